Background: an optimization exercise with open tools, aiming at a short achievable clock period and few clock cycles. Do not read the settings as production practice. In this exercise RTL edits were held to simulation tests only and were not proved equivalent to the original. The runs stand in the order in which they began. Some may have run side by side, so a run need not build on the results above it, and the first need not be the original design. Not every run is shown, and edits may drop behaviour that the tests do not exercise.

<file path="flow/config.mk">
export PLATFORM = sky130hd
export DESIGN_NAME = pn_top
export DESIGN_NICKNAME = pn_top
export VERILOG_FILES = /design/flow/design.v
export SDC_FILE = /design/flow/constraint.sdc
export NUM_CORES = 4
export LEC_CHECK = 0
export CAP_MARGIN = 20
export CORE_MARGIN = 2
export CORE_UTILIZATION = 40
export SLEW_MARGIN = 20
</file>
<file path="flow/constraint.sdc">
create_clock -name core_clock -period 11.0 [get_ports {clk}]
set_input_delay 2.2000 -clock core_clock [delete_from_list [all_inputs] [get_ports {clk}]]
set_output_delay 2.2000 -clock core_clock [all_outputs]
set_load 0.01 [all_outputs]
</file>
<file path="flow/design.v">
`timescale 1ns/1ps
package pn_pkg;
    localparam int PN_MAX_TOKENS  = 16;
    localparam int PN_TOKEN_IDX_W = 4;
    localparam int PN_STACK_DEPTH = 8;
    localparam int PN_STACK_PTR_W = 4;
    localparam int PN_DATA_W      = 32;
    typedef logic signed [PN_DATA_W-1:0] pn_data_t;
    typedef logic [PN_TOKEN_IDX_W-1:0] pn_tok_idx_t;
    typedef enum logic [2:0] {
        OP_ADD     = 3'd0,
        OP_SUB     = 3'd1,
        OP_MUL     = 3'd2,
        OP_ABS_SUM = 3'd3
    } pn_op_e;
    typedef enum logic {
        MODE_PREFIX  = 1'b0,
        MODE_POSTFIX = 1'b1
    } pn_mode_e;
endpackage
`timescale 1ns/1ps
module pn_alu (
    input  pn_pkg::pn_data_t lhs,
    input  pn_pkg::pn_data_t rhs,
    input  pn_pkg::pn_op_e   op,
    output pn_pkg::pn_data_t result
);
    pn_pkg::pn_data_t sum;
    assign sum = lhs + rhs;
    always_comb begin
        case (op)
            pn_pkg::OP_ADD: begin
                result = sum;
            end
            pn_pkg::OP_SUB: begin
                result = lhs - rhs;
            end
            pn_pkg::OP_MUL: begin
                result = lhs * rhs;
            end
            pn_pkg::OP_ABS_SUM: begin
                result = (sum < 0) ? -sum : sum;
            end
            default: begin
                result = sum;
            end
        endcase
    end
endmodule
`timescale 1ns/1ps
module pn_operand_stack (
    input  logic             clk,
    input  logic             rst_n,
    input  logic             push,
    input  logic             pop,
    input  pn_pkg::pn_data_t push_data,
    output pn_pkg::pn_data_t top
);
    localparam int ADDR_W = $clog2(pn_pkg::PN_STACK_DEPTH);
    pn_pkg::pn_data_t                   entries [pn_pkg::PN_STACK_DEPTH];
    logic [pn_pkg::PN_STACK_PTR_W-1:0] ptr;
    logic [ADDR_W-1:0]          wr_addr;
    logic [ADDR_W-1:0]          top_addr;
    assign wr_addr  = ptr[ADDR_W-1:0];
    assign top_addr = wr_addr - 1'b1;
    always_ff @(posedge clk or negedge rst_n) begin
        if (!rst_n) begin
            ptr <= '0;
        end else if (push) begin
            ptr <= ptr + 1'b1;
        end else if (pop) begin
            ptr <= ptr - 1'b1;
        end
    end
    always_ff @(posedge clk) begin
        if (push) begin
            entries[wr_addr] <= push_data;
        end
    end
    assign top = entries[top_addr];
endmodule
`timescale 1ns/1ps
module pn_token_buffer (
    input  logic                clk,
    input  logic                rst_n,
    input  logic                in_valid,
    input  logic                mode,
    input  logic                operator,
    input  logic [2:0]          in,
    input  pn_pkg::pn_tok_idx_t rd_idx,
    output logic [3:0]          token,
    output pn_pkg::pn_tok_idx_t token_count,
    output pn_pkg::pn_mode_e    frame_mode,
    output logic                frame_done
);
    logic [3:0]  entries [pn_pkg::PN_MAX_TOKENS];
    logic [3:0]  new_tok;
    pn_pkg::pn_tok_idx_t count_q;
    pn_pkg::pn_tok_idx_t wr_idx;
    pn_pkg::pn_mode_e    mode_q;
    logic        in_valid_q;
    logic        frame_start;
    assign frame_start = in_valid && !in_valid_q;
    assign wr_idx      = frame_start ? '0 : count_q;
    always_ff @(posedge clk or negedge rst_n) begin
        if (!rst_n) begin
            in_valid_q <= 1'b0;
            count_q    <= '0;
            mode_q     <= pn_pkg::MODE_PREFIX;
        end else begin
            in_valid_q <= in_valid;
            if (in_valid) begin
                count_q <= wr_idx + pn_pkg::pn_tok_idx_t'(1);
            end
            if (frame_start) begin
                mode_q <= pn_pkg::pn_mode_e'(mode);
            end
        end
    end
    assign new_tok = {operator, in};
    always_ff @(posedge clk) begin
        if (in_valid) begin
            entries[wr_idx] <= new_tok;
        end
    end
    assign token       = entries[rd_idx];
    assign token_count = count_q;
    assign frame_mode  = mode_q;
    assign frame_done  = in_valid_q && !in_valid;
endmodule
`timescale 1ns/1ps
module pn_evaluator (
    input  logic             clk,
    input  logic             rst_n,
    output pn_pkg::pn_tok_idx_t tok_rd_idx,
    input  logic [3:0]          tok_token,
    input  pn_pkg::pn_tok_idx_t tok_token_count,
    input  pn_pkg::pn_mode_e    tok_frame_mode,
    input  logic                tok_frame_done,
    output logic             out_valid,
    output pn_pkg::pn_data_t out
);
    typedef enum logic [2:0] {
        IDLE,
        DECODE,
        POP_FIRST,
        POP_SECOND,
        CALC,
        FINISH
    } state_e;
    state_e      state;
    state_e      state_nxt;
    pn_pkg::pn_tok_idx_t rd_idx;
    pn_pkg::pn_tok_idx_t next_idx;
    pn_pkg::pn_data_t    first_q;
    pn_pkg::pn_data_t    second_q;
    pn_pkg::pn_data_t    lhs;
    pn_pkg::pn_data_t    rhs;
    pn_pkg::pn_data_t    alu_result;
    logic        postfix;
    logic        last_tok;
    logic        is_oper;
    logic     stk_push;
    logic     stk_pop;
    pn_pkg::pn_data_t stk_push_data;
    pn_pkg::pn_data_t stk_top;
    assign postfix  = (tok_frame_mode == pn_pkg::MODE_POSTFIX);
    assign is_oper  = tok_token[3];
    assign next_idx = postfix ? rd_idx + pn_pkg::pn_tok_idx_t'(1) : rd_idx - pn_pkg::pn_tok_idx_t'(1);
    assign last_tok = postfix ? (rd_idx == tok_token_count - pn_pkg::pn_tok_idx_t'(1))
                              : (rd_idx == '0);
    assign tok_rd_idx = rd_idx;
    always_ff @(posedge clk or negedge rst_n) begin
        if (!rst_n) begin
            rd_idx <= '0;
        end else if (state == IDLE && tok_frame_done) begin
            rd_idx <= postfix ? '0 : tok_token_count - pn_pkg::pn_tok_idx_t'(1);
        end else if ((state == DECODE && !is_oper) || state == CALC) begin
            rd_idx <= next_idx;
        end
    end
    always_ff @(posedge clk or negedge rst_n) begin
        if (!rst_n) begin
            state <= IDLE;
        end else begin
            state <= state_nxt;
        end
    end
    always_comb begin
        state_nxt = state;
        case (state)
            IDLE: begin
                if (tok_frame_done) begin
                    state_nxt = DECODE;
                end
            end
            DECODE: begin
                if (is_oper) begin
                    state_nxt = POP_FIRST;
                end else if (last_tok) begin
                    state_nxt = FINISH;
                end
            end
            POP_FIRST: begin
                state_nxt = POP_SECOND;
            end
            POP_SECOND: begin
                state_nxt = CALC;
            end
            CALC: begin
                state_nxt = last_tok ? FINISH : DECODE;
            end
            FINISH: begin
                state_nxt = IDLE;
            end
            default: begin
                state_nxt = IDLE;
            end
        endcase
    end
    assign stk_push      = (state == DECODE && !is_oper) || state == CALC;
    assign stk_pop       = state == POP_FIRST || state == POP_SECOND || state == FINISH;
    assign stk_push_data = (state == CALC) ? alu_result
                                               : pn_pkg::pn_data_t'(tok_token[2:0]);
    always_ff @(posedge clk) begin
        if (state == POP_FIRST) begin
            first_q <= stk_top;
        end
        if (state == POP_SECOND) begin
            second_q <= stk_top;
        end
    end
    assign lhs = postfix ? second_q : first_q;
    assign rhs = postfix ? first_q  : second_q;
    pn_alu u_alu (
        .lhs    (lhs),
        .rhs    (rhs),
        .op     (pn_pkg::pn_op_e'(tok_token[2:0])),
        .result (alu_result)
    );
    pn_operand_stack u_stack (
        .clk   (clk),
        .rst_n (rst_n),
        .push      (stk_push),
        .pop       (stk_pop),
        .push_data (stk_push_data),
        .top       (stk_top)
    );
    always_ff @(posedge clk or negedge rst_n) begin
        if (!rst_n) begin
            out_valid <= 1'b0;
            out       <= '0;
        end else begin
            out_valid <= (state == FINISH);
            out       <= (state == FINISH) ? stk_top : '0;
        end
    end
endmodule
`timescale 1ns/1ps
module pn_top (
    input  logic             clk,
    input  logic             rst_n,
    input  logic             in_valid,
    input  logic             mode,
    input  logic             operator,
    input  logic [2:0]       in,
    output logic             out_valid,
    output pn_pkg::pn_data_t out
);
    pn_pkg::pn_tok_idx_t tok_rd_idx;
    logic [3:0]          tok_token;
    pn_pkg::pn_tok_idx_t tok_token_count;
    pn_pkg::pn_mode_e    tok_frame_mode;
    logic                tok_frame_done;
    pn_token_buffer u_token_buffer (
        .clk      (clk),
        .rst_n    (rst_n),
        .in_valid (in_valid),
        .mode     (mode),
        .operator (operator),
        .in       (in),
        .rd_idx      (tok_rd_idx),
        .token       (tok_token),
        .token_count (tok_token_count),
        .frame_mode  (tok_frame_mode),
        .frame_done  (tok_frame_done)
    );
    pn_evaluator u_evaluator (
        .clk       (clk),
        .rst_n     (rst_n),
        .tok_rd_idx      (tok_rd_idx),
        .tok_token       (tok_token),
        .tok_token_count (tok_token_count),
        .tok_frame_mode  (tok_frame_mode),
        .tok_frame_done  (tok_frame_done),
        .out_valid (out_valid),
        .out       (out)
    );
endmodule
</file>
<file path="flow/run.sh">
#!/bin/bash
# synth_recipe.tcl (not shown) runs the flow's synth.tcl, then flattens the netlist and writes it again
# the make line also repeats each setting of config.mk as NAME=value (left out here)
make -C /OpenROAD-flow-scripts/flow DESIGN_CONFIG=/design/flow/config.mk WORK_HOME=/design/flow/orfs CLKGATE_MAP_FILE= SYNTH_SCRIPT=/design/flow/synth_recipe.tcl finish
</file>
==> results of run 1 <==
layer usage:
metal | part of all wire [%] | GRT usage (%) | up-vias
met5 | 0.050 | 0 | -
met4 | 4.1 | 8.64 | 2
met3 | 6.8 | 2.68 | 202
met2 | 46 | 38.8 | 1035
met1 | 43 | 33.4 | 13465
li1 | - | - | 11499
cells in the final DEF, fill, tap and decap left out, drive strengths merged, types with 53 or more instances in the layout:
cell type / count
inv: 516
nor2: 476
fa: 412
edfxtp: 384
nand2: 223
ha: 221
a21oi: 129
xnor2: 129
buf: 87
o21ai: 86
mux4: 81
mux2i: 72
clkbuf: 59
nor2b: 53
flip-flops by register name, indices dropped and copies added, names as in the netlist, 3 cells and up:
signal,count
u_evaluator.first_q,32
u_evaluator.out,32
u_evaluator.rd_idx,4
u_evaluator.second_q,32
u_evaluator.state,3
u_evaluator.u_stack.entries,256
u_evaluator.u_stack.ptr,3
u_token_buffer.count_q,4
u_token_buffer.entries,64
cells by family after synthesis:
kind of cell    after synthesis  synth area share [%]
compound gates              431                  7.52
xor+xnor                    157                  3.69
flops                       433                  34.0
mux                         189                  7.87
simple gates                922                  10.8
buf+inv                     667                  6.75
fa+ha+maj                   633                  29.4
per-stage QoR:
step           utilization, %  std cells
4_1_cts                  44.3       4745
5_1_grt                  44.3       4746
3_3_place_gp             42.7       4667
2_1_floorplan               -       3432
3_5_place_dp             42.7       4667
6_report                 44.3       4747
critical path, delay by kind of cell, from the launching register on:
| kind | cells | cell delay [ns] |
|---|---|---|
| adder cells (fa/ha/maj) | 10 | 4.02 |
| AO/OA/AOI/OAI | 7 | 2.54 |
| buffers and inverters | 8 | 1.23 |
| flip-flops | 1 | 0.95 |
| AND/OR/NAND/NOR | 2 | 0.36 |
| multiplexers | 1 | 0.27 |
| XOR/XNOR | 1 | 0.26 |
worst max-delay path by stage:
stage | cells after the start | startpoint | end | slack, ns
6_report | 29 | u_token_buffer.mode_q | u_evaluator.u_stack.entries[3][21] | 1.0
5_1_grt | 29 | u_token_buffer.mode_q | u_evaluator.u_stack.entries[3][21] | 0.66
4_1_cts | 29 | u_token_buffer.mode_q | u_evaluator.u_stack.entries[3][21] | 1.19
3_5_place_dp | 30 | u_token_buffer.mode_q | u_evaluator.u_stack.entries[2][25] | 1.28
3_3_place_gp | 26 | u_token_buffer.mode_q | u_evaluator.u_stack.entries[0][25] | 1.40
2_1_floorplan | 31 | u_token_buffer.mode_q | u_evaluator.u_stack.entries[0][23] | 2.36
area by class of cell:
type / count / area, µm²
fillers: 8790 / 51800
flip-flops and latches: 433 / 12800
repair buffers: 127 / 1070
diodes: 1 / 2.50
clock buffers: 58 / 1250
well taps: 1254 / 1570
clock inverters: 20 / 213
inverters: 522 / 1960
multi-input cells: 2332 / 22400
==> results.yml, run 1 <==
run:
  maxCapViolations: 0
synthesis:
  async_reset_ff_share_pct: 11.3
  synth-edff-count: 384
  syn_avg_cell_area_um2: 10.9
  synthDominantCellAreaShare_pct: 30.8
  yosysMostFrequentCell: "inv_1"
  synth.ff_latch_count: 433
  synth_cells: 3432
  synth_area_leader_cell: "edfxtp_1"
  syn_nets: 4073
  yosys-top-cells-area: "edfxtp_1, fa_1, ha_1, inv_1, mux4_2"
  yosys_warnings: 4
  synth_common_cells: "inv_1, nor2_1, fa_1"
  ys_types: 90
  synth_area_um2: 37500
  synth_ff_type: "edfxtp_1"
  yosysSeqAreaShare_pct: 34.0
clocking:
  cts_tree: "done"
  cts.clk_slew.worst_paths_ns: 0.06
  cts.htree.levels: 2
  cts_hold_buf: 0
  cts_setup_buffers: 0
  cts.repair.resized: 0
  root_buffer: "clkbuf_16"
  clk_latency_ns: 0.57
  clkSinkCount: 433
  cts_buffer_depth: 3
  cts_buffers: 42
worst_setup_path:
  slowest_delay_ns: 0.95
  r2r_slack_ns: 1.0
  reg2reg_from: "u_token_buffer.mode_q"
  worst_path_max_delay_cell: "dfrtp_4"
  cp.arrival_ns: 10.23
  crit_type: "reg -> reg"
  startpoint_type: "register"
  r2r-end: "u_evaluator.u_stack.entries[3][21]"
  crit_path_end_kind: "register"
  critPathMaxFanout: 40
  required_ns: 11.23
  r2r_cells: 29
place:
  dp_hpwl_um: 84400
  pre_cts_slack_ns: 1.28
  gp_congestion: 0.999
  port_buffers: 40
  post_dp_cell_area_um2: 39700
drt:
  viasPerCell: 5.52
  drt-total-wl_um: 112000
  drtPass1Iterations: 5
  routedWlPerCell_um: 23.7
  drc_errors: 0
  dr_total_vias: 26203
  antenna_left: 0
  drt_iter0_drc: 2171
status:
  status: "timing/DRC/antenna clean"
timing:
  report.final.slew_viol_count: 0
  hold_slack_ns: 0.583
  setup_ws_ns: 0.999
  grt_setup_unrepaired: "no"
  relSlewSlack_pct: 25.1
  fmax_mhz: 100
  clock_skew_ns: 0.0238
  min_period_over_period_pct: 90.9
  tightest_slew_ns: 1.10
  setup_tns_ns: 0
  setup_viol: 0
  post-route-min-period_ns: 10.00
  hold_violations: 0
floorplanning:
  row_count: 112
  die_w_um: 310
  start_util_pct: 40.3
  io_pins: 41
  dieArea_um2: 96200
  die_h_um: 310
  core_area_um2: 93000
grt:
  grt_max_degree: 50
  grtUsageTotal_pct: 24.0
  antenna_found_initial: 3
  grt-ovfl-total: 0
  grt_pass1_wl_um: 171000
  first_global_vias: 27113
hold_path:
  hold_path_class: "reg -> reg"
  hold_path_startpoint: "u_token_buffer.in_valid_q"
  min_to: "u_token_buffer.count_q[3]"
  hold_depth: 2
layout:
  fin_nets: 4099
  final_area_um2: 41200
  area_delta_synth_final_pct: 10.0
  drive_gt1_share_pct: 10.1
Testbench counts, summed over its fixed seeds: cycles 15,118.
Power of run 1 is left out: the tool's default activity adds up to more than one toggle a clock period on the data nets, which glitch-free logic cannot reach.
--- run 2: outline of the changes from run 1 ---
flow/design.v: 299 -> 2653 lines; modules unchanged: 0
  pn_alu: edited, 28 -> 38 lines
  pn_mul4: new, 17 lines
  pn_bigmul: new, 2233 lines, shown in part
  pn_operand_stack: edited, 31 -> 54 lines
  pn_token_buffer: edited, 48 -> 46 lines
  pn_evaluator: edited, 127 -> 197 lines
  pn_top: edited, 40 -> 43 lines
  code outside the modules changed too, not shown
==> module pn_alu as of run 2 <==
module pn_alu (
    input  pn_pkg::pn_data_t lhs,
    input  pn_pkg::pn_data_t rhs,
    input  logic [2:0]       op,
    input  logic [31:0]      big_s,
    input  logic [31:0]      big_c,
    output pn_pkg::pn_data_t result,
    output logic             need_big
);
    logic [31:0] a, b;
    logic [31:0] sum, diff, nsum, abs_sum, mul;
    logic [31:0] ns_s, ns_c;
    logic        small_a, small_b;
    logic [31:0] prod_a, prod_b, prod_big;
    assign a = lhs;
    assign b = rhs;
    assign sum  = a + b;
    assign diff = a - b;
    assign ns_s = a ^ b ^ 32'd2;
    assign ns_c = ((~a) & (~b)) | (((~a) | (~b)) & 32'd2);
    assign nsum = ns_s + {ns_c[30:0], 1'b0};
    assign abs_sum = sum[31] ? nsum : sum;
    assign small_a = (a[31:3] == '0) || (a[31:3] == '1);
    assign small_b = (b[31:3] == '0) || (b[31:3] == '1);
    pn_mul4 u_mul_a (.big(b), .sm(a[3:0]), .prod(prod_a));
    pn_mul4 u_mul_b (.big(a), .sm(b[3:0]), .prod(prod_b));
    assign prod_big = big_s + big_c;
    assign mul = small_b ? prod_b : (small_a ? prod_a : prod_big);
    assign need_big = (op == pn_pkg::OP_MUL) && !small_a && !small_b;
    always_comb begin
        case (op)
            pn_pkg::OP_SUB:     result = diff;
            pn_pkg::OP_MUL:     result = mul;
            pn_pkg::OP_ABS_SUM: result = abs_sum;
            default:            result = sum;
        endcase
    end
endmodule
==> module pn_mul4 as of run 2 <==
module pn_mul4 (
    input  logic [31:0] big,
    input  logic [3:0]  sm,
    output logic [31:0] prod
);
    logic [31:0] r0, r1, r2, r3;
    logic [31:0] s1, c1, s2, c2;
    assign r0 = sm[0] ? big : '0;
    assign r1 = sm[1] ? {big[30:0], 1'b0} : '0;
    assign r2 = sm[2] ? {big[29:0], 2'b0} : '0;
    assign r3 = sm[3] ? {~big[28:0], 3'b111} : '0;
    assign s1 = r0 ^ r1 ^ r2;
    assign c1 = (r0 & r1) | (r0 & r2) | (r1 & r2);
    assign s2 = s1 ^ {c1[30:0], 1'b0} ^ r3;
    assign c2 = (s1 & {c1[30:0], 1'b0}) | (s1 & r3) | ({c1[30:0], 1'b0} & r3);
    assign prod = s2 + {c2[30:0], sm[3]};
endmodule
==> module pn_bigmul as of run 2, first 114 of 2233 lines <==
module pn_bigmul (
    input  logic        clk,
    input  logic [31:0] a,
    input  logic [31:0] b,
    output logic [31:0] ps,
    output logic [31:0] pc
);
    logic [31:0] a_q, b_q;
    always_ff @(posedge clk) begin
        a_q <= a;
        b_q <= b;
    end
    logic s1;
    logic c2;
    logic s3;
    logic c4;
    logic s5;
    logic c6;
    logic s7;
    logic c8;
    logic s9;
    logic c10;
    logic s11;
    logic c12;
    logic s13;
    logic s14;
    logic s15;
    logic s16;
    logic s17;
    logic c18;
    logic s19;
    logic c20;
    logic s21;
    logic c22;
    logic s23;
    logic c24;
    logic s25;
    logic c26;
    logic s27;
    logic c28;
    logic s29;
    logic c30;
    logic s31;
    logic c32;
    logic s33;
    logic c34;
    logic s35;
    logic c36;
    logic s37;
    logic c38;
    logic s39;
    logic c40;
    logic s41;
    logic c42;
    logic s43;
    logic c44;
    logic s45;
    logic c46;
    logic s47;
    logic c48;
    logic s49;
    logic c50;
    logic s51;
    logic c52;
    logic s53;
    logic c54;
    logic s55;
    logic c56;
    logic s57;
    logic c58;
    logic s59;
    logic c60;
    logic s61;
    logic c62;
    logic s63;
    logic c64;
    logic s65;
    logic c66;
    logic s67;
    logic c68;
    logic s69;
    logic c70;
    logic s71;
    logic c72;
    logic s73;
    logic c74;
    logic s75;
    logic c76;
    logic s77;
    logic c78;
    logic s79;
    logic c80;
    logic s81;
    logic c82;
    logic s83;
    logic c84;
    logic s85;
    logic c86;
    logic s87;
    logic c88;
    logic s89;
    logic c90;
    logic s91;
    logic c92;
    logic s93;
    logic c94;
    logic s95;
    logic c96;
    logic s97;
    logic c98;
    logic s99;
    logic c100;
    logic s101;
    logic c102;
==> module pn_operand_stack as of run 2 <==
module pn_operand_stack (
    input  logic             clk,
    input  logic             rst_n,
    input  logic             clear,
    input  logic             push,
    input  logic             pop,
    input  pn_pkg::pn_data_t push_data,
    input  logic [2:0]       push_op,
    input  logic             push_hl,
    input  logic             push_vld,
    output pn_pkg::pn_data_t top,
    output logic [2:0]       top_op,
    output logic             top_hl,
    output logic             top_vld
);
    localparam int D = pn_pkg::PN_STACK_DEPTH;
    pn_pkg::pn_data_t data [D];
    logic [2:0]       op   [D];
    logic             hl   [D];
    logic [D-1:0]     vld;
    always_ff @(posedge clk) begin
        if (push) begin
            data[0] <= push_data;
            op[0]   <= push_op;
            hl[0]   <= push_hl;
            for (int i = 1; i < D; i++) begin
                data[i] <= data[i-1];
                op[i]   <= op[i-1];
                hl[i]   <= hl[i-1];
            end
        end else if (pop) begin
            for (int i = 0; i < D - 1; i++) begin
                data[i] <= data[i+1];
                op[i]   <= op[i+1];
                hl[i]   <= hl[i+1];
            end
        end
    end
    always_ff @(posedge clk or negedge rst_n) begin
        if (!rst_n) begin
            vld <= '0;
        end else if (clear) begin
            vld <= '0;
        end else if (push) begin
            vld <= {vld[D-2:0], push_vld};
        end else if (pop) begin
            vld <= {1'b0, vld[D-1:1]};
        end
    end
    assign top     = data[0];
    assign top_op  = op[0];
    assign top_hl  = hl[0];
    assign top_vld = vld[0];
endmodule
==> module pn_token_buffer as of run 2 <==
module pn_token_buffer (
    input  logic                clk,
    input  logic                rst_n,
    input  logic                in_valid,
    input  logic                mode,
    input  logic                operator,
    input  logic [2:0]          in,
    input  pn_pkg::pn_tok_idx_t rd_idx,
    output logic [3:0]          token,
    output pn_pkg::pn_tok_idx_t token_count,
    output pn_pkg::pn_mode_e    frame_mode,
    output logic                frame_start,
    output logic                frame_closed
);
    logic [3:0]          entries [pn_pkg::PN_MAX_TOKENS];
    pn_pkg::pn_tok_idx_t count_q;
    pn_pkg::pn_tok_idx_t wr_idx;
    pn_pkg::pn_mode_e    mode_q;
    logic                in_valid_q;
    assign frame_start = in_valid && !in_valid_q;
    assign wr_idx      = frame_start ? '0 : count_q;
    always_ff @(posedge clk or negedge rst_n) begin
        if (!rst_n) begin
            in_valid_q <= 1'b0;
            count_q    <= '0;
            mode_q     <= pn_pkg::MODE_PREFIX;
        end else begin
            in_valid_q <= in_valid;
            if (in_valid) begin
                count_q <= wr_idx + pn_pkg::pn_tok_idx_t'(1);
            end
            if (frame_start) begin
                mode_q <= pn_pkg::pn_mode_e'(mode);
            end
        end
    end
    always_ff @(posedge clk) begin
        if (in_valid) begin
            entries[wr_idx] <= {operator, in};
        end
    end
    assign token        = entries[rd_idx];
    assign token_count  = count_q;
    assign frame_mode   = mode_q;
    assign frame_closed = !in_valid || !in_valid_q;
endmodule
==> module pn_evaluator as of run 2 <==
module pn_evaluator (
    input  logic                clk,
    input  logic                rst_n,
    output pn_pkg::pn_tok_idx_t tok_rd_idx,
    input  logic [3:0]          tok_token,
    input  pn_pkg::pn_tok_idx_t tok_token_count,
    input  pn_pkg::pn_mode_e    tok_frame_mode,
    input  logic                tok_frame_start,
    input  logic                tok_frame_closed,
    output logic                out_valid,
    output pn_pkg::pn_data_t    out
);
    pn_pkg::pn_tok_idx_t rd_q;
    logic                casc_q;
    logic [1:0]          mw_q;
    pn_pkg::pn_data_t    t_q;
    pn_pkg::pn_data_t    n_q;
    logic [2:0]          top_op_q;
    logic                top_hl_q;
    logic                top_vld_q;
    logic                postfix;
    logic                is_oper;
    logic [2:0]          tok_val;
    logic                tok_avail;
    logic                last_pf;
    pn_pkg::pn_data_t    alu_rhs;
    logic [2:0]          alu_op;
    pn_pkg::pn_data_t    alu_res;
    logic                alu_used;
    logic                need_big;
    logic                big_wait;
    logic [31:0]         big_s, big_c;
    logic                stk_push, stk_pop;
    pn_pkg::pn_data_t    stk_top;
    logic [2:0]          stk_top_op;
    logic                stk_top_hl;
    logic                stk_top_vld;
    logic                step;        
    logic                pf_push;     
    logic                pf_oper;     
    logic                px_push;     
    logic                px_left;     
    logic                px_lone;     
    logic                px_reduce;   
    assign postfix  = (tok_frame_mode == pn_pkg::MODE_POSTFIX);
    assign is_oper  = tok_token[3];
    assign tok_val  = tok_token[2:0];
    assign tok_avail = (rd_q != tok_token_count);
    assign tok_rd_idx = rd_q;
    assign last_pf = (rd_q + pn_pkg::pn_tok_idx_t'(1) == tok_token_count) && tok_frame_closed;
    assign alu_rhs = (!postfix && !casc_q) ? pn_pkg::pn_data_t'({29'd0, tok_val}) : t_q;
    assign alu_op  = postfix ? tok_val : top_op_q;
    pn_alu u_alu (
        .lhs      (n_q),
        .rhs      (alu_rhs),
        .op       (alu_op),
        .big_s    (big_s),
        .big_c    (big_c),
        .result   (alu_res),
        .need_big (need_big)
    );
    pn_bigmul u_bigmul (
        .clk (clk),
        .a   (n_q),
        .b   (alu_rhs),
        .ps  (big_s),
        .pc  (big_c)
    );
    always_comb begin
        pf_push   = 1'b0;
        pf_oper   = 1'b0;
        px_push   = 1'b0;
        px_left   = 1'b0;
        px_lone   = 1'b0;
        px_reduce = 1'b0;
        if (postfix) begin
            if (tok_avail) begin
                pf_push = !is_oper;
                pf_oper = is_oper;
            end
        end else if (casc_q) begin
            px_reduce = 1'b1;
        end else if (tok_avail) begin
            if (is_oper) begin
                px_push = 1'b1;
            end else if (!top_vld_q) begin
                px_lone = 1'b1;
            end else if (!top_hl_q) begin
                px_left = 1'b1;
            end else begin
                px_reduce = 1'b1;
            end
        end
    end
    assign alu_used = pf_oper || px_reduce;
    assign big_wait = alu_used && need_big && (mw_q != 2'd3);
    assign step     = !big_wait;
    always_ff @(posedge clk or negedge rst_n) begin
        if (!rst_n) begin
            mw_q <= '0;
        end else if (alu_used && need_big && mw_q != 2'd3) begin
            mw_q <= mw_q + 2'd1;
        end else begin
            mw_q <= '0;
        end
    end
    assign stk_push = step && (pf_push || px_push);
    assign stk_pop  = step && (pf_oper || px_reduce);
    pn_operand_stack u_stack (
        .clk       (clk),
        .rst_n     (rst_n),
        .clear     (tok_frame_start),
        .push      (stk_push),
        .pop       (stk_pop),
        .push_data (n_q),
        .push_op   (top_op_q),
        .push_hl   (top_hl_q),
        .push_vld  (top_vld_q),
        .top       (stk_top),
        .top_op    (stk_top_op),
        .top_hl    (stk_top_hl),
        .top_vld   (stk_top_vld)
    );
    always_ff @(posedge clk or negedge rst_n) begin
        if (!rst_n) begin
            rd_q      <= '0;
            casc_q    <= 1'b0;
            top_vld_q <= 1'b0;
        end else if (tok_frame_start) begin
            rd_q      <= '0;
            casc_q    <= 1'b0;
            top_vld_q <= 1'b0;
        end else if (step) begin
            if (pf_push || pf_oper || px_push || px_left || px_lone ||
                (px_reduce && !casc_q)) begin
                rd_q <= rd_q + pn_pkg::pn_tok_idx_t'(1);
            end
            if (px_push) begin
                top_vld_q <= 1'b1;
            end else if (px_reduce) begin
                top_vld_q <= stk_top_vld;
                casc_q    <= stk_top_vld && stk_top_hl;
            end
        end
    end
    always_ff @(posedge clk) begin
        if (step) begin
            if (pf_push) begin
                t_q <= pn_pkg::pn_data_t'({29'd0, tok_val});
                n_q <= t_q;
            end else if (pf_oper) begin
                t_q <= alu_res;
                n_q <= stk_top;
            end else if (px_push) begin
                top_op_q <= tok_val;
                top_hl_q <= 1'b0;
            end else if (px_left) begin
                n_q      <= pn_pkg::pn_data_t'({29'd0, tok_val});
                top_hl_q <= 1'b1;
            end else if (px_reduce) begin
                top_op_q <= stk_top_op;
                t_q      <= alu_res;
                if (stk_top_hl) begin
                    n_q      <= stk_top;
                    top_hl_q <= 1'b1;
                end else begin
                    n_q      <= alu_res;
                    top_hl_q <= 1'b1;
                end
            end
        end
    end
    always_ff @(posedge clk or negedge rst_n) begin
        if (!rst_n) begin
            out_valid <= 1'b0;
            out       <= '0;
        end else begin
            out_valid <= 1'b0;
            out       <= '0;
            if (step && !tok_frame_start) begin
                if (pf_push && last_pf) begin
                    out_valid <= 1'b1;
                    out       <= pn_pkg::pn_data_t'({29'd0, tok_val});
                end else if (pf_oper && last_pf) begin
                    out_valid <= 1'b1;
                    out       <= alu_res;
                end else if (px_lone) begin
                    out_valid <= 1'b1;
                    out       <= pn_pkg::pn_data_t'({29'd0, tok_val});
                end else if (px_reduce && !stk_top_vld) begin
                    out_valid <= 1'b1;
                    out       <= alu_res;
                end
            end
        end
    end
endmodule
==> module pn_top as of run 2 <==
module pn_top (
    input  logic             clk,
    input  logic             rst_n,
    input  logic             in_valid,
    input  logic             mode,
    input  logic             operator,
    input  logic [2:0]       in,
    output logic             out_valid,
    output pn_pkg::pn_data_t out
);
    pn_pkg::pn_tok_idx_t tok_rd_idx;
    logic [3:0]          tok_token;
    pn_pkg::pn_tok_idx_t tok_token_count;
    pn_pkg::pn_mode_e    tok_frame_mode;
    logic                tok_frame_start;
    logic                tok_frame_closed;
    pn_token_buffer u_token_buffer (
        .clk          (clk),
        .rst_n        (rst_n),
        .in_valid     (in_valid),
        .mode         (mode),
        .operator     (operator),
        .in           (in),
        .rd_idx       (tok_rd_idx),
        .token        (tok_token),
        .token_count  (tok_token_count),
        .frame_mode   (tok_frame_mode),
        .frame_start  (tok_frame_start),
        .frame_closed (tok_frame_closed)
    );
    pn_evaluator u_evaluator (
        .clk              (clk),
        .rst_n            (rst_n),
        .tok_rd_idx       (tok_rd_idx),
        .tok_token        (tok_token),
        .tok_token_count  (tok_token_count),
        .tok_frame_mode   (tok_frame_mode),
        .tok_frame_start  (tok_frame_start),
        .tok_frame_closed (tok_frame_closed),
        .out_valid        (out_valid),
        .out              (out)
    );
endmodule
==> run 2 against run 1 <==
  * Worst hold slack lost 0.26 ns
  * Global-route usage decreased by 0.067 points
  * Setup slack better by 2.7 ns
  * Sequential share of layout area rose by 0.62 points
  * Clock skew up 0.043 ns
  * Critical endpoint is now u_evaluator.t_q[31]
  * Utilization barely moved
  * Flip-flop and latch count grew 272
==> results.yml, run 2 <==
layout:
  final_common_cell: "fa_1"
  top_regs: "u_evaluator.u_stack.data: 192 flops, u_token_buffer.entries: 64 flops"
  area_delta_synth_final_pct: 9.75
  fin_nets: 5639
  fillCellCount: 11906
  regMostFlops: "u_evaluator.u_stack.data"
  drive_gt1_share_pct: 9.73
  largest_reg_flops: 192
  final_cell_mix: "fa_1, inv_1, and2_1"
worst_setup_path:
  crit_chain: "mux4_2, mux2i_1, mux2i_1, buf_4, mux2_2, nand2_1, fa_1, fa_1, inv_1, ha_1, a2111oi_0, o21ai_0, a41oi_1, a21oi_1, a21oi_1, o21ai_0, o21a_1, xnor2_1, o211ai_1, o221a_2, nor2_1"
  crit_path_end_kind: "register"
  startpoint_type: "register"
  crit_type: "reg -> reg"
  slowest_delay_ns: 0.88
  r2r_cells: 21
  required_ns: 11.43
  cp.depth: 21
  critPathBufInv: 2
  critPathTopFamily: "compound AO/OA/AOI/OAI gates"
  worst_path_max_delay_cell: "dfrtp_1"
  critPathMaxFanout: 34
  cp.arrival_ns: 7.75
clocking:
  cts.repair.resized: 0
  cts_tree: "done"
  cts_hold_buf: 0
  root_buffer: "clkbuf_16"
  cts.htree.levels: 3
  cts_setup_buffers: 0
  clkSinkCount: 705
  cts.clk_slew.worst_paths_ns: 0.06
  cts_buffer_depth: 3
  clk_latency_ns: 0.74
  cts_buffers: 80
place:
  dp_hpwl_um: 112000
  port_buffers: 40
  gp_congestion: 1.00
  pre_cts_slack_ns: 3.80
synthesis:
  synth_area_um2: 51600
  ys_types: 94
  synth_ff_type: "edfxtp_1"
  yosysSeqAreaShare_pct: 34.6
  syn_avg_cell_area_um2: 10.7
  async_reset_ff_share_pct: 7.52
  synth_common_cells: "fa_1, inv_1, and2_1"
  yosysMostFrequentCell: "fa_1"
  yosys-top-cells-area: "fa_1, edfxtp_1, dfxtp_1, ha_1, and2_1"
  synth_area_leader_cell: "fa_1"
  syn_nets: 5653
  synth_cells: 4834
  synth.ff_latch_count: 705
  yosys_warnings: 8
  synth-edff-count: 348
  synthDominantCellAreaShare_pct: 20.4
drt:
  routedWlPerCell_um: 23.9
  antenna_left: 0
  viasPerCell: 5.57
  drt-total-wl_um: 156000
  drc_errors: 0
  drt_iter0_drc: 3594
  dr_total_vias: 36480
  drtPass1Iterations: 6
grt:
  first_global_vias: 36864
  grt_max_degree: 182
  antenna_found_initial: 5
  grtUsageTotal_pct: 23.9
  grt-ovfl-total: 0
  grt_pass1_wl_um: 236000
floorplanning:
  die_w_um: 363
  start_util_pct: 40.4
  io_pins: 41
  core_area_um2: 128000
  dieArea_um2: 132000
  row_count: 131
  die_h_um: 363
timing:
  setup_tns_ns: 0
  report.final.slew_viol_count: 0
  tightest_slew_ns: 1.34
  setup_viol: 0
  min_period_over_period_pct: 66.5
  clock_skew_ns: 0.0666
  fmax_mhz: 137
  hold_violations: 0
  grt_setup_unrepaired: "no"
  relSlewSlack_pct: 10.9
  setup_ws_ns: 3.69
  post-route-min-period_ns: 7.31
hold_path:
  hold_depth: 0
  hold_path_class: "reg -> reg"
run:
  maxCapViolations: 0
status:
  status: "timing/DRC/antenna clean"
[run 2: worst paths after layout]
check                                           from                         end  slack (ns)
min reg2reg                u_evaluator.u_bigmul.r1_5  u_evaluator.u_bigmul.pc[2]        0.33
min in group asynchronous                      rst_n          u_evaluator.out[0]        1.66
max reg2reg                      u_evaluator.rd_q[2]         u_evaluator.t_q[31]        3.69
max                              u_evaluator.rd_q[2]         u_evaluator.t_q[31]        3.69
min                        u_evaluator.u_bigmul.r1_5  u_evaluator.u_bigmul.pc[2]        0.33
max in group asynchronous                      rst_n         u_evaluator.out[26]        8.67
[run 2: layer usage]
metal | part of all wire [%] | vias to the layer above | track usage [%]
met5 | 0.0096 | - | 0
met4 | 5.2 | 2 | 11.3
met3 | 8.0 | 361 | 4.19
met2 | 43 | 1605 | 35.8
met1 | 44 | 18382 | 33.6
li1 | - | 16130 | -
[run 2: per-stage QoR]
| step | cells | util, % | instance area [µm²] | hold slack, ns |
|---|---|---|---|---|
| final | 6548 | 44.3 | 56600 | 0.326 |
| after global routing | 6546 | 44.3 | 56600 | 0.333 |
| after CTS | 6545 | 44.3 | 56600 | 0.328 |
| after detailed placement | 6399 | 42.1 | 53800 | 0.315 |
| after global placement | 6399 | 42.1 | 53800 | 0.312 |
| after floorplan | 4834 | - | 51600 | 0.310 |
[run 2: cells by family after synthesis]
kind of cell    count (synthesis)  synth area share (%)
xor+xnor                      245                  4.16
fa+ha+maj                     812                  27.4
mux                           229                  5.31
buf+inv                       694                  5.25
compound gates                728                  9.47
simple gates                 1421                  13.8
flops                         705                  34.6
[run 2: layout make-up]
type	count	area [µm²]	share of cell area [%]
sequential	705	17900	31.6
clock buffer	106	2240	3.96
tap	1662	2080	3.67
antenna	2	5.00	0.00884
clock inverter	40	584	1.03
inverter	498	1870	3.30
multi-input combinational	3435	31100	54.9
timing repair buffer	100	878	1.55
Testbench counts for the RTL of run 2, summed over its fixed seeds: cycles 5,459.
Power of run 2 is left out for the same reason.
==> run 3, diff against run 2 <==
--- a/flow/design.v
+++ b/flow/design.v
@@ -2372,4 +2372,5 @@
     input  logic [2:0]          in,
     input  pn_pkg::pn_tok_idx_t rd_idx,
+    input  logic                rd_advance,
     output logic [3:0]          token,
     output pn_pkg::pn_tok_idx_t token_count,
@@ -2383,4 +2384,6 @@
     pn_pkg::pn_mode_e    mode_q;
     logic                in_valid_q;
+    logic [3:0]          cur_q;
+    pn_pkg::pn_tok_idx_t rd_next;
     assign frame_start = in_valid && !in_valid_q;
     assign wr_idx      = frame_start ? '0 : count_q;
@@ -2405,5 +2408,13 @@
         end
     end
-    assign token        = entries[rd_idx];
+    assign rd_next = rd_idx + pn_pkg::pn_tok_idx_t'(1);
+    always_ff @(posedge clk) begin
+        if (frame_start || rd_idx == count_q) begin
+            cur_q <= {operator, in};
+        end else if (rd_advance) begin
+            cur_q <= (rd_next == count_q) ? {operator, in} : entries[rd_next];
+        end
+    end
+    assign token        = cur_q;
     assign token_count  = count_q;
     assign frame_mode   = mode_q;
@@ -2415,4 +2426,5 @@
     input  logic                rst_n,
     output pn_pkg::pn_tok_idx_t tok_rd_idx,
+    output logic                tok_rd_advance,
     input  logic [3:0]          tok_token,
     input  pn_pkg::pn_tok_idx_t tok_token_count,
@@ -2455,4 +2467,5 @@
     logic                px_lone;     
     logic                px_reduce;   
+    logic                adv;         
     assign postfix  = (tok_frame_mode == pn_pkg::MODE_POSTFIX);
     assign is_oper  = tok_token[3];
@@ -2517,4 +2530,7 @@
         end
     end
+    assign adv = step && (pf_push || pf_oper || px_push || px_left || px_lone ||
+                          (px_reduce && !casc_q));
+    assign tok_rd_advance = adv;
     assign stk_push = step && (pf_push || px_push);
     assign stk_pop  = step && (pf_oper || px_reduce);
@@ -2544,6 +2560,5 @@
             top_vld_q <= 1'b0;
         end else if (step) begin
-            if (pf_push || pf_oper || px_push || px_left || px_lone ||
-                (px_reduce && !casc_q)) begin
+            if (adv) begin
                 rd_q <= rd_q + pn_pkg::pn_tok_idx_t'(1);
             end
@@ -2620,4 +2635,5 @@
 );
     pn_pkg::pn_tok_idx_t tok_rd_idx;
+    logic                tok_rd_advance;
     logic [3:0]          tok_token;
     pn_pkg::pn_tok_idx_t tok_token_count;
@@ -2633,4 +2649,5 @@
         .in           (in),
         .rd_idx       (tok_rd_idx),
+        .rd_advance   (tok_rd_advance),
         .token        (tok_token),
         .token_count  (tok_token_count),
@@ -2643,4 +2660,5 @@
         .rst_n            (rst_n),
         .tok_rd_idx       (tok_rd_idx),
+        .tok_rd_advance   (tok_rd_advance),
         .tok_token        (tok_token),
         .tok_token_count  (tok_token_count),
--- a/flow/config.mk
+++ b/flow/config.mk
@@ -6,6 +6,8 @@
 export NUM_CORES = 4
 export LEC_CHECK = 0
+export ABC_CLOCK_PERIOD_IN_PS = 2500
 export CAP_MARGIN = 20
 export CORE_MARGIN = 2
 export CORE_UTILIZATION = 40
+export SETUP_SLACK_MARGIN = 5
 export SLEW_MARGIN = 20
==> run 3 against run 2 <==
  * Still clean on timing, DRC and antenna
  * Final area increased by 2.2%
  * Clock-buffer cell count grew 4
  * Synthesized cell count rose by 4.3%
  * Final cell count rose by 4.5%
  * Routed wire length is 9.7% higher
  * Setup slack improved by 1.4 ns
  * Maximum frequency rose by 24%
  * First-iteration DRC count down 6.3%
  * Worst hold slack improved by 0.00056 ns
  * Die area grew 1.7%
  * Area after synthesis grew 1.7%
==> results.yml, run 3 <==
floorplanning:
  start_util_pct: 40.4
  io_pins: 41
  die_h_um: 366
  die_w_um: 366
  dieArea_um2: 134000
  core_area_um2: 130000
  row_count: 132
clocking:
  cts_buffer_depth: 3
  root_buffer: "clkbuf_16"
  cts_buffers: 79
  clk_latency_ns: 0.72
  cts_tree: "done"
  clkSinkCount: 709
  cts.clk_slew.worst_paths_ns: 0.07
  cts.htree.levels: 3
drt:
  routedWlPerCell_um: 25.0
  drt-total-wl_um: 171000
  drc_errors: 0
  viasPerCell: 5.56
  drt_iter0_drc: 3367
  drtPass1Iterations: 5
  antenna_left: 0
  dr_total_vias: 38083
synthesis:
  synthDominantCellAreaShare_pct: 20.2
  yosysMostFrequentCell: "inv_1"
  synth_area_leader_cell: "edfxtp_1"
  syn_nets: 5859
  synth-edff-count: 352
  synth_area_um2: 52400
  synth_common_cells: "inv_1, fa_1, nand2_1"
  yosys-top-cells-area: "edfxtp_1, fa_1, dfxtp_1, ha_1, and2_1"
  syn_avg_cell_area_um2: 10.4
  yosys_warnings: 8
  synth.ff_latch_count: 709
  async_reset_ff_share_pct: 7.48
  yosysSeqAreaShare_pct: 34.3
  ys_types: 101
  synth_cells: 5040
  synth_ff_type: "edfxtp_1"
worst_setup_path:
  r2r_slack_ns: 5.10
  worstSetupStartpoint: "u_evaluator.casc_q"
  reg2reg_from: "u_evaluator.casc_q"
  worst_path_max_delay_cell: "fa_1"
  startpoint_type: "register"
  crit_path_end_kind: "register"
  slowest_delay_ns: 0.55
  required_ns: 11.46
  r2r-end: "u_evaluator.t_q[29]"
  crit_chain: "or2_1, buf_12, nand2_1, inv_1, nand2_1, fa_1, fa_1, inv_1, ha_1, nand4_1, nor4_2, nand3_1, a21oi_1, nor3_1, xnor2_1, a32o_1, o21ai_2, o2111a_1, nor2_1"
  cp.arrival_ns: 6.36
  r2r_cells: 19
  crit_type: "reg -> reg"
  critPathMaxFanout: 35
layout:
  regMostFlops: "u_evaluator.u_stack.data"
  final_cell_mix: "inv_1, fa_1, nand2_1"
  largest_reg_flops: 192
  drive_gt1_share_pct: 9.63
  final_area_um2: 57900
  area_delta_synth_final_pct: 10.3
  fin_nets: 5851
  top_regs: "u_evaluator.u_stack.data: 192 flops, u_token_buffer.entries: 64 flops"
  final_common_cell: "inv_1"
timing:
  post-route-min-period_ns: 5.90
  tightest_slew_ns: 1.22
  setup_viol: 0
  clock_skew_ns: 0.0697
  report.final.slew_viol_count: 0
  relSlewSlack_pct: 18.7
  min_period_over_period_pct: 53.6
  grt_setup_unrepaired: "yes"
  setup_tns_ns: 0
  hold_violations: 0
  fmax_mhz: 169
place:
  dp_hpwl_um: 125000
  post_dp_cell_area_um2: 54700
  gp_congestion: 0.967
  port_buffers: 40
hold_path:
  min_to: "u_evaluator.u_bigmul.pc[1]"
  hold_depth: 0
  hold_path_startpoint: "u_evaluator.u_bigmul.r1_2"
  hold_path_class: "reg -> reg"
grt:
  grt-ovfl-total: 0
  grtUsageTotal_pct: 25.5
  first_global_vias: 39074
  grt_max_degree: 160
  grt_pass1_wl_um: 255000
  antenna_found_initial: 9
run:
  maxCapViolations: 0
status:
  status: "timing/DRC/antenna clean"
==> run 3: how the worst max path moves through the flow <==
| stage | endpoint | slack [ns] | cells past startpoint |
|---|---|---|---|
| finish | u_evaluator.t_q[29] | 5.10 | 19 |
| CTS | u_evaluator.n_q[30] | 5.01 | 21 |
| global placement | u_evaluator.n_q[23] | 3.74 | 18 |
| global route | u_evaluator.n_q[18] | 4.93 | 21 |
| floorplan | u_evaluator.u_stack.data[0][0] | 5.55 | 11 |
| detailed placement | u_evaluator.n_q[25] | 3.66 | 18 |
==> run 3: critical path: cells and delay by family (launching register included) <==
kind,cells,cell delay [ns]
DFF,1,0.46
adders and majority gates,3,1.54
AOI/OAI and AO/OA,4,1.11
and+or+nand+nor,8,1.72
buffers and inverters,3,0.60
xor gates and xnor gates,1,0.14
==> run 3: per-stage QoR <==
step                      util, %  instances  hold WS (ns)  setup WS (ns)
after floorplan                 -       5040         0.310           5.55
after global placement       42.1       6681         0.310           3.74
after detailed placement     42.1       6681         0.313           3.66
after CTS                    44.4       6833         0.328           5.01
after global routing         44.6       6841         0.332           4.93
final                        44.6       6844         0.327           5.10
==> run 3: final cells by class <==
| cell class | instances | area, µm² |
|---|---|---|
| Timing Repair Buffer | 117 | 1030 |
| Sequential cell | 709 | 18000 |
| Antenna cell | 3 | 7.51 |
| Inverter | 542 | 2050 |
| Clock inverter | 38 | 563 |
| Tap cell | 1742 | 2180 |
| Fill cell | 12471 | 71900 |
| Multi-Input combinational cell | 3583 | 31800 |
| Clock buffer | 110 | 2280 |
==> run 3: per-layer routing <==
metal	GRT usage [%]	wire length (µm)	vias to the layer above	share of wire, %
li1	-	-	16838	-
met1	34.8	73700	19291	43
met2	40.0	76600	1568	45
met3	4.66	13100	382	7.6
met4	10.5	7940	4	4.6
met5	0	38	-	0.022
==> run 3: cells by family (layout without fill, tap and decap cells) <==
kind of cell             after synthesis  count (layout)  share of synthesized area, %
other                                  0               3                             0
AND/OR/NAND/NOR                     1588            1588                          15.0
flip-flops                           709             709                          34.3
XOR/XNOR                             213             213                          3.56
buffers and inverters                748             807                          5.53
AO/OA/AOI/OAI                        742             742                          9.41
adder cells (fa/ha/maj)              812             812                          26.9
multiplexers                         228             228                          5.29
==> run 3: what timing repair did <==
| action | 4_1_cts | 5_1_grt |
|---|---|---|
| setup endpoints to repair | 93 | 122 |
| gates resized for setup | 25 | 30 |
| pin swaps | 2 | 3 |
| hold buffers | 0 | 0 |
| setup buffers | 4 | 8 |
Testbench counts for the RTL of run 3, summed over its fixed seeds: cycles 5,459.
Power of run 3 is left out for the same reason.
==> run 4, diff against run 3 <==
--- a/flow/config.mk
+++ b/flow/config.mk
@@ -6,5 +6,5 @@
 export NUM_CORES = 4
 export LEC_CHECK = 0
-export ABC_CLOCK_PERIOD_IN_PS = 2500
+export ABC_CLOCK_PERIOD_IN_PS = 1200
 export CAP_MARGIN = 20
 export CORE_MARGIN = 2
==> run 4 against run 3 <==
  * Worst hold slack did not move
  * Die area did not move
  * Via count did not move
  * Highest routed layer unchanged
  * Register-to-register slack barely moved
  * Non-clock buffer count did not move
  * Critical endpoint unchanged
  * Area after synthesis did not move
  * Final area did not move
  * Utilization did not move
  * Routed wire length did not move
  * Final cell count did not move
==> results.yml, run 4 <==
place:
  dp_hpwl_um: 125000
  port_buffers: 40
  dp_cells: 6681
  gp_congestion: 0.967
timing:
  hold_slack_ns: 0.327
  fmax_mhz: 169
  setup_tns_ns: 0
  clock_skew_ns: 0.0697
  min_period_over_period_pct: 53.6
  relSlewSlack_pct: 18.7
  setup_viol: 0
  report.final.slew_viol_count: 0
  post-route-min-period_ns: 5.90
  tightest_slew_ns: 1.22
  hold_violations: 0
  grt_setup_unrepaired: "yes"
synthesis:
  synth_area_leader_cell: "edfxtp_1"
  synth-compound-area-share_pct: 9.41
  synth_area_um2: 52400
  synth_comb_area_leader: "adder cells"
  synth.ff_latch_count: 709
  yosys_warnings: 8
  synth_xor_area_share_pct: 3.56
  synth_common_cells: "inv_1, fa_1, nand2_1"
  ys_types: 101
  synth_fa_ha_area_share_pct: 26.9
  syn_nets: 5859
  async_reset_ff_share_pct: 7.48
  yosysMostFrequentCell: "inv_1"
  syn_avg_cell_area_um2: 10.4
  synth_cells: 5040
  synth_ff_type: "edfxtp_1"
  muxShareOfSynthArea_pct: 5.29
  yosysSeqAreaShare_pct: 34.3
  synth-edff-count: 352
  synthSimpleGateAreaFrac_pct: 15.0
  synthDominantCellAreaShare_pct: 20.2
  yosys-top-cells-area: "edfxtp_1, fa_1, dfxtp_1, ha_1, and2_1"
drt:
  drtPass1Iterations: 5
  drt_iter0_drc: 3367
  routedWlPerCell_um: 25.0
  drc_errors: 0
  dr_total_vias: 38083
  antenna_left: 0
  drt-total-wl_um: 171000
  viasPerCell: 5.56
floorplanning:
  io_pins: 41
  dieArea_um2: 134000
  die_w_um: 366
  start_util_pct: 40.4
  core_area_um2: 130000
  die_h_um: 366
  row_count: 132
grt:
  grtUsageTotal_pct: 25.5
  grt_pass1_wl_um: 255000
  grt-ovfl-total: 0
  first_global_vias: 39074
  antenna_found_initial: 9
  grt_max_degree: 160
clocking:
  root_buffer: "clkbuf_16"
  clk_latency_ns: 0.72
  cts_hold_buf: 0
  cts.htree.levels: 3
  cts_buffer_depth: 3
  clkSinkCount: 709
  cts.clk_slew.worst_paths_ns: 0.07
  cts_tree: "done"
  cts_buffers: 79
layout:
  final_cell_mix: "inv_1, fa_1, nand2_1"
  largest_reg_flops: 192
  final_util_pct: 44.6
  fillCellCount: 12471
  drive_gt1_share_pct: 9.63
  regArea_um2: 18000
  multi_input_area_um2: 31800
  layout.cells.non_filler: 6844
  regMostFlops: "u_evaluator.u_stack.data"
  area_delta_synth_final_pct: 10.3
  fin_nets: 5851
  top_regs: "u_evaluator.u_stack.data: 192 flops, u_token_buffer.entries: 64 flops"
  final_common_cell: "inv_1"
worst_setup_path:
  crit_type: "reg -> reg"
  worst_path_max_delay_cell: "fa_1"
  r2r_slack_ns: 5.10
  crit_path_end_kind: "register"
  startpoint_type: "register"
  reg2reg_from: "u_evaluator.casc_q"
  crit_chain: "or2_1, buf_12, nand2_1, inv_1, nand2_1, fa_1, fa_1, inv_1, ha_1, nand4_1, nor4_2, nand3_1, a21oi_1, nor3_1, xnor2_1, a32o_1, o21ai_2, o2111a_1, nor2_1"
  required_ns: 11.46
  critPathMaxFanout: 35
  critPathTopFamily: "simple AND/OR/NAND/NOR gates"
  cp.arrival_ns: 6.36
  critPathBufInv: 3
  slowest_delay_ns: 0.55
  worstSetupStartpoint: "u_evaluator.casc_q"
run:
  maxCapViolations: 0
hold_path:
  hold_path_startpoint: "u_evaluator.u_bigmul.r1_2"
  hold_path_class: "reg -> reg"
status:
  status: "timing/DRC/antenna clean"
==> run 4: cell counts after synthesis <==
Identical to the previous run, type by type.
==> run 4: layout make-up <==
type / count / area share (%)
flip-flops and latches: 709 / 31.1
clock buffers: 110 / 3.94
repair buffers: 117 / 1.79
multi-input cells: 3583 / 54.9
diodes: 3 / 0.0130
well taps: 1742 / 3.77
inverters: 542 / 3.55
clock inverters: 38 / 0.973
==> run 4: final timing paths <==
path	cells past startpoint	endpoint
hold reg to reg	0	u_evaluator.u_bigmul.pc[1]
min in group asynchronous	2	u_evaluator.u_stack.vld[3]
setup / recovery	19	u_evaluator.t_q[29]
setup reg to reg	19	u_evaluator.t_q[29]
hold / removal	0	u_evaluator.u_bigmul.pc[1]
max in group asynchronous	2	u_evaluator.out[17]
==> run 4: cell families after synthesis <==
logic type / Yosys count
AO/OA/AOI/OAI: 742
flip-flops: 709
XOR/XNOR: 213
adder cells (fa/ha/maj): 812
buffers and inverters: 748
AND/OR/NAND/NOR: 1588
multiplexers: 228
==> run 4: per-stage QoR <==
step / area [µm²] / setup WS (ns)
after floorplan: 52400 / 5.55
after global placement: 54700 / 3.74
after detailed placement: 54700 / 3.66
after CTS: 57700 / 5.01
after global routing: 57900 / 4.93
final: 57900 / 5.10
==> run 4: layer usage <==
metal	vias up	share of wire, %	global-route usage, %
met3	382	7.6	4.66
met1	19291	43	34.8
met5	-	0.022	0
met2	1568	45	40.0
li1	16838	-	-
met4	4	4.6	10.5
==> run 4: timing repair <==
action	CTS	global route
resized for setup	25	30
setup endpoints to repair	93	122
gates cloned	0	0
setup buffers	4	8
pin swaps	2	3
Power of run 4 is left out for the same reason.
==> run 5, diff against run 4 <==
==> flow/design.v (replaced) <==
`timescale 1ns/1ps
package pn_pkg;
    localparam int PN_MAX_TOKENS  = 16;
    localparam int PN_TOKEN_IDX_W = 4;
    localparam int PN_STACK_DEPTH = 6;
    localparam int PN_DATA_W      = 24;
    localparam int PN_WORD_W      = 32;
    typedef logic signed [PN_DATA_W-1:0] pn_data_t;
    localparam int PN_HALF_W      = PN_DATA_W / 2;
    localparam int PN_SV_W        = 3 * PN_HALF_W + 1;
    typedef logic [PN_SV_W-1:0] pn_sv_t;
    typedef logic signed [PN_WORD_W-1:0] pn_word_t;
    typedef logic [PN_TOKEN_IDX_W-1:0] pn_tok_idx_t;
    typedef enum logic [2:0] {
        OP_ADD     = 3'd0,
        OP_SUB     = 3'd1,
        OP_MUL     = 3'd2,
        OP_ABS_SUM = 3'd3
    } pn_op_e;
    typedef enum logic {
        MODE_PREFIX  = 1'b0,
        MODE_POSTFIX = 1'b1
    } pn_mode_e;
endpackage
`timescale 1ns/1ps
module pn_sadd #(
    parameter int H = pn_pkg::PN_HALF_W
) (
    input  logic [2*H-1:0] a,
    input  logic [2*H-1:0] b,
    input  logic           cin,
    output logic [3*H:0]   r
);
    logic [H+1:0] lo;
    logic [H:0]   h0, h1;
    assign lo = {1'b0, a[H-1:0], 1'b1} + {1'b0, b[H-1:0], cin};
    assign h0 = {a[2*H-1:H], 1'b0} + {b[2*H-1:H], 1'b0};
    assign h1 = {a[2*H-1:H], 1'b1} + {b[2*H-1:H], 1'b1};
    assign r  = {lo[H+1], h1[H:1], h0[H:1], lo[H:1]};
endmodule
module pn_sv_bin #(
    parameter int H = pn_pkg::PN_HALF_W
) (
    input  logic [3*H:0]   v,
    output logic [2*H-1:0] b
);
    assign b = {v[3*H] ? v[3*H-1:2*H] : v[2*H-1:H], v[H-1:0]};
endmodule
module pn_sv_small #(
    parameter int H = pn_pkg::PN_HALF_W
) (
    input  logic [3*H:0] v,
    output logic         is_small
);
    assign is_small = (v[H-1:3] == '0) && (v[3*H] ? (v[3*H-1:2*H] == '0) : (v[2*H-1:H] == '0));
endmodule
module pn_alu #(
    parameter int W = pn_pkg::PN_DATA_W,
    parameter int H = pn_pkg::PN_HALF_W
) (
    input  logic [3*H:0] lhs,
    input  logic [3*H:0] rhs,
    input  logic [2:0]   op,
    input  logic [W-1:0] big_s,
    input  logic [W-1:0] big_c,
    output logic [3*H:0] result,
    output logic         need_big
);
    logic [W-1:0] a, b;
    logic [W-1:0] ns_s, ns_c;
    logic [3*H:0] sum, diff, nsum, prod_a, prod_b, prod_big;
    logic [W-1:0] ma_a, ma_b, mb_a, mb_b;
    logic         small_a, small_b, sign;
    pn_sv_bin u_bin_a (.v(lhs), .b(a));
    pn_sv_bin u_bin_b (.v(rhs), .b(b));
    pn_sv_small u_small_a (.v(lhs), .is_small(small_a));
    pn_sv_small u_small_b (.v(rhs), .is_small(small_b));
    pn_sadd u_sum  (.a(a), .b(b), .cin(1'b0), .r(sum));
    pn_sadd u_diff (.a(a), .b(~b), .cin(1'b1), .r(diff));
    assign ns_s = a ^ b ^ {{(W-2){1'b0}}, 2'b10};
    assign ns_c = ((~a) & (~b)) | (((~a) | (~b)) & {{(W-2){1'b0}}, 2'b10});
    pn_sadd u_nsum (.a(ns_s), .b({ns_c[W-2:0], 1'b0}), .cin(1'b0), .r(nsum));
    assign sign = sum[3*H] ? sum[3*H-1] : sum[2*H-1];
    pn_mul3_rows u_rows_a (.big(b), .sm(lhs[2:0]), .ra(ma_a), .rb(ma_b));
    pn_mul3_rows u_rows_b (.big(a), .sm(rhs[2:0]), .ra(mb_a), .rb(mb_b));
    pn_sadd u_prod_a (.a(ma_a), .b(ma_b), .cin(1'b0), .r(prod_a));
    pn_sadd u_prod_b (.a(mb_a), .b(mb_b), .cin(1'b0), .r(prod_b));
    pn_sadd u_prod_big (.a(big_s), .b(big_c), .cin(1'b0), .r(prod_big));
    assign need_big = (op == pn_pkg::OP_MUL) && !small_a && !small_b;
    logic is_sub, is_mul, is_abs, is_add;
    logic sel_mb, sel_ma, sel_mbig;
    assign is_sub   = (op == pn_pkg::OP_SUB);
    assign is_mul   = (op == pn_pkg::OP_MUL);
    assign is_abs   = (op == pn_pkg::OP_ABS_SUM);
    assign is_add   = !is_sub && !is_mul && !is_abs;
    assign sel_mb   = is_mul && small_b;
    assign sel_ma   = is_mul && !small_b && small_a;
    assign sel_mbig = is_mul && !small_b && !small_a;
    assign result = ({(3*H+1){is_add}}            & sum)
                  | ({(3*H+1){is_sub}}            & diff)
                  | ({(3*H+1){sel_mb}}            & prod_b)
                  | ({(3*H+1){sel_ma}}            & prod_a)
                  | ({(3*H+1){sel_mbig}}          & prod_big)
                  | ({(3*H+1){is_abs && !sign}}   & sum)
                  | ({(3*H+1){is_abs &&  sign}}   & nsum);
endmodule
module pn_mul3_rows #(
    parameter int W = pn_pkg::PN_DATA_W
) (
    input  logic [W-1:0] big,
    input  logic [2:0]   sm,
    output logic [W-1:0] ra,
    output logic [W-1:0] rb
);
    always_comb begin
        ra = '0;
        rb = '0;
        case (sm)
            3'd1: ra = big;
            3'd2: ra = {big[W-2:0], 1'b0};
            3'd3: begin ra = big;               rb = {big[W-2:0], 1'b0}; end
            3'd4: ra = {big[W-3:0], 2'b0};
            3'd5: begin ra = big;               rb = {big[W-3:0], 2'b0}; end
            3'd6: begin ra = {big[W-2:0], 1'b0}; rb = {big[W-3:0], 2'b0}; end
            3'd7: begin ra = {big[W-4:0], 3'b001}; rb = ~big; end
            default: ;
        endcase
    end
endmodule
module pn_alu_small #(
    parameter int W = pn_pkg::PN_DATA_W,
    parameter int H = pn_pkg::PN_HALF_W
) (
    input  logic [3*H:0] lhs,
    input  logic [2:0]   op,
    input  logic [2:0]   val,
    output logic [3*H:0] result
);
    localparam int SW = 3 * H + 1;
    logic [W-1:0]    a;
    logic [8*SW-1:0] cands;
    pn_sv_bin u_bin (.v(lhs), .b(a));
    for (genvar v = 0; v < 8; v++) begin : g_val
        localparam logic [W-1:0] VW = v;
        localparam logic [W-1:0] VN = 1 - v;
        logic [W-1:0] ra, rb;
        logic [3*H:0] s, d, ns, m, c;
        logic         sign;
        pn_sadd u_s  (.a(a), .b(VW), .cin(1'b0), .r(s));
        pn_sadd u_d  (.a(a), .b(~VW), .cin(1'b1), .r(d));
        pn_sadd u_ns (.a(~a), .b(VN), .cin(1'b0), .r(ns));
        pn_mul3_rows u_rows (.big(a), .sm(VW[2:0]), .ra(ra), .rb(rb));
        pn_sadd u_m  (.a(ra), .b(rb), .cin(1'b0), .r(m));
        assign sign = s[3*H] ? s[3*H-1] : s[2*H-1];
        always_comb begin
            case (op)
                pn_pkg::OP_SUB:     c = d;
                pn_pkg::OP_MUL:     c = m;
                pn_pkg::OP_ABS_SUM: c = sign ? ns : s;
                default:            c = s;
            endcase
        end
        assign cands[v*SW +: SW] = c;
    end
    assign result = cands[val*SW +: SW];
endmodule
`timescale 1ns/1ps
module pn_bigmul (
    input  logic        clk,
    input  logic [23:0] a,
    input  logic [23:0] b,
    output logic [23:0] ps,
    output logic [23:0] pc
);
    logic [23:0] a_q, b_q;
    always_ff @(posedge clk) begin
        a_q <= a;
        b_q <= b;
    end
    logic s1;
    logic c2;
    logic s3;
    logic c4;
    logic s5;
    logic c6;
    logic s7;
    logic c8;
    logic s9;
    logic c10;
    logic s11;
    logic c12;
    logic s13;
    logic c14;
    logic s15;
    logic c16;
    logic s17;
    logic c18;
    logic s19;
    logic c20;
    logic s21;
    logic s22;
    logic s23;
    logic s24;
    logic s25;
    logic s26;
    logic c27;
    logic s28;
    logic c29;
    logic s30;
    logic c31;
    logic s32;
    logic c33;
    logic s34;
    logic c35;
    logic s36;
    logic c37;
    logic s38;
    logic c39;
    logic s40;
    logic c41;
    logic s42;
    logic c43;
    logic s44;
    logic c45;
    logic s46;
    logic c47;
    logic s48;
    logic c49;
    logic s50;
    logic c51;
    logic s52;
    logic c53;
    logic s54;
    logic c55;
    logic s56;
    logic c57;
    logic s58;
    logic c59;
    logic s60;
    logic c61;
    logic s62;
    logic c63;
    logic s64;
    logic c65;
    logic s66;
    logic c67;
    logic s68;
    logic c69;
    logic s70;
    logic c71;
    logic s72;
    logic c73;
    logic s74;
    logic c75;
    logic s76;
    logic c77;
    logic s78;
    logic c79;
    logic s80;
    logic c81;
    logic s82;
    logic c83;
    logic s84;
    logic c85;
    logic s86;
    logic c87;
    logic s88;
    logic c89;
    logic s90;
    logic c91;
    logic s92;
    logic c93;
    logic s94;
    logic c95;
    logic s96;
    logic c97;
    logic s98;
    logic c99;
    logic s100;
    logic c101;
    logic s102;
    logic c103;
    logic s104;
    logic c105;
    logic s106;
    logic c107;
    logic s108;
    logic c109;
    logic s110;
    logic c111;
    logic s112;
    logic c113;
    logic s114;
    logic c115;
    logic s116;
    logic s117;
    logic s118;
    logic s119;
    logic s120;
    logic s121;
    logic s122;
    logic c123;
    logic s124;
    logic c125;
    logic s126;
    logic c127;
    logic s128;
    logic c129;
    logic s130;
    logic c131;
    logic s132;
    logic c133;
    logic s134;
    logic c135;
    logic s136;
    logic c137;
    logic s138;
    logic c139;
    logic s140;
    logic c141;
    logic s142;
    logic c143;
    logic s144;
    logic c145;
    logic s146;
    logic c147;
    logic s148;
    logic c149;
    logic s150;
    logic c151;
    logic s152;
    logic c153;
    logic s154;
    logic c155;
    logic s156;
    logic c157;
    logic s158;
    logic c159;
    logic s160;
    logic c161;
    logic s162;
    logic c163;
    logic s164;
    logic c165;
    logic s166;
    logic c167;
    logic s168;
    logic c169;
    logic s170;
    logic c171;
    logic s172;
    logic c173;
    logic s174;
    logic c175;
    logic s176;
    logic c177;
    logic s178;
    logic c179;
    logic s180;
    logic c181;
    logic s182;
    logic c183;
    logic s184;
    logic c185;
    logic s186;
    logic c187;
    logic s188;
    logic c189;
    logic s190;
    logic c191;
    logic s192;
    logic c193;
    logic s194;
    logic c195;
    logic s196;
    logic c197;
    logic s198;
    logic c199;
    logic s200;
    logic c201;
    logic s202;
    logic c203;
    logic s204;
    logic c205;
    logic s206;
    logic c207;
    logic s208;
    logic c209;
    logic s210;
    logic c211;
    logic s212;
    logic c213;
    logic s214;
    logic c215;
    logic s216;
    logic c217;
    logic s218;
    logic c219;
    logic s220;
    logic c221;
    logic s222;
    logic s223;
    logic s224;
    logic s225;
    logic s226;
    logic c227;
    logic s228;
    logic c229;
    logic s230;
    logic c231;
    logic s232;
    logic c233;
    logic s234;
    logic c235;
    logic s236;
    logic c237;
    logic s238;
    logic c239;
    logic s240;
    logic c241;
    logic s242;
    logic c243;
    logic s244;
    logic c245;
    logic s246;
    logic c247;
    logic s248;
    logic c249;
    logic s250;
    logic c251;
    logic s252;
    logic c253;
    logic s254;
    logic c255;
    logic s256;
    logic c257;
    logic s258;
    logic c259;
    logic s260;
    logic c261;
    logic s262;
    logic c263;
    logic s264;
    logic c265;
    logic s266;
    logic c267;
    logic s268;
    logic c269;
    logic s270;
    logic c271;
    logic s272;
    logic c273;
    logic s274;
    logic c275;
    logic s276;
    logic c277;
    logic s278;
    logic c279;
    logic s280;
    logic c281;
    logic s282;
    logic c283;
    logic s284;
    logic c285;
    logic s286;
    logic c287;
    logic s288;
    logic c289;
    logic s290;
    logic c291;
    logic s292;
    logic c293;
    logic s294;
    logic c295;
    logic s296;
    logic c297;
    logic s298;
    logic c299;
    logic s300;
    logic c301;
    logic s302;
    logic c303;
    logic s304;
    logic c305;
    logic s306;
    logic c307;
    logic s308;
    logic c309;
    logic s310;
    logic c311;
    logic s312;
    logic c313;
    logic s314;
    logic c315;
    logic s316;
    logic c317;
    logic s318;
    logic c319;
    logic s320;
    logic c321;
    logic s322;
    logic s323;
    logic s324;
    logic s325;
    logic c326;
    logic s327;
    logic c328;
    logic s329;
    logic c330;
    logic s331;
    logic c332;
    logic s333;
    logic c334;
    logic s335;
    logic c336;
    logic s337;
    logic c338;
    logic s339;
    logic c340;
    logic s341;
    logic c342;
    logic s343;
    logic c344;
    logic s345;
    logic c346;
    logic s347;
    logic c348;
    logic s349;
    logic c350;
    logic s351;
    logic c352;
    logic s353;
    logic c354;
    logic s355;
    logic c356;
    logic s357;
    logic c358;
    logic s359;
    logic c360;
    logic s361;
    logic c362;
    logic s363;
    logic c364;
    logic s365;
    logic c366;
    logic s367;
    logic c368;
    logic s369;
    logic c370;
    logic s371;
    logic c372;
    logic s373;
    logic c374;
    logic s375;
    logic c376;
    logic s377;
    logic c378;
    logic s379;
    logic c380;
    logic s381;
    logic c382;
    logic s383;
    logic c384;
    logic s385;
    logic c386;
    logic s387;
    logic c388;
    logic s389;
    logic c390;
    logic s391;
    logic c392;
    logic s393;
    logic c394;
    logic s395;
    logic c396;
    logic s397;
    logic c398;
    logic s399;
    logic s400;
    logic s401;
    logic c402;
    logic s403;
    logic c404;
    logic s405;
    logic c406;
    logic s407;
    logic c408;
    logic s409;
    logic c410;
    logic s411;
    logic c412;
    logic s413;
    logic c414;
    logic s415;
    logic c416;
    logic s417;
    logic c418;
    logic s419;
    logic c420;
    logic s421;
    logic c422;
    logic s423;
    logic c424;
    logic s425;
    logic c426;
    logic s427;
    logic c428;
    logic s429;
    logic c430;
    logic s431;
    logic c432;
    logic s433;
    logic c434;
    logic s435;
    logic c436;
    logic s437;
    logic c438;
    logic s439;
    logic c440;
    logic s441;
    logic s442;
    logic c443;
    logic s444;
    logic c445;
    logic s446;
    logic c447;
    logic s448;
    logic c449;
    logic s450;
    logic c451;
    logic s452;
    logic c453;
    logic s454;
    logic c455;
    logic s456;
    logic c457;
    logic s458;
    logic c459;
    logic s460;
    logic c461;
    logic s462;
    logic c463;
    logic s464;
    logic c465;
    logic s466;
    logic c467;
    logic s468;
    logic c469;
    logic s470;
    logic c471;
    logic s472;
    logic c473;
    logic s474;
    logic c475;
    logic s476;
    logic c477;
    logic s478;
    logic c479;
    logic s480;
    logic c481;
    logic s482;
    logic c483;
    logic s484;
    logic r1_0;
    logic r1_1;
    logic r1_2;
    logic r1_3;
    logic r1_4;
    logic r1_5;
    logic r1_6;
    logic r1_7;
    logic r1_8;
    logic r1_9;
    logic r1_10;
    logic r1_11;
    logic r1_12;
    logic r1_13;
    logic r1_14;
    logic r1_15;
    logic r1_16;
    logic r1_17;
    logic r1_18;
    logic r1_19;
    logic r1_20;
    logic r1_21;
    logic r1_22;
    logic r1_23;
    logic r1_24;
    logic r1_25;
    logic r1_26;
    logic r1_27;
    logic r1_28;
    logic r1_29;
    logic r1_30;
    logic r1_31;
    logic r1_32;
    logic r1_33;
    logic r1_34;
    logic r1_35;
    logic r1_36;
    logic r1_37;
    logic r1_38;
    logic r1_39;
    logic r1_40;
    logic r1_41;
    logic r1_42;
    logic r1_43;
    logic r1_44;
    logic r1_45;
    logic r1_46;
    logic r1_47;
    logic r1_48;
    logic r1_49;
    logic r1_50;
    logic r1_51;
    logic r1_52;
    logic r1_53;
    logic r1_54;
    logic r1_55;
    logic r1_56;
    logic r1_57;
    logic r1_58;
    logic r1_59;
    logic r1_60;
    logic r1_61;
    logic r1_62;
    logic r1_63;
    logic r1_64;
    logic r1_65;
    logic r1_66;
    logic r1_67;
    logic r1_68;
    logic r1_69;
    logic r1_70;
    logic r1_71;
    logic r1_72;
    logic r1_73;
    logic r1_74;
    logic r1_75;
    logic r1_76;
    logic r1_77;
    logic r1_78;
    logic r1_79;
    logic r1_80;
    logic r1_81;
    logic r1_82;
    logic r1_83;
    logic r1_84;
    logic r1_85;
    logic r1_86;
    logic r1_87;
    logic r1_88;
    logic r1_89;
    assign s1 = (a_q[19] & b_q[0]) ^ (a_q[18] & b_q[1]);
    assign c2 = (a_q[19] & b_q[0]) & (a_q[18] & b_q[1]);
    assign s3 = (a_q[20] & b_q[0]) ^ (a_q[19] & b_q[1]) ^ (a_q[18] & b_q[2]);
    assign c4 = ((a_q[20] & b_q[0]) & (a_q[19] & b_q[1])) | ((a_q[20] & b_q[0]) & (a_q[18] & b_q[2])) | ((a_q[19] & b_q[1]) & (a_q[18] & b_q[2]));
    assign s5 = (a_q[17] & b_q[3]) ^ (a_q[16] & b_q[4]);
    assign c6 = (a_q[17] & b_q[3]) & (a_q[16] & b_q[4]);
    assign s7 = (a_q[21] & b_q[0]) ^ (a_q[20] & b_q[1]) ^ (a_q[19] & b_q[2]);
    assign c8 = ((a_q[21] & b_q[0]) & (a_q[20] & b_q[1])) | ((a_q[21] & b_q[0]) & (a_q[19] & b_q[2])) | ((a_q[20] & b_q[1]) & (a_q[19] & b_q[2]));
    assign s9 = (a_q[18] & b_q[3]) ^ (a_q[17] & b_q[4]) ^ (a_q[16] & b_q[5]);
    assign c10 = ((a_q[18] & b_q[3]) & (a_q[17] & b_q[4])) | ((a_q[18] & b_q[3]) & (a_q[16] & b_q[5])) | ((a_q[17] & b_q[4]) & (a_q[16] & b_q[5]));
    assign s11 = (a_q[15] & b_q[6]) ^ (a_q[14] & b_q[7]);
    assign c12 = (a_q[15] & b_q[6]) & (a_q[14] & b_q[7]);
    assign s13 = (a_q[22] & b_q[0]) ^ (a_q[21] & b_q[1]) ^ (a_q[20] & b_q[2]);
    assign c14 = ((a_q[22] & b_q[0]) & (a_q[21] & b_q[1])) | ((a_q[22] & b_q[0]) & (a_q[20] & b_q[2])) | ((a_q[21] & b_q[1]) & (a_q[20] & b_q[2]));
    assign s15 = (a_q[19] & b_q[3]) ^ (a_q[18] & b_q[4]) ^ (a_q[17] & b_q[5]);
    assign c16 = ((a_q[19] & b_q[3]) & (a_q[18] & b_q[4])) | ((a_q[19] & b_q[3]) & (a_q[17] & b_q[5])) | ((a_q[18] & b_q[4]) & (a_q[17] & b_q[5]));
    assign s17 = (a_q[16] & b_q[6]) ^ (a_q[15] & b_q[7]) ^ (a_q[14] & b_q[8]);
    assign c18 = ((a_q[16] & b_q[6]) & (a_q[15] & b_q[7])) | ((a_q[16] & b_q[6]) & (a_q[14] & b_q[8])) | ((a_q[15] & b_q[7]) & (a_q[14] & b_q[8]));
    assign s19 = (a_q[13] & b_q[9]) ^ (a_q[12] & b_q[10]);
    assign c20 = (a_q[13] & b_q[9]) & (a_q[12] & b_q[10]);
    assign s21 = (a_q[23] & b_q[0]) ^ (a_q[22] & b_q[1]) ^ (a_q[21] & b_q[2]);
    assign s22 = (a_q[20] & b_q[3]) ^ (a_q[19] & b_q[4]) ^ (a_q[18] & b_q[5]);
    assign s23 = (a_q[17] & b_q[6]) ^ (a_q[16] & b_q[7]) ^ (a_q[15] & b_q[8]);
    assign s24 = (a_q[14] & b_q[9]) ^ (a_q[13] & b_q[10]) ^ (a_q[12] & b_q[11]);
    assign s25 = (a_q[11] & b_q[12]) ^ (a_q[10] & b_q[13]);
    assign s26 = (a_q[13] & b_q[0]) ^ (a_q[12] & b_q[1]);
    assign c27 = (a_q[13] & b_q[0]) & (a_q[12] & b_q[1]);
    assign s28 = (a_q[14] & b_q[0]) ^ (a_q[13] & b_q[1]) ^ (a_q[12] & b_q[2]);
    assign c29 = ((a_q[14] & b_q[0]) & (a_q[13] & b_q[1])) | ((a_q[14] & b_q[0]) & (a_q[12] & b_q[2])) | ((a_q[13] & b_q[1]) & (a_q[12] & b_q[2]));
    assign s30 = (a_q[11] & b_q[3]) ^ (a_q[10] & b_q[4]);
    assign c31 = (a_q[11] & b_q[3]) & (a_q[10] & b_q[4]);
    assign s32 = (a_q[15] & b_q[0]) ^ (a_q[14] & b_q[1]) ^ (a_q[13] & b_q[2]);
    assign c33 = ((a_q[15] & b_q[0]) & (a_q[14] & b_q[1])) | ((a_q[15] & b_q[0]) & (a_q[13] & b_q[2])) | ((a_q[14] & b_q[1]) & (a_q[13] & b_q[2]));
    assign s34 = (a_q[12] & b_q[3]) ^ (a_q[11] & b_q[4]) ^ (a_q[10] & b_q[5]);
    assign c35 = ((a_q[12] & b_q[3]) & (a_q[11] & b_q[4])) | ((a_q[12] & b_q[3]) & (a_q[10] & b_q[5])) | ((a_q[11] & b_q[4]) & (a_q[10] & b_q[5]));
    assign s36 = (a_q[9] & b_q[6]) ^ (a_q[8] & b_q[7]);
    assign c37 = (a_q[9] & b_q[6]) & (a_q[8] & b_q[7]);
    assign s38 = (a_q[16] & b_q[0]) ^ (a_q[15] & b_q[1]) ^ (a_q[14] & b_q[2]);
    assign c39 = ((a_q[16] & b_q[0]) & (a_q[15] & b_q[1])) | ((a_q[16] & b_q[0]) & (a_q[14] & b_q[2])) | ((a_q[15] & b_q[1]) & (a_q[14] & b_q[2]));
    assign s40 = (a_q[13] & b_q[3]) ^ (a_q[12] & b_q[4]) ^ (a_q[11] & b_q[5]);
    assign c41 = ((a_q[13] & b_q[3]) & (a_q[12] & b_q[4])) | ((a_q[13] & b_q[3]) & (a_q[11] & b_q[5])) | ((a_q[12] & b_q[4]) & (a_q[11] & b_q[5]));
    assign s42 = (a_q[10] & b_q[6]) ^ (a_q[9] & b_q[7]) ^ (a_q[8] & b_q[8]);
    assign c43 = ((a_q[10] & b_q[6]) & (a_q[9] & b_q[7])) | ((a_q[10] & b_q[6]) & (a_q[8] & b_q[8])) | ((a_q[9] & b_q[7]) & (a_q[8] & b_q[8]));
    assign s44 = (a_q[7] & b_q[9]) ^ (a_q[6] & b_q[10]);
    assign c45 = (a_q[7] & b_q[9]) & (a_q[6] & b_q[10]);
    assign s46 = (a_q[17] & b_q[0]) ^ (a_q[16] & b_q[1]) ^ (a_q[15] & b_q[2]);
    assign c47 = ((a_q[17] & b_q[0]) & (a_q[16] & b_q[1])) | ((a_q[17] & b_q[0]) & (a_q[15] & b_q[2])) | ((a_q[16] & b_q[1]) & (a_q[15] & b_q[2]));
    assign s48 = (a_q[14] & b_q[3]) ^ (a_q[13] & b_q[4]) ^ (a_q[12] & b_q[5]);
    assign c49 = ((a_q[14] & b_q[3]) & (a_q[13] & b_q[4])) | ((a_q[14] & b_q[3]) & (a_q[12] & b_q[5])) | ((a_q[13] & b_q[4]) & (a_q[12] & b_q[5]));
    assign s50 = (a_q[11] & b_q[6]) ^ (a_q[10] & b_q[7]) ^ (a_q[9] & b_q[8]);
    assign c51 = ((a_q[11] & b_q[6]) & (a_q[10] & b_q[7])) | ((a_q[11] & b_q[6]) & (a_q[9] & b_q[8])) | ((a_q[10] & b_q[7]) & (a_q[9] & b_q[8]));
    assign s52 = (a_q[8] & b_q[9]) ^ (a_q[7] & b_q[10]) ^ (a_q[6] & b_q[11]);
    assign c53 = ((a_q[8] & b_q[9]) & (a_q[7] & b_q[10])) | ((a_q[8] & b_q[9]) & (a_q[6] & b_q[11])) | ((a_q[7] & b_q[10]) & (a_q[6] & b_q[11]));
    assign s54 = (a_q[5] & b_q[12]) ^ (a_q[4] & b_q[13]);
    assign c55 = (a_q[5] & b_q[12]) & (a_q[4] & b_q[13]);
    assign s56 = (a_q[18] & b_q[0]) ^ (a_q[17] & b_q[1]) ^ (a_q[16] & b_q[2]);
    assign c57 = ((a_q[18] & b_q[0]) & (a_q[17] & b_q[1])) | ((a_q[18] & b_q[0]) & (a_q[16] & b_q[2])) | ((a_q[17] & b_q[1]) & (a_q[16] & b_q[2]));
    assign s58 = (a_q[15] & b_q[3]) ^ (a_q[14] & b_q[4]) ^ (a_q[13] & b_q[5]);
    assign c59 = ((a_q[15] & b_q[3]) & (a_q[14] & b_q[4])) | ((a_q[15] & b_q[3]) & (a_q[13] & b_q[5])) | ((a_q[14] & b_q[4]) & (a_q[13] & b_q[5]));
    assign s60 = (a_q[12] & b_q[6]) ^ (a_q[11] & b_q[7]) ^ (a_q[10] & b_q[8]);
    assign c61 = ((a_q[12] & b_q[6]) & (a_q[11] & b_q[7])) | ((a_q[12] & b_q[6]) & (a_q[10] & b_q[8])) | ((a_q[11] & b_q[7]) & (a_q[10] & b_q[8]));
    assign s62 = (a_q[9] & b_q[9]) ^ (a_q[8] & b_q[10]) ^ (a_q[7] & b_q[11]);
    assign c63 = ((a_q[9] & b_q[9]) & (a_q[8] & b_q[10])) | ((a_q[9] & b_q[9]) & (a_q[7] & b_q[11])) | ((a_q[8] & b_q[10]) & (a_q[7] & b_q[11]));
    assign s64 = (a_q[6] & b_q[12]) ^ (a_q[5] & b_q[13]) ^ (a_q[4] & b_q[14]);
    assign c65 = ((a_q[6] & b_q[12]) & (a_q[5] & b_q[13])) | ((a_q[6] & b_q[12]) & (a_q[4] & b_q[14])) | ((a_q[5] & b_q[13]) & (a_q[4] & b_q[14]));
    assign s66 = (a_q[3] & b_q[15]) ^ (a_q[2] & b_q[16]);
    assign c67 = (a_q[3] & b_q[15]) & (a_q[2] & b_q[16]);
    assign s68 = s1 ^ (a_q[17] & b_q[2]) ^ (a_q[16] & b_q[3]);
    assign c69 = (s1 & (a_q[17] & b_q[2])) | (s1 & (a_q[16] & b_q[3])) | ((a_q[17] & b_q[2]) & (a_q[16] & b_q[3]));
    assign s70 = (a_q[15] & b_q[4]) ^ (a_q[14] & b_q[5]) ^ (a_q[13] & b_q[6]);
    assign c71 = ((a_q[15] & b_q[4]) & (a_q[14] & b_q[5])) | ((a_q[15] & b_q[4]) & (a_q[13] & b_q[6])) | ((a_q[14] & b_q[5]) & (a_q[13] & b_q[6]));
    assign s72 = (a_q[12] & b_q[7]) ^ (a_q[11] & b_q[8]) ^ (a_q[10] & b_q[9]);
    assign c73 = ((a_q[12] & b_q[7]) & (a_q[11] & b_q[8])) | ((a_q[12] & b_q[7]) & (a_q[10] & b_q[9])) | ((a_q[11] & b_q[8]) & (a_q[10] & b_q[9]));
    assign s74 = (a_q[9] & b_q[10]) ^ (a_q[8] & b_q[11]) ^ (a_q[7] & b_q[12]);
    assign c75 = ((a_q[9] & b_q[10]) & (a_q[8] & b_q[11])) | ((a_q[9] & b_q[10]) & (a_q[7] & b_q[12])) | ((a_q[8] & b_q[11]) & (a_q[7] & b_q[12]));
    assign s76 = (a_q[6] & b_q[13]) ^ (a_q[5] & b_q[14]) ^ (a_q[4] & b_q[15]);
    assign c77 = ((a_q[6] & b_q[13]) & (a_q[5] & b_q[14])) | ((a_q[6] & b_q[13]) & (a_q[4] & b_q[15])) | ((a_q[5] & b_q[14]) & (a_q[4] & b_q[15]));
    assign s78 = (a_q[3] & b_q[16]) ^ (a_q[2] & b_q[17]) ^ (a_q[1] & b_q[18]);
    assign c79 = ((a_q[3] & b_q[16]) & (a_q[2] & b_q[17])) | ((a_q[3] & b_q[16]) & (a_q[1] & b_q[18])) | ((a_q[2] & b_q[17]) & (a_q[1] & b_q[18]));
    assign s80 = s3 ^ s5 ^ (a_q[15] & b_q[5]);
    assign c81 = (s3 & s5) | (s3 & (a_q[15] & b_q[5])) | (s5 & (a_q[15] & b_q[5]));
    assign s82 = (a_q[14] & b_q[6]) ^ (a_q[13] & b_q[7]) ^ (a_q[12] & b_q[8]);
    assign c83 = ((a_q[14] & b_q[6]) & (a_q[13] & b_q[7])) | ((a_q[14] & b_q[6]) & (a_q[12] & b_q[8])) | ((a_q[13] & b_q[7]) & (a_q[12] & b_q[8]));
    assign s84 = (a_q[11] & b_q[9]) ^ (a_q[10] & b_q[10]) ^ (a_q[9] & b_q[11]);
    assign c85 = ((a_q[11] & b_q[9]) & (a_q[10] & b_q[10])) | ((a_q[11] & b_q[9]) & (a_q[9] & b_q[11])) | ((a_q[10] & b_q[10]) & (a_q[9] & b_q[11]));
    assign s86 = (a_q[8] & b_q[12]) ^ (a_q[7] & b_q[13]) ^ (a_q[6] & b_q[14]);
    assign c87 = ((a_q[8] & b_q[12]) & (a_q[7] & b_q[13])) | ((a_q[8] & b_q[12]) & (a_q[6] & b_q[14])) | ((a_q[7] & b_q[13]) & (a_q[6] & b_q[14]));
    assign s88 = (a_q[5] & b_q[15]) ^ (a_q[4] & b_q[16]) ^ (a_q[3] & b_q[17]);
    assign c89 = ((a_q[5] & b_q[15]) & (a_q[4] & b_q[16])) | ((a_q[5] & b_q[15]) & (a_q[3] & b_q[17])) | ((a_q[4] & b_q[16]) & (a_q[3] & b_q[17]));
    assign s90 = (a_q[2] & b_q[18]) ^ (a_q[1] & b_q[19]) ^ (a_q[0] & b_q[20]);
    assign c91 = ((a_q[2] & b_q[18]) & (a_q[1] & b_q[19])) | ((a_q[2] & b_q[18]) & (a_q[0] & b_q[20])) | ((a_q[1] & b_q[19]) & (a_q[0] & b_q[20]));
    assign s92 = s7 ^ s9 ^ s11;
    assign c93 = (s7 & s9) | (s7 & s11) | (s9 & s11);
    assign s94 = (a_q[13] & b_q[8]) ^ (a_q[12] & b_q[9]) ^ (a_q[11] & b_q[10]);
    assign c95 = ((a_q[13] & b_q[8]) & (a_q[12] & b_q[9])) | ((a_q[13] & b_q[8]) & (a_q[11] & b_q[10])) | ((a_q[12] & b_q[9]) & (a_q[11] & b_q[10]));
    assign s96 = (a_q[10] & b_q[11]) ^ (a_q[9] & b_q[12]) ^ (a_q[8] & b_q[13]);
    assign c97 = ((a_q[10] & b_q[11]) & (a_q[9] & b_q[12])) | ((a_q[10] & b_q[11]) & (a_q[8] & b_q[13])) | ((a_q[9] & b_q[12]) & (a_q[8] & b_q[13]));
    assign s98 = (a_q[7] & b_q[14]) ^ (a_q[6] & b_q[15]) ^ (a_q[5] & b_q[16]);
    assign c99 = ((a_q[7] & b_q[14]) & (a_q[6] & b_q[15])) | ((a_q[7] & b_q[14]) & (a_q[5] & b_q[16])) | ((a_q[6] & b_q[15]) & (a_q[5] & b_q[16]));
    assign s100 = (a_q[4] & b_q[17]) ^ (a_q[3] & b_q[18]) ^ (a_q[2] & b_q[19]);
    assign c101 = ((a_q[4] & b_q[17]) & (a_q[3] & b_q[18])) | ((a_q[4] & b_q[17]) & (a_q[2] & b_q[19])) | ((a_q[3] & b_q[18]) & (a_q[2] & b_q[19]));
    assign s102 = (a_q[1] & b_q[20]) ^ (a_q[0] & b_q[21]) ^ c4;
    assign c103 = ((a_q[1] & b_q[20]) & (a_q[0] & b_q[21])) | ((a_q[1] & b_q[20]) & c4) | ((a_q[0] & b_q[21]) & c4);
    assign s104 = s13 ^ s15 ^ s17;
    assign c105 = (s13 & s15) | (s13 & s17) | (s15 & s17);
    assign s106 = s19 ^ (a_q[11] & b_q[11]) ^ (a_q[10] & b_q[12]);
    assign c107 = (s19 & (a_q[11] & b_q[11])) | (s19 & (a_q[10] & b_q[12])) | ((a_q[11] & b_q[11]) & (a_q[10] & b_q[12]));
    assign s108 = (a_q[9] & b_q[13]) ^ (a_q[8] & b_q[14]) ^ (a_q[7] & b_q[15]);
    assign c109 = ((a_q[9] & b_q[13]) & (a_q[8] & b_q[14])) | ((a_q[9] & b_q[13]) & (a_q[7] & b_q[15])) | ((a_q[8] & b_q[14]) & (a_q[7] & b_q[15]));
    assign s110 = (a_q[6] & b_q[16]) ^ (a_q[5] & b_q[17]) ^ (a_q[4] & b_q[18]);
    assign c111 = ((a_q[6] & b_q[16]) & (a_q[5] & b_q[17])) | ((a_q[6] & b_q[16]) & (a_q[4] & b_q[18])) | ((a_q[5] & b_q[17]) & (a_q[4] & b_q[18]));
    assign s112 = (a_q[3] & b_q[19]) ^ (a_q[2] & b_q[20]) ^ (a_q[1] & b_q[21]);
    assign c113 = ((a_q[3] & b_q[19]) & (a_q[2] & b_q[20])) | ((a_q[3] & b_q[19]) & (a_q[1] & b_q[21])) | ((a_q[2] & b_q[20]) & (a_q[1] & b_q[21]));
    assign s114 = (a_q[0] & b_q[22]) ^ c8 ^ c10;
    assign c115 = ((a_q[0] & b_q[22]) & c8) | ((a_q[0] & b_q[22]) & c10) | (c8 & c10);
    assign s116 = s21 ^ s22 ^ s23;
    assign s117 = s24 ^ s25 ^ (a_q[9] & b_q[14]);
    assign s118 = (a_q[8] & b_q[15]) ^ (a_q[7] & b_q[16]) ^ (a_q[6] & b_q[17]);
    assign s119 = (a_q[5] & b_q[18]) ^ (a_q[4] & b_q[19]) ^ (a_q[3] & b_q[20]);
    assign s120 = (a_q[2] & b_q[21]) ^ (a_q[1] & b_q[22]) ^ (a_q[0] & b_q[23]);
    assign s121 = c14 ^ c16 ^ c18;
    assign s122 = (a_q[9] & b_q[0]) ^ (a_q[8] & b_q[1]);
    assign c123 = (a_q[9] & b_q[0]) & (a_q[8] & b_q[1]);
    assign s124 = (a_q[10] & b_q[0]) ^ (a_q[9] & b_q[1]) ^ (a_q[8] & b_q[2]);
    assign c125 = ((a_q[10] & b_q[0]) & (a_q[9] & b_q[1])) | ((a_q[10] & b_q[0]) & (a_q[8] & b_q[2])) | ((a_q[9] & b_q[1]) & (a_q[8] & b_q[2]));
    assign s126 = (a_q[7] & b_q[3]) ^ (a_q[6] & b_q[4]);
    assign c127 = (a_q[7] & b_q[3]) & (a_q[6] & b_q[4]);
    assign s128 = (a_q[11] & b_q[0]) ^ (a_q[10] & b_q[1]) ^ (a_q[9] & b_q[2]);
    assign c129 = ((a_q[11] & b_q[0]) & (a_q[10] & b_q[1])) | ((a_q[11] & b_q[0]) & (a_q[9] & b_q[2])) | ((a_q[10] & b_q[1]) & (a_q[9] & b_q[2]));
    assign s130 = (a_q[8] & b_q[3]) ^ (a_q[7] & b_q[4]) ^ (a_q[6] & b_q[5]);
    assign c131 = ((a_q[8] & b_q[3]) & (a_q[7] & b_q[4])) | ((a_q[8] & b_q[3]) & (a_q[6] & b_q[5])) | ((a_q[7] & b_q[4]) & (a_q[6] & b_q[5]));
    assign s132 = (a_q[5] & b_q[6]) ^ (a_q[4] & b_q[7]);
    assign c133 = (a_q[5] & b_q[6]) & (a_q[4] & b_q[7]);
    assign s134 = (a_q[12] & b_q[0]) ^ (a_q[11] & b_q[1]) ^ (a_q[10] & b_q[2]);
    assign c135 = ((a_q[12] & b_q[0]) & (a_q[11] & b_q[1])) | ((a_q[12] & b_q[0]) & (a_q[10] & b_q[2])) | ((a_q[11] & b_q[1]) & (a_q[10] & b_q[2]));
    assign s136 = (a_q[9] & b_q[3]) ^ (a_q[8] & b_q[4]) ^ (a_q[7] & b_q[5]);
    assign c137 = ((a_q[9] & b_q[3]) & (a_q[8] & b_q[4])) | ((a_q[9] & b_q[3]) & (a_q[7] & b_q[5])) | ((a_q[8] & b_q[4]) & (a_q[7] & b_q[5]));
    assign s138 = (a_q[6] & b_q[6]) ^ (a_q[5] & b_q[7]) ^ (a_q[4] & b_q[8]);
    assign c139 = ((a_q[6] & b_q[6]) & (a_q[5] & b_q[7])) | ((a_q[6] & b_q[6]) & (a_q[4] & b_q[8])) | ((a_q[5] & b_q[7]) & (a_q[4] & b_q[8]));
    assign s140 = (a_q[3] & b_q[9]) ^ (a_q[2] & b_q[10]);
    assign c141 = (a_q[3] & b_q[9]) & (a_q[2] & b_q[10]);
    assign s142 = s26 ^ (a_q[11] & b_q[2]) ^ (a_q[10] & b_q[3]);
    assign c143 = (s26 & (a_q[11] & b_q[2])) | (s26 & (a_q[10] & b_q[3])) | ((a_q[11] & b_q[2]) & (a_q[10] & b_q[3]));
    assign s144 = (a_q[9] & b_q[4]) ^ (a_q[8] & b_q[5]) ^ (a_q[7] & b_q[6]);
    assign c145 = ((a_q[9] & b_q[4]) & (a_q[8] & b_q[5])) | ((a_q[9] & b_q[4]) & (a_q[7] & b_q[6])) | ((a_q[8] & b_q[5]) & (a_q[7] & b_q[6]));
    assign s146 = (a_q[6] & b_q[7]) ^ (a_q[5] & b_q[8]) ^ (a_q[4] & b_q[9]);
    assign c147 = ((a_q[6] & b_q[7]) & (a_q[5] & b_q[8])) | ((a_q[6] & b_q[7]) & (a_q[4] & b_q[9])) | ((a_q[5] & b_q[8]) & (a_q[4] & b_q[9]));
    assign s148 = (a_q[3] & b_q[10]) ^ (a_q[2] & b_q[11]) ^ (a_q[1] & b_q[12]);
    assign c149 = ((a_q[3] & b_q[10]) & (a_q[2] & b_q[11])) | ((a_q[3] & b_q[10]) & (a_q[1] & b_q[12])) | ((a_q[2] & b_q[11]) & (a_q[1] & b_q[12]));
    assign s150 = s28 ^ s30 ^ (a_q[9] & b_q[5]);
    assign c151 = (s28 & s30) | (s28 & (a_q[9] & b_q[5])) | (s30 & (a_q[9] & b_q[5]));
    assign s152 = (a_q[8] & b_q[6]) ^ (a_q[7] & b_q[7]) ^ (a_q[6] & b_q[8]);
    assign c153 = ((a_q[8] & b_q[6]) & (a_q[7] & b_q[7])) | ((a_q[8] & b_q[6]) & (a_q[6] & b_q[8])) | ((a_q[7] & b_q[7]) & (a_q[6] & b_q[8]));
    assign s154 = (a_q[5] & b_q[9]) ^ (a_q[4] & b_q[10]) ^ (a_q[3] & b_q[11]);
    assign c155 = ((a_q[5] & b_q[9]) & (a_q[4] & b_q[10])) | ((a_q[5] & b_q[9]) & (a_q[3] & b_q[11])) | ((a_q[4] & b_q[10]) & (a_q[3] & b_q[11]));
    assign s156 = (a_q[2] & b_q[12]) ^ (a_q[1] & b_q[13]) ^ (a_q[0] & b_q[14]);
    assign c157 = ((a_q[2] & b_q[12]) & (a_q[1] & b_q[13])) | ((a_q[2] & b_q[12]) & (a_q[0] & b_q[14])) | ((a_q[1] & b_q[13]) & (a_q[0] & b_q[14]));
    assign s158 = s32 ^ s34 ^ s36;
    assign c159 = (s32 & s34) | (s32 & s36) | (s34 & s36);
    assign s160 = (a_q[7] & b_q[8]) ^ (a_q[6] & b_q[9]) ^ (a_q[5] & b_q[10]);
    assign c161 = ((a_q[7] & b_q[8]) & (a_q[6] & b_q[9])) | ((a_q[7] & b_q[8]) & (a_q[5] & b_q[10])) | ((a_q[6] & b_q[9]) & (a_q[5] & b_q[10]));
    assign s162 = (a_q[4] & b_q[11]) ^ (a_q[3] & b_q[12]) ^ (a_q[2] & b_q[13]);
    assign c163 = ((a_q[4] & b_q[11]) & (a_q[3] & b_q[12])) | ((a_q[4] & b_q[11]) & (a_q[2] & b_q[13])) | ((a_q[3] & b_q[12]) & (a_q[2] & b_q[13]));
    assign s164 = (a_q[1] & b_q[14]) ^ (a_q[0] & b_q[15]) ^ c29;
    assign c165 = ((a_q[1] & b_q[14]) & (a_q[0] & b_q[15])) | ((a_q[1] & b_q[14]) & c29) | ((a_q[0] & b_q[15]) & c29);
    assign s166 = s38 ^ s40 ^ s42;
    assign c167 = (s38 & s40) | (s38 & s42) | (s40 & s42);
    assign s168 = s44 ^ (a_q[5] & b_q[11]) ^ (a_q[4] & b_q[12]);
    assign c169 = (s44 & (a_q[5] & b_q[11])) | (s44 & (a_q[4] & b_q[12])) | ((a_q[5] & b_q[11]) & (a_q[4] & b_q[12]));
    assign s170 = (a_q[3] & b_q[13]) ^ (a_q[2] & b_q[14]) ^ (a_q[1] & b_q[15]);
    assign c171 = ((a_q[3] & b_q[13]) & (a_q[2] & b_q[14])) | ((a_q[3] & b_q[13]) & (a_q[1] & b_q[15])) | ((a_q[2] & b_q[14]) & (a_q[1] & b_q[15]));
    assign s172 = (a_q[0] & b_q[16]) ^ c33 ^ c35;
    assign c173 = ((a_q[0] & b_q[16]) & c33) | ((a_q[0] & b_q[16]) & c35) | (c33 & c35);
    assign s174 = s46 ^ s48 ^ s50;
    assign c175 = (s46 & s48) | (s46 & s50) | (s48 & s50);
    assign s176 = s52 ^ s54 ^ (a_q[3] & b_q[14]);
    assign c177 = (s52 & s54) | (s52 & (a_q[3] & b_q[14])) | (s54 & (a_q[3] & b_q[14]));
    assign s178 = (a_q[2] & b_q[15]) ^ (a_q[1] & b_q[16]) ^ (a_q[0] & b_q[17]);
    assign c179 = ((a_q[2] & b_q[15]) & (a_q[1] & b_q[16])) | ((a_q[2] & b_q[15]) & (a_q[0] & b_q[17])) | ((a_q[1] & b_q[16]) & (a_q[0] & b_q[17]));
    assign s180 = c39 ^ c41 ^ c43;
    assign c181 = (c39 & c41) | (c39 & c43) | (c41 & c43);
    assign s182 = s56 ^ s58 ^ s60;
    assign c183 = (s56 & s58) | (s56 & s60) | (s58 & s60);
    assign s184 = s62 ^ s64 ^ s66;
    assign c185 = (s62 & s64) | (s62 & s66) | (s64 & s66);
    assign s186 = (a_q[1] & b_q[17]) ^ (a_q[0] & b_q[18]) ^ c47;
    assign c187 = ((a_q[1] & b_q[17]) & (a_q[0] & b_q[18])) | ((a_q[1] & b_q[17]) & c47) | ((a_q[0] & b_q[18]) & c47);
    assign s188 = c49 ^ c51 ^ c53;
    assign c189 = (c49 & c51) | (c49 & c53) | (c51 & c53);
    assign s190 = s68 ^ s70 ^ s72;
    assign c191 = (s68 & s70) | (s68 & s72) | (s70 & s72);
    assign s192 = s74 ^ s76 ^ s78;
    assign c193 = (s74 & s76) | (s74 & s78) | (s76 & s78);
    assign s194 = (a_q[0] & b_q[19]) ^ c57 ^ c59;
    assign c195 = ((a_q[0] & b_q[19]) & c57) | ((a_q[0] & b_q[19]) & c59) | (c57 & c59);
    assign s196 = c61 ^ c63 ^ c65;
    assign c197 = (c61 & c63) | (c61 & c65) | (c63 & c65);
    assign s198 = s80 ^ s82 ^ s84;
    assign c199 = (s80 & s82) | (s80 & s84) | (s82 & s84);
    assign s200 = s86 ^ s88 ^ s90;
    assign c201 = (s86 & s88) | (s86 & s90) | (s88 & s90);
    assign s202 = c2 ^ c69 ^ c71;
    assign c203 = (c2 & c69) | (c2 & c71) | (c69 & c71);
    assign s204 = c73 ^ c75 ^ c77;
    assign c205 = (c73 & c75) | (c73 & c77) | (c75 & c77);
    assign s206 = s92 ^ s94 ^ s96;
    assign c207 = (s92 & s94) | (s92 & s96) | (s94 & s96);
    assign s208 = s98 ^ s100 ^ s102;
    assign c209 = (s98 & s100) | (s98 & s102) | (s100 & s102);
    assign s210 = c6 ^ c81 ^ c83;
    assign c211 = (c6 & c81) | (c6 & c83) | (c81 & c83);
    assign s212 = c85 ^ c87 ^ c89;
    assign c213 = (c85 & c87) | (c85 & c89) | (c87 & c89);
    assign s214 = s104 ^ s106 ^ s108;
    assign c215 = (s104 & s106) | (s104 & s108) | (s106 & s108);
    assign s216 = s110 ^ s112 ^ s114;
    assign c217 = (s110 & s112) | (s110 & s114) | (s112 & s114);
    assign s218 = c12 ^ c93 ^ c95;
    assign c219 = (c12 & c93) | (c12 & c95) | (c93 & c95);
    assign s220 = c97 ^ c99 ^ c101;
    assign c221 = (c97 & c99) | (c97 & c101) | (c99 & c101);
    assign s222 = s116 ^ s117 ^ s118;
    assign s223 = s119 ^ s120 ^ s121;
    assign s224 = c20 ^ c105 ^ c107;
    assign s225 = c109 ^ c111 ^ c113;
    assign s226 = (a_q[6] & b_q[0]) ^ (a_q[5] & b_q[1]);
    assign c227 = (a_q[6] & b_q[0]) & (a_q[5] & b_q[1]);
    assign s228 = (a_q[7] & b_q[0]) ^ (a_q[6] & b_q[1]) ^ (a_q[5] & b_q[2]);
    assign c229 = ((a_q[7] & b_q[0]) & (a_q[6] & b_q[1])) | ((a_q[7] & b_q[0]) & (a_q[5] & b_q[2])) | ((a_q[6] & b_q[1]) & (a_q[5] & b_q[2]));
    assign s230 = (a_q[4] & b_q[3]) ^ (a_q[3] & b_q[4]);
    assign c231 = (a_q[4] & b_q[3]) & (a_q[3] & b_q[4]);
    assign s232 = (a_q[8] & b_q[0]) ^ (a_q[7] & b_q[1]) ^ (a_q[6] & b_q[2]);
    assign c233 = ((a_q[8] & b_q[0]) & (a_q[7] & b_q[1])) | ((a_q[8] & b_q[0]) & (a_q[6] & b_q[2])) | ((a_q[7] & b_q[1]) & (a_q[6] & b_q[2]));
    assign s234 = (a_q[5] & b_q[3]) ^ (a_q[4] & b_q[4]) ^ (a_q[3] & b_q[5]);
    assign c235 = ((a_q[5] & b_q[3]) & (a_q[4] & b_q[4])) | ((a_q[5] & b_q[3]) & (a_q[3] & b_q[5])) | ((a_q[4] & b_q[4]) & (a_q[3] & b_q[5]));
    assign s236 = (a_q[2] & b_q[6]) ^ (a_q[1] & b_q[7]);
    assign c237 = (a_q[2] & b_q[6]) & (a_q[1] & b_q[7]);
    assign s238 = s122 ^ (a_q[7] & b_q[2]) ^ (a_q[6] & b_q[3]);
    assign c239 = (s122 & (a_q[7] & b_q[2])) | (s122 & (a_q[6] & b_q[3])) | ((a_q[7] & b_q[2]) & (a_q[6] & b_q[3]));
    assign s240 = (a_q[5] & b_q[4]) ^ (a_q[4] & b_q[5]) ^ (a_q[3] & b_q[6]);
    assign c241 = ((a_q[5] & b_q[4]) & (a_q[4] & b_q[5])) | ((a_q[5] & b_q[4]) & (a_q[3] & b_q[6])) | ((a_q[4] & b_q[5]) & (a_q[3] & b_q[6]));
    assign s242 = (a_q[2] & b_q[7]) ^ (a_q[1] & b_q[8]) ^ (a_q[0] & b_q[9]);
    assign c243 = ((a_q[2] & b_q[7]) & (a_q[1] & b_q[8])) | ((a_q[2] & b_q[7]) & (a_q[0] & b_q[9])) | ((a_q[1] & b_q[8]) & (a_q[0] & b_q[9]));
    assign s244 = s124 ^ s126 ^ (a_q[5] & b_q[5]);
    assign c245 = (s124 & s126) | (s124 & (a_q[5] & b_q[5])) | (s126 & (a_q[5] & b_q[5]));
    assign s246 = (a_q[4] & b_q[6]) ^ (a_q[3] & b_q[7]) ^ (a_q[2] & b_q[8]);
    assign c247 = ((a_q[4] & b_q[6]) & (a_q[3] & b_q[7])) | ((a_q[4] & b_q[6]) & (a_q[2] & b_q[8])) | ((a_q[3] & b_q[7]) & (a_q[2] & b_q[8]));
    assign s248 = (a_q[1] & b_q[9]) ^ (a_q[0] & b_q[10]) ^ c123;
    assign c249 = ((a_q[1] & b_q[9]) & (a_q[0] & b_q[10])) | ((a_q[1] & b_q[9]) & c123) | ((a_q[0] & b_q[10]) & c123);
    assign s250 = s128 ^ s130 ^ s132;
    assign c251 = (s128 & s130) | (s128 & s132) | (s130 & s132);
    assign s252 = (a_q[3] & b_q[8]) ^ (a_q[2] & b_q[9]) ^ (a_q[1] & b_q[10]);
    assign c253 = ((a_q[3] & b_q[8]) & (a_q[2] & b_q[9])) | ((a_q[3] & b_q[8]) & (a_q[1] & b_q[10])) | ((a_q[2] & b_q[9]) & (a_q[1] & b_q[10]));
    assign s254 = (a_q[0] & b_q[11]) ^ c125 ^ c127;
    assign c255 = ((a_q[0] & b_q[11]) & c125) | ((a_q[0] & b_q[11]) & c127) | (c125 & c127);
    assign s256 = s134 ^ s136 ^ s138;
    assign c257 = (s134 & s136) | (s134 & s138) | (s136 & s138);
    assign s258 = s140 ^ (a_q[1] & b_q[11]) ^ (a_q[0] & b_q[12]);
    assign c259 = (s140 & (a_q[1] & b_q[11])) | (s140 & (a_q[0] & b_q[12])) | ((a_q[1] & b_q[11]) & (a_q[0] & b_q[12]));
    assign s260 = c129 ^ c131 ^ c133;
    assign c261 = (c129 & c131) | (c129 & c133) | (c131 & c133);
    assign s262 = s142 ^ s144 ^ s146;
    assign c263 = (s142 & s144) | (s142 & s146) | (s144 & s146);
    assign s264 = s148 ^ (a_q[0] & b_q[13]) ^ c135;
    assign c265 = (s148 & (a_q[0] & b_q[13])) | (s148 & c135) | ((a_q[0] & b_q[13]) & c135);
    assign s266 = c137 ^ c139 ^ c141;
    assign c267 = (c137 & c139) | (c137 & c141) | (c139 & c141);
    assign s268 = s150 ^ s152 ^ s154;
    assign c269 = (s150 & s152) | (s150 & s154) | (s152 & s154);
    assign s270 = s156 ^ c27 ^ c143;
    assign c271 = (s156 & c27) | (s156 & c143) | (c27 & c143);
    assign s272 = c145 ^ c147 ^ c149;
    assign c273 = (c145 & c147) | (c145 & c149) | (c147 & c149);
    assign s274 = s158 ^ s160 ^ s162;
    assign c275 = (s158 & s160) | (s158 & s162) | (s160 & s162);
    assign s276 = s164 ^ c31 ^ c151;
    assign c277 = (s164 & c31) | (s164 & c151) | (c31 & c151);
    assign s278 = c153 ^ c155 ^ c157;
    assign c279 = (c153 & c155) | (c153 & c157) | (c155 & c157);
    assign s280 = s166 ^ s168 ^ s170;
    assign c281 = (s166 & s168) | (s166 & s170) | (s168 & s170);
    assign s282 = s172 ^ c37 ^ c159;
    assign c283 = (s172 & c37) | (s172 & c159) | (c37 & c159);
    assign s284 = c161 ^ c163 ^ c165;
    assign c285 = (c161 & c163) | (c161 & c165) | (c163 & c165);
    assign s286 = s174 ^ s176 ^ s178;
    assign c287 = (s174 & s176) | (s174 & s178) | (s176 & s178);
    assign s288 = s180 ^ c45 ^ c167;
    assign c289 = (s180 & c45) | (s180 & c167) | (c45 & c167);
    assign s290 = c169 ^ c171 ^ c173;
    assign c291 = (c169 & c171) | (c169 & c173) | (c171 & c173);
    assign s292 = s182 ^ s184 ^ s186;
    assign c293 = (s182 & s184) | (s182 & s186) | (s184 & s186);
    assign s294 = s188 ^ c55 ^ c175;
    assign c295 = (s188 & c55) | (s188 & c175) | (c55 & c175);
    assign s296 = c177 ^ c179 ^ c181;
    assign c297 = (c177 & c179) | (c177 & c181) | (c179 & c181);
    assign s298 = s190 ^ s192 ^ s194;
    assign c299 = (s190 & s192) | (s190 & s194) | (s192 & s194);
    assign s300 = s196 ^ c67 ^ c183;
    assign c301 = (s196 & c67) | (s196 & c183) | (c67 & c183);
    assign s302 = c185 ^ c187 ^ c189;
    assign c303 = (c185 & c187) | (c185 & c189) | (c187 & c189);
    assign s304 = s198 ^ s200 ^ s202;
    assign c305 = (s198 & s200) | (s198 & s202) | (s200 & s202);
    assign s306 = s204 ^ c79 ^ c191;
    assign c307 = (s204 & c79) | (s204 & c191) | (c79 & c191);
    assign s308 = c193 ^ c195 ^ c197;
    assign c309 = (c193 & c195) | (c193 & c197) | (c195 & c197);
    assign s310 = s206 ^ s208 ^ s210;
    assign c311 = (s206 & s208) | (s206 & s210) | (s208 & s210);
    assign s312 = s212 ^ c91 ^ c199;
    assign c313 = (s212 & c91) | (s212 & c199) | (c91 & c199);
    assign s314 = c201 ^ c203 ^ c205;
    assign c315 = (c201 & c203) | (c201 & c205) | (c203 & c205);
    assign s316 = s214 ^ s216 ^ s218;
    assign c317 = (s214 & s216) | (s214 & s218) | (s216 & s218);
    assign s318 = s220 ^ c103 ^ c207;
    assign c319 = (s220 & c103) | (s220 & c207) | (c103 & c207);
    assign s320 = c209 ^ c211 ^ c213;
    assign c321 = (c209 & c211) | (c209 & c213) | (c211 & c213);
    assign s322 = s222 ^ s223 ^ s224;
    assign s323 = s225 ^ c115 ^ c215;
    assign s324 = c217 ^ c219 ^ c221;
    assign s325 = (a_q[4] & b_q[0]) ^ (a_q[3] & b_q[1]);
    assign c326 = (a_q[4] & b_q[0]) & (a_q[3] & b_q[1]);
    assign s327 = (a_q[5] & b_q[0]) ^ (a_q[4] & b_q[1]) ^ (a_q[3] & b_q[2]);
    assign c328 = ((a_q[5] & b_q[0]) & (a_q[4] & b_q[1])) | ((a_q[5] & b_q[0]) & (a_q[3] & b_q[2])) | ((a_q[4] & b_q[1]) & (a_q[3] & b_q[2]));
    assign s329 = (a_q[2] & b_q[3]) ^ (a_q[1] & b_q[4]);
    assign c330 = (a_q[2] & b_q[3]) & (a_q[1] & b_q[4]);
    assign s331 = s226 ^ (a_q[4] & b_q[2]) ^ (a_q[3] & b_q[3]);
    assign c332 = (s226 & (a_q[4] & b_q[2])) | (s226 & (a_q[3] & b_q[3])) | ((a_q[4] & b_q[2]) & (a_q[3] & b_q[3]));
    assign s333 = (a_q[2] & b_q[4]) ^ (a_q[1] & b_q[5]) ^ (a_q[0] & b_q[6]);
    assign c334 = ((a_q[2] & b_q[4]) & (a_q[1] & b_q[5])) | ((a_q[2] & b_q[4]) & (a_q[0] & b_q[6])) | ((a_q[1] & b_q[5]) & (a_q[0] & b_q[6]));
    assign s335 = s228 ^ s230 ^ (a_q[2] & b_q[5]);
    assign c336 = (s228 & s230) | (s228 & (a_q[2] & b_q[5])) | (s230 & (a_q[2] & b_q[5]));
    assign s337 = (a_q[1] & b_q[6]) ^ (a_q[0] & b_q[7]) ^ c227;
    assign c338 = ((a_q[1] & b_q[6]) & (a_q[0] & b_q[7])) | ((a_q[1] & b_q[6]) & c227) | ((a_q[0] & b_q[7]) & c227);
    assign s339 = s232 ^ s234 ^ s236;
    assign c340 = (s232 & s234) | (s232 & s236) | (s234 & s236);
    assign s341 = (a_q[0] & b_q[8]) ^ c229 ^ c231;
    assign c342 = ((a_q[0] & b_q[8]) & c229) | ((a_q[0] & b_q[8]) & c231) | (c229 & c231);
    assign s343 = s238 ^ s240 ^ s242;
    assign c344 = (s238 & s240) | (s238 & s242) | (s240 & s242);
    assign s345 = c233 ^ c235 ^ c237;
    assign c346 = (c233 & c235) | (c233 & c237) | (c235 & c237);
    assign s347 = s244 ^ s246 ^ s248;
    assign c348 = (s244 & s246) | (s244 & s248) | (s246 & s248);
    assign s349 = c239 ^ c241 ^ c243;
    assign c350 = (c239 & c241) | (c239 & c243) | (c241 & c243);
    assign s351 = s250 ^ s252 ^ s254;
    assign c352 = (s250 & s252) | (s250 & s254) | (s252 & s254);
    assign s353 = c245 ^ c247 ^ c249;
    assign c354 = (c245 & c247) | (c245 & c249) | (c247 & c249);
    assign s355 = s256 ^ s258 ^ s260;
    assign c356 = (s256 & s258) | (s256 & s260) | (s258 & s260);
    assign s357 = c251 ^ c253 ^ c255;
    assign c358 = (c251 & c253) | (c251 & c255) | (c253 & c255);
    assign s359 = s262 ^ s264 ^ s266;
    assign c360 = (s262 & s264) | (s262 & s266) | (s264 & s266);
    assign s361 = c257 ^ c259 ^ c261;
    assign c362 = (c257 & c259) | (c257 & c261) | (c259 & c261);
    assign s363 = s268 ^ s270 ^ s272;
    assign c364 = (s268 & s270) | (s268 & s272) | (s270 & s272);
    assign s365 = c263 ^ c265 ^ c267;
    assign c366 = (c263 & c265) | (c263 & c267) | (c265 & c267);
    assign s367 = s274 ^ s276 ^ s278;
    assign c368 = (s274 & s276) | (s274 & s278) | (s276 & s278);
    assign s369 = c269 ^ c271 ^ c273;
    assign c370 = (c269 & c271) | (c269 & c273) | (c271 & c273);
    assign s371 = s280 ^ s282 ^ s284;
    assign c372 = (s280 & s282) | (s280 & s284) | (s282 & s284);
    assign s373 = c275 ^ c277 ^ c279;
    assign c374 = (c275 & c277) | (c275 & c279) | (c277 & c279);
    assign s375 = s286 ^ s288 ^ s290;
    assign c376 = (s286 & s288) | (s286 & s290) | (s288 & s290);
    assign s377 = c281 ^ c283 ^ c285;
    assign c378 = (c281 & c283) | (c281 & c285) | (c283 & c285);
    assign s379 = s292 ^ s294 ^ s296;
    assign c380 = (s292 & s294) | (s292 & s296) | (s294 & s296);
    assign s381 = c287 ^ c289 ^ c291;
    assign c382 = (c287 & c289) | (c287 & c291) | (c289 & c291);
    assign s383 = s298 ^ s300 ^ s302;
    assign c384 = (s298 & s300) | (s298 & s302) | (s300 & s302);
    assign s385 = c293 ^ c295 ^ c297;
    assign c386 = (c293 & c295) | (c293 & c297) | (c295 & c297);
    assign s387 = s304 ^ s306 ^ s308;
    assign c388 = (s304 & s306) | (s304 & s308) | (s306 & s308);
    assign s389 = c299 ^ c301 ^ c303;
    assign c390 = (c299 & c301) | (c299 & c303) | (c301 & c303);
    assign s391 = s310 ^ s312 ^ s314;
    assign c392 = (s310 & s312) | (s310 & s314) | (s312 & s314);
    assign s393 = c305 ^ c307 ^ c309;
    assign c394 = (c305 & c307) | (c305 & c309) | (c307 & c309);
    assign s395 = s316 ^ s318 ^ s320;
    assign c396 = (s316 & s318) | (s316 & s320) | (s318 & s320);
    assign s397 = c311 ^ c313 ^ c315;
    assign c398 = (c311 & c313) | (c311 & c315) | (c313 & c315);
    assign s399 = s322 ^ s323 ^ s324;
    assign s400 = c317 ^ c319 ^ c321;
    assign s401 = r1_6 ^ r1_7;
    assign c402 = r1_6 & r1_7;
    assign s403 = r1_10 ^ r1_11 ^ r1_12;
    assign c404 = (r1_10 & r1_11) | (r1_10 & r1_12) | (r1_11 & r1_12);
    assign s405 = r1_14 ^ r1_15 ^ r1_16;
    assign c406 = (r1_14 & r1_15) | (r1_14 & r1_16) | (r1_15 & r1_16);
    assign s407 = r1_18 ^ r1_19 ^ r1_20;
    assign c408 = (r1_18 & r1_19) | (r1_18 & r1_20) | (r1_19 & r1_20);
    assign s409 = r1_22 ^ r1_23 ^ r1_24;
    assign c410 = (r1_22 & r1_23) | (r1_22 & r1_24) | (r1_23 & r1_24);
    assign s411 = r1_26 ^ r1_27 ^ r1_28;
    assign c412 = (r1_26 & r1_27) | (r1_26 & r1_28) | (r1_27 & r1_28);
    assign s413 = r1_30 ^ r1_31 ^ r1_32;
    assign c414 = (r1_30 & r1_31) | (r1_30 & r1_32) | (r1_31 & r1_32);
    assign s415 = r1_34 ^ r1_35 ^ r1_36;
    assign c416 = (r1_34 & r1_35) | (r1_34 & r1_36) | (r1_35 & r1_36);
    assign s417 = r1_38 ^ r1_39 ^ r1_40;
    assign c418 = (r1_38 & r1_39) | (r1_38 & r1_40) | (r1_39 & r1_40);
    assign s419 = r1_42 ^ r1_43 ^ r1_44;
    assign c420 = (r1_42 & r1_43) | (r1_42 & r1_44) | (r1_43 & r1_44);
    assign s421 = r1_46 ^ r1_47 ^ r1_48;
    assign c422 = (r1_46 & r1_47) | (r1_46 & r1_48) | (r1_47 & r1_48);
    assign s423 = r1_50 ^ r1_51 ^ r1_52;
    assign c424 = (r1_50 & r1_51) | (r1_50 & r1_52) | (r1_51 & r1_52);
    assign s425 = r1_54 ^ r1_55 ^ r1_56;
    assign c426 = (r1_54 & r1_55) | (r1_54 & r1_56) | (r1_55 & r1_56);
    assign s427 = r1_58 ^ r1_59 ^ r1_60;
    assign c428 = (r1_58 & r1_59) | (r1_58 & r1_60) | (r1_59 & r1_60);
    assign s429 = r1_62 ^ r1_63 ^ r1_64;
    assign c430 = (r1_62 & r1_63) | (r1_62 & r1_64) | (r1_63 & r1_64);
    assign s431 = r1_66 ^ r1_67 ^ r1_68;
    assign c432 = (r1_66 & r1_67) | (r1_66 & r1_68) | (r1_67 & r1_68);
    assign s433 = r1_70 ^ r1_71 ^ r1_72;
    assign c434 = (r1_70 & r1_71) | (r1_70 & r1_72) | (r1_71 & r1_72);
    assign s435 = r1_74 ^ r1_75 ^ r1_76;
    assign c436 = (r1_74 & r1_75) | (r1_74 & r1_76) | (r1_75 & r1_76);
    assign s437 = r1_78 ^ r1_79 ^ r1_80;
    assign c438 = (r1_78 & r1_79) | (r1_78 & r1_80) | (r1_79 & r1_80);
    assign s439 = r1_82 ^ r1_83 ^ r1_84;
    assign c440 = (r1_82 & r1_83) | (r1_82 & r1_84) | (r1_83 & r1_84);
    assign s441 = r1_86 ^ r1_87 ^ r1_88;
    assign s442 = r1_3 ^ r1_4;
    assign c443 = r1_3 & r1_4;
    assign s444 = s401 ^ r1_8 ^ r1_9;
    assign c445 = (s401 & r1_8) | (s401 & r1_9) | (r1_8 & r1_9);
    assign s446 = s403 ^ r1_13 ^ c402;
    assign c447 = (s403 & r1_13) | (s403 & c402) | (r1_13 & c402);
    assign s448 = s405 ^ r1_17 ^ c404;
    assign c449 = (s405 & r1_17) | (s405 & c404) | (r1_17 & c404);
    assign s450 = s407 ^ r1_21 ^ c406;
    assign c451 = (s407 & r1_21) | (s407 & c406) | (r1_21 & c406);
    assign s452 = s409 ^ r1_25 ^ c408;
    assign c453 = (s409 & r1_25) | (s409 & c408) | (r1_25 & c408);
    assign s454 = s411 ^ r1_29 ^ c410;
    assign c455 = (s411 & r1_29) | (s411 & c410) | (r1_29 & c410);
    assign s456 = s413 ^ r1_33 ^ c412;
    assign c457 = (s413 & r1_33) | (s413 & c412) | (r1_33 & c412);
    assign s458 = s415 ^ r1_37 ^ c414;
    assign c459 = (s415 & r1_37) | (s415 & c414) | (r1_37 & c414);
    assign s460 = s417 ^ r1_41 ^ c416;
    assign c461 = (s417 & r1_41) | (s417 & c416) | (r1_41 & c416);
    assign s462 = s419 ^ r1_45 ^ c418;
    assign c463 = (s419 & r1_45) | (s419 & c418) | (r1_45 & c418);
    assign s464 = s421 ^ r1_49 ^ c420;
    assign c465 = (s421 & r1_49) | (s421 & c420) | (r1_49 & c420);
    assign s466 = s423 ^ r1_53 ^ c422;
    assign c467 = (s423 & r1_53) | (s423 & c422) | (r1_53 & c422);
    assign s468 = s425 ^ r1_57 ^ c424;
    assign c469 = (s425 & r1_57) | (s425 & c424) | (r1_57 & c424);
    assign s470 = s427 ^ r1_61 ^ c426;
    assign c471 = (s427 & r1_61) | (s427 & c426) | (r1_61 & c426);
    assign s472 = s429 ^ r1_65 ^ c428;
    assign c473 = (s429 & r1_65) | (s429 & c428) | (r1_65 & c428);
    assign s474 = s431 ^ r1_69 ^ c430;
    assign c475 = (s431 & r1_69) | (s431 & c430) | (r1_69 & c430);
    assign s476 = s433 ^ r1_73 ^ c432;
    assign c477 = (s433 & r1_73) | (s433 & c432) | (r1_73 & c432);
    assign s478 = s435 ^ r1_77 ^ c434;
    assign c479 = (s435 & r1_77) | (s435 & c434) | (r1_77 & c434);
    assign s480 = s437 ^ r1_81 ^ c436;
    assign c481 = (s437 & r1_81) | (s437 & c436) | (r1_81 & c436);
    assign s482 = s439 ^ r1_85 ^ c438;
    assign c483 = (s439 & r1_85) | (s439 & c438) | (r1_85 & c438);
    assign s484 = s441 ^ r1_89 ^ c440;
    always_ff @(posedge clk) begin
        r1_0 <= (a_q[0] & b_q[0]);
        r1_1 <= (a_q[1] & b_q[0]);
        r1_2 <= (a_q[0] & b_q[1]);
        r1_3 <= (a_q[2] & b_q[0]);
        r1_4 <= (a_q[1] & b_q[1]);
        r1_5 <= (a_q[0] & b_q[2]);
        r1_6 <= (a_q[3] & b_q[0]);
        r1_7 <= (a_q[2] & b_q[1]);
        r1_8 <= (a_q[1] & b_q[2]);
        r1_9 <= (a_q[0] & b_q[3]);
        r1_10 <= s325;
        r1_11 <= (a_q[2] & b_q[2]);
        r1_12 <= (a_q[1] & b_q[3]);
        r1_13 <= (a_q[0] & b_q[4]);
        r1_14 <= s327;
        r1_15 <= s329;
        r1_16 <= (a_q[0] & b_q[5]);
        r1_17 <= c326;
        r1_18 <= s331;
        r1_19 <= s333;
        r1_20 <= c328;
        r1_21 <= c330;
        r1_22 <= s335;
        r1_23 <= s337;
        r1_24 <= c332;
        r1_25 <= c334;
        r1_26 <= s339;
        r1_27 <= s341;
        r1_28 <= c336;
        r1_29 <= c338;
        r1_30 <= s343;
        r1_31 <= s345;
        r1_32 <= c340;
        r1_33 <= c342;
        r1_34 <= s347;
        r1_35 <= s349;
        r1_36 <= c344;
        r1_37 <= c346;
        r1_38 <= s351;
        r1_39 <= s353;
        r1_40 <= c348;
        r1_41 <= c350;
        r1_42 <= s355;
        r1_43 <= s357;
        r1_44 <= c352;
        r1_45 <= c354;
        r1_46 <= s359;
        r1_47 <= s361;
        r1_48 <= c356;
        r1_49 <= c358;
        r1_50 <= s363;
        r1_51 <= s365;
        r1_52 <= c360;
        r1_53 <= c362;
        r1_54 <= s367;
        r1_55 <= s369;
        r1_56 <= c364;
        r1_57 <= c366;
        r1_58 <= s371;
        r1_59 <= s373;
        r1_60 <= c368;
        r1_61 <= c370;
        r1_62 <= s375;
        r1_63 <= s377;
        r1_64 <= c372;
        r1_65 <= c374;
        r1_66 <= s379;
        r1_67 <= s381;
        r1_68 <= c376;
        r1_69 <= c378;
        r1_70 <= s383;
        r1_71 <= s385;
        r1_72 <= c380;
        r1_73 <= c382;
        r1_74 <= s387;
        r1_75 <= s389;
        r1_76 <= c384;
        r1_77 <= c386;
        r1_78 <= s391;
        r1_79 <= s393;
        r1_80 <= c388;
        r1_81 <= c390;
        r1_82 <= s395;
        r1_83 <= s397;
        r1_84 <= c392;
        r1_85 <= c394;
        r1_86 <= s399;
        r1_87 <= s400;
        r1_88 <= c396;
        r1_89 <= c398;
        ps[0] <= r1_0;
        pc[0] <= 1'b0;
        ps[1] <= r1_1;
        pc[1] <= r1_2;
        ps[2] <= s442;
        pc[2] <= r1_5;
        ps[3] <= s444;
        pc[3] <= c443;
        ps[4] <= s446;
        pc[4] <= c445;
        ps[5] <= s448;
        pc[5] <= c447;
        ps[6] <= s450;
        pc[6] <= c449;
        ps[7] <= s452;
        pc[7] <= c451;
        ps[8] <= s454;
        pc[8] <= c453;
        ps[9] <= s456;
        pc[9] <= c455;
        ps[10] <= s458;
        pc[10] <= c457;
        ps[11] <= s460;
        pc[11] <= c459;
        ps[12] <= s462;
        pc[12] <= c461;
        ps[13] <= s464;
        pc[13] <= c463;
        ps[14] <= s466;
        pc[14] <= c465;
        ps[15] <= s468;
        pc[15] <= c467;
        ps[16] <= s470;
        pc[16] <= c469;
        ps[17] <= s472;
        pc[17] <= c471;
        ps[18] <= s474;
        pc[18] <= c473;
        ps[19] <= s476;
        pc[19] <= c475;
        ps[20] <= s478;
        pc[20] <= c477;
        ps[21] <= s480;
        pc[21] <= c479;
        ps[22] <= s482;
        pc[22] <= c481;
        ps[23] <= s484;
        pc[23] <= c483;
    end
endmodule
`timescale 1ns/1ps
module pn_operand_stack (
    input  logic             clk,
    input  logic             rst_n,
    input  logic             clear,
    input  logic             push,
    input  logic             pop,
    input  pn_pkg::pn_sv_t push_data,
    input  logic [2:0]       push_op,
    input  logic             push_hl,
    input  logic             push_vld,
    output pn_pkg::pn_sv_t top,
    output logic [2:0]       top_op,
    output logic             top_hl,
    output logic             top_vld
);
    localparam int D = pn_pkg::PN_STACK_DEPTH;
    pn_pkg::pn_sv_t data [D];
    logic [2:0]       op   [D];
    logic             hl   [D];
    logic [D-1:0]     vld;
    always_ff @(posedge clk) begin
        if (push) begin
            data[0] <= push_data;
            op[0]   <= push_op;
            hl[0]   <= push_hl;
            for (int i = 1; i < D; i++) begin
                data[i] <= data[i-1];
                op[i]   <= op[i-1];
                hl[i]   <= hl[i-1];
            end
        end else if (pop) begin
            for (int i = 0; i < D - 1; i++) begin
                data[i] <= data[i+1];
                op[i]   <= op[i+1];
                hl[i]   <= hl[i+1];
            end
        end
    end
    always_ff @(posedge clk or negedge rst_n) begin
        if (!rst_n) begin
            vld <= '0;
        end else if (clear) begin
            vld <= '0;
        end else if (push) begin
            vld <= {vld[D-2:0], push_vld};
        end else if (pop) begin
            vld <= {1'b0, vld[D-1:1]};
        end
    end
    assign top     = data[0];
    assign top_op  = op[0];
    assign top_hl  = hl[0];
    assign top_vld = vld[0];
endmodule
`timescale 1ns/1ps
module pn_token_buffer (
    input  logic                clk,
    input  logic                rst_n,
    input  logic                in_valid,
    input  logic                mode,
    input  logic                operator,
    input  logic [2:0]          in,
    input  logic                rd_advance,   
    input  logic                frame_done,   
    output logic [3:0]          token,
    output logic                token_avail,
    output logic                bypass,       
    output pn_pkg::pn_tok_idx_t token_count,  
    output logic                last_token,   
    output logic                frame_active,
    output logic                frame_closed,
    output pn_pkg::pn_mode_e    frame_mode
);
    logic [3:0]          entries [pn_pkg::PN_MAX_TOKENS];
    pn_pkg::pn_tok_idx_t count_q;
    pn_pkg::pn_tok_idx_t rd_q;
    pn_pkg::pn_tok_idx_t rd_p1;
    pn_pkg::pn_mode_e    mode_q;
    logic                closed_q;
    logic [3:0]          cur_q;
    logic [3:0]          in_tok;
    logic                first;
    assign in_tok = {operator, in};
    assign first  = (count_q == '0);
    assign rd_p1  = rd_q + pn_pkg::pn_tok_idx_t'(1);
    assign bypass = (rd_q == count_q);
    always_ff @(posedge clk or negedge rst_n) begin
        if (!rst_n) begin
            count_q  <= '0;
            rd_q     <= '0;
            closed_q <= 1'b0;
            mode_q   <= pn_pkg::MODE_PREFIX;
        end else if (frame_done) begin
            count_q  <= '0;
            rd_q     <= '0;
            closed_q <= 1'b0;
        end else begin
            if (in_valid) begin
                count_q <= count_q + pn_pkg::pn_tok_idx_t'(1);
            end else if (!first) begin
                closed_q <= 1'b1;
            end
            if (rd_advance) begin
                rd_q <= rd_p1;
            end
            if (first && in_valid) begin
                mode_q <= pn_pkg::pn_mode_e'(mode);
            end
        end
    end
    always_ff @(posedge clk) begin
        if (in_valid) begin
            entries[count_q] <= in_tok;
        end
        if (rd_advance) begin
            cur_q <= (rd_p1 == count_q) ? in_tok : entries[rd_p1];
        end else if (bypass) begin
            cur_q <= in_tok;
        end
    end
    assign token        = bypass ? in_tok : cur_q;
    assign token_avail  = bypass ? in_valid : 1'b1;
    assign token_count  = count_q;
    assign frame_active = !first;
    assign frame_closed = closed_q || !in_valid;
    assign frame_mode   = first ? pn_pkg::pn_mode_e'(mode) : mode_q;
    assign last_token   = bypass ? (count_q == pn_pkg::pn_tok_idx_t'(14))
                                 : (rd_p1 == count_q &&
                                    (frame_closed || count_q == pn_pkg::pn_tok_idx_t'(15)));
endmodule
`timescale 1ns/1ps
module pn_evaluator (
    input  logic                clk,
    input  logic                rst_n,
    input  logic [3:0]          tok_token,
    input  logic                tok_avail,
    input  logic                tok_last,
    input  logic                tok_frame_active,
    input  logic                tok_frame_closed,
    input  pn_pkg::pn_mode_e    tok_frame_mode,
    output logic                tok_rd_advance,
    output logic                tok_frame_done,
    output logic                out_valid,
    output pn_pkg::pn_word_t    out
);
    logic                casc_q;
    logic [1:0]          mw_q;
    pn_pkg::pn_sv_t      t_q;
    pn_pkg::pn_sv_t      n_q;
    pn_pkg::pn_sv_t      n_spec_q;
    logic [2:0]          top_op_q;
    logic                top_hl_q;
    logic                top_vld_q;
    logic                postfix;
    logic                is_oper;
    logic [2:0]          tok_val;
    pn_pkg::pn_sv_t      tok_data;
    logic [2:0]          alu_op;
    pn_pkg::pn_sv_t      alu_res;
    logic                need_big;
    pn_pkg::pn_data_t    big_s, big_c;
    pn_pkg::pn_sv_t      spec_res;
    pn_pkg::pn_sv_t      red_res;
    logic                stk_push, stk_pop;
    pn_pkg::pn_sv_t      stk_top;
    logic [2:0]          stk_top_op;
    logic                stk_top_hl;
    logic                stk_top_vld;
    logic                step;        
    logic                pf_push;     
    logic                pf_oper;     
    logic                pf_end;      
    logic                px_push;     
    logic                px_left;     
    logic                px_lone;     
    logic                px_reduce;   
    logic                big_use;
    logic                done;
    pn_pkg::pn_sv_t      done_val;
    assign postfix  = (tok_frame_mode == pn_pkg::MODE_POSTFIX);
    assign is_oper  = tok_token[3];
    assign tok_val  = tok_token[2:0];
    assign tok_data = pn_pkg::pn_sv_t'({{(pn_pkg::PN_SV_W-3){1'b0}}, tok_val});
    assign alu_op = postfix ? tok_val : top_op_q;
    pn_alu u_alu (
        .lhs      (n_q),
        .rhs      (t_q),
        .op       (alu_op),
        .big_s    (big_s),
        .big_c    (big_c),
        .result   (alu_res),
        .need_big (need_big)
    );
    pn_pkg::pn_data_t    n_bin, t_bin, done_bin;
    pn_sv_bin u_n_bin (.v(n_q), .b(n_bin));
    pn_sv_bin u_t_bin (.v(t_q), .b(t_bin));
    pn_bigmul u_bigmul (
        .clk (clk),
        .a   (n_bin),
        .b   (t_bin),
        .ps  (big_s),
        .pc  (big_c)
    );
    pn_alu_small u_spec (
        .lhs    (n_spec_q),
        .op     (top_op_q),
        .val    (tok_val),
        .result (spec_res)
    );
    assign red_res = casc_q ? alu_res : spec_res;
    always_comb begin
        pf_push   = 1'b0;
        pf_oper   = 1'b0;
        pf_end    = 1'b0;
        px_push   = 1'b0;
        px_left   = 1'b0;
        px_lone   = 1'b0;
        px_reduce = 1'b0;
        if (postfix) begin
            if (tok_avail) begin
                pf_push = !is_oper;
                pf_oper = is_oper;
            end else begin
                pf_end  = tok_frame_active;
            end
        end else if (casc_q) begin
            px_reduce = 1'b1;
        end else if (tok_avail) begin
            if (is_oper) begin
                px_push = 1'b1;
            end else if (!top_vld_q) begin
                px_lone = 1'b1;
            end else if (!top_hl_q) begin
                px_left = 1'b1;
            end else begin
                px_reduce = 1'b1;
            end
        end
    end
    assign big_use = (pf_oper || (px_reduce && casc_q)) && need_big;
    assign step    = !(big_use && mw_q != 2'd3);
    always_ff @(posedge clk or negedge rst_n) begin
        if (!rst_n) begin
            mw_q <= '0;
        end else if (big_use && mw_q != 2'd3) begin
            mw_q <= mw_q + 2'd1;
        end else begin
            mw_q <= '0;
        end
    end
    assign tok_rd_advance = step && (pf_push || pf_oper || px_push || px_left || px_lone ||
                                     (px_reduce && !casc_q));
    assign stk_push = step && (pf_push || px_push);
    assign stk_pop  = step && (pf_oper || px_reduce);
    pn_operand_stack u_stack (
        .clk       (clk),
        .rst_n     (rst_n),
        .clear     (1'b0),
        .push      (stk_push),
        .pop       (stk_pop),
        .push_data (n_q),
        .push_op   (top_op_q),
        .push_hl   (top_hl_q),
        .push_vld  (top_vld_q),
        .top       (stk_top),
        .top_op    (stk_top_op),
        .top_hl    (stk_top_hl),
        .top_vld   (stk_top_vld)
    );
    always_ff @(posedge clk or negedge rst_n) begin
        if (!rst_n) begin
            casc_q    <= 1'b0;
            top_vld_q <= 1'b0;
        end else if (step) begin
            if (px_push) begin
                top_vld_q <= 1'b1;
            end else if (px_reduce) begin
                top_vld_q <= stk_top_vld;
                casc_q    <= stk_top_vld && stk_top_hl;
            end
        end
    end
    logic             t_en, n_en, n_spec_en;
    logic             t_alu, n_alu;
    pn_pkg::pn_sv_t   t_other, n_other, n_d;
    assign t_en  = step && (pf_push || pf_oper || px_reduce);
    assign t_alu = pf_oper || casc_q;
    assign t_other = pf_push ? tok_data : spec_res;
    assign n_en  = step && (pf_push || pf_oper || px_left || px_reduce);
    assign n_alu = px_reduce && casc_q && !stk_top_hl;
    always_comb begin
        if (pf_push) begin
            n_other = t_q;
        end else if (px_left) begin
            n_other = tok_data;
        end else if (px_reduce && !stk_top_hl) begin
            n_other = spec_res;
        end else begin
            n_other = stk_top;
        end
    end
    assign n_d = n_alu ? alu_res : n_other;
    assign n_spec_en = n_en && !postfix;
    always_ff @(posedge clk) begin
        if (t_en) begin
            t_q <= t_alu ? alu_res : t_other;
        end
        if (n_en) begin
            n_q <= n_d;
        end
        if (n_spec_en) begin
            n_spec_q <= n_d;
        end
        if (step) begin
            if (px_push) begin
                top_op_q <= tok_val;
                top_hl_q <= 1'b0;
            end else if (px_left) begin
                top_hl_q <= 1'b1;
            end else if (px_reduce) begin
                top_op_q <= stk_top_op;
                top_hl_q <= 1'b1;
            end
        end
    end
    logic o_alu, o_spec, o_t, o_x;
    pn_pkg::pn_sv_t   o_other;
    assign o_alu  = step && ((pf_oper && tok_last) || (px_reduce && casc_q && !stk_top_vld));
    assign o_spec = px_reduce && !casc_q && !stk_top_vld;
    assign o_t    = pf_end;
    assign o_x    = (pf_push && tok_last) || px_lone;
    assign done   = o_alu || o_spec || o_t || o_x;
    always_comb begin
        if (o_spec) begin
            o_other = spec_res;
        end else if (o_t) begin
            o_other = t_q;
        end else if (o_x) begin
            o_other = tok_data;
        end else begin
            o_other = '0;
        end
    end
    assign done_val = o_alu ? alu_res : o_other;
    assign tok_frame_done = done;
    pn_sv_bin u_done_bin (.v(done_val), .b(done_bin));
    always_ff @(posedge clk or negedge rst_n) begin
        if (!rst_n) begin
            out_valid <= 1'b0;
            out       <= '0;
        end else begin
            out_valid <= done;
            out       <= pn_pkg::pn_word_t'(done_bin);
        end
    end
endmodule
`timescale 1ns/1ps
module pn_top (
    input  logic             clk,
    input  logic             rst_n,
    input  logic             in_valid,
    input  logic             mode,
    input  logic             operator,
    input  logic [2:0]       in,
    output logic             out_valid,
    output pn_pkg::pn_word_t out
);
    logic [3:0]          tok_token;
    logic                tok_avail;
    logic                tok_bypass;
    pn_pkg::pn_tok_idx_t tok_count;
    logic                tok_last;
    logic                tok_frame_active;
    logic                tok_frame_closed;
    pn_pkg::pn_mode_e    tok_frame_mode;
    logic                tok_rd_advance;
    logic                tok_frame_done;
    pn_token_buffer u_token_buffer (
        .clk          (clk),
        .rst_n        (rst_n),
        .in_valid     (in_valid),
        .mode         (mode),
        .operator     (operator),
        .in           (in),
        .rd_advance   (tok_rd_advance),
        .frame_done   (tok_frame_done),
        .token        (tok_token),
        .token_avail  (tok_avail),
        .bypass       (tok_bypass),
        .token_count  (tok_count),
        .last_token   (tok_last),
        .frame_active (tok_frame_active),
        .frame_closed (tok_frame_closed),
        .frame_mode   (tok_frame_mode)
    );
    pn_evaluator u_evaluator (
        .clk              (clk),
        .rst_n            (rst_n),
        .tok_token        (tok_token),
        .tok_avail        (tok_avail),
        .tok_last         (tok_last),
        .tok_frame_active (tok_frame_active),
        .tok_frame_closed (tok_frame_closed),
        .tok_frame_mode   (tok_frame_mode),
        .tok_rd_advance   (tok_rd_advance),
        .tok_frame_done   (tok_frame_done),
        .out_valid        (out_valid),
        .out              (out)
    );
endmodule
==> flow/flow/run.sh (new file) <==
#!/bin/bash
set -o pipefail
export SETUP_SLACK_MARGIN=${PN_SETUP_MARGIN:-7.6}
bash standard.sh > standard.log 2>&1
==> flow/standard.sh (new file) <==
#!/bin/bash
# synth_recipe.tcl (not shown) runs the flow's synth.tcl, then flattens the netlist and writes it again
# the make line also repeats each setting of config.mk as NAME=value (left out here)
make -C /OpenROAD-flow-scripts/flow DESIGN_CONFIG=/design/flow/config.mk WORK_HOME=/design/flow/orfs CLKGATE_MAP_FILE= SYNTH_SCRIPT=/design/flow/synth_recipe.tcl "${@:-finish}"
--- a/flow/config.mk
+++ b/flow/config.mk
@@ -6,8 +6,8 @@
 export NUM_CORES = 4
 export LEC_CHECK = 0
-export ABC_CLOCK_PERIOD_IN_PS = 1200
+export ABC_CLOCK_PERIOD_IN_PS = 1500
 export CAP_MARGIN = 20
 export CORE_MARGIN = 2
 export CORE_UTILIZATION = 40
-export SETUP_SLACK_MARGIN = 5
 export SLEW_MARGIN = 20
+export TNS_END_PERCENT = 5
removed: flow/run.sh
==> run 5 against run 4 <==
  * Clock skew shrank 0.029 ns
  * Final cell count is 31% higher
  * Sequential share of layout area fell by 5.4 points
  * Still clean on timing, DRC and antenna
  * Via count is 54% higher
  * Routed wire length increased by 59%
  * Highest routed layer unchanged
  * Utilization up 2.6 points
  * Area after synthesis increased by 12%
==> results.yml, run 5 <==
status:
  status: "timing/DRC/antenna clean"
layout:
  fin_nets: 7485
  regArea_um2: 17700
  drive_gt1_share_pct: 14.3
  multi_input_area_um2: 40200
  area_delta_synth_final_pct: 17.2
  final_common_cell: "nand2_1"
  fillCellCount: 14019
  final_util_pct: 47.2
  layout.cells.non_filler: 8942
  top_regs: "u_evaluator.u_stack.data: 222 flops, u_token_buffer.entries: 64 flops"
  final_cell_mix: "nand2_1, nor2_1, a21oi_1"
  largest_reg_flops: 222
  regMostFlops: "u_evaluator.u_stack.data"
timing:
  fmax_mhz: 199
  report.final.slew_viol_count: 0
  hold_violations: 0
  min_period_over_period_pct: 45.8
  clock_skew_ns: 0.0405
  tightest_slew_ns: 1.15
  relSlewSlack_pct: 23.0
  hold_slack_ns: 0.327
  setup_viol: 0
  setup_tns_ns: 0
  post-route-min-period_ns: 5.04
  grt_setup_unrepaired: "yes"
place:
  gp_congestion: 1.03
  dp_cells: 8538
  port_buffers: 40
  dp_hpwl_um: 185000
grt:
  grtUsageTotal_pct: 35.2
  grt_max_degree: 163
  antenna_found_initial: 18
  grt_pass1_wl_um: 391000
  grt-ovfl-total: 0
  first_global_vias: 55045
drt:
  highest_layer: "met5"
  drc_errors: 0
  drt-total-wl_um: 273000
  routedWlPerCell_um: 30.6
  dr_wl_met3_um: 41300
  viasPerCell: 6.57
  dr_total_vias: 58722
  dr_wl_met2_um: 106000
  drtPass1Iterations: 9
  met1_length_um: 109000
  drt_iter0_drc: 9331
  antenna_left: 0
floorplanning:
  die_h_um: 387
  dieArea_um2: 150000
  io_pins: 41
  row_count: 140
  die_w_um: 387
  core_area_um2: 146000
  start_util_pct: 40.3
worst_setup_path:
  crit_type: "reg -> reg"
  critPathMaxFanout: 35
  critPathBufInv: 6
  critPathTopFamily: "buffers and inverters"
  cp.arrival_ns: 5.40
  slowest_delay_ns: 0.50
  startpoint_type: "register"
  crit_top_cell: "buf_4"
  required_ns: 11.37
  crit_path_end_kind: "register"
  worst_path_max_delay_cell: "edfxtp_1"
  crit_chain: "buf_4, buf_6, nor2b_2, buf_4, nand2_4, buf_4, buf_4, nor3_1, nor2_4, nor2_1, nor3_1, o311a_1, buf_4, a21oi_1, a211oi_1, a21oi_1"
synthesis:
  async_reset_ff_share_pct: 6.83
  synth.ff_latch_count: 659
  yosysMostFrequentCell: "nand2_1"
  syn_avg_cell_area_um2: 8.46
  synth_cells: 6942
  synth_area_um2: 58700
  synthDominantCellAreaShare_pct: 21.7
  synth-edff-count: 425
  yosys_warnings: 9
  ys_types: 96
  yosysSeqAreaShare_pct: 30.1
  synth_area_leader_cell: "edfxtp_1"
  yosys-top-cells-area: "edfxtp_1, fa_1, nand2_1, dfxtp_1, xnor2_1"
  synth_common_cells: "nand2_1, a21oi_1, nor2_1"
  syn_nets: 7473
  synth_ff_type: "edfxtp_1"
run:
  maxCapViolations: 0
clocking:
  cts_buffer_depth: 3
  cts_buffers: 76
  cts_hold_buf: 0
  root_buffer: "clkbuf_16"
  clk_latency_ns: 0.71
  cts_tree: "done"
  clkSinkCount: 659
  cts.htree.levels: 3
  cts.clk_slew.worst_paths_ns: 0.06
hold_path:
  hold_path_class: "reg -> reg"
==> run 5: changes by cell type in the layout (fill, tap and decap cells not counted), sizes merged, moves of 94 or more <==
cell,change
fa,-288
inv,-279
nor2,+159
xnor2,+268
nand2,+594
buf,+340
o221ai,+94
mux2,-156
dfxtp,-115
a21oi,+252
o22ai,+108
o21ai,+285
and2,-182
==> run 5: what timing repair did <==
action | CTS | global route
resized for setup | 513 | 130
setup buffers | 197 | 37
pin swaps | 76 | 45
gates cloned | 20 | 1
setup endpoints to repair | 797 | 789
==> run 5: stage by stage <==
stage	area (µm²)	setup WS, ns
4_1_cts	67900	6.35
5_1_grt	68800	6.08
6_report	68800	5.96
3_5_place_dp	61000	3.62
3_3_place_gp	61000	3.68
2_1_floorplan	58800	3.68
==> run 5: logic make-up after synthesis <==
logic type	count (synthesis)	synth area share, %
XOR/XNOR	528	7.92
AO/OA/AOI/OAI	1919	21.4
buffers and inverters	822	5.41
AND/OR/NAND/NOR	2335	17.8
multiplexers	156	3.17
flip-flops	659	30.1
adder cells (fa/ha/maj)	523	14.2
==> run 5: worst paths after layout <==
path / from / endpoint / slack, ns / cells past startpoint
min in group asynchronous: rst_n / u_evaluator.u_stack.vld[5] / 1.66 / 2
min: u_evaluator.u_bigmul.r1_5 / u_evaluator.u_bigmul.pc[2] / 0.33 / 0
min reg2reg: u_evaluator.u_bigmul.r1_5 / u_evaluator.u_bigmul.pc[2] / 0.33 / 0
max in group asynchronous: rst_n / u_evaluator.out[19] / 8.83 / 2
max: u_evaluator.top_op_q[2] / u_evaluator.n_spec_q[35] / 5.96 / 16
max reg2reg: u_evaluator.top_op_q[2] / u_evaluator.n_spec_q[35] / 5.96 / 16
==> run 5: worst register-to-register path, stage by stage (launching register included) <==
cell      delay (ns)
edfxtp_1        0.50
buf_4           0.25
buf_6           0.36
nor2b_2         0.11
buf_4           0.33
nand2_4         0.41
buf_4           0.45
buf_4           0.47
nor3_1          0.18
nor2_4          0.39
nor2_1          0.08
nor3_1          0.36
o311a_1         0.23
buf_4           0.19
a21oi_1         0.08
a211oi_1        0.23
a21oi_1         0.11
==> run 5: metal layers <==
layer	GRT usage (%)	vias to the layer above
met5	0.670	-
met4	18.0	22
met3	13.7	1013
met2	47.5	4419
met1	48.3	28450
li1	-	24818
==> run 5: final cells by class <==
type,instances,share of cell area (%)
Antenna cell,11,0.0400
Clock buffer,93,3.01
Clock inverter,45,0.709
Inverter,283,1.72
Multi-Input combinational cell,5465,58.4
Sequential cell,659,25.7
Tap cell,1917,3.49
Timing Repair Buffer,469,6.96
Testbench counts for the RTL of run 5, summed over its fixed seeds: cycles 5,191.
Power of run 5 is left out for the same reason.
==> run 6, diff against run 5 <==
--- a/flow/design.v
+++ b/flow/design.v
@@ -61,5 +61,5 @@
     input  logic [3*H:0] lhs,
     input  logic [3*H:0] rhs,
-    input  logic [2:0]   op,
+    input  logic [3:0]   op_oh,
     input  logic [W-1:0] big_s,
     input  logic [W-1:0] big_c,
@@ -87,11 +87,11 @@
     pn_sadd u_prod_b (.a(mb_a), .b(mb_b), .cin(1'b0), .r(prod_b));
     pn_sadd u_prod_big (.a(big_s), .b(big_c), .cin(1'b0), .r(prod_big));
-    assign need_big = (op == pn_pkg::OP_MUL) && !small_a && !small_b;
     logic is_sub, is_mul, is_abs, is_add;
     logic sel_mb, sel_ma, sel_mbig;
-    assign is_sub   = (op == pn_pkg::OP_SUB);
-    assign is_mul   = (op == pn_pkg::OP_MUL);
-    assign is_abs   = (op == pn_pkg::OP_ABS_SUM);
-    assign is_add   = !is_sub && !is_mul && !is_abs;
+    assign is_add   = op_oh[0];
+    assign is_sub   = op_oh[1];
+    assign is_mul   = op_oh[2];
+    assign is_abs   = op_oh[3];
+    assign need_big = is_mul && !small_a && !small_b;
     assign sel_mb   = is_mul && small_b;
     assign sel_ma   = is_mul && !small_b && small_a;
@@ -133,5 +133,5 @@
 ) (
     input  logic [3*H:0] lhs,
-    input  logic [2:0]   op,
+    input  logic [3:0]   op_oh,
     input  logic [2:0]   val,
     output logic [3*H:0] result
@@ -139,5 +139,6 @@
     localparam int SW = 3 * H + 1;
     logic [W-1:0]    a;
-    logic [8*SW-1:0] cands;
+    logic [8*SW-1:0] c_add, c_sub, c_mul, c_abs;
+    logic [SW-1:0]   r_add, r_sub, r_mul, r_abs;
     pn_sv_bin u_bin (.v(lhs), .b(a));
     for (genvar v = 0; v < 8; v++) begin : g_val
@@ -145,5 +146,5 @@
         localparam logic [W-1:0] VN = 1 - v;
         logic [W-1:0] ra, rb;
-        logic [3*H:0] s, d, ns, m, c;
+        logic [3*H:0] s, d, ns, m;
         logic         sign;
         pn_sadd u_s  (.a(a), .b(VW), .cin(1'b0), .r(s));
@@ -153,15 +154,17 @@
         pn_sadd u_m  (.a(ra), .b(rb), .cin(1'b0), .r(m));
         assign sign = s[3*H] ? s[3*H-1] : s[2*H-1];
-        always_comb begin
-            case (op)
-                pn_pkg::OP_SUB:     c = d;
-                pn_pkg::OP_MUL:     c = m;
-                pn_pkg::OP_ABS_SUM: c = sign ? ns : s;
-                default:            c = s;
-            endcase
-        end
-        assign cands[v*SW +: SW] = c;
+        assign c_add[v*SW +: SW] = s;
+        assign c_sub[v*SW +: SW] = d;
+        assign c_mul[v*SW +: SW] = m;
+        assign c_abs[v*SW +: SW] = sign ? ns : s;
     end
-    assign result = cands[val*SW +: SW];
+    assign r_add = c_add[val*SW +: SW];
+    assign r_sub = c_sub[val*SW +: SW];
+    assign r_mul = c_mul[val*SW +: SW];
+    assign r_abs = c_abs[val*SW +: SW];
+    assign result = ({SW{op_oh[0]}} & r_add)
+                  | ({SW{op_oh[1]}} & r_sub)
+                  | ({SW{op_oh[2]}} & r_mul)
+                  | ({SW{op_oh[3]}} & r_abs);
 endmodule
 `timescale 1ns/1ps
@@ -1529,4 +1532,5 @@
     pn_pkg::pn_sv_t      n_spec_q;
     logic [2:0]          top_op_q;
+    logic [3:0]          top_oh_q;    
     logic                top_hl_q;
     logic                top_vld_q;
@@ -1535,5 +1539,4 @@
     logic [2:0]          tok_val;
     pn_pkg::pn_sv_t      tok_data;
-    logic [2:0]          alu_op;
     pn_pkg::pn_sv_t      alu_res;
     logic                need_big;
@@ -1561,9 +1564,16 @@
     assign tok_val  = tok_token[2:0];
     assign tok_data = pn_pkg::pn_sv_t'({{(pn_pkg::PN_SV_W-3){1'b0}}, tok_val});
-    assign alu_op = postfix ? tok_val : top_op_q;
+    function automatic logic [3:0] op_onehot(input logic [2:0] code);
+        op_onehot = {code == pn_pkg::OP_ABS_SUM, code == pn_pkg::OP_MUL,
+                     code == pn_pkg::OP_SUB,
+                     code != pn_pkg::OP_ABS_SUM && code != pn_pkg::OP_MUL &&
+                     code != pn_pkg::OP_SUB};
+    endfunction
+    logic [3:0] alu_oh;
+    assign alu_oh = postfix ? op_onehot(tok_val) : top_oh_q;
     pn_alu u_alu (
         .lhs      (n_q),
         .rhs      (t_q),
-        .op       (alu_op),
+        .op_oh    (alu_oh),
         .big_s    (big_s),
         .big_c    (big_c),
@@ -1583,5 +1593,5 @@
     pn_alu_small u_spec (
         .lhs    (n_spec_q),
-        .op     (top_op_q),
+        .op_oh  (top_oh_q),
         .val    (tok_val),
         .result (spec_res)
@@ -1694,4 +1704,5 @@
             if (px_push) begin
                 top_op_q <= tok_val;
+                top_oh_q <= op_onehot(tok_val);
                 top_hl_q <= 1'b0;
             end else if (px_left) begin
@@ -1699,4 +1710,5 @@
             end else if (px_reduce) begin
                 top_op_q <= stk_top_op;
+                top_oh_q <= op_onehot(stk_top_op);
                 top_hl_q <= 1'b1;
             end
==> run 6 against run 5 <==
  * Still clean on timing, DRC and antenna
  * Routed wire length fell by 8.8%
  * Final cell count is 9.4% lower
  * Maximum frequency grew 4.7%
  * Final area shrank 2.3%
  * Via count decreased by 9.4%
  * Sequential share of layout area is 0.79 points higher
  * Global-route usage shrank 2.1 points
  * First-iteration DRC count fell by 16%
  * Clock skew increased by 0.018 ns
  * Register-to-register slack better by 0.23 ns
  * Critical path type unchanged
  * Critical endpoint is now u_evaluator.out[22]
==> results.yml, run 6 <==
timing:
  fmax_mhz: 208
  clock_skew_ns: 0.0583
  hold_slack_ns: 0.316
  tightest_slew_ns: 1.16
  hold_violations: 0
  min_period_over_period_pct: 43.7
  setup_viol: 0
  grt_setup_unrepaired: "yes"
  setup_tns_ns: 0
  post-route-min-period_ns: 4.81
  relSlewSlack_pct: 22.8
  report.final.slew_viol_count: 0
synthesis:
  yosysSeqAreaShare_pct: 31.5
  synth_area_um2: 56500
  yosys-top-cells-area: "edfxtp_1, fa_1, dfxtp_1, ha_1, xnor2_1"
  synth_area_leader_cell: "edfxtp_1"
  synthDominantCellAreaShare_pct: 22.8
  async_reset_ff_share_pct: 6.79
  synth-edff-count: 429
  ys_types: 106
  synth_common_cells: "nand2_1, a21oi_1, edfxtp_1"
  synth.ff_latch_count: 663
  syn_avg_cell_area_um2: 9.30
  yosys_warnings: 8
  synth_ff_type: "edfxtp_1"
  synth_cells: 6077
  syn_nets: 6610
  yosysMostFrequentCell: "nand2_1"
floorplanning:
  die_h_um: 380
  row_count: 137
  core_area_um2: 140000
  die_w_um: 380
  io_pins: 41
  start_util_pct: 40.4
  dieArea_um2: 144000
hold_path:
  hold_path_class: "reg -> reg"
  hold_depth: 0
layout:
  regArea_um2: 17800
  top_regs: "u_evaluator.u_stack.data: 222 flops, u_token_buffer.entries: 64 flops"
  fillCellCount: 13219
  largest_reg_flops: 222
  multi_input_area_um2: 38500
  final_cell_mix: "nand2_1, edfxtp_1, a21oi_1"
  final_util_pct: 48.1
  fin_nets: 6693
  drive_gt1_share_pct: 20.6
  area_delta_synth_final_pct: 19.0
  regMostFlops: "u_evaluator.u_stack.data"
  final_common_cell: "nand2_1"
worst_setup_path:
  crit_path_end_kind: "register"
  cp.arrival_ns: 5.37
  critPathMaxFanout: 7
  startpoint_type: "register"
  r2r_cells: 22
  required_ns: 11.56
  crit_type: "reg -> reg"
drt:
  drt_iter0_drc: 7803
  drc_errors: 0
  viasPerCell: 6.57
  dr_total_vias: 53231
  drt-total-wl_um: 249000
  antenna_left: 0
  routedWlPerCell_um: 30.8
  drtPass1Iterations: 11
clocking:
  cts_tree: "done"
  cts_buffer_depth: 3
  cts_buffers: 73
  clk_latency_ns: 0.72
  clkSinkCount: 663
  cts.clk_slew.worst_paths_ns: 0.06
  cts.htree.levels: 3
  root_buffer: "clkbuf_16"
status:
  status: "timing/DRC/antenna clean"
run:
  maxCapViolations: 0
place:
  gp_congestion: 1.07
  dp_hpwl_um: 169000
  port_buffers: 40
grt:
  grt-ovfl-total: 0
  first_global_vias: 50599
  grt_pass1_wl_um: 357000
  grtUsageTotal_pct: 33.1
  antenna_found_initial: 18
  grt_max_degree: 101
## run 6: changes by cell type after synthesis, sizes merged, moves of 44 or more
cell | before | now
o221ai | 106 | 62
xnor2 | 418 | 329
o21ai | 426 | 335
nor2 | 465 | 383
nand2 | 1084 | 470
a21oi | 483 | 433
nor3 | 136 | 80
clkbuf | 421 | 325
mux2 | 32 | 238
## run 6: final cells by class
class,count,area share [%]
diodes,7,0.0261
clock buffers,92,2.93
inverters,290,1.77
flip-flops and latches,663,26.5
multi-input cells,4665,57.3
clock inverters,38,0.750
well taps,1876,3.49
repair buffers,467,7.23
## run 6: metrics by stage
stage	cell area [µm²]	setup slack (ns)	std cells
after floorplan	56600	3.98	6077
after global placement	58700	4.04	7675
after detailed placement	58700	3.98	7675
after CTS	65800	6.34	8031
after global routing	67200	6.19	8091
final	67200	6.19	8098
## run 6: final timing paths
kind | start | endpoint | slack [ns]
max | u_evaluator.n_q[36] | u_evaluator.out[22] | 6.19
min | u_evaluator.u_bigmul.r1_1 | u_evaluator.u_bigmul.ps[1] | 0.32
max reg2reg | u_evaluator.n_q[36] | u_evaluator.out[22] | 6.19
min reg2reg | u_evaluator.u_bigmul.r1_1 | u_evaluator.u_bigmul.ps[1] | 0.32
max in group asynchronous | rst_n | u_token_buffer.count_q[3] | 8.60
min in group asynchronous | rst_n | u_evaluator.out[13] | 1.69
## run 6: critical path, cell delays in order (launching register included)
cell and delay [ns]:
edfxtp_1 0.44, buf_6 0.15, buf_12 0.15, mux2i_1 0.12, buf_4 0.19, clkinvlp_4 0.19, buf_6 0.13, o22ai_2 0.05
a22oi_2 0.33, inv_1 0.08, ha_1 0.29, fa_1 0.42, a21o_1 0.19, a21o_1 0.21, nand2_1 0.08, nand2_1 0.06
a21oi_1 0.17, xor2_1 0.36, o22ai_1 0.16, a211o_1 0.26, a21oi_2 0.25, mux2i_1 0.15, a22o_1 0.22
## run 6: what timing repair did
action | CTS | global route
gates resized for setup | 577 | 189
hold buffers | 0 | 0
cloned | 23 | 5
pin swaps | 86 | 84
endpoints found under the setup margin | 796 | 784
setup buffers | 203 | 55
## run 6: logic make-up (layout without fill, tap and decap cells)
group,Yosys count,in the layout,share of synthesized area (%)
fa+ha+maj,525,525,14.8
simple gates,1571,1573,13.4
mux,363,364,7.50
buf+inv,754,887,5.29
xor+xnor,450,450,7.00
compound gates,1751,1753,20.5
flops,663,663,31.5
other cells,0,7,0
## run 6: layer usage
layer	track usage, %	up-vias	wire, µm
met5	0	-	156
met4	19.6	18	19400
met3	11.1	1164	32900
met2	47.9	3907	102000
met1	42.7	25813	94800
li1	-	22329	-
Testbench counts for the RTL of run 6, summed over its fixed seeds: cycles 5,191.
Power of run 6 is left out for the same reason.
==> run 7, diff against run 6 <==
--- a/flow/config.mk
+++ b/flow/config.mk
@@ -9,5 +9,6 @@
 export CAP_MARGIN = 20
 export CORE_MARGIN = 2
-export CORE_UTILIZATION = 40
+export CORE_UTILIZATION = 50
+export PLACE_DENSITY = 0.68
 export SLEW_MARGIN = 20
 export TNS_END_PERCENT = 5
==> run 7 against run 6 <==
  * Clock skew increased by 0.0018 ns
  * Area after synthesis unchanged
  * Synthesized cell count unchanged
  * First-iteration DRC count increased by 10%
  * Die area decreased by 20%
  * Highest routed layer unchanged
  * Final area increased by 3.1%
  * Non-clock buffer count increased by 170
==> results.yml, run 7 <==
layout:
  final_common_cell: "nand2_1"
  top_regs: "u_evaluator.u_stack.data: 222 flops, u_token_buffer.entries: 64 flops"
  multi_input_area_um2: 38800
  final_cell_mix: "nand2_1, edfxtp_1, buf_4"
  fin_nets: 6864
  regMostFlops: "u_evaluator.u_stack.data"
  drive_gt1_share_pct: 23.5
  layout.cells.non_filler: 7895
  regArea_um2: 17800
  area_delta_synth_final_pct: 22.6
  largest_reg_flops: 222
  fillCellCount: 9423
clocking:
  cts_buffers: 72
  cts_hold_buf: 0
  clk_latency_ns: 0.73
  cts_tree: "done"
  root_buffer: "clkbuf_16"
  cts_buffer_depth: 3
  clkSinkCount: 663
  cts.htree.levels: 3
  cts.clk_slew.worst_paths_ns: 0.06
synthesis:
  synth_area_leader_cell: "edfxtp_1"
  yosysSeqAreaShare_pct: 31.5
  synthDominantCellAreaShare_pct: 22.8
  synth_ff_type: "edfxtp_1"
  synth-edff-count: 429
  synth_common_cells: "nand2_1, a21oi_1, edfxtp_1"
  yosysMostFrequentCell: "nand2_1"
  yosys-top-cells-area: "edfxtp_1, fa_1, dfxtp_1, ha_1, xnor2_1"
  synth_area_um2: 56500
  syn_avg_cell_area_um2: 9.30
  ys_types: 106
  syn_nets: 6610
  synth_cells: 6077
  synth.ff_latch_count: 663
  yosys_warnings: 8
  async_reset_ff_share_pct: 6.79
hold_path:
  hold_depth: 0
  hold_path_startpoint: "u_evaluator.u_bigmul.r1_1"
  hold_path_class: "reg -> reg"
  min_to: "u_evaluator.u_bigmul.ps[1]"
place:
  gp_congestion: 1.06
  port_buffers: 40
  dp_hpwl_um: 166000
  dp_cells: 7311
grt:
  grtUsageTotal_pct: 43.2
  first_global_vias: 52502
  grt-ovfl-total: 0
  antenna_found_initial: 16
  grt_pass1_wl_um: 367000
  grt_max_degree: 89
worst_setup_path:
  crit_type: "reg -> reg"
  r2r_slack_ns: 6.22
  crit_path_end_kind: "register"
  r2r_cells: 15
  critPathMaxFanout: 20
  required_ns: 11.44
  r2r-end: "u_evaluator.n_q[30]"
  startpoint_type: "register"
  reg2reg_from: "u_evaluator.n_spec_q[10]"
  cp.arrival_ns: 5.21
floorplanning:
  io_pins: 41
  core_area_um2: 112000
  row_count: 123
  die_w_um: 340
  die_h_um: 340
  dieArea_um2: 116000
  start_util_pct: 50.3
drt:
  drc_errors: 0
  viasPerCell: 6.99
  dr_total_vias: 55216
  drt-total-wl_um: 260000
  routedWlPerCell_um: 32.9
  drtPass1Iterations: 16
  drt_iter0_drc: 8622
  antenna_left: 0
timing:
  post-route-min-period_ns: 4.78
  clock_skew_ns: 0.0601
  tightest_slew_ns: 1.24
  grt_setup_unrepaired: "yes"
  setup_viol: 0
  report.final.slew_viol_count: 0
  hold_violations: 0
  min_period_over_period_pct: 43.4
  setup_tns_ns: 0
  fmax_mhz: 209
  relSlewSlack_pct: 17.2
status:
  status: "timing/DRC/antenna clean"
run:
  maxCapViolations: 0
-- run 7: changes by cell type in the layout (fill, tap and decap cells not counted), moves of 10 or more --
cell,previous run,this run
a21oi_1,393,380
a21oi_2,30,42
a221oi_1,38,48
a221oi_2,25,13
buf_12,39,57
buf_4,313,411
buf_6,42,66
bufbuf_16,13,29
mux2_2,218,208
mux2_4,19,29
o22ai_1,152,142
o22ai_2,7,18
-- run 7: worst max-delay path by stage --
stage                                           to  depth (start not counted)                     start
CTS                       u_evaluator.n_spec_q[30]                         22       u_evaluator.n_q[36]
global placement               u_evaluator.n_q[19]                         14                     in[0]
finish                         u_evaluator.n_q[30]                         15  u_evaluator.n_spec_q[10]
floorplan           u_evaluator.u_stack.data[0][0]                          7                     in[2]
global route                   u_evaluator.t_q[30]                         22       u_evaluator.t_q[36]
detailed placement             u_evaluator.n_q[17]                         14                     in[0]
-- run 7: timing repair --
item | 4_1_cts | 5_1_grt
setup buffers | 264 | 127
pin swaps | 129 | 107
gates cloned | 45 | 9
endpoints found under the hold margin | 0 | 0
gates resized for setup | 679 | 243
setup endpoints to repair | 799 | 784
-- run 7: cell families after synthesis --
group	synth area share (%)
AOI/OAI and AO/OA	20.5
and+or+nand+nor	13.4
buffers and inverters	5.29
DFF	31.5
adders and majority gates	14.8
xor gates and xnor gates	7.00
muxes	7.50
-- run 7: cell type report --
class / count / area share, %
multi-input cells: 4666 / 56.1
diodes: 6 / 0.0217
inverters: 290 / 1.75
well taps: 1500 / 2.71
flip-flops and latches: 663 / 25.7
clock buffers: 94 / 2.81
clock inverters: 38 / 0.735
repair buffers: 637 / 10.2
repair inverters: 1 / 0.0108
-- run 7: critical path, cell delays in order, from the launching register on --
cell	delay, ns
edfxtp_1	0.32
buf_4	0.43
clkinv_2	0.62
ha_4	0.43
fa_2	0.42
nand2b_4	0.18
a21oi_4	0.20
o21ai_0	0.10
nand2b_1	0.14
xor2_1	0.11
o2111a_1	0.29
o31ai_2	0.38
o211a_1	0.33
o21ai_0	0.14
a221oi_1	0.30
nor2_1	0.10
-- run 7: per-stage QoR --
| stage | hold slack [ns] | instance area (µm²) | utilization [%] | setup WS (ns) |
|---|---|---|---|---|
| CTS | 0.323 | 66900 | 59.6 | 6.47 |
| floorplan | 0.310 | 56600 | - | 3.98 |
| detailed placement | 0.312 | 58300 | 51.9 | 3.93 |
| global route | 0.328 | 69300 | 61.7 | 6.23 |
| finish | 0.324 | 69300 | 61.7 | 6.22 |
| global placement | 0.310 | 58300 | 51.9 | 4.03 |
-- run 7: layer usage --
layer | global-route usage [%] | part of all wire [%] | wire (µm)
met5 | 0 | 0.061 | 158
met4 | 30.5 | 9.5 | 24800
met3 | 15.5 | 14 | 35700
met2 | 61.7 | 41 | 105000
met1 | 54.1 | 36 | 94000
Power of run 7 is left out for the same reason.
==> run 8, diff against run 7 <==
--- a/flow/design.v
+++ b/flow/design.v
@@ -7,7 +7,4 @@
     localparam int PN_WORD_W      = 32;
     typedef logic signed [PN_DATA_W-1:0] pn_data_t;
-    localparam int PN_HALF_W      = PN_DATA_W / 2;
-    localparam int PN_SV_W        = 3 * PN_HALF_W + 1;
-    typedef logic [PN_SV_W-1:0] pn_sv_t;
     typedef logic signed [PN_WORD_W-1:0] pn_word_t;
     typedef logic [PN_TOKEN_IDX_W-1:0] pn_tok_idx_t;
@@ -24,67 +21,32 @@
 endpackage
 `timescale 1ns/1ps
-module pn_sadd #(
-    parameter int H = pn_pkg::PN_HALF_W
-) (
-    input  logic [2*H-1:0] a,
-    input  logic [2*H-1:0] b,
-    input  logic           cin,
-    output logic [3*H:0]   r
-);
-    logic [H+1:0] lo;
-    logic [H:0]   h0, h1;
-    assign lo = {1'b0, a[H-1:0], 1'b1} + {1'b0, b[H-1:0], cin};
-    assign h0 = {a[2*H-1:H], 1'b0} + {b[2*H-1:H], 1'b0};
-    assign h1 = {a[2*H-1:H], 1'b1} + {b[2*H-1:H], 1'b1};
-    assign r  = {lo[H+1], h1[H:1], h0[H:1], lo[H:1]};
-endmodule
-module pn_sv_bin #(
-    parameter int H = pn_pkg::PN_HALF_W
-) (
-    input  logic [3*H:0]   v,
-    output logic [2*H-1:0] b
-);
-    assign b = {v[3*H] ? v[3*H-1:2*H] : v[2*H-1:H], v[H-1:0]};
-endmodule
-module pn_sv_small #(
-    parameter int H = pn_pkg::PN_HALF_W
-) (
-    input  logic [3*H:0] v,
-    output logic         is_small
-);
-    assign is_small = (v[H-1:3] == '0) && (v[3*H] ? (v[3*H-1:2*H] == '0) : (v[2*H-1:H] == '0));
-endmodule
 module pn_alu #(
-    parameter int W = pn_pkg::PN_DATA_W,
-    parameter int H = pn_pkg::PN_HALF_W
+    parameter int W = pn_pkg::PN_DATA_W
 ) (
-    input  logic [3*H:0] lhs,
-    input  logic [3*H:0] rhs,
-    input  logic [3:0]   op_oh,
-    input  logic [W-1:0] big_s,
-    input  logic [W-1:0] big_c,
-    output logic [3*H:0] result,
-    output logic         need_big
+    input  pn_pkg::pn_data_t lhs,
+    input  pn_pkg::pn_data_t rhs,
+    input  logic [3:0]       op_oh,
+    input  logic [W-1:0]      big_s,
+    input  logic [W-1:0]      big_c,
+    output pn_pkg::pn_data_t result,
+    output logic             need_big
 );
     logic [W-1:0] a, b;
+    logic [W-1:0] sum, diff, nsum;
     logic [W-1:0] ns_s, ns_c;
-    logic [3*H:0] sum, diff, nsum, prod_a, prod_b, prod_big;
-    logic [W-1:0] ma_a, ma_b, mb_a, mb_b;
-    logic         small_a, small_b, sign;
-    pn_sv_bin u_bin_a (.v(lhs), .b(a));
-    pn_sv_bin u_bin_b (.v(rhs), .b(b));
-    pn_sv_small u_small_a (.v(lhs), .is_small(small_a));
-    pn_sv_small u_small_b (.v(rhs), .is_small(small_b));
-    pn_sadd u_sum  (.a(a), .b(b), .cin(1'b0), .r(sum));
-    pn_sadd u_diff (.a(a), .b(~b), .cin(1'b1), .r(diff));
+    logic        small_a, small_b;
+    logic [W-1:0] prod_a, prod_b, prod_big;
+    assign a = lhs;
+    assign b = rhs;
+    assign sum  = a + b;
+    assign diff = a - b;
     assign ns_s = a ^ b ^ {{(W-2){1'b0}}, 2'b10};
     assign ns_c = ((~a) & (~b)) | (((~a) | (~b)) & {{(W-2){1'b0}}, 2'b10});
-    pn_sadd u_nsum (.a(ns_s), .b({ns_c[W-2:0], 1'b0}), .cin(1'b0), .r(nsum));
-    assign sign = sum[3*H] ? sum[3*H-1] : sum[2*H-1];
-    pn_mul3_rows u_rows_a (.big(b), .sm(lhs[2:0]), .ra(ma_a), .rb(ma_b));
-    pn_mul3_rows u_rows_b (.big(a), .sm(rhs[2:0]), .ra(mb_a), .rb(mb_b));
-    pn_sadd u_prod_a (.a(ma_a), .b(ma_b), .cin(1'b0), .r(prod_a));
-    pn_sadd u_prod_b (.a(mb_a), .b(mb_b), .cin(1'b0), .r(prod_b));
-    pn_sadd u_prod_big (.a(big_s), .b(big_c), .cin(1'b0), .r(prod_big));
+    assign nsum = ns_s + {ns_c[W-2:0], 1'b0};
+    assign small_a = (a[W-1:3] == '0);
+    assign small_b = (b[W-1:3] == '0);
+    pn_mul3 u_mul_a (.big(b), .sm(a[2:0]), .prod(prod_a));
+    pn_mul3 u_mul_b (.big(a), .sm(b[2:0]), .prod(prod_b));
+    assign prod_big = big_s + big_c;
     logic is_sub, is_mul, is_abs, is_add;
     logic sel_mb, sel_ma, sel_mbig;
@@ -97,23 +59,23 @@
     assign sel_ma   = is_mul && !small_b && small_a;
     assign sel_mbig = is_mul && !small_b && !small_a;
-    assign result = ({(3*H+1){is_add}}            & sum)
-                  | ({(3*H+1){is_sub}}            & diff)
-                  | ({(3*H+1){sel_mb}}            & prod_b)
-                  | ({(3*H+1){sel_ma}}            & prod_a)
-                  | ({(3*H+1){sel_mbig}}          & prod_big)
-                  | ({(3*H+1){is_abs && !sign}}   & sum)
-                  | ({(3*H+1){is_abs &&  sign}}   & nsum);
+    assign result = ({W{is_add}}                & sum)
+                  | ({W{is_sub}}                & diff)
+                  | ({W{sel_mb}}                & prod_b)
+                  | ({W{sel_ma}}                & prod_a)
+                  | ({W{sel_mbig}}              & prod_big)
+                  | ({W{is_abs && !sum[W-1]}}    & sum)
+                  | ({W{is_abs &&  sum[W-1]}}    & nsum);
 endmodule
-module pn_mul3_rows #(
+module pn_mul3 #(
     parameter int W = pn_pkg::PN_DATA_W
 ) (
     input  logic [W-1:0] big,
-    input  logic [2:0]   sm,
-    output logic [W-1:0] ra,
-    output logic [W-1:0] rb
+    input  logic [2:0]  sm,
+    output logic [W-1:0] prod
 );
+    logic [W-1:0] ra, rb;
     always_comb begin
-        ra = '0;
-        rb = '0;
+        ra  = '0;
+        rb  = '0;
         case (sm)
             3'd1: ra = big;
@@ -127,44 +89,39 @@
         endcase
     end
+    assign prod = ra + rb;
 endmodule
 module pn_alu_small #(
-    parameter int W = pn_pkg::PN_DATA_W,
-    parameter int H = pn_pkg::PN_HALF_W
+    parameter int W = pn_pkg::PN_DATA_W
 ) (
-    input  logic [3*H:0] lhs,
-    input  logic [3:0]   op_oh,
-    input  logic [2:0]   val,
-    output logic [3*H:0] result
+    input  pn_pkg::pn_data_t lhs,
+    input  logic [3:0]       op_oh,
+    input  logic [2:0]       val,
+    output pn_pkg::pn_data_t result
 );
-    localparam int SW = 3 * H + 1;
-    logic [W-1:0]    a;
-    logic [8*SW-1:0] c_add, c_sub, c_mul, c_abs;
-    logic [SW-1:0]   r_add, r_sub, r_mul, r_abs;
-    pn_sv_bin u_bin (.v(lhs), .b(a));
+    logic [W-1:0]   a;
+    logic [8*W-1:0] c_add, c_sub, c_mul, c_abs;
+    logic [W-1:0]   r_add, r_sub, r_mul, r_abs;
+    assign a = lhs;
     for (genvar v = 0; v < 8; v++) begin : g_val
         localparam logic [W-1:0] VW = v;
         localparam logic [W-1:0] VN = 1 - v;
-        logic [W-1:0] ra, rb;
-        logic [3*H:0] s, d, ns, m;
-        logic         sign;
-        pn_sadd u_s  (.a(a), .b(VW), .cin(1'b0), .r(s));
-        pn_sadd u_d  (.a(a), .b(~VW), .cin(1'b1), .r(d));
-        pn_sadd u_ns (.a(~a), .b(VN), .cin(1'b0), .r(ns));
-        pn_mul3_rows u_rows (.big(a), .sm(VW[2:0]), .ra(ra), .rb(rb));
-        pn_sadd u_m  (.a(ra), .b(rb), .cin(1'b0), .r(m));
-        assign sign = s[3*H] ? s[3*H-1] : s[2*H-1];
-        assign c_add[v*SW +: SW] = s;
-        assign c_sub[v*SW +: SW] = d;
-        assign c_mul[v*SW +: SW] = m;
-        assign c_abs[v*SW +: SW] = sign ? ns : s;
+        logic [W-1:0] ra, rb, s, d, ns, m;
+        assign s  = a + VW;
+        assign d  = a - VW;
+        assign ns = (~a) + VN;
+        pn_mul3 u_mul (.big(a), .sm(VW[2:0]), .prod(m));
+        assign c_add[v*W +: W] = s;
+        assign c_sub[v*W +: W] = d;
+        assign c_mul[v*W +: W] = m;
+        assign c_abs[v*W +: W] = s[W-1] ? ns : s;
     end
-    assign r_add = c_add[val*SW +: SW];
-    assign r_sub = c_sub[val*SW +: SW];
-    assign r_mul = c_mul[val*SW +: SW];
-    assign r_abs = c_abs[val*SW +: SW];
-    assign result = ({SW{op_oh[0]}} & r_add)
-                  | ({SW{op_oh[1]}} & r_sub)
-                  | ({SW{op_oh[2]}} & r_mul)
-                  | ({SW{op_oh[3]}} & r_abs);
+    assign r_add = c_add[val*W +: W];
+    assign r_sub = c_sub[val*W +: W];
+    assign r_mul = c_mul[val*W +: W];
+    assign r_abs = c_abs[val*W +: W];
+    assign result = ({W{op_oh[0]}} & r_add)
+                  | ({W{op_oh[1]}} & r_sub)
+                  | ({W{op_oh[2]}} & r_mul)
+                  | ({W{op_oh[3]}} & r_abs);
 endmodule
 `timescale 1ns/1ps
@@ -1387,9 +1344,9 @@
     input  logic             push,
     input  logic             pop,
-    input  pn_pkg::pn_sv_t push_data,
+    input  pn_pkg::pn_data_t push_data,
     input  logic [2:0]       push_op,
     input  logic             push_hl,
     input  logic             push_vld,
-    output pn_pkg::pn_sv_t top,
+    output pn_pkg::pn_data_t top,
     output logic [2:0]       top_op,
     output logic             top_hl,
@@ -1397,5 +1354,5 @@
 );
     localparam int D = pn_pkg::PN_STACK_DEPTH;
-    pn_pkg::pn_sv_t data [D];
+    pn_pkg::pn_data_t data [D];
     logic [2:0]       op   [D];
     logic             hl   [D];
@@ -1528,7 +1485,7 @@
     logic                casc_q;
     logic [1:0]          mw_q;
-    pn_pkg::pn_sv_t      t_q;
-    pn_pkg::pn_sv_t      n_q;
-    pn_pkg::pn_sv_t      n_spec_q;
+    pn_pkg::pn_data_t    t_q;
+    pn_pkg::pn_data_t    n_q;
+    pn_pkg::pn_data_t    n_spec_q;
     logic [2:0]          top_op_q;
     logic [3:0]          top_oh_q;    
@@ -1538,12 +1495,12 @@
     logic                is_oper;
     logic [2:0]          tok_val;
-    pn_pkg::pn_sv_t      tok_data;
-    pn_pkg::pn_sv_t      alu_res;
+    pn_pkg::pn_data_t    tok_data;
+    pn_pkg::pn_data_t    alu_res;
     logic                need_big;
     pn_pkg::pn_data_t    big_s, big_c;
-    pn_pkg::pn_sv_t      spec_res;
-    pn_pkg::pn_sv_t      red_res;
+    pn_pkg::pn_data_t    spec_res;
+    pn_pkg::pn_data_t    red_res;
     logic                stk_push, stk_pop;
-    pn_pkg::pn_sv_t      stk_top;
+    pn_pkg::pn_data_t    stk_top;
     logic [2:0]          stk_top_op;
     logic                stk_top_hl;
@@ -1559,9 +1516,9 @@
     logic                big_use;
     logic                done;
-    pn_pkg::pn_sv_t      done_val;
+    pn_pkg::pn_data_t    done_val;
     assign postfix  = (tok_frame_mode == pn_pkg::MODE_POSTFIX);
     assign is_oper  = tok_token[3];
     assign tok_val  = tok_token[2:0];
-    assign tok_data = pn_pkg::pn_sv_t'({{(pn_pkg::PN_SV_W-3){1'b0}}, tok_val});
+    assign tok_data = pn_pkg::pn_data_t'({{(pn_pkg::PN_DATA_W-3){1'b0}}, tok_val});
     function automatic logic [3:0] op_onehot(input logic [2:0] code);
         op_onehot = {code == pn_pkg::OP_ABS_SUM, code == pn_pkg::OP_MUL,
@@ -1581,11 +1538,8 @@
         .need_big (need_big)
     );
-    pn_pkg::pn_data_t    n_bin, t_bin, done_bin;
-    pn_sv_bin u_n_bin (.v(n_q), .b(n_bin));
-    pn_sv_bin u_t_bin (.v(t_q), .b(t_bin));
     pn_bigmul u_bigmul (
         .clk (clk),
-        .a   (n_bin),
-        .b   (t_bin),
+        .a   (n_q),
+        .b   (t_q),
         .ps  (big_s),
         .pc  (big_c)
@@ -1672,5 +1626,5 @@
     logic             t_en, n_en, n_spec_en;
     logic             t_alu, n_alu;
-    pn_pkg::pn_sv_t   t_other, n_other, n_d;
+    pn_pkg::pn_data_t t_other, n_other, n_d;
     assign t_en  = step && (pf_push || pf_oper || px_reduce);
     assign t_alu = pf_oper || casc_q;
@@ -1716,5 +1670,5 @@
     end
     logic o_alu, o_spec, o_t, o_x;
-    pn_pkg::pn_sv_t   o_other;
+    pn_pkg::pn_data_t o_other;
     assign o_alu  = step && ((pf_oper && tok_last) || (px_reduce && casc_q && !stk_top_vld));
     assign o_spec = px_reduce && !casc_q && !stk_top_vld;
@@ -1735,5 +1689,4 @@
     assign done_val = o_alu ? alu_res : o_other;
     assign tok_frame_done = done;
-    pn_sv_bin u_done_bin (.v(done_val), .b(done_bin));
     always_ff @(posedge clk or negedge rst_n) begin
         if (!rst_n) begin
@@ -1742,5 +1695,5 @@
         end else begin
             out_valid <= done;
-            out       <= pn_pkg::pn_word_t'(done_bin);
+            out       <= pn_pkg::pn_word_t'(done_val);
         end
     end
--- a/flow/config.mk
+++ b/flow/config.mk
@@ -9,6 +9,5 @@
 export CAP_MARGIN = 20
 export CORE_MARGIN = 2
-export CORE_UTILIZATION = 50
-export PLACE_DENSITY = 0.68
+export CORE_UTILIZATION = 40
 export SLEW_MARGIN = 20
 export TNS_END_PERCENT = 5
==> run 8 against run 7 <==
  * Still clean
  * Final cell count fell by 4.7%
  * Critical path depth shrank 2
  * Synthesized cell count down 4.9%
  * Setup slack gained 0.21 ns
  * Final area down 16%
  * Flip-flop and latch count is 117 lower
  * Register-to-register slack better by 0.21 ns
  * Clock skew decreased by 0.0087 ns
  * First-iteration DRC count shrank 6.8%
  * Largest cell class unchanged
==> results.yml, run 8 <==
status:
  status: "timing/DRC/antenna clean"
synthesis:
  synth_cells: 5781
  synth_ff_type: "edfxtp_1"
  syn_nets: 6286
  syn_avg_cell_area_um2: 8.53
  yosysSeqAreaShare_pct: 29.0
  synth-edff-count: 312
  synth.ff_latch_count: 546
  synth_area_leader_cell: "edfxtp_1"
  async_reset_ff_share_pct: 8.24
  synthDominantCellAreaShare_pct: 19.0
  synth_area_um2: 49300
  yosysMostFrequentCell: "nand2_1"
  yosys_warnings: 8
  synth_common_cells: "nand2_1, a21oi_1, o21ai_0"
  ys_types: 107
  yosys-top-cells-area: "edfxtp_1, fa_1, dfxtp_1, ha_1, nand2_1"
drt:
  drc_errors: 0
  dr_total_vias: 49072
  drt_iter0_drc: 8036
  drt-total-wl_um: 215000
  routedWlPerCell_um: 28.5
  viasPerCell: 6.52
  drtPass1Iterations: 9
  antenna_left: 0
place:
  port_buffers: 40
  dp_hpwl_um: 143000
  post_dp_cell_area_um2: 51100
  gp_congestion: 1.02
  pre_cts_slack_ns: 3.92
worst_setup_path:
  reg2reg_from: "u_evaluator.n_spec_q[6]"
  r2r_cells: 13
  crit_top_cell: "a21oi_1"
  cp.arrival_ns: 5.07
  worstSetupStartpoint: "u_evaluator.n_spec_q[6]"
  crit_path_end_kind: "register"
  crit_end: "u_evaluator.n_q[18]"
  crit_type: "reg -> reg"
  r2r_slack_ns: 6.43
  startpoint_type: "register"
  r2r-end: "u_evaluator.n_q[18]"
  crit_chain: "buf_4, ha_1, and4_2, nand2_1, a21oi_1, a21oi_1, mux2i_1, xnor2_1, a21oi_1, a211oi_1, o221a_2, o21a_1, a21oi_1"
  slowest_delay_ns: 0.67
  required_ns: 11.50
  worst_path_max_delay_cell: "ha_1"
  critPathMaxFanout: 17
layout:
  area_delta_synth_final_pct: 18.2
  final_area_um2: 58300
  top_regs: "u_evaluator.u_stack.data: 144 flops, u_token_buffer.entries: 64 flops"
  fin_nets: 6349
  final_common_cell: "nand2_1"
  largest_reg_flops: 144
  regMostFlops: "u_evaluator.u_stack.data"
  final_cell_mix: "nand2_1, a21oi_1, nor2_1"
  drive_gt1_share_pct: 14.5
timing:
  setup_tns_ns: 0
  min_period_over_period_pct: 41.6
  setup_viol: 0
  clock_skew_ns: 0.0514
  post-route-min-period_ns: 4.57
  grt_setup_unrepaired: "yes"
  tightest_slew_ns: 1.10
  report.final.slew_viol_count: 0
  hold_slack_ns: 0.327
  relSlewSlack_pct: 26.2
  hold_violations: 0
  fmax_mhz: 219
  setup_ws_ns: 6.43
clocking:
  cts_tree: "done"
  root_buffer: "clkbuf_16"
  cts.htree.levels: 2
  clkSinkCount: 546
  clk_latency_ns: 0.71
  cts.clk_slew.worst_paths_ns: 0.06
  cts_buffers: 61
  cts_hold_buf: 0
  cts_buffer_depth: 3
grt:
  first_global_vias: 45906
  grt-ovfl-total: 0
  grt_max_degree: 108
  grtUsageTotal_pct: 32.8
  antenna_found_initial: 13
  grt_pass1_wl_um: 311000
floorplanning:
  die_h_um: 355
  die_w_um: 355
  start_util_pct: 40.4
  core_area_um2: 122000
  io_pins: 41
  row_count: 128
  dieArea_um2: 126000
run:
  maxCapViolations: 0
hold_path:
  hold_path_class: "reg -> reg"
## run 8: per-layer routing
metal  global-route usage, %  wire length (µm)  vias to the layer above  share of wire, %
li1                        -                 -                    20821                 -
met1                    45.5             84600                    23635                39
met2                    44.5             83600                     3742                39
met3                    13.0             34300                      864                16
met4                    14.5             12200                       10               5.7
met5                       0                65                        -             0.030
## run 8: worst max-delay path, delay by kind of cell (launching register included)
family,cells,cell delay (ns)
adders and majority gates,1,0.67
muxes,1,0.20
xor gates and xnor gates,1,0.09
and+or+nand+nor,2,1.00
DFF,1,0.36
AOI/OAI and AO/OA,7,1.76
buffers and inverters,1,0.29
## run 8: worst min-delay path by stage
stage | slack, ns | startpoint | cells past startpoint | endpoint
after floorplan | 0.31 | u_evaluator.u_bigmul.r1_2 | 0 | u_evaluator.u_bigmul.pc[1]
after global placement | 0.31 | u_evaluator.u_bigmul.r1_5 | 0 | u_evaluator.u_bigmul.pc[2]
after detailed placement | 0.31 | u_evaluator.u_bigmul.r1_1 | 0 | u_evaluator.u_bigmul.ps[1]
after CTS | 0.33 | u_evaluator.u_bigmul.r1_1 | 0 | u_evaluator.u_bigmul.ps[1]
after global routing | 0.33 | u_evaluator.u_bigmul.r1_1 | 0 | u_evaluator.u_bigmul.ps[1]
final | 0.33 | u_evaluator.u_bigmul.r1_1 | 0 | u_evaluator.u_bigmul.ps[1]
## run 8: logic make-up (layout without fill, tap and decap cells)
kind of cell / after synthesis / count (layout) / share of synthesized area [%]
compound gates: 1593 / 1594 / 21.4
xor+xnor: 359 / 359 / 6.39
fa+ha+maj: 497 / 497 / 15.9
buf+inv: 691 / 800 / 5.60
flops: 546 / 546 / 29.0
mux: 124 / 126 / 3.18
other cells: 0 / 5 / 0
simple gates: 1971 / 1973 / 18.6
## run 8: layout make-up
cell class,instances,area [µm²]
repair inverters,2,16.3
flip-flops and latches,546,14300
inverters,267,1070
clock inverters,34,414
diodes,5,12.5
well taps,1625,2030
fillers,11644,63700
multi-input cells,4549,34200
clock buffers,80,1680
repair buffers,417,4600
## run 8: repair_timing
| action | CTS | global route |
|---|---|---|
| setup endpoints to repair | 584 | 572 |
| setup buffers | 151 | 67 |
| pin swaps | 52 | 57 |
| cloned | 33 | 3 |
| resized for setup | 405 | 154 |
## run 8: stage by stage
| step | util [%] | cells |
|---|---|---|
| floorplan | - | 5781 |
| global placement | 41.9 | 7152 |
| detailed placement | 41.9 | 7152 |
| CTS | 46.7 | 7450 |
| global route | 47.8 | 7521 |
| finish | 47.8 | 7525 |
Testbench counts for the RTL of run 8, summed over its fixed seeds: cycles 5,191.
Power of run 8 is left out for the same reason.
==> run 9, diff against run 8 <==
--- a/flow/design.v
+++ b/flow/design.v
@@ -1403,4 +1403,5 @@
     input  logic                frame_done,   
     output logic [3:0]          token,
+    output logic [3:0]          token_op_oh,  
     output logic                token_avail,
     output logic                bypass,       
@@ -1418,7 +1419,16 @@
     logic                closed_q;
     logic [3:0]          cur_q;
+    logic [3:0]          cur_oh_q;
+    logic [3:0]          in_oh, next_oh;
     logic [3:0]          in_tok;
     logic                first;
     assign in_tok = {operator, in};
+    function automatic logic [3:0] op_onehot(input logic [2:0] code);
+        op_onehot = {code == pn_pkg::OP_ABS_SUM, code == pn_pkg::OP_MUL,
+                     code == pn_pkg::OP_SUB,
+                     code != pn_pkg::OP_ABS_SUM && code != pn_pkg::OP_MUL &&
+                     code != pn_pkg::OP_SUB};
+    endfunction
+    assign in_oh = op_onehot(in);
     assign first  = (count_q == '0);
     assign rd_p1  = rd_q + pn_pkg::pn_tok_idx_t'(1);
@@ -1453,10 +1463,13 @@
         end
         if (rd_advance) begin
-            cur_q <= (rd_p1 == count_q) ? in_tok : entries[rd_p1];
+            cur_q    <= (rd_p1 == count_q) ? in_tok : entries[rd_p1];
+            cur_oh_q <= (rd_p1 == count_q) ? in_oh : op_onehot(entries[rd_p1][2:0]);
         end else if (bypass) begin
-            cur_q <= in_tok;
+            cur_q    <= in_tok;
+            cur_oh_q <= in_oh;
         end
     end
     assign token        = bypass ? in_tok : cur_q;
+    assign token_op_oh  = bypass ? in_oh : cur_oh_q;
     assign token_avail  = bypass ? in_valid : 1'b1;
     assign token_count  = count_q;
@@ -1473,4 +1486,5 @@
     input  logic                rst_n,
     input  logic [3:0]          tok_token,
+    input  logic [3:0]          tok_op_oh,
     input  logic                tok_avail,
     input  logic                tok_last,
@@ -1528,5 +1542,5 @@
     endfunction
     logic [3:0] alu_oh;
-    assign alu_oh = postfix ? op_onehot(tok_val) : top_oh_q;
+    assign alu_oh = postfix ? tok_op_oh : top_oh_q;
     pn_alu u_alu (
         .lhs      (n_q),
@@ -1711,4 +1725,5 @@
 );
     logic [3:0]          tok_token;
+    logic [3:0]          tok_op_oh;
     logic                tok_avail;
     logic                tok_bypass;
@@ -1730,4 +1745,5 @@
         .frame_done   (tok_frame_done),
         .token        (tok_token),
+        .token_op_oh  (tok_op_oh),
         .token_avail  (tok_avail),
         .bypass       (tok_bypass),
@@ -1742,4 +1758,5 @@
         .rst_n            (rst_n),
         .tok_token        (tok_token),
+        .tok_op_oh        (tok_op_oh),
         .tok_avail        (tok_avail),
         .tok_last         (tok_last),
==> run 9 against run 8 <==
  * Still clean
  * Flip-flop and latch count up 4
  * Die area up 2.5%
  * Routed wire length up 7.2%
  * First-iteration DRC count down 2.6%
  * Clock-buffer cell count down 5
  * Area after synthesis up 2.5%
  * Critical path type is now in -> reg
  * Largest cell class unchanged
==> results.yml, run 9 <==
clocking:
  clkSinkCount: 550
  root_buffer: "clkbuf_16"
  cts.htree.levels: 2
  cts.clk_slew.worst_paths_ns: 0.07
  cts_hold_buf: 0
  cts_buffers: 60
  cts_tree: "done"
  cts_buffer_depth: 3
  clk_latency_ns: 0.69
synthesis:
  ys_types: 110
  synth_ff_type: "edfxtp_1"
  async_reset_ff_share_pct: 8.18
  synth.ff_latch_count: 550
  yosys-top-cells-area: "edfxtp_1, fa_1, dfxtp_1, ha_1, nand2_1"
  synthDominantCellAreaShare_pct: 18.5
  synth_cells: 5965
  synth_area_leader_cell: "edfxtp_1"
  syn_avg_cell_area_um2: 8.47
  yosysMostFrequentCell: "nand2_1"
  synth-edff-count: 312
  syn_nets: 6470
  synth_common_cells: "nand2_1, a21oi_1, nor2_1"
  yosys_warnings: 8
  yosysSeqAreaShare_pct: 28.4
  synth_area_um2: 50500
timing:
  setup_viol: 0
  clock_skew_ns: 0.0283
  min_period_over_period_pct: 42.4
  report.final.slew_viol_count: 0
  setup_ws_ns: 6.33
  fmax_mhz: 214
  grt_setup_unrepaired: "yes"
  tightest_slew_ns: 1.11
  hold_violations: 0
  relSlewSlack_pct: 25.4
  post-route-min-period_ns: 4.67
  setup_tns_ns: 0
layout:
  top_regs: "u_evaluator.u_stack.data: 144 flops, u_token_buffer.entries: 64 flops"
  fin_nets: 6599
  final_util_pct: 48.5
  area_delta_synth_final_pct: 20.6
  regMostFlops: "u_evaluator.u_stack.data"
  final_cell_mix: "nand2_1, nor2_1, a21oi_1"
  drive_gt1_share_pct: 16.8
  largest_reg_flops: 144
  final_common_cell: "nand2_1"
worst_setup_path:
  crit_end: "u_evaluator.n_q[19]"
  crit_type: "in -> reg"
  r2r-end: "u_evaluator.n_q[22]"
  critPathMaxFanout: 6
  reg2reg_from: "u_evaluator.n_spec_q[11]"
  crit_path_end_kind: "register"
  r2r_cells: 14
  worstSetupStartpoint: "in[0]"
  cp.arrival_ns: 5.09
  startpoint_type: "primary input"
  r2r_slack_ns: 6.36
  required_ns: 11.42
drt:
  dr_total_vias: 51374
  drc_errors: 0
  drtPass1Iterations: 8
  drt_iter0_drc: 7830
  drt-total-wl_um: 230000
  antenna_left: 0
  viasPerCell: 6.59
  routedWlPerCell_um: 29.5
run:
  maxCapViolations: 0
place:
  port_buffers: 40
  dp_hpwl_um: 151000
  pre_cts_slack_ns: 3.90
  gp_congestion: 1.08
floorplanning:
  die_h_um: 359
  start_util_pct: 40.2
  core_area_um2: 126000
  row_count: 130
  dieArea_um2: 129000
  die_w_um: 359
  io_pins: 41
grt:
  grt_max_degree: 91
  grt_pass1_wl_um: 327000
  first_global_vias: 48120
  antenna_found_initial: 12
  grtUsageTotal_pct: 33.7
  grt-ovfl-total: 0
status:
  status: "timing/DRC/antenna clean"
hold_path:
  hold_path_class: "reg -> reg"
==> run 9: metal layers <==
| layer | routed length (µm) | global-route usage [%] | part of all wire [%] |
|---|---|---|---|
| met5 | 140 | 0.592 | 0.061 |
| met2 | 93800 | 49.1 | 41 |
| met1 | 86600 | 43.2 | 38 |
| met4 | 18300 | 20.1 | 7.9 |
| met3 | 31300 | 11.4 | 14 |
==> run 9: area by class of cell <==
type	count	area (µm²)
timing repair inverter	3	23.8
sequential	550	14400
fill	11902	64600
tap	1650	2060
clock inverter	37	430
antenna	4	10.0
multi-input combinational	4717	35900
timing repair buffer	498	5440
clock buffer	75	1640
inverter	264	1100
==> run 9: worst min path at each step <==
stage               slack, ns                 startpoint  cells past startpoint                          to
detailed placement       0.31  u_evaluator.u_bigmul.r1_2                      0  u_evaluator.u_bigmul.pc[1]
CTS                      0.32  u_evaluator.u_bigmul.r1_2                      0  u_evaluator.u_bigmul.pc[1]
finish                   0.32  u_evaluator.u_bigmul.r1_2                      0  u_evaluator.u_bigmul.pc[1]
floorplan                0.31  u_evaluator.u_bigmul.r1_2                      0  u_evaluator.u_bigmul.pc[1]
global route             0.34  u_evaluator.u_bigmul.r1_5                      0  u_evaluator.u_bigmul.pc[2]
global placement         0.31  u_evaluator.u_bigmul.r1_1                      0  u_evaluator.u_bigmul.ps[1]
==> run 9: cell families (layout without fill, tap and decap cells) <==
group,after synthesis,after routing,synth area share (%)
simple gates,2050,2056,18.8
compound gates,1726,1726,23.0
mux,108,110,2.75
other cells,0,4,0
buf+inv,706,877,5.72
xor+xnor,328,328,5.70
fa+ha+maj,497,497,15.5
flops,550,550,28.4
==> run 9: stage by stage <==
step,instance area [µm²],hold WS (ns),instances
floorplan,50600,0.310,5965
global placement,52300,0.312,7360
detailed placement,52300,0.312,7360
CTS,58800,0.322,7705
global route,60900,0.335,7795
finish,60900,0.321,7798
==> run 9: critical path, cell delays in order <==
cell,delay [ns]
buf_8,0.11
buf_12,0.14
nand2b_4,0.18
mux2_4,0.35
buf_12,0.18
nor3_4,0.23
nor4_1,0.09
o211ai_1,0.38
o211ai_1,0.35
a2111oi_4,0.39
buf_4,0.20
nand2_2,0.06
a21oi_2,0.16
a21oi_2,0.05
==> run 9: timing repair <==
action,4_1_cts,5_1_grt
setup buffers,197,83
pin swaps,78,71
gates cloned,36,6
gates resized for setup,462,279
endpoints found under the setup margin,582,586
Testbench counts for the RTL of run 9, summed over its fixed seeds: cycles 5,191.
Power of run 9 is left out for the same reason.
==> run 10, diff against run 9 <==
--- a/flow/design.v
+++ b/flow/design.v
@@ -99,16 +99,45 @@
     output pn_pkg::pn_data_t result
 );
+    localparam int U = W - 3;
     logic [W-1:0]   a;
+    logic [U-1:0]   hi, hi_p, hi_m;
+    logic [W-1:0]   a3, a5, a7;
     logic [8*W-1:0] c_add, c_sub, c_mul, c_abs;
     logic [W-1:0]   r_add, r_sub, r_mul, r_abs;
-    assign a = lhs;
+    assign a    = lhs;
+    assign hi   = a[W-1:3];
+    assign hi_p = hi + 1'b1;
+    assign hi_m = hi - 1'b1;
+    assign a3 = a + {a[W-2:0], 1'b0};
+    assign a5 = a + {a[W-3:0], 2'b0};
+    assign a7 = {a[W-4:0], 3'b0} - a;
     for (genvar v = 0; v < 8; v++) begin : g_val
-        localparam logic [W-1:0] VW = v;
-        localparam logic [W-1:0] VN = 1 - v;
-        logic [W-1:0] ra, rb, s, d, ns, m;
-        assign s  = a + VW;
-        assign d  = a - VW;
-        assign ns = (~a) + VN;
-        pn_mul3 u_mul (.big(a), .sm(VW[2:0]), .prod(m));
+        localparam logic [3:0] V4 = v;
+        localparam logic [4:0] N5 = 5'(1 - v);
+        logic [3:0]   ls, ld;
+        logic [4:0]   ln;
+        logic [W-1:0] s, d, ns, m;
+        assign ls = {1'b0, a[2:0]} + V4;
+        assign s  = {ls[3] ? hi_p : hi, ls[2:0]};
+        assign ld = {1'b0, a[2:0]} - V4;
+        assign d  = {ld[3] ? hi_m : hi, ld[2:0]};
+        assign ln = {2'b00, ~a[2:0]} + N5;
+        always_comb begin
+            case (ln[4:3])
+                2'b01:   ns = {~hi_m, ln[2:0]};
+                2'b11:   ns = {~hi_p, ln[2:0]};
+                default: ns = {~hi, ln[2:0]};
+            endcase
+        end
+        case (v)
+            0:       assign m = '0;
+            1:       assign m = a;
+            2:       assign m = {a[W-2:0], 1'b0};
+            3:       assign m = a3;
+            4:       assign m = {a[W-3:0], 2'b0};
+            5:       assign m = a5;
+            6:       assign m = {a3[W-2:0], 1'b0};
+            default: assign m = a7;
+        endcase
         assign c_add[v*W +: W] = s;
         assign c_sub[v*W +: W] = d;
==> run 10 against run 9 <==
  * Via count increased by 3.7%
  * Global-route usage rose by 2.3 points
  * Register-to-register slack better by 0.25 ns
  * Critical endpoint is now u_evaluator.out[15]
  * First-iteration DRC count is 0.46% higher
==> results.yml, run 10 <==
place:
  dp_hpwl_um: 162000
  port_buffers: 40
  post_dp_cell_area_um2: 53700
  gp_congestion: 1.05
  pre_cts_slack_ns: 3.96
timing:
  report.final.slew_viol_count: 0
  tightest_slew_ns: 1.27
  clock_skew_ns: 0.0200
  min_period_over_period_pct: 40.6
  fmax_mhz: 224
  setup_viol: 0
  relSlewSlack_pct: 15.2
  post-route-min-period_ns: 4.47
  hold_violations: 0
  grt_setup_unrepaired: "yes"
  setup_tns_ns: 0
  setup_ws_ns: 6.53
drt:
  drt_iter0_drc: 7866
  drc_errors: 0
  antenna_left: 0
  dr_total_vias: 53276
  viasPerCell: 6.63
  drtPass1Iterations: 7
  routedWlPerCell_um: 31.1
  drt-total-wl_um: 250000
worst_setup_path:
  crit_type: "in -> reg"
  reg2reg_from: "u_evaluator.n_spec_q[3]"
  r2r-end: "u_evaluator.n_spec_q[10]"
  slowest_delay_ns: 0.40
  worst_path_max_delay_cell: "a21oi_4"
  critPathTopFamily: "compound AO/OA/AOI/OAI gates"
  required_ns: 11.52
  startpoint_type: "primary input"
  cp.arrival_ns: 4.99
  crit_path_end_kind: "register"
  crit_end: "u_evaluator.out[15]"
  r2r_cells: 18
  critPathBufInv: 7
  cp.depth: 16
  worstSetupStartpoint: "in[1]"
  critPathMaxFanout: 6
  r2r_slack_ns: 6.61
  crit_chain: "buf_12, buf_12, a21oi_4, buf_12, o221ai_4, buf_6, buf_6, mux2i_4, buf_6, nor2_2, xnor2_1, a222oi_1, nand2_1, buf_4, o21ai_1, o211ai_1"
grt:
  antenna_found_initial: 16
  first_global_vias: 49199
  grt_pass1_wl_um: 349000
  grt_max_degree: 85
  grt-ovfl-total: 0
  grtUsageTotal_pct: 36.0
synthesis:
  synthDominantCellAreaShare_pct: 18.2
  synth.ff_latch_count: 550
  synth_area_um2: 51600
  syn_nets: 6641
  synth_area_leader_cell: "edfxtp_1"
  synth_ff_type: "edfxtp_1"
  async_reset_ff_share_pct: 8.18
  synth_common_cells: "nand2_1, a21oi_1, nor2_1"
  syn_avg_cell_area_um2: 8.41
  synth_cells: 6136
  yosysSeqAreaShare_pct: 27.8
  yosysMostFrequentCell: "nand2_1"
  yosys_warnings: 9
  synth-edff-count: 312
  yosys-top-cells-area: "edfxtp_1, fa_1, dfxtp_1, ha_1, nand2_1"
  ys_types: 109
layout:
  drive_gt1_share_pct: 18.5
  final_cell_mix: "nand2_1, a21oi_1, buf_4"
  fin_nets: 6831
  multi_input_area_um2: 37100
  top_regs: "u_evaluator.u_stack.data: 144 flops, u_token_buffer.entries: 64 flops"
  final_area_um2: 63200
  fillCellCount: 11977
  final_common_cell: "nand2_1"
  regMostFlops: "u_evaluator.u_stack.data"
  regArea_um2: 14400
  area_delta_synth_final_pct: 22.4
  largest_reg_flops: 144
floorplanning:
  die_h_um: 363
  row_count: 131
  start_util_pct: 40.4
  dieArea_um2: 132000
  die_w_um: 363
  io_pins: 41
  core_area_um2: 128000
clocking:
  root_buffer: "clkbuf_16"
  cts.htree.levels: 2
  cts.clk_slew.worst_paths_ns: 0.07
  clkSinkCount: 550
  cts_buffers: 55
  cts_hold_buf: 0
  cts_tree: "done"
  clk_latency_ns: 0.66
  cts_buffer_depth: 3
hold_path:
  hold_path_class: "reg -> reg"
run:
  maxCapViolations: 0
status:
  status: "timing/DRC/antenna clean"
[run 10: area by class of cell]
type,count,area share (%)
repair inverters,1,0.0119
repair buffers,597,10.3
diodes,5,0.0198
inverters,269,1.72
multi-input cells,4852,58.7
clock buffers,65,2.29
clock inverters,38,0.874
well taps,1662,3.29
flip-flops and latches,550,22.7
[run 10: how the worst min path moves through the flow]
| stage | startpoint | end | depth (start not counted) | slack [ns] |
|---|---|---|---|---|
| final | u_evaluator.u_bigmul.r1_5 | u_evaluator.u_bigmul.pc[2] | 0 | 0.32 |
| after CTS | u_evaluator.u_bigmul.r1_5 | u_evaluator.u_bigmul.pc[2] | 0 | 0.32 |
| after detailed placement | u_evaluator.u_bigmul.r1_2 | u_evaluator.u_bigmul.pc[1] | 0 | 0.31 |
| after global placement | u_evaluator.u_bigmul.r1_5 | u_evaluator.u_bigmul.pc[2] | 0 | 0.31 |
| after global routing | u_evaluator.u_bigmul.r1_5 | u_evaluator.u_bigmul.pc[2] | 0 | 0.33 |
| after floorplan | u_evaluator.u_bigmul.r1_2 | u_evaluator.u_bigmul.pc[1] | 0 | 0.31 |
[run 10: logic make-up after synthesis]
kind of cell	synth area share, %
AO/OA/AOI/OAI	23.0
XOR/XNOR	6.70
AND/OR/NAND/NOR	18.6
multiplexers	2.87
buffers and inverters	5.80
flip-flops	27.8
adder cells (fa/ha/maj)	15.2
[run 10: timing repair]
action / 4_1_cts / 5_1_grt
endpoints found under the setup margin: 581 / 563
setup buffers: 217 / 124
resized for setup: 469 / 286
cloned: 41 / 10
pin swaps: 86 / 114
[run 10: per-layer routing]
metal / part of all wire (%) / track usage, % / vias to the layer above
li1: - / - / 22365
met1: 40 / 49.4 / 25866
met2: 39 / 48.9 / 4038
met3: 15 / 13.9 / 993
met4: 6.3 / 17.6 / 14
met5: 0.039 / 0 / -
[run 10: through the flow]
stage          hold WS, ns  util, %  std cells
4_1_cts              0.323     47.4       7898
3_3_place_gp         0.311     42.1       7537
5_1_grt              0.329     49.5       8034
3_5_place_dp         0.314     42.1       7537
2_1_floorplan        0.310        -       6136
6_report             0.320     49.5       8039
Testbench counts for the RTL of run 10, summed over its fixed seeds: cycles 5,191.
Power of run 10 is left out for the same reason.
==> run 11, diff against run 10 <==
--- a/flow/design.v
+++ b/flow/design.v
@@ -103,6 +103,5 @@
     logic [U-1:0]   hi, hi_p, hi_m;
     logic [W-1:0]   a3, a5, a7;
-    logic [8*W-1:0] c_add, c_sub, c_mul, c_abs;
-    logic [W-1:0]   r_add, r_sub, r_mul, r_abs;
+    logic [8*W-1:0] cands;
     assign a    = lhs;
     assign hi   = a[W-1:3];
@@ -140,17 +139,10 @@
             default: assign m = a7;
         endcase
-        assign c_add[v*W +: W] = s;
-        assign c_sub[v*W +: W] = d;
-        assign c_mul[v*W +: W] = m;
-        assign c_abs[v*W +: W] = s[W-1] ? ns : s;
+        assign cands[v*W +: W] = ({W{op_oh[0]}} & s)
+                               | ({W{op_oh[1]}} & d)
+                               | ({W{op_oh[2]}} & m)
+                               | ({W{op_oh[3]}} & (s[W-1] ? ns : s));
     end
-    assign r_add = c_add[val*W +: W];
-    assign r_sub = c_sub[val*W +: W];
-    assign r_mul = c_mul[val*W +: W];
-    assign r_abs = c_abs[val*W +: W];
-    assign result = ({W{op_oh[0]}} & r_add)
-                  | ({W{op_oh[1]}} & r_sub)
-                  | ({W{op_oh[2]}} & r_mul)
-                  | ({W{op_oh[3]}} & r_abs);
+    assign result = cands[val*W +: W];
 endmodule
 `timescale 1ns/1ps
==> run 11 against run 10 <==
  * Highest routed layer unchanged
  * Non-clock buffer count down 8
  * Maximum frequency increased by 3.9%
  * Synthesized cell count increased by 0.81%
  * Clock skew rose by 0.015 ns
==> results.yml, run 11 <==
status:
  status: "timing/DRC/antenna clean"
drt:
  dr_total_vias: 53738
  drt-total-wl_um: 240000
  viasPerCell: 6.58
  drt_iter0_drc: 8481
  antenna_left: 0
  drc_errors: 0
  routedWlPerCell_um: 29.3
  drtPass1Iterations: 14
synthesis:
  synth_area_um2: 52100
  yosysSeqAreaShare_pct: 27.6
  ys_types: 106
  async_reset_ff_share_pct: 8.18
  synth_common_cells: "nand2_1, nor2_1, xnor2_1"
  synthDominantCellAreaShare_pct: 18.0
  yosysMostFrequentCell: "nand2_1"
  synth.ff_latch_count: 550
  synth_cells: 6186
  syn_nets: 6690
  synth_ff_type: "edfxtp_1"
  synth_area_leader_cell: "edfxtp_1"
  yosys_warnings: 9
  syn_avg_cell_area_um2: 8.42
  synth-edff-count: 312
  yosys-top-cells-area: "edfxtp_1, fa_1, dfxtp_1, xnor2_1, ha_1"
timing:
  clock_skew_ns: 0.0350
  post-route-min-period_ns: 4.30
  hold_violations: 0
  setup_tns_ns: 0
  min_period_over_period_pct: 39.1
  relSlewSlack_pct: 22.7
  fmax_mhz: 233
  setup_viol: 0
  grt_setup_unrepaired: "yes"
  report.final.slew_viol_count: 0
  tightest_slew_ns: 1.14
worst_setup_path:
  r2r_cells: 19
  worst_path_max_delay_cell: "edfxtp_1"
  crit_chain: "buf_6, buf_12, buf_8, nor3_4, buf_6, buf_6, a22oi_1, nand2_1, ha_4, and2_4, a221o_1, nor4_4, buf_4, buf_4, nor2_1, a21oi_2, xor2_2, o211ai_1, a221o_1"
  required_ns: 11.38
  crit_top_cell: "buf_6"
  critPathMaxFanout: 5
  cp.arrival_ns: 4.68
  worstSetupStartpoint: "u_evaluator.n_q[0]"
  r2r_slack_ns: 6.70
  startpoint_type: "register"
  crit_type: "reg -> reg"
  slowest_delay_ns: 0.42
  reg2reg_from: "u_evaluator.n_q[0]"
  crit_path_end_kind: "register"
  r2r-end: "u_evaluator.n_spec_q[14]"
layout:
  final_common_cell: "nand2_1"
  largest_reg_flops: 144
  regMostFlops: "u_evaluator.u_stack.data"
  fin_nets: 6865
  drive_gt1_share_pct: 19.1
  area_delta_synth_final_pct: 23.0
  top_regs: "u_evaluator.u_stack.data: 144 flops, u_token_buffer.entries: 64 flops"
  final_cell_mix: "nand2_1, nor2_1, xnor2_1"
clocking:
  cts.clk_slew.worst_paths_ns: 0.08
  cts_hold_buf: 0
  root_buffer: "clkbuf_16"
  clk_latency_ns: 0.67
  cts.htree.levels: 2
  cts_buffer_depth: 3
  clkSinkCount: 550
  cts_tree: "done"
  cts_buffers: 57
place:
  dp_hpwl_um: 153000
  port_buffers: 40
  gp_congestion: 1.04
run:
  maxCapViolations: 0
floorplanning:
  die_h_um: 365
  die_w_um: 365
  row_count: 132
  dieArea_um2: 133000
  start_util_pct: 40.3
  io_pins: 41
  core_area_um2: 129000
grt:
  grtUsageTotal_pct: 33.9
  grt_pass1_wl_um: 334000
  grt-ovfl-total: 0
  grt_max_degree: 118
  antenna_found_initial: 16
  first_global_vias: 48859
hold_path:
  min_to: "u_evaluator.u_bigmul.ps[0]"
  hold_path_class: "reg -> reg"
  hold_depth: 0
  hold_path_startpoint: "u_evaluator.u_bigmul.r1_0"
-- run 11: changes by cell type in the layout (fill, tap and decap cells not counted), moves of 35 or more --
| cell | before | now |
|---|---|---|
| a21oi_1 | 405 | 311 |
| a221oi_1 | 37 | 77 |
| nand2_1 | 905 | 852 |
| nor2_1 | 346 | 416 |
| o22ai_1 | 69 | 34 |
| xnor2_1 | 287 | 416 |
-- run 11: layout make-up --
type / count / area [µm²]
flip-flops and latches: 550 / 14400
clock inverters: 27 / 297
clock buffers: 80 / 1620
well taps: 1742 / 2180
fillers: 11994 / 65300
repair inverters: 2 / 20.0
repair buffers: 589 / 6180
inverters: 262 / 1120
diodes: 19 / 47.5
multi-input cells: 4899 / 38200
-- run 11: repair_timing --
action,in CTS,in global routing
setup endpoints to repair,589,574
gates resized for setup,582,347
endpoints found under the hold margin,0,0
cloned,34,18
pin swaps,125,112
setup buffers,195,140
-- run 11: cells by family after synthesis --
logic type / count (synthesis) / synth area share, %
simple gates: 2113 / 18.8
compound gates: 1661 / 21.8
flops: 550 / 27.6
fa+ha+maj: 496 / 15.1
mux: 112 / 2.70
buf+inv: 749 / 5.59
xor+xnor: 505 / 8.51
-- run 11: worst max path at each step --
| stage | endpoint | slack [ns] | cells after the start |
|---|---|---|---|
| floorplan | u_evaluator.u_stack.data[0][0] | 5.04 | 9 |
| global placement | u_evaluator.n_spec_q[18] | 4.04 | 11 |
| detailed placement | u_evaluator.n_spec_q[19] | 3.88 | 11 |
| CTS | u_evaluator.n_spec_q[23] | 6.90 | 15 |
| global route | u_evaluator.n_spec_q[14] | 6.65 | 18 |
| finish | u_evaluator.n_spec_q[14] | 6.70 | 19 |
-- run 11: worst max-delay path: cells and delay by family, from the launching register on --
| family | cells | cell delay [ns] |
|---|---|---|
| flip-flops | 1 | 0.42 |
| XOR/XNOR | 1 | 0.28 |
| AND/OR/NAND/NOR | 5 | 0.82 |
| buffers and inverters | 7 | 0.98 |
| adder cells (fa/ha/maj) | 1 | 0.22 |
| AO/OA/AOI/OAI | 5 | 1.32 |
-- run 11: layer usage --
metal	vias to the layer above	GRT usage [%]	wire length, µm
li1	22510	-	-
met4	14	20.7	20200
met5	-	0	272
met3	1222	11.5	33300
met2	4102	47.9	94900
met1	25890	44.4	91100
-- run 11: metrics by stage --
step                      worst slack (ns)  hold WS (ns)  cells  util, %  instance area, µm²
after global routing                  6.65         0.327   8152     49.5               64000
after global placement                4.04         0.311   7657     42.0               54300
after detailed placement              3.88         0.312   7657     42.0               54300
after CTS                             6.90         0.320   7993     47.0               60800
final                                 6.70         0.315   8170     49.5               64100
after floorplan                       5.04         0.310   6186        -               52100
Testbench counts for the RTL of run 11, summed over its fixed seeds: cycles 5,191.
Power of run 11 is left out for the same reason.

separate check: timing with driven ports:
In the flow no input, the clock included, has a driving cell. The finished layouts below were timed again as built, in two steps. Step 1 (the two cells are an assumption about what drives the block):
set clk [get_ports {clk}]
set_driving_cell -lib_cell sky130_fd_sc_hd__clkbuf_16 $clk
set_driving_cell -lib_cell sky130_fd_sc_hd__buf_2 [delete_from_list [all_inputs] $clk]
Step 2 times the ports against the registers' clock, not the clock port: input delays grow and output delays shrink by t, the midpoint of the rising clock arrivals with the driver on. Three values: ideal, step 1, step 2; two values: the first two.
run	t, ns	slack for setup (ns)	hold slack, ns
run 1	0.619	0.999 / 0.999 / 0.999	0.583 / 0.583 / 0.583
run 2	0.772	3.685 / 3.685 / 3.685	0.326 / 0.326 / 0.326
run 3	0.772	5.099 / 5.099 / 5.099	0.327 / 0.327 / 0.327
run 4	0.772	5.099 / 5.099 / 5.099	0.327 / 0.327 / 0.327
run 5	0.762	5.964 / 5.964 / 5.662	0.327 / 0.327 / 0.327
run 6	0.767	6.191 / 6.191 / 5.495	0.316 / 0.316 / 0.316
run 7	0.780	6.222 / 6.222 / 5.488	0.324 / 0.324 / 0.324
run 8	0.755	6.429 / 6.429 / 5.729	0.327 / 0.327 / 0.327
run 9	0.758	6.332 / 6.358 / 5.614	0.321 / 0.321 / 0.321
run 10	0.717	6.534 / 6.527 / 5.810	0.320 / 0.320 / 0.320
run 11	0.718	6.703 / 6.703 / 6.118	0.315 / 0.315 / 0.315
After both steps setup and hold are still met in every run listed. The setup slack of run 7, which loses most, moves by 0.000 ns with the drivers and by -0.734 ns with both steps.
